What follows belongs to an exercise in optimizing a design on an open flow for small area, a short achievable clock period and few clock cycles; a production flow would make more cautious choices. At most, simulation tests tie the RTL to the original design; equivalence was not proved. The runs stand in the order in which they began. Some may have run side by side, so a run need not build on the results above it, and the first need not be the original design. The series may have gaps, and a smaller design here may also do less where the tests do not look. No functional check of the RTL was part of run 2.

$ cat design.v
module dpdr_ram #(
   parameter int WIDTH = 8,
   parameter int DEPTH = 16
) (
   input  logic                     clock,
   input  logic                     wr_en,
   input  logic [$clog2(DEPTH)-1:0] wr_addr,
   input  logic [WIDTH-1:0]         wr_data,
   input  logic                     rd_en,
   input  logic [$clog2(DEPTH)-1:0] rd_addr,
   output logic [WIDTH-1:0]         rd_data
);
   logic [WIDTH-1:0] mem [DEPTH];
   logic [WIDTH-1:0] rd_data_ff;
   always_ff @(posedge clock) begin
      if (wr_en) begin
         mem[wr_addr] <= wr_data;
      end
      if (rd_en) begin
         rd_data_ff <= mem[rd_addr];
      end
   end
   assign rd_data = rd_data_ff;
endmodule
module dirty_page_display_refresh_core
(
   input  logic                                clock,
   input  logic                                reset,
   input  logic                                req_valid,
   output logic                                req_stall,
   input  logic [7:0]                          req_byte,
   input  logic                                req_frame_start,
   output logic                                rsp_valid,
   input  logic                                rsp_stall,
   output logic                                rsp_is_data,
   output logic [63:0]                         rsp_payload,
   output logic [3:0]                          rsp_byte_count,
   output logic                                rsp_write_end,
   output logic                                rsp_last,
   input  logic                                csr_valid,
   output logic                                csr_ready,
   input  logic [1:0]                          csr_index,
   input  logic [7:0]                          csr_wdata
);
   localparam int MAX_COLUMNS = 128;
   localparam int MAX_PAGES = 8;
   localparam int CHUNK_BYTES = 64;
   localparam int WORD_BYTES = 8;
   localparam int COL_W = $clog2(MAX_COLUMNS);
   localparam int PAGE_W = $clog2(MAX_PAGES);
   localparam int LANE_W = $clog2(WORD_BYTES);
   localparam int WSEL_W = COL_W - LANE_W;
   localparam int CHUNK_W = $clog2(CHUNK_BYTES);
   localparam int WORDS_PER_PAGE = MAX_COLUMNS / WORD_BYTES;
   localparam int RAM_DEPTH = MAX_PAGES * WORDS_PER_PAGE;
   localparam int RAM_ADDR_W = $clog2(RAM_DEPTH);
   localparam int WORD_W = 8 * WORD_BYTES;
   localparam int COLS_W = 8;
   localparam int PAGES_W = 4;
   localparam int PAYLOAD_W = 64;
   localparam int COUNT_W = 4;
   localparam int CSR_INDEX_W = 2;
   localparam logic [COLS_W-1:0] COLS_MAX = COLS_W'(MAX_COLUMNS);
   localparam logic [PAGES_W-1:0] PAGES_MAX = PAGES_W'(MAX_PAGES);
   localparam logic [COLS_W-1:0] COLS_RESET = 8'd128;
   localparam logic [PAGES_W-1:0] PAGES_RESET = 4'd8;
   localparam logic [CSR_INDEX_W-1:0] CSR_COLUMNS = 2'd0;
   localparam logic [CSR_INDEX_W-1:0] CSR_PAGE_COUNT = 2'd1;
   localparam logic [7:0] CMD_SET_PAGE = 8'hB0;
   localparam logic [7:0] CMD_LOW_COL = 8'h00;
   localparam logic [7:0] CMD_HIGH_COL = 8'h10;
   typedef struct packed {
      logic [7:0] byte_value;
      logic       frame_start;
   } req_beat_type;
   typedef struct packed {
      logic                 is_data;
      logic [PAYLOAD_W-1:0] payload;
      logic [COUNT_W-1:0]   byte_count;
      logic                 write_end;
      logic                 last;
   } rsp_beat_type;
   req_beat_type req_beat;
   rsp_beat_type rsp_beat;
   assign req_beat.byte_value = req_byte;
   assign req_beat.frame_start = req_frame_start;
   assign rsp_is_data = rsp_beat.is_data;
   assign rsp_payload = rsp_beat.payload;
   assign rsp_byte_count = rsp_beat.byte_count;
   assign rsp_write_end = rsp_beat.write_end;
   assign rsp_last = rsp_beat.last;
   typedef enum logic [4:0] {
      S_IDLE = 5'b00001,
      S_RMW  = 5'b00010,
      S_CMD  = 5'b00100,
      S_READ = 5'b01000,
      S_DATA = 5'b10000
   } state_type;
   localparam logic [1:0] STEP_PAGE = 2'd0;
   localparam logic [1:0] STEP_LOW = 2'd1;
   localparam logic [1:0] STEP_HIGH = 2'd2;
   state_type state_ff, state_in;
   logic [COLS_W-1:0]  cfg_columns_ff;
   logic [PAGES_W-1:0] cfg_pages_ff;
   logic [COLS_W-1:0]  cols_eff;
   logic [PAGES_W-1:0] pages_eff;
   logic [COL_W-1:0]  col_ff, col_in;
   logic [PAGE_W-1:0] page_ff, page_in;
   logic              changed_ff, changed_in;
   logic              first_ff, first_in;
   logic [7:0]        byte_ff;
   logic [PAGE_W-1:0] emit_page_ff, emit_page_in;
   logic [1:0]        step_ff, step_in;
   logic [WSEL_W-1:0] word_ff, word_in;
   logic         rsp_valid_ff, rsp_valid_in;
   rsp_beat_type rsp_beat_ff, rsp_beat_in;
   logic                  req_fire;
   logic                  out_free;
   logic                  load;
   logic [COL_W-1:0]      acc_col;
   logic [PAGE_W-1:0]     acc_page;
   logic                  ram_rd_en;
   logic [RAM_ADDR_W-1:0] ram_rd_addr;
   logic                  ram_wr_en;
   logic [RAM_ADDR_W-1:0] ram_wr_addr;
   logic [WORD_W-1:0]     ram_wr_data;
   logic [WORD_W-1:0]     ram_rd_data;
   logic [7:0]         old_byte;
   logic               page_end;
   logic [COLS_W-1:0]  data_base;
   logic [COLS_W-1:0]  data_rem;
   logic [COLS_W-1:0]  data_next;
   logic [COUNT_W-1:0] data_count;
   logic               data_final;
   logic [WORD_W-1:0]  data_word;
   logic [7:0]         cmd_byte;
   assign req_fire = req_valid && !req_stall;
   assign req_stall = (state_ff != S_IDLE);
   assign out_free = !rsp_valid_ff || !rsp_stall;
   assign csr_ready = 1'b1;
   assign rsp_valid = rsp_valid_ff;
   assign rsp_beat = rsp_beat_ff;
   always_comb begin
      if (cfg_columns_ff == '0) begin
         cols_eff = COLS_W'(1);
      end else if (cfg_columns_ff > COLS_MAX) begin
         cols_eff = COLS_MAX;
      end else begin
         cols_eff = cfg_columns_ff;
      end
      if (cfg_pages_ff == '0) begin
         pages_eff = PAGES_W'(1);
      end else if (cfg_pages_ff > PAGES_MAX) begin
         pages_eff = PAGES_MAX;
      end else begin
         pages_eff = cfg_pages_ff;
      end
   end
   assign acc_col = req_beat.frame_start ? '0 : col_ff;
   assign acc_page = req_beat.frame_start ? '0 : page_ff;
   dpdr_ram #(
      .WIDTH(WORD_W),
      .DEPTH(RAM_DEPTH)
   ) u_cache (
      .clock  (clock),
      .wr_en  (ram_wr_en),
      .wr_addr(ram_wr_addr),
      .wr_data(ram_wr_data),
      .rd_en  (ram_rd_en),
      .rd_addr(ram_rd_addr),
      .rd_data(ram_rd_data)
   );
   always_comb begin
      ram_rd_en = 1'b0;
      ram_rd_addr = {acc_page, acc_col[COL_W-1:LANE_W]};
      if (req_fire) begin
         ram_rd_en = 1'b1;
      end else if (state_ff == S_READ) begin
         ram_rd_en = 1'b1;
         ram_rd_addr = {emit_page_ff, word_ff};
      end
   end
   assign ram_wr_en = (state_ff == S_RMW);
   assign ram_wr_addr = {page_ff, col_ff[COL_W-1:LANE_W]};
   assign old_byte = ram_rd_data[8*col_ff[LANE_W-1:0] +: 8];
   always_comb begin
      ram_wr_data = ram_rd_data;
      ram_wr_data[8*col_ff[LANE_W-1:0] +: 8] = byte_ff;
   end
   assign page_end = ({1'b0, col_ff} + COLS_W'(1)) >= cols_eff;
   assign data_base = COLS_W'({word_ff, {LANE_W{1'b0}}});
   assign data_rem = cols_eff - data_base;
   assign data_next = data_base + COLS_W'(WORD_BYTES);
   assign data_final = data_rem <= COLS_W'(WORD_BYTES);
   assign data_count = data_final ? COUNT_W'(data_rem) : COUNT_W'(WORD_BYTES);
   always_comb begin
      data_word = '0;
      for (int i = 0; i < WORD_BYTES; i++) begin
         if (COUNT_W'(i) < data_count) begin
            data_word[8*i +: 8] = ram_rd_data[8*i +: 8];
         end
      end
   end
   always_comb begin
      case (step_ff)
         STEP_PAGE: cmd_byte = CMD_SET_PAGE + 8'(emit_page_ff);
         STEP_LOW:  cmd_byte = CMD_LOW_COL;
         STEP_HIGH: cmd_byte = CMD_HIGH_COL;
         default:   cmd_byte = CMD_HIGH_COL;
      endcase
   end
   always_comb begin
      state_in = state_ff;
      col_in = col_ff;
      page_in = page_ff;
      changed_in = changed_ff;
      first_in = first_ff;
      emit_page_in = emit_page_ff;
      step_in = step_ff;
      word_in = word_ff;
      load = 1'b0;
      rsp_beat_in = rsp_beat_ff;
      rsp_valid_in = rsp_valid_ff && rsp_stall;
      case (state_ff)
         S_IDLE: begin
            if (req_fire) begin
               col_in = acc_col;
               page_in = acc_page;
               if (req_beat.frame_start) begin
                  changed_in = 1'b0;
               end
               state_in = S_RMW;
            end
         end
         S_RMW: begin
            if (page_end) begin
               emit_page_in = page_ff;
               step_in = STEP_PAGE;
               word_in = '0;
               changed_in = 1'b0;
               col_in = '0;
               if (({1'b0, page_ff} + PAGES_W'(1)) >= pages_eff) begin
                  page_in = '0;
                  first_in = 1'b0;
               end else begin
                  page_in = page_ff + PAGE_W'(1);
               end
               state_in = (changed_ff || (old_byte != byte_ff) || first_ff) ? S_CMD : S_IDLE;
            end else begin
               changed_in = changed_ff || (old_byte != byte_ff);
               col_in = col_ff + COL_W'(1);
               state_in = S_IDLE;
            end
         end
         S_CMD: begin
            if (out_free) begin
               load = 1'b1;
               rsp_beat_in.is_data = 1'b0;
               rsp_beat_in.payload = PAYLOAD_W'(cmd_byte);
               rsp_beat_in.byte_count = COUNT_W'(1);
               rsp_beat_in.write_end = 1'b1;
               rsp_beat_in.last = 1'b0;
               if (step_ff == STEP_HIGH) begin
                  state_in = S_READ;
               end else begin
                  step_in = step_ff + 2'd1;
               end
            end
         end
         S_READ: begin
            state_in = S_DATA;
         end
         S_DATA: begin
            if (out_free) begin
               load = 1'b1;
               rsp_beat_in.is_data = 1'b1;
               rsp_beat_in.payload = PAYLOAD_W'(data_word);
               rsp_beat_in.byte_count = data_count;
               rsp_beat_in.write_end = data_final || (data_next[CHUNK_W-1:0] == '0);
               rsp_beat_in.last = data_final;
               if (data_final) begin
                  state_in = S_IDLE;
               end else begin
                  word_in = word_ff + WSEL_W'(1);
                  state_in = S_READ;
               end
            end
         end
         default: begin
            state_in = S_IDLE;
         end
      endcase
      if (load) begin
         rsp_valid_in = 1'b1;
      end
   end
   always_ff @(posedge clock) begin
      if (reset) begin
         state_ff <= S_IDLE;
         col_ff <= '0;
         page_ff <= '0;
         changed_ff <= 1'b0;
         first_ff <= 1'b1;
         rsp_valid_ff <= 1'b0;
         cfg_columns_ff <= COLS_RESET;
         cfg_pages_ff <= PAGES_RESET;
         step_ff <= STEP_PAGE;
         word_ff <= '0;
      end else begin
         state_ff <= state_in;
         col_ff <= col_in;
         page_ff <= page_in;
         changed_ff <= changed_in;
         first_ff <= first_in;
         rsp_valid_ff <= rsp_valid_in;
         step_ff <= step_in;
         word_ff <= word_in;
         if (csr_valid && csr_ready) begin
            if (csr_index == CSR_COLUMNS) begin
               cfg_columns_ff <= csr_wdata;
            end else if (csr_index == CSR_PAGE_COUNT) begin
               cfg_pages_ff <= csr_wdata[PAGES_W-1:0];
            end
         end
      end
   end
   always_ff @(posedge clock) begin
      if (req_fire) begin
         byte_ff <= req_beat.byte_value;
      end
      emit_page_ff <= emit_page_in;
      rsp_beat_ff <= rsp_beat_in;
   end
endmodule
$ cat run.sh
#!/bin/bash
# synth_recipe.tcl (not shown) runs the flow's synth.tcl, then flattens the netlist and writes it again
# the make line also repeats each setting of config.mk as NAME=value (left out here)
make -C /OpenROAD-flow-scripts/flow DESIGN_CONFIG=/design/flow/config.mk WORK_HOME=/design/flow/orfs CLKGATE_MAP_FILE= SYNTH_SCRIPT=/design/flow/synth_recipe.tcl finish
$ cat config.mk
export PLATFORM = sky130hd
export DESIGN_NAME = dirty_page_display_refresh_core
export DESIGN_NICKNAME = dirty_page_display_refresh_core
export VERILOG_FILES = /design/flow/design.v
export SDC_FILE = /design/flow/constraint.sdc
export NUM_CORES = 8
export LEC_CHECK = 0
export CAP_MARGIN = 20
export CORE_MARGIN = 2
export CORE_UTILIZATION = 30
export PLACE_DENSITY = 0.45
export SLEW_MARGIN = 20
export SYNTH_MEMORY_MAX_BITS = 16384
$ cat constraint.sdc
create_clock -name core_clock -period 8.0 [get_ports {clock}]
set_input_delay 1.6000 -clock core_clock [delete_from_list [all_inputs] [get_ports {clock}]]
set_output_delay 1.6000 -clock core_clock [all_outputs]
set_load 0.01 [all_outputs]
==> summary.md, run 1 <==
| Metric | Value |
|---|---|
| GP Congestion | ~0.86 |
| I/O pin count | 98 |
| Utilization after layout | 35.3% |
| Post-Layout Inst Area | approximately 390000 um^2 |
| Vias in the first global route | between 150k and 200k |
| Share of layout cells above drive strength 1 | between 10% and 20% |
| Post-synth top flop | edfxtp_1 |
| CTS Buffer Depth | 5 |
| Cells after Synth | about 22000 |
| Largest net degree at the start of global routing | ~130 |
| Drt first pass iters | 9 |
| Post-synth top area share | roughly three quarters |
| Post-DP HPWL | just over 800000 um |
| RSZ-0062 raised after global routing | false |
| DRC Markers | 0 |
| Slew headroom | 14.1% |
| Die area | between 1000000 and 1500000 um^2 |
| Total gr overflow | 0 |
| Gr usage total | between 20% and 30% |
| Sequential fraction of the synthesis area | about 76% |
| Post-synth EDFFs | approximately 8300 |
| Drt first-iter violations | about 34000 |
| Synthesized area per cell | about 15 um^2 |
| Top post-synthesis cells by area | edfxtp_1 (76%), nand2_1 (4.8%), mux2i_1 (4.5%) |
| CTS tree | built |
| Fin nets | roughly 23000 |
| Worst setup SP type | input port |
| Final setup viols | 0 |
| Initial Util | between 30% and 40% |
| Area grow syn2layout | 17.3% |
| Slew @ Worst Pin | about 1.3 ns |
| WL/cell | about 37 um |
| DP Area | approximately 360000 um^2 |
| Final ANT Viol Nets | 0 |
| Fmax achieved | 148 MHz |
| Hold-fix buffers at CTS | 0 |
| MaxCap Viol Count | 0 |
| Post-synthesis register bit count | around 8400 |
| Crit path DAT | between 7 and 8 ns |
| First-pass GRT wire length | roughly 1900000 um |
| Setup Buffers After CTS | 0 |
| Unique masters post-synth | just under 90 |
| Tcrit/Tclk final | between 80% and 90% |
| Layout Cells excl Fill | roughly 38000 |
| Setup Skew | around 0.12 ns |
| Synthesized area | approximately 330000 um^2 |
| Area leader, netlist | edfxtp_1 |
| Syn. warnings | 2 |
| Root Buffer Master | clkbuf_16 |
| Hold Slack | 0.475 ns |
| Core area | around 1100000 um^2 |
| Status | timing/DRC/antenna clean |
| Post-CTS sizing | 0 |
| CTS sink cnt | about 8400 |
| Cell count after placement | approximately 37000 |
| Synth async-reset ratio | 0% |
| Die Y | ~1100 um |
| Vias per inst | around 5.6 |
| CTS HTree Levels | 6 |
| Rows | 385 |
| Number of vias in the routed layout | about 220k |
| Syn_nets | around 22000 |
| Antenna violations before repair | ~140 |
| I/O Buffers | 96 |
| Chip width | 1050 um |
| Slew Viols, Final | 0 |
| WL final | around 1400000 um |
| Num CTS Buffers | 901 |
| Final Hold Viols | 0 |
| Clock latency at the later pin of the worst-skew pair | around 1.2 ns |
| Crit-path max FO | 31 |
| Worst hold path type | flop to flop |
| Min Tclk post-route | between 6 and 7 ns |
| Clock transition at the registers of the reported paths | 0.06 ns |
| Required time of the critical path | roughly 9 ns |
| WS Path Type | input port to flop |
| Crit end category | flop |
## cell usage after synthesis, drive strengths merged, types with 271 or more instances
cell    count
nand3    1128
o221ai    674
clkbuf    551
a31oi     342
nand2    4258
a21oi    1197
and3      426
a211oi    367
buf       924
edfxtp   8338
mux2i    1495
o21ai     276
nor3      271
## cell usage in the layout, fill, tap and decap left out, types with 28 or more instances in the layout
master	instances
buf_12	295
nand4_1	60
a22o_4	60
dfxtp_1	35
nor4_2	42
buf_4	1038
o22ai_1	146
nor3_1	245
clkinv_2	120
clkdlybuf4s50_1	95
edfxtp_1	8338
nand3_1	1122
clkbuf_16	917
o21ai_0	241
and3_1	426
o221ai_1	673
mux2i_1	1494
mux4_2	135
nor4_1	116
mux2_2	42
nor2_1	115
a2111oi_0	29
clkbuf_1	242
o32ai_1	52
and2_1	65
ha_1	28
bufinv_16	52
a21oi_1	1181
a311oi_1	109
nand2_1	4254
diode_2	87
a211oi_1	363
clkinv_1	231
a31oi_1	339
a22oi_1	36
nor2_4	136
## flip-flops by register name, summed over array words and instances, names as in the netlist
register            flops
changed_ff              1
u_cache.rd_data_ff     64
cfg_pages_ff            4
page_ff                 3
u_cache.mem          8192
state_ff                5
word_ff                 4
cfg_columns_ff          8
byte_ff                 8
rsp_beat_ff            71
first_ff                1
emit_page_ff            3
col_ff                  7
step_ff                 2
rsp_valid_ff            1
## critical path, cell delays in order
cell and delay (ns):
clkdlybuf4s50_1 1.06, nand2b_1 0.37, a21oi_2 0.20, nor2_8 0.62, buf_12 0.35, buf_12 0.29, buf_4 0.35, buf_4 0.32
mux2i_1 0.12, o221ai_1 0.25, a21oi_1 0.11, nor4_1 0.99, buf_4 0.33, nor4_4 0.07, buf_8 0.20, o22ai_1 0.28
## through the flow
stage | TNS [ns] | worst slack, ns
2_1_floorplan | -275.25 | -0.538
3_3_place_gp | -10.36 | -2.74
3_5_place_dp | 0 | 0.266
4_1_cts | 0 | 1.46
5_1_grt | 0 | 1.43
6_report | 0 | 1.27
## cells by family after synthesis
group,after synthesis,share of synthesized area [%]
XOR/XNOR,19,0.0503
adder cells (fa/ha/maj),29,0.112
other,1,0.00113
flip-flops,8374,75.9
AO/OA/AOI/OAI,3607,7.37
multiplexers,1676,5.60
buffers and inverters,1502,2.12
AND/OR/NAND/NOR,6722,8.80
## area by class of cell
class,count,area [um^2]
inverters,27,101
diodes,87,218
flip-flops and latches,8374,251000
well taps,14700,18400
fillers,105000,711000
clock inverters,443,3600
clock buffers,1161,23900
repair buffers,1449,15100
multi-input cells,12100,75300
## path summary, 6_finish.rpt
path / slack, ns / startpoint / end / cells after the start
worst min register to register: 0.47 / changed_ff$_SDFFE_PP0P_ / changed_ff$_SDFFE_PP0P_ / 2
worst max register to register: 2.12 / state_ff[0]$_SDFFE_PP1P_ / u_cache.rd_data_ff[13]$_DFFE_PP_ / 16
worst max-delay path: 1.27 / req_frame_start / u_cache.rd_data_ff[13]$_DFFE_PP_ / 16
worst min-delay path: 0.47 / changed_ff$_SDFFE_PP0P_ / changed_ff$_SDFFE_PP0P_ / 2
## layer usage
layer / part of all wire [%] / global-route usage, %
met4: 4.6 / 9.60
met1: 41 / 33.5
met5: 0.023 / 0
met3: 9.1 / 4.67
met2: 45 / 38.1
Testbench counts, summed over its fixed seeds: cycles 101,883.
Power of run 1 is not shown: the default activity estimate is doubtful for this run.
==> run 2: changes to the inputs <==
==> design.v (replaced) <==
module dpdr_ram #(
   parameter int N    = 1024,
   parameter int K    = 32,
   parameter int NWIN = 8,
   parameter int WOFF = 0
) (
   input  logic                   clock,
   input  logic                   wr_en,
   input  logic [$clog2(N/K)-1:0] wr_tap,
   input  logic [7:0]             wr_data,
   output logic [7:0]             old_data,
   input  logic [$clog2(NWIN)-1:0] rd_win,
   output logic [63:0]            rd_data
);
   localparam int NT = N / K;
   localparam int WS = N / NWIN;
   logic [8*N-1:0] ring;
   logic [8*N-1:0] ring_in;
   always_comb begin
      ring_in = {ring[7:0], ring[8*N-1:8]};
      for (int j = 0; j < NT; j++) begin
         if (wr_en && (wr_tap == j)) begin
            ring_in[8*((j*K+N-1)%N) +: 8] = wr_data;
         end
      end
   end
   always_ff @(posedge clock) begin
      ring <= ring_in;
   end
   always_comb begin
      old_data = '0;
      for (int j = 0; j < NT; j++) begin
         if (wr_tap == j) old_data = ring[8*(j*K) +: 8];
      end
   end
   always_comb begin
      rd_data = '0;
      for (int i = 0; i < NWIN; i++) begin
         if (rd_win == i) rd_data = ring[8*((WOFF+i*WS)%N) +: 64];
      end
   end
endmodule
module dirty_page_display_refresh_core
(
   input  logic                                clock,
   input  logic                                reset,
   input  logic                                req_valid,
   output logic                                req_stall,
   input  logic [7:0]                          req_byte,
   input  logic                                req_frame_start,
   output logic                                rsp_valid,
   input  logic                                rsp_stall,
   output logic                                rsp_is_data,
   output logic [63:0]                         rsp_payload,
   output logic [3:0]                          rsp_byte_count,
   output logic                                rsp_write_end,
   output logic                                rsp_last,
   input  logic                                csr_valid,
   output logic                                csr_ready,
   input  logic [1:0]                          csr_index,
   input  logic [7:0]                          csr_wdata
);
   localparam int N    = 1024;
   localparam int K    = 32;
   localparam int NWIN = 8;
   localparam int WOFF = 96;
   localparam int LK = $clog2(K);
   localparam int NT = N / K;
   localparam int LT = $clog2(NT);
   localparam int WS = N / NWIN;
   localparam int LS = $clog2(WS);
   localparam int LW = $clog2(NWIN);
   logic [7:0] cols_ff;     
   logic [3:0] pages_ff;    
   assign csr_ready = 1'b1;
   always_ff @(posedge clock) begin
      if (reset) begin
         cols_ff <= 8'd128;
         pages_ff <= 4'd8;
      end else if (csr_valid) begin
         if (csr_index == 2'd0) begin
            if (csr_wdata == 8'd0) cols_ff <= 8'd1;
            else if (csr_wdata > 8'd128) cols_ff <= 8'd128;
            else cols_ff <= csr_wdata;
         end else if (csr_index == 2'd1) begin
            if (csr_wdata[3:0] == 4'd0) pages_ff <= 4'd1;
            else if (csr_wdata[3:0] > 4'd8) pages_ff <= 4'd8;
            else pages_ff <= csr_wdata[3:0];
         end
      end
   end
   logic [9:0] t_ff;
   always_ff @(posedge clock) begin
      if (reset) t_ff <= '0;
      else t_ff <= t_ff + 10'd1;
   end
   logic           ram_wr_en;
   logic [LT-1:0]  ram_wr_tap;
   logic [7:0]     ram_wr_data;
   logic [7:0]     ram_old;
   logic [LW-1:0]  ram_rd_win;
   logic [63:0]    ram_rd_data;
   dpdr_ram #(.N(N), .K(K), .NWIN(NWIN), .WOFF(WOFF)) u_ring (
      .clock   (clock),
      .wr_en   (ram_wr_en),
      .wr_tap  (ram_wr_tap),
      .wr_data (ram_wr_data),
      .old_data(ram_old),
      .rd_win  (ram_rd_win),
      .rd_data (ram_rd_data)
   );
   logic       stall_ff;
   logic       take;
   assign req_stall = stall_ff;
   assign take = req_valid && !stall_ff;
   logic [6:0] col_ff;
   logic [2:0] page_ff;
   logic       first_ff;
   logic [6:0] p_col;
   logic [2:0] p_page;
   logic       p_end;
   logic       p_wrap;
   logic [9:0] p_slot;
   logic [9:0] slot_pos;
   logic [9:0] slot_zero;
   assign p_col  = req_frame_start ? 7'd0 : col_ff;
   assign p_page = req_frame_start ? 3'd0 : page_ff;
   assign p_end  = req_frame_start ? (cols_ff == 8'd1) : (({1'b0, col_ff} + 8'd1) >= cols_ff);
   assign p_wrap = req_frame_start ? (pages_ff == 4'd1) : (({1'b0, page_ff} + 4'd1) >= pages_ff);
   assign slot_pos = {page_ff, col_ff} - t_ff - 10'd1;
   assign slot_zero = 10'd0 - t_ff - 10'd1;
   assign p_slot = req_frame_start ? slot_zero : slot_pos;
   logic       a_valid;
   logic [7:0] a_byte;
   logic [9:0] a_slot;
   logic [2:0] a_page;
   logic       a_end;
   logic       a_fs;
   logic       a_first;
   logic       q_valid [2];
   logic [7:0] q_byte  [2];
   logic [9:0] q_slot  [2];
   logic [2:0] q_page  [2];
   logic       q_end   [2];
   logic       q_fs    [2];
   logic       q_first [2];
   logic [7:0] pend_ff;    
   logic       w_go;
   logic       pop;
   logic       move_a;
   logic [1:0] q_count;
   logic [1:0] q_count_next;
   logic       a_valid_next;
   assign q_count = 2'(q_valid[0]) + 2'(q_valid[1]);
   assign w_go = q_valid[0] && (q_slot[0][LK-1:0] == '0) && !pend_ff[q_page[0]];
   assign pop = w_go;
   assign move_a = a_valid && (!q_valid[1] || pop);
   assign q_count_next = q_count - 2'(pop) + 2'(move_a);
   assign a_valid_next = take || (a_valid && !move_a);
   assign ram_wr_en   = w_go;
   assign ram_wr_tap  = q_slot[0][9:LK];
   assign ram_wr_data = q_byte[0];
   always_ff @(posedge clock) begin
      if (reset) begin
         a_valid <= 1'b0;
         stall_ff <= 1'b0;
         col_ff <= '0;
         page_ff <= '0;
         first_ff <= 1'b1;
      end else begin
         a_valid <= a_valid_next;
         stall_ff <= ({1'b0, q_count_next} + 3'(a_valid_next)) >= 3'd3;
         if (take) begin
            if (p_end) begin
               col_ff <= '0;
               if (p_wrap) begin
                  page_ff <= '0;
                  first_ff <= 1'b0;
               end else begin
                  page_ff <= p_page + 3'd1;
               end
            end else begin
               col_ff <= p_col + 7'd1;
               page_ff <= p_page;
            end
         end
      end
   end
   always_ff @(posedge clock) begin
      if (take) begin
         a_byte <= req_byte;
         a_slot <= p_slot;
         a_page <= p_page;
         a_end <= p_end;
         a_fs <= req_frame_start;
         a_first <= first_ff;
      end else begin
         a_slot <= a_slot - 10'd1;
      end
   end
   logic q0_load_from_1;
   logic q0_load_from_a;
   logic q1_load_from_a;
   always_comb begin
      q0_load_from_1 = 1'b0;
      q0_load_from_a = 1'b0;
      q1_load_from_a = 1'b0;
      if (!q_valid[0] || pop) begin
         if (q_valid[1]) begin
            q0_load_from_1 = 1'b1;
            q1_load_from_a = move_a;
         end else begin
            q0_load_from_a = move_a;
         end
      end else begin
         q1_load_from_a = move_a;
      end
   end
   always_ff @(posedge clock) begin
      if (reset) begin
         q_valid[0] <= 1'b0;
         q_valid[1] <= 1'b0;
      end else begin
         q_valid[0] <= q0_load_from_1 || q0_load_from_a || (q_valid[0] && !pop);
         q_valid[1] <= q1_load_from_a || (q_valid[1] && !q0_load_from_1);
      end
   end
   always_ff @(posedge clock) begin
      if (q0_load_from_1) begin
         q_byte[0] <= q_byte[1];
         q_slot[0] <= q_slot[1] - 10'd1;
         q_page[0] <= q_page[1];
         q_end[0] <= q_end[1];
         q_fs[0] <= q_fs[1];
         q_first[0] <= q_first[1];
      end else if (q0_load_from_a) begin
         q_byte[0] <= a_byte;
         q_slot[0] <= a_slot - 10'd1;
         q_page[0] <= a_page;
         q_end[0] <= a_end;
         q_fs[0] <= a_fs;
         q_first[0] <= a_first;
      end else begin
         q_slot[0] <= q_slot[0] - 10'd1;
      end
      if (q1_load_from_a) begin
         q_byte[1] <= a_byte;
         q_slot[1] <= a_slot - 10'd1;
         q_page[1] <= a_page;
         q_end[1] <= a_end;
         q_fs[1] <= a_fs;
         q_first[1] <= a_first;
      end else begin
         q_slot[1] <= q_slot[1] - 10'd1;
      end
   end
   logic       d_valid;
   logic [7:0] d_old;
   logic [7:0] d_new;
   logic [2:0] d_page;
   logic       d_end;
   logic       d_fs;
   logic       d_first;
   logic       changed_ff;
   logic       d_ch;
   logic       d_send;
   assign d_ch = (!d_fs && changed_ff) || (d_old != d_new);
   assign d_send = d_valid && d_end && (d_ch || d_first);
   always_ff @(posedge clock) begin
      if (reset) begin
         d_valid <= 1'b0;
         changed_ff <= 1'b0;
      end else begin
         d_valid <= w_go;
         if (d_valid) changed_ff <= d_end ? 1'b0 : d_ch;
      end
   end
   always_ff @(posedge clock) begin
      if (w_go) begin
         d_old <= ram_old;
         d_new <= q_byte[0];
         d_page <= q_page[0];
         d_end <= q_end[0];
         d_fs <= q_fs[0];
         d_first <= q_first[0];
      end
   end
   logic [2:0] sq [8];
   logic [2:0] sq_rd;
   logic [2:0] sq_wr;
   logic [3:0] sq_count;
   logic       sq_pop;
   logic [2:0] h_page;
   assign h_page = sq[sq_rd];
   always_ff @(posedge clock) begin
      if (reset) begin
         sq_rd <= '0;
         sq_wr <= '0;
         sq_count <= '0;
      end else begin
         if (d_send) sq_wr <= sq_wr + 3'd1;
         if (sq_pop) sq_rd <= sq_rd + 3'd1;
         sq_count <= sq_count + 4'(d_send) - 4'(sq_pop);
      end
   end
   always_ff @(posedge clock) begin
      if (d_send) sq[sq_wr] <= d_page;
   end
   always_ff @(posedge clock) begin
      if (reset) begin
         pend_ff <= '0;
      end else begin
         for (int i = 0; i < 8; i++) begin
            if (w_go && q_end[0] && (q_page[0] == 3'(i))) begin
               pend_ff[i] <= 1'b1;
            end else if (d_valid && d_end && !d_send && (d_page == 3'(i))) begin
               pend_ff[i] <= 1'b0;
            end else if (sq_pop && (h_page == 3'(i))) begin
               pend_ff[i] <= 1'b0;
            end
         end
      end
   end
   logic [1:0] r_step;     
   logic [3:0] r_word;
   logic [9:0] r_slot;
   logic       r_match;
   logic [7:0] r_rem;
   logic       r_final;
   logic [3:0] r_count;
   logic [63:0] r_data;
   logic       out_free;
   logic       load;
   logic        rsp_valid_ff;
   logic        o_is_data;
   logic [63:0] o_payload;
   logic [3:0]  o_count;
   logic        o_wend;
   logic        o_last;
   assign out_free = !rsp_valid_ff || !rsp_stall;
   assign r_slot = {h_page, r_word, 3'd0} - t_ff;
   assign r_match = (r_slot[LS-1:0] == LS'(WOFF));
   assign ram_rd_win = LW'(r_slot[9:LS] - 10'(WOFF >> LS));
   assign r_rem = cols_ff - {1'b0, r_word, 3'd0};
   assign r_final = r_rem <= 8'd8;
   assign r_count = r_final ? r_rem[3:0] : 4'd8;
   always_comb begin
      r_data = '0;
      for (int i = 0; i < 8; i++) begin
         if (4'(i) < r_count) r_data[8*i +: 8] = ram_rd_data[8*i +: 8];
      end
   end
   assign load = out_free && (sq_count != 0) && ((r_step != 2'd3) || r_match);
   assign sq_pop = load && (r_step == 2'd3) && r_final;
   always_ff @(posedge clock) begin
      if (reset) begin
         r_step <= '0;
         r_word <= '0;
         rsp_valid_ff <= 1'b0;
      end else begin
         if (out_free) rsp_valid_ff <= load;
         if (load) begin
            if (r_step != 2'd3) begin
               r_step <= r_step + 2'd1;
            end else if (r_final) begin
               r_step <= 2'd0;
               r_word <= '0;
            end else begin
               r_word <= r_word + 4'd1;
            end
         end
      end
   end
   always_ff @(posedge clock) begin
      if (load) begin
         o_is_data <= (r_step == 2'd3);
         case (r_step)
            2'd0: o_payload <= {56'd0, 8'hB0 + {5'd0, h_page}};
            2'd1: o_payload <= 64'h00;
            2'd2: o_payload <= 64'h10;
            default: o_payload <= r_data;
         endcase
         o_count <= (r_step == 2'd3) ? r_count : 4'd1;
         o_wend <= (r_step != 2'd3) || r_final || (r_word[2:0] == 3'd7);
         o_last <= (r_step == 2'd3) && r_final;
      end
   end
   assign rsp_valid = rsp_valid_ff;
   assign rsp_is_data = o_is_data;
   assign rsp_payload = o_payload;
   assign rsp_byte_count = o_count;
   assign rsp_write_end = o_wend;
   assign rsp_last = o_last;
endmodule
==> run 2 against run 1 <==
  * Register-to-register slack better by 0.87 ns
  * Critical path depth decreased by 5
  * Maximum frequency up 34%
  * Clock skew decreased by 0.0064 ns
  * Non-clock buffer count down 1269
  * Clock-buffer cell count fell by 15
==> summary.md, run 2 <==
| Metric | Value |
|---|---|
| Filler cell count | roughly 58000 |
| Number of vias in the routed layout | roughly 74000 |
| I/O pin count | 98 |
| Worst setup SP type | flop |
| Worst path cell trace | mux4_2 > mux2i_1 > inv_1 > ha_1 > o2bb2ai_1 > xor2_4 > buf_4 > nand3_2 > buf_4 > o221ai_1 > o221ai_1 |
| CP delay by family, top | buffers and inverters |
| Setup Buffers After CTS | 0 |
| Post-DP HPWL | roughly 210000 um |
| Drt first-iter violations | 4009 |
| Tcrit/Tclk final | a little over three fifths |
| Biggest regs | u_ring.ring: 8192 flops, o_payload: 64 flops, sq: 24 flops |
| Chip width | 792 um |
| Total gr overflow | 0 |
| Die area | between 600000 and 700000 um^2 |
| First-pass GRT wire length | around 480000 um |
| Synthesized area | around 190000 um^2 |
| Met2 Use GR | between 15 and 20% |
| Largest register FFs | just over 8000 |
| Initial Util | between 30 and 40% |
| WP buf/inv | 3 |
| WS Path Type | flop to flop |
| WL final | roughly 330000 um |
| Post-CTS sizing | 0 |
| Leading cell type in the layout, fill and taps excluded | dfxtp_1 |
| Unique masters post-synth | 91 |
| Final ANT Viol Nets | 0 |
| CTS sink cnt | about 8400 |
| Vias per inst | around 3.6 |
| Clock transition at the registers of the reported paths | approximately 0.06 ns |
| Synthesized area per cell | approximately 18 um^2 |
| Fin nets | approximately 11000 |
| Die Y | between 700 and 800 um |
| CTS HTree Levels | 6 |
| M3 GR Usage | around 2.4% |
| Post-synth top flop | dfxtp_1 |
| Setup Total Neg Slack | 0 ns |
| Num CTS Buffers | 780 |
| Post-synth top area share | between 80% and 90% |
| Slew @ Worst Pin | approximately 1.3 ns |
| Final setup viols | 0 |
| Sequential fraction of the synthesis area | roughly nine tenths |
| Crit-path max FO | 40 |
| Synth async-reset ratio | 0% |
| Hold-fix buffers at CTS | 0 |
| CP peak stage delay | 0.68 ns |
| Largest net degree at the start of global routing | ~80 |
| Area grow syn2layout | 20.6% |
| Final Hold Viols | 0 |
| Post-synthesis register bit count | 8448 |
| Top post-synthesis cells by area | dfxtp_1 (89%), edfxtp_1 (2.6%), mux2_2 (1.4%) |
| Drt first pass iters | 5 |
| Most frequent cells in the layout | dfxtp_1 (8286), clkbuf_16 (794), nand2_1 (239) |
| Cells after Synth | between 10000 and 15000 |
| Area leader, netlist | dfxtp_1 |
| WL/cell | ~16 um |
| RSZ-0062 raised after global routing | false |
| Root Buffer Master | clkbuf_16 |
| CTS tree | built |
| Rows | a little under 300 |
| Slew Viols, Final | 0 |
| Gr usage total | about a tenth |
| Share of layout cells above drive strength 1 | between 10 and 15% |
| Min Tclk post-route | between 5 and 6 ns |
| Most used standard cell by instance count after synthesis | dfxtp_1 |
| Largest Register | u_ring.ring |
| Antenna violations before repair | 42 |
| Fmax achieved | about 200 MHz |
| MaxCap Viol Count | 0 |
| Post-synth EDFFs | about 160 |
| Setup Skew | 0.116 ns |
| Crit path max-delay cell type | nand3_2 |
| Core area | slightly above 600000 um^2 |
| Crit path DAT | 5.84 ns |
| I/O Buffers | 96 |
| FF-to-FF setup slack | 2.99 ns |
| Crit end category | flop |
| Worst hold path type | flop to flop |
| Vias in the first global route | about 70000 |
| Post-synth top cells | dfxtp_1 (8289), nand2_1 (240), mux2_2 (231), nor2_1 (164) |
| Syn. warnings | 9 |
| Syn_nets | roughly 11000 |
| GP Congestion | approximately 0.77 |
| Met1 Usage GRT | between 10% and 20% |
| CTS Buffer Depth | 4 |
| Gr busiest metal | met2 |
| Slew headroom | between 10 and 15% |
| Hold Slack | about 0.21 ns |
| Status | timing/DRC/antenna clean |
| Required time of the critical path | between 8 and 9 ns |
| Clock latency at the later pin of the worst-skew pair | roughly 1.1 ns |
| DRC Markers | 0 |
[run 2: cell types whose count changed in the layout (fill, tap and decap cells not counted), sizes merged, moves of 243 or more]
cell,change
a211oi,-321
a21oi,-1038
a31oi,-324
and3,-415
buf,-1269
dfxtp,+8253
edfxtp,-8179
mux2,+243
mux2i,-1429
nand2,-4015
nand3,-1086
o221ai,-664
[run 2: per-stage QoR]
step	util (%)	instance area (um^2)	std cells	setup slack, ns
after floorplan	-	186000	10600	1.94
after global placement	31.9	198000	18900	2.87
after detailed placement	31.9	198000	18900	2.88
after CTS	36.3	225000	20300	2.92
after global routing	36.3	225000	20300	2.63
final	36.3	225000	20300	2.99
[run 2: worst paths after layout]
path | start | endpoint | cells after the start
max | flop | o_payload[2]$_DFFE_PP_ | 11
min | u_ring.ring[2975]$_DFF_P_ | u_ring.ring[2967]$_DFF_P_ | 0
max reg2reg | flop | o_payload[2]$_DFFE_PP_ | 11
min reg2reg | u_ring.ring[2975]$_DFF_P_ | u_ring.ring[2967]$_DFF_P_ | 0
[run 2: layer usage]
| metal | up-vias | part of all wire [%] |
|---|---|---|
| li1 | 36100 | - |
| met1 | 35400 | 49 |
| met2 | 1617 | 42 |
| met3 | 724 | 5.5 |
| met4 | 0 | 3.6 |
| met5 | - | 0 |
[run 2: final cells by class]
| type | instances | area (um^2) | area share [%] |
|---|---|---|---|
| clock inverter | 275 | 4180 | 1.86 |
| antenna | 25 | 62.6 | 0.0278 |
| inverter | 66 | 249 | 0.111 |
| timing repair buffer | 180 | 1610 | 0.717 |
| tap | 8293 | 10400 | 4.61 |
| clock buffer | 1146 | 22900 | 10.2 |
| multi-input combinational | 1903 | 14800 | 6.57 |
| sequential | 8448 | 171000 | 75.9 |
[run 2: kinds of logic (layout without fill, tap and decap cells)]
logic type               count (synthesis)  after routing  share of synthesized area, %
buffers and inverters                  254           1667                         0.593
XOR/XNOR                                67             67                         0.315
AND/OR/NAND/NOR                        669            669                          1.82
adder cells (fa/ha/maj)                 61             61                         0.425
other                                    1             26                       0.00201
multiplexers                           399            399                          2.74
flip-flops                            8448           8448                          91.5
AO/OA/AOI/OAI                          706            706                          2.56
Power of run 2 is not shown: the default activity estimate is doubtful for this run.
==> run 3: changes to the inputs <==
==> design.v (replaced) <==
module dpdr_ram #(
   parameter int N    = 1024,
   parameter int K    = 16,
   parameter int NWIN = 16,
   parameter int WOFF = 32
) (
   input  logic                    clock,
   input  logic                    wr_en,
   input  logic [$clog2(N/K)-1:0]  wr_tap,
   input  logic [7:0]              wr_data,
   output logic [7:0]              tap_old,
   input  logic [$clog2(NWIN)-1:0] rd_win,
   output logic [63:0]             rd_data
);
   localparam int NT = N / K;
   localparam int WS = N / NWIN;
   logic [8*N-1:0] ring;
   logic [8*N-1:0] ring_in;
   logic [7:0]     tap_q [NT];
   logic [63:0]    win_q [NWIN];
   always_comb begin
      ring_in = {ring[7:0], ring[8*N-1:8]};
      for (int j = 0; j < NT; j++) begin
         if (wr_en && (wr_tap == j)) begin
            ring_in[8*((j*K+N-1)%N) +: 8] = wr_data;
         end
      end
   end
   always_ff @(posedge clock) begin
      ring <= ring_in;
   end
   always_comb begin
      for (int j = 0; j < NT; j++) tap_q[j] = ring[8*(j*K) +: 8];
      for (int i = 0; i < NWIN; i++) win_q[i] = ring[8*((WOFF+i*WS)%N) +: 64];
   end
   assign tap_old = tap_q[wr_tap];
   assign rd_data = win_q[rd_win];
endmodule
module dirty_page_display_refresh_core
(
   input  logic                                clock,
   input  logic                                reset,
   input  logic                                req_valid,
   output logic                                req_stall,
   input  logic [7:0]                          req_byte,
   input  logic                                req_frame_start,
   output logic                                rsp_valid,
   input  logic                                rsp_stall,
   output logic                                rsp_is_data,
   output logic [63:0]                         rsp_payload,
   output logic [3:0]                          rsp_byte_count,
   output logic                                rsp_write_end,
   output logic                                rsp_last,
   input  logic                                csr_valid,
   output logic                                csr_ready,
   input  logic [1:0]                          csr_index,
   input  logic [7:0]                          csr_wdata
);
   localparam int N    = 1024;
   localparam int K    = 16;
   localparam int NWIN = 16;
   localparam int WOFF = 32;
   localparam int LK = $clog2(K);
   localparam int NT = N / K;
   localparam int LT = $clog2(NT);
   localparam int WS = N / NWIN;
   localparam int LS = $clog2(WS);
   localparam int LW = $clog2(NWIN);
   logic [7:0] cols_ff;     
   logic [3:0] pages_ff;    
   assign csr_ready = 1'b1;
   always_ff @(posedge clock) begin
      if (reset) begin
         cols_ff <= 8'd128;
         pages_ff <= 4'd8;
      end else if (csr_valid) begin
         if (csr_index == 2'd0) begin
            if (csr_wdata == 8'd0) cols_ff <= 8'd1;
            else if (csr_wdata > 8'd128) cols_ff <= 8'd128;
            else cols_ff <= csr_wdata;
         end else if (csr_index == 2'd1) begin
            if (csr_wdata[3:0] == 4'd0) pages_ff <= 4'd1;
            else if (csr_wdata[3:0] > 4'd8) pages_ff <= 4'd8;
            else pages_ff <= csr_wdata[3:0];
         end
      end
   end
   logic [9:0] t_ff;
   always_ff @(posedge clock) begin
      if (reset) t_ff <= '0;
      else t_ff <= t_ff + 10'd1;
   end
   logic           ram_wr_en;
   logic [LT-1:0]  ram_wr_tap;
   logic [7:0]     ram_wr_data;
   logic [7:0]     ram_old;
   logic [LW-1:0]  ram_rd_win;
   logic [63:0]    ram_rd_data;
   dpdr_ram #(.N(N), .K(K), .NWIN(NWIN), .WOFF(WOFF)) u_ring (
      .clock  (clock),
      .wr_en  (ram_wr_en),
      .wr_tap (ram_wr_tap),
      .wr_data(ram_wr_data),
      .tap_old(ram_old),
      .rd_win (ram_rd_win),
      .rd_data(ram_rd_data)
   );
   logic       stall_ff;
   logic       take;
   assign req_stall = stall_ff;
   assign take = req_valid && !stall_ff;
   logic [6:0] col_ff;
   logic [2:0] page_ff;
   logic       first_ff;
   logic [6:0] p_col;
   logic [2:0] p_page;
   logic       p_end;
   logic       p_wrap;
   logic [9:0] p_slot;
   logic [9:0] slot_pos;
   logic [9:0] slot_zero;
   assign p_col  = req_frame_start ? 7'd0 : col_ff;
   assign p_page = req_frame_start ? 3'd0 : page_ff;
   assign p_end  = req_frame_start ? (cols_ff == 8'd1) : (({1'b0, col_ff} + 8'd1) >= cols_ff);
   assign p_wrap = req_frame_start ? (pages_ff == 4'd1) : (({1'b0, page_ff} + 4'd1) >= pages_ff);
   assign slot_pos = {page_ff, col_ff} - t_ff - 10'd1;
   assign slot_zero = 10'd0 - t_ff - 10'd1;
   assign p_slot = req_frame_start ? slot_zero : slot_pos;
   always_ff @(posedge clock) begin
      if (reset) begin
         col_ff <= '0;
         page_ff <= '0;
         first_ff <= 1'b1;
      end else if (take) begin
         if (p_end) begin
            col_ff <= '0;
            if (p_wrap) begin
               page_ff <= '0;
               first_ff <= 1'b0;
            end else begin
               page_ff <= p_page + 3'd1;
            end
         end else begin
            col_ff <= p_col + 7'd1;
            page_ff <= p_page;
         end
      end
   end
   logic       q_valid [2];
   logic [7:0] q_byte  [2];
   logic [9:0] q_slot  [2];
   logic [2:0] q_page  [2];
   logic       q_end   [2];
   logic       q_fs    [2];
   logic       q_first [2];
   logic          q_al;      
   logic [LT-1:0] q_tap;     
   logic [7:0] pend_ff;      
   logic       w_go;
   logic       q0_from_1;
   logic       q0_from_in;
   logic       q1_from_in;
   logic       q0_valid_next;
   logic       q1_valid_next;
   logic [9:0] q0_slot_next;
   logic [9:0] q1_slot_next;
   assign w_go = q_valid[0] && q_al && !pend_ff[q_page[0]];
   always_comb begin
      q0_from_1 = 1'b0;
      q0_from_in = 1'b0;
      q1_from_in = 1'b0;
      if (!q_valid[0] || w_go) begin
         if (q_valid[1]) begin
            q0_from_1 = 1'b1;
            q1_from_in = take;
         end else begin
            q0_from_in = take;
         end
      end else begin
         q1_from_in = take;
      end
      q0_valid_next = q0_from_1 || q0_from_in || (q_valid[0] && !w_go);
      q1_valid_next = q1_from_in || (q_valid[1] && !q0_from_1);
      if (q0_from_1) q0_slot_next = q_slot[1] - 10'd1;
      else if (q0_from_in) q0_slot_next = p_slot;
      else q0_slot_next = q_slot[0] - 10'd1;
      if (q1_from_in) q1_slot_next = p_slot;
      else q1_slot_next = q_slot[1] - 10'd1;
   end
   always_ff @(posedge clock) begin
      if (reset) begin
         q_valid[0] <= 1'b0;
         q_valid[1] <= 1'b0;
         stall_ff <= 1'b0;
      end else begin
         q_valid[0] <= q0_valid_next;
         q_valid[1] <= q1_valid_next;
         stall_ff <= q1_valid_next;
      end
   end
   always_ff @(posedge clock) begin
      q_slot[0] <= q0_slot_next;
      q_slot[1] <= q1_slot_next;
      q_al <= (q0_slot_next[LK-1:0] == '0);
      q_tap <= q0_slot_next[9:LK];
      if (q0_from_1) begin
         q_byte[0] <= q_byte[1];
         q_page[0] <= q_page[1];
         q_end[0] <= q_end[1];
         q_fs[0] <= q_fs[1];
         q_first[0] <= q_first[1];
      end else if (q0_from_in) begin
         q_byte[0] <= req_byte;
         q_page[0] <= p_page;
         q_end[0] <= p_end;
         q_fs[0] <= req_frame_start;
         q_first[0] <= first_ff;
      end
      if (q1_from_in) begin
         q_byte[1] <= req_byte;
         q_page[1] <= p_page;
         q_end[1] <= p_end;
         q_fs[1] <= req_frame_start;
         q_first[1] <= first_ff;
      end
   end
   assign ram_wr_en   = w_go;
   assign ram_wr_tap  = q_tap;
   assign ram_wr_data = q_byte[0];
   logic       d_valid;
   logic [7:0] d_old;
   logic [7:0] d_new;
   logic [2:0] d_page;
   logic       d_end;
   logic       d_fs;
   logic       d_first;
   logic       changed_ff;
   logic       d_ch;
   logic       d_send;
   assign d_ch = (!d_fs && changed_ff) || (d_old != d_new);
   assign d_send = d_valid && d_end && (d_ch || d_first);
   always_ff @(posedge clock) begin
      if (reset) begin
         d_valid <= 1'b0;
         changed_ff <= 1'b0;
      end else begin
         d_valid <= w_go;
         if (d_valid) changed_ff <= d_end ? 1'b0 : d_ch;
      end
   end
   always_ff @(posedge clock) begin
      d_old <= ram_old;
      d_new <= q_byte[0];
      d_page <= q_page[0];
      d_end <= q_end[0];
      d_fs <= q_fs[0];
      d_first <= q_first[0];
   end
   logic [2:0] sq [8];
   logic [2:0] sq_rd;
   logic [2:0] sq_wr;
   logic [3:0] sq_count;
   logic       sq_pop;
   always_ff @(posedge clock) begin
      if (reset) begin
         sq_rd <= '0;
         sq_wr <= '0;
         sq_count <= '0;
      end else begin
         if (d_send) sq_wr <= sq_wr + 3'd1;
         if (sq_pop) sq_rd <= sq_rd + 3'd1;
         sq_count <= sq_count + 4'(d_send) - 4'(sq_pop);
      end
   end
   always_ff @(posedge clock) begin
      if (d_send) sq[sq_wr] <= d_page;
   end
   logic          r_act;
   logic [2:0]    r_page;
   logic [1:0]    r_step;     
   logic [3:0]    r_word;
   logic [9:0]    r_slot;
   logic          r_match;
   logic [LW-1:0] r_win;
   logic [3:0]    r_count;
   logic          r_final;
   logic          r_done;
   logic        out_free;
   logic        load;
   logic        adv;
   logic [9:0]  r_slot_next;
   logic [3:0]  r_word_next;
   logic [7:0]  r_rem_next;
   logic [9:0]  r_slot_new;
   logic [9:0]  r_slot_adv;
   logic [9:0]  r_slot_dec;
   logic [63:0] r_data;
   logic        rsp_valid_ff;
   logic        o_is_data;
   logic [63:0] o_payload;
   logic [3:0]  o_count;
   logic        o_wend;
   logic        o_last;
   assign out_free = !rsp_valid_ff || !rsp_stall;
   assign load = out_free && r_act && ((r_step != 2'd3) || r_match);
   assign adv = load && (r_step == 2'd3);
   assign r_done = adv && r_final;
   assign sq_pop = (!r_act || r_done) && (sq_count != 4'd0);
   assign r_slot_new = {sq[sq_rd], 7'd0} - t_ff - 10'd1;
   assign r_slot_adv = r_slot + 10'd7;
   assign r_slot_dec = r_slot - 10'd1;
   always_comb begin
      if (sq_pop) begin
         r_slot_next = r_slot_new;
         r_word_next = 4'd0;
      end else if (adv) begin
         r_slot_next = r_slot_adv;
         r_word_next = r_word + 4'd1;
      end else begin
         r_slot_next = r_slot_dec;
         r_word_next = r_word;
      end
   end
   assign r_rem_next = cols_ff - {1'b0, r_word_next, 3'd0};
   always_ff @(posedge clock) begin
      if (reset) begin
         r_act <= 1'b0;
         r_step <= '0;
      end else begin
         if (sq_pop) begin
            r_act <= 1'b1;
            r_step <= 2'd0;
         end else if (r_done) begin
            r_act <= 1'b0;
         end else if (load && (r_step != 2'd3)) begin
            r_step <= r_step + 2'd1;
         end
      end
   end
   always_ff @(posedge clock) begin
      if (sq_pop) r_page <= sq[sq_rd];
      r_word <= r_word_next;
      r_slot <= r_slot_next;
      r_match <= (r_slot_next[LS-1:0] == LS'(WOFF));
      r_win <= LW'(r_slot_next[9:LS] - 10'(WOFF >> LS));
      r_final <= r_rem_next <= 8'd8;
      r_count <= (r_rem_next <= 8'd8) ? r_rem_next[3:0] : 4'd8;
   end
   always_comb begin
      r_data = '0;
      for (int i = 0; i < 8; i++) begin
         if (4'(i) < r_count) r_data[8*i +: 8] = ram_rd_data[8*i +: 8];
      end
   end
   assign ram_rd_win = r_win;
   always_ff @(posedge clock) begin
      if (reset) begin
         pend_ff <= '0;
      end else begin
         for (int i = 0; i < 8; i++) begin
            if (w_go && q_end[0] && (q_page[0] == 3'(i))) begin
               pend_ff[i] <= 1'b1;
            end else if (d_valid && d_end && !d_send && (d_page == 3'(i))) begin
               pend_ff[i] <= 1'b0;
            end else if (r_done && (r_page == 3'(i))) begin
               pend_ff[i] <= 1'b0;
            end
         end
      end
   end
   always_ff @(posedge clock) begin
      if (reset) begin
         rsp_valid_ff <= 1'b0;
         o_is_data <= 1'b0;
         o_payload <= '0;
         o_count <= '0;
         o_wend <= 1'b0;
         o_last <= 1'b0;
      end else if (out_free) begin
         rsp_valid_ff <= load;
         if (load) begin
            o_is_data <= (r_step == 2'd3);
            case (r_step)
               2'd0: o_payload <= {56'd0, 8'hB0 + {5'd0, r_page}};
               2'd1: o_payload <= 64'h00;
               2'd2: o_payload <= 64'h10;
               default: o_payload <= r_data;
            endcase
            o_count <= (r_step == 2'd3) ? r_count : 4'd1;
            o_wend <= (r_step != 2'd3) || r_final || (r_word[2:0] == 3'd7);
            o_last <= (r_step == 2'd3) && r_final;
         end
      end
   end
   assign rsp_valid = rsp_valid_ff;
   assign rsp_is_data = o_is_data;
   assign rsp_payload = o_payload;
   assign rsp_byte_count = o_count;
   assign rsp_write_end = o_wend;
   assign rsp_last = o_last;
endmodule
--- a/config.mk
+++ b/config.mk
@@ -7,6 +7,11 @@
 export LEC_CHECK = 0
+export ABC_CLOCK_PERIOD_IN_PS = 3000
 export CAP_MARGIN = 20
 export CORE_MARGIN = 2
-export CORE_UTILIZATION = 30
-export PLACE_DENSITY = 0.45
+export CORE_UTILIZATION = 50
+export CTS_BUF_LIST = sky130_fd_sc_hd__clkbuf_16
+export CTS_CLUSTER_DIAMETER = 60
+export CTS_CLUSTER_SIZE = 30
+export PLACE_DENSITY = 0.6
+export SETUP_SLACK_MARGIN = 5
 export SLEW_MARGIN = 20
==> run 3 against run 2 <==
  * Clock skew decreased by 0.043 ns
  * Global-route usage increased by 13 points
  * Die area decreased by 39%
  * Hold slack improved by 0.066 ns
  * Design area decreased by 4.2%
  * Synthesized area increased by 2.0%
  * Synthesized cell count increased by 6.4%
  * Maximum frequency increased by 59%
  * Wire length increased by 39%
  * Final cell count decreased by 16%
  * Utilization increased by 21 points
==> summary.md, run 3 <==
| Metric | Value |
|---|---|
| CTS HTree Levels | 5 |
| Cells after Synth | about 11000 |
| Setup Skew | 0.0731 ns |
| WP buf/inv | 1 |
| Syn. warnings | 11 |
| Crit-path max FO | 2 |
| Number of vias in the routed layout | 82800 |
| Total gr overflow | 0 |
| Fmax achieved | approximately 320 MHz |
| Post-synthesis mux area share | 3.21% |
| DRC Markers | 0 |
| Biggest regs | u_ring.ring: 8192 flops, o_payload: 64 flops, sq: 24 flops |
| Syn_nets | about 11000 |
| Setup Total Neg Slack | 0 ns |
| CP peak stage delay | 0.41 ns |
| Num CTS Buffers | ~440 |
| GP Congestion | roughly 0.96 |
| WL/cell | roughly 27 um |
| Synthesized area | approximately 190000 um^2 |
| Pre-CTS WS | 2.48 ns |
| Post-synth top flop | dfxtp_1 |
| Min Tclk post-route | approximately 3.1 ns |
| Final Hold Viols | 0 |
| Cell count after placement | 16300 |
| I/O pin count | 98 |
| Leading cell type in the layout, fill and taps excluded | dfxtp_1 |
| Worst path cell trace | buf_6 |
| Synth async-reset ratio | 0% |
| Worst r2r path cells | 9 |
| WS Path Type | flop to output port |
| MaxCap Viol Count | 0 |
| Filler cell count | slightly below 30000 |
| Post-synthesis register bit count | 8443 |
| CTS tree | built |
| Clock latency at the later pin of the worst-skew pair | just over 1 ns |
| Compound-Gate Fraction of Synth Area | under 10% |
| Vias in the first global route | roughly 80000 |
| Slew @ Worst Pin | around 1.2 ns |
| Layout Cells excl Fill | 17200 |
| Largest Register | u_ring.ring |
| Clock transition at the registers of the reported paths | ~0.1 ns |
| Area leader, netlist | dfxtp_1 |
| Post-DP HPWL | roughly 320000 um |
| Final setup margin | 4.86 ns |
| RSZ-0062 raised after global routing | true |
| Status | timing/DRC/antenna clean |
| Vias per inst | 4.82 |
| Unique masters post-synth | 79 |
| Register area | between 150000 and 200000 um^2 |
| Gr usage total | roughly a quarter |
| Crit path max-delay cell type | dfxtp_4 |
| Tcrit/Tclk final | around two fifths |
| Crit end category | output port |
| Most frequent cells in the layout | dfxtp_1 (8309), a22oi_1 (567), mux2_2 (516) |
| Largest register FFs | 8192 |
| Final ANT Viol Nets | 0 |
| Required time of the critical path | 6.40 ns |
| Fin nets | around 12000 |
| Hold wc startpoint | u_ring.ring[6190]$_DFF_P_ |
| Crit path DAT | 1.54 ns |
| Adder-Cell Fraction of Synth Area | 0.391% |
| Die Y | just over 600 um |
| WL final | roughly 460000 um |
| Largest family of logic cells by synthesized area | compound AO/OA/AOI/OAI gates |
| Initial Util | ~50% |
| Top post-synthesis cells by area | dfxtp_1 (88%), mux2_2 (3.1%), a22oi_1 (2.3%) |
| Synthesized area per cell | 16.9 um^2 |
| CTS sink cnt | 8443 |
| Cell depth of the worst hold path | 0 |
| Root Buffer Master | clkbuf_16 |
| Sequential fraction of the synthesis area | roughly nine tenths |
| Worst hold path type | flop to flop |
| Slew headroom | about 17% |
| CP delay by family, top | flip-flops |
| Share of layout cells above drive strength 1 | about 15% |
| Slew Viols, Final | 0 |
| Multi-input gate area | roughly 20000 um^2 |
| Antenna violations before repair | 90 |
| I/O Buffers | 96 |
| Die area | between 300000 and 400000 um^2 |
| Simple-gate share of the synthesized area | about 2.3% |
| Post-synth EDFFs | 55 |
| Reg2reg end | d_old[5]$_DFF_P_ |
| CTS Buffer Depth | 4 |
| First-pass GRT wire length | about 630000 um |
| Post-synth top cells | dfxtp_1 (8388), a22oi_1 (580), mux2_2 (516), nand2_1 (227), a21oi_1 (190) |
| Most used standard cell by instance count after synthesis | dfxtp_1 |
| Drt first pass iters | 6 |
| Core area | approximately 380000 um^2 |
| Worst R2R Start | q_slot[0][7]$_DFF_P_ |
| Hold-fix buffers at CTS | 0 |
| Worst setup SP type | flop |
| Post-synth top area share | roughly nine tenths |
| Worst Hold Path EP | u_ring.ring[6182]$_DFF_P_ |
| Final setup viols | 0 |
| Rows | ~230 |
| Largest net degree at the start of global routing | 63 |
| Chip width | ~620 um |
| FF-to-FF setup slack | about 4.9 ns |
| Drt first-iter violations | around 7300 |
| Post-synthesis xor/xnor area fraction | less than 1% |
| Area grow syn2layout | 13.2% |
[run 3: timing repair]
action | CTS | global route
endpoints found under the setup margin | 702 | 291
cloned | 2 | 2
pin swaps | 32 | 12
resized for setup | 698 | 30
setup buffers | 55 | 11
[run 3: cells by family after synthesis]
family          Yosys count
flops                  8443
compound gates         1077
simple gates            803
mux                     535
buf+inv                 306
xor+xnor                 60
fa+ha+maj                57
other cells               1
[run 3: worst max-delay path by stage]
| stage | start | endpoint | slack (ns) | cells after the start |
|---|---|---|---|---|
| after global placement | rsp_stall | o_payload[36]$_SDFFE_PP0P_ | 2.47 | 8 |
| after CTS | o_payload[60]$_SDFFE_PP0P_ | rsp_payload[60] | 4.74 | 1 |
| after global routing | o_payload[47]$_SDFFE_PP0P_ | rsp_payload[47] | 4.79 | 1 |
| final | o_payload[60]$_SDFFE_PP0P_ | rsp_payload[60] | 4.86 | 1 |
| after floorplan | rsp_stall | r_count[1]$_SDFF_PN0_ | 4.31 | 14 |
| after detailed placement | rsp_stall | o_payload[38]$_SDFFE_PP0P_ | 2.48 | 8 |
[run 3: final cells by class]
class	count	area share [%]
sequential	8443	78.8
multi-input combinational	2534	9.48
clock buffer	443	5.15
tap	5016	2.91
clock inverter	365	2.08
timing repair buffer	303	1.42
inverter	56	0.102
antenna	21	0.0244
[run 3: per-stage QoR]
step / instance area [um^2] / hold slack (ns) / utilization, %
global placement: 198000 / 0.310 / 52.2
global route: 215000 / 0.286 / 56.8
CTS: 215000 / 0.278 / 56.8
detailed placement: 198000 / 0.312 / 52.2
finish: 215000 / 0.280 / 56.8
floorplan: 190000 / 0.310 / -
[run 3: metal layers]
layer	vias to the layer above	part of all wire, %	GRT usage, %
met2	2799	43	35.3
li1	38600	-	-
met4	12	3.9	8.40
met5	-	0.015	0
met1	40600	45	32.7
met3	758	7.9	6.08
Testbench counts for the RTL of run 3, summed over its fixed seeds: cycles 50,839.
Power of run 3 is not shown: the default activity estimate is doubtful for this run.
==> run 4: changes to the inputs <==
--- a/design.v
+++ b/design.v
@@ -61,3 +61,3 @@
    localparam int NWIN = 16;
-   localparam int WOFF = 32;
+   localparam int WOFF = 5;
    localparam int LK = $clog2(K);
--- a/config.mk
+++ b/config.mk
@@ -12,3 +12,3 @@
 export CTS_BUF_LIST = sky130_fd_sc_hd__clkbuf_16
-export CTS_CLUSTER_DIAMETER = 60
+export CTS_CLUSTER_DIAMETER = 80
 export CTS_CLUSTER_SIZE = 30
==> run 4 against run 3 <==
  * Worst setup slack got worse by 0.025 ns
  * Maximum frequency decreased by 0.79%
  * Design area decreased by 3.3%
  * Register-to-register slack worse by 0.04 ns
  * Synthesized cell count is essentially flat
  * Highest routed layer unchanged
  * Via count is 0.88% higher
  * Die area about the same
  * Global-route usage up 1.2 points
  * Utilization down 1.9 points
==> summary.md, run 4 <==
| Metric | Value |
|---|---|
| Pre-CTS WS | 2.84 ns |
| Hold-fix buffers at CTS | 0 |
| WP buf/inv | 1 |
| Setup Total Neg Slack | 0 ns |
| Worst setup SP type | flop |
| Final setup margin | between 4 and 5 ns |
| First-pass GRT wire length | 649000 um |
| Slew headroom | 22.6% |
| Gr usage total | around a quarter |
| Utilization after layout | 55.0% |
| Synth async-reset ratio | 0% |
| Vias per inst | 4.99 |
| WL final | 484000 um |
| Worst hold path type | flop to flop |
| WS Path Type | flop to output port |
| FF-to-FF setup slack | around 4.9 ns |
| Most used standard cell by instance count after synthesis | dfxtp_1 |
| Most frequent cells in the layout | dfxtp_1 (8308), a22oi_1 (587), mux2_2 (497) |
| Min Tclk post-route | about 3.2 ns |
| CTS tree | built |
| Sequential fraction of the synthesis area | 89.2% |
| Crit path DAT | ~1.6 ns |
| Total gr overflow | 0 |
| Core area | about 380000 um^2 |
| I/O Buffers | 96 |
| Final Hold Viols | 0 |
| Slew Viols, Final | 0 |
| Post-DP HPWL | about 340000 um |
| Unique masters post-synth | between 80 and 90 |
| DRC Markers | 0 |
| Crit-path max FO | 2 |
| CTS HTree Levels | 5 |
| Syn. warnings | 11 |
| Die area | 385000 um^2 |
| WL/cell | a little under 30 um |
| CTS sink cnt | approximately 8400 |
| Setup Skew | slightly above 0.08 ns |
| Required time of the critical path | around 6.4 ns |
| Drt first pass iters | 10 |
| Die Y | roughly 620 um |
| Number of vias in the routed layout | 83500 |
| Fmax achieved | about 320 MHz |
| Area grow syn2layout | 9.57% |
| Post-synthesis register bit count | about 8400 |
| CP delay by family, top | flip-flops |
| Slew @ Worst Pin | 1.16 ns |
| Chip width | 621 um |
| Largest register FFs | slightly above 8000 |
| Crit path max-delay cell type | dfxtp_4 |
| Post-synth top area share | roughly 88% |
| Syn_nets | 11400 |
| Share of layout cells above drive strength 1 | a little under an eighth |
| Post-synth top cells | dfxtp_1 (8388), a22oi_1 (595), mux2_2 (498), nand2_1 (216) |
| Clock latency at the later pin of the worst-skew pair | 1.00 ns |
| Drt first-iter violations | a little under 9000 |
| Rows | between 200 and 250 |
| MaxCap Viol Count | 0 |
| Cells after Synth | between 10000 and 15000 |
| Post-synth top flop | dfxtp_1 |
| CTS Buffer Depth | 4 |
| Worst path cell trace | buf_6 |
| Status | timing/DRC/antenna clean |
| Synthesized area per cell | 16.9 um^2 |
| Area leader, netlist | dfxtp_1 |
| Crit end category | output port |
| Final setup viols | 0 |
| Fin nets | 11700 |
| Final ANT Viol Nets | 0 |
| CP peak stage delay | approximately 0.45 ns |
| Synthesized area | roughly 190000 um^2 |
| Num CTS Buffers | 333 |
| Root Buffer Master | clkbuf_16 |
| Antenna violations before repair | 80 |
| I/O pin count | 98 |
| Post-synth EDFFs | between 50 and 60 |
| Clock transition at the registers of the reported paths | approximately 0.1 ns |
| Largest net degree at the start of global routing | 66 |
| Largest Register | u_ring.ring |
| GP Congestion | ~1.0 |
| Leading cell type in the layout, fill and taps excluded | dfxtp_1 |
| Top post-synthesis cells by area | dfxtp_1 (88%), mux2_2 (2.9%), a22oi_1 (2.3%) |
| Biggest regs | u_ring.ring: 8192 flops, o_payload: 64 flops, sq: 24 flops |
| Hold Slack | approximately 0.28 ns |
| Vias in the first global route | 80500 |
| RSZ-0062 raised after global routing | true |
| Tcrit/Tclk final | between 30% and 40% |
| Initial Util | between 50% and 60% |
[run 4: kinds of logic (layout without fill, tap and decap cells)]
| logic type | count (synthesis) | count (layout) | share of synthesized area, % |
|---|---|---|---|
| other cells | 1 | 67 | 0.00197 |
| fa+ha+maj | 57 | 57 | 0.391 |
| compound gates | 1077 | 1077 | 4.06 |
| buf+inv | 316 | 681 | 0.654 |
| mux | 541 | 541 | 3.24 |
| xor+xnor | 61 | 61 | 0.281 |
| simple gates | 778 | 778 | 2.20 |
| flops | 8443 | 8443 | 89.2 |
[run 4: final timing paths]
path,endpoint,start,cells past startpoint
hold reg to reg,u_ring.ring[7190]$_DFF_P_,u_ring.ring[7198]$_DFF_P_,0
hold / removal,u_ring.ring[7190]$_DFF_P_,u_ring.ring[7198]$_DFF_P_,0
setup reg to reg,d_old[1]$_DFF_P_,q_tap[5]$_DFF_P_,8
setup / recovery,rsp_payload[63],o_payload[63]$_SDFFE_PP0P_,1
[run 4: final cells by class]
type / count / area [um^2]
Timing Repair Buffer: 229 / 2420
Sequential cell: 8443 / 170000
Multi-Input combinational cell: 2515 / 20100
Fill cell: 29900 / 171000
Antenna cell: 66 / 165
Clock inverter: 59 / 940
Inverter: 56 / 214
Tap cell: 5016 / 6280
Clock buffer: 337 / 8430
[run 4: routing by layer]
metal  wire (um)  share of wire, %  up-vias  global-route usage [%]
met3       37300               7.7     1023                    5.76
met1      210000                43    41500                    33.2
met4       28500               5.9       22                    12.4
met2      208000                43     3187                    37.3
li1            -                 -    37800                       -
met5         401             0.083        -                   0.379
[run 4: repair_timing]
action,in CTS,in global routing
setup buffers,29,10
gates resized for setup,595,56
pin swaps,12,14
endpoints found under the setup margin,757,244
cloned,1,0
[run 4: stage by stage]
step / instances / instance area, um^2
floorplan: 11300 / 190000
global placement: 16200 / 198000
detailed placement: 16200 / 198000
CTS: 16600 / 208000
global route: 16700 / 208000
finish: 16700 / 208000
Testbench counts for the RTL of run 4, summed over its fixed seeds: cycles 50,737.
Power of run 4 is not shown: the default activity estimate is doubtful for this run.
==> run 5: changes to the inputs <==
--- a/design.v
+++ b/design.v
@@ -8,3 +8,4 @@
    input  logic                    wr_en,
-   input  logic [$clog2(N/K)-1:0]  wr_tap,
+   input  logic [N/K/8-1:0]        wr_tap_hi,    
+   input  logic [7:0]              wr_tap_lo,    
    input  logic [7:0]              wr_data,
@@ -23,4 +24,6 @@
       for (int j = 0; j < NT; j++) begin
-         if (wr_en && (wr_tap == j)) begin
-            ring_in[8*((j*K+N-1)%N) +: 8] = wr_data;
+         if (wr_en && wr_tap_hi[j/8] && wr_tap_lo[j%8]) begin
+            ring_in[8*((j*K+N-1)%N) +: 8] = ~(wr_data ^ {8{j[0]}});
+         end else begin
+            ring_in[8*((j*K+N-1)%N) +: 8] = ~ring[8*(j*K) +: 8];
          end
@@ -35,3 +38,11 @@
    end
-   assign tap_old = tap_q[wr_tap];
+   logic [7:0] tap_grp [NT/8];
+   always_comb begin
+      for (int h = 0; h < NT/8; h++) begin
+         tap_grp[h] = '0;
+         for (int l = 0; l < 8; l++) tap_grp[h] |= tap_q[8*h+l] & {8{wr_tap_lo[l]}};
+      end
+      tap_old = '0;
+      for (int h = 0; h < NT/8; h++) tap_old |= tap_grp[h] & {8{wr_tap_hi[h]}};
+   end
    assign rd_data = win_q[rd_win];
@@ -93,3 +104,4 @@
    logic           ram_wr_en;
-   logic [LT-1:0]  ram_wr_tap;
+   logic [NT/8-1:0] ram_wr_tap_hi;
+   logic [7:0]     ram_wr_tap_lo;
    logic [7:0]     ram_wr_data;
@@ -101,3 +113,4 @@
       .wr_en  (ram_wr_en),
-      .wr_tap (ram_wr_tap),
+      .wr_tap_hi(ram_wr_tap_hi),
+      .wr_tap_lo(ram_wr_tap_lo),
       .wr_data(ram_wr_data),
@@ -155,4 +168,6 @@
    logic       q_first [2];
-   logic          q_al;      
-   logic [LT-1:0] q_tap;     
+   logic            q_go;      
+   logic [NT/8-1:0] q_tap_hi;  
+   logic [7:0]      q_tap_lo;
+   logic [7:0]      pend_next;
    logic [7:0] pend_ff;      
@@ -166,3 +181,4 @@
    logic [9:0] q1_slot_next;
-   assign w_go = q_valid[0] && q_al && !pend_ff[q_page[0]];
+   logic [2:0] q0_page_next;
+   assign w_go = q_go;
    always_comb begin
@@ -188,2 +204,5 @@
       else q1_slot_next = q_slot[1] - 10'd1;
+      if (q0_from_1) q0_page_next = q_page[1];
+      else if (q0_from_in) q0_page_next = p_page;
+      else q0_page_next = q_page[0];
    end
@@ -193,2 +212,3 @@
          q_valid[1] <= 1'b0;
+         q_go <= 1'b0;
          stall_ff <= 1'b0;
@@ -197,2 +217,3 @@
          q_valid[1] <= q1_valid_next;
+         q_go <= q0_valid_next && (q0_slot_next[LK-1:0] == '0) && !pend_next[q0_page_next];
          stall_ff <= q1_valid_next;
@@ -203,4 +224,4 @@
       q_slot[1] <= q1_slot_next;
-      q_al <= (q0_slot_next[LK-1:0] == '0);
-      q_tap <= q0_slot_next[9:LK];
+      for (int h = 0; h < NT/8; h++) q_tap_hi[h] <= (q0_slot_next[9:LK+3] == (LT-3)'(h));
+      for (int l = 0; l < 8; l++) q_tap_lo[l] <= (q0_slot_next[LK+2:LK] == 3'(l));
       if (q0_from_1) begin
@@ -227,6 +248,8 @@
    assign ram_wr_en   = w_go;
-   assign ram_wr_tap  = q_tap;
+   assign ram_wr_tap_hi = q_tap_hi;
+   assign ram_wr_tap_lo = q_tap_lo;
    assign ram_wr_data = q_byte[0];
    logic       d_valid;
-   logic [7:0] d_old;
+   logic [7:0] d_old;       
+   logic       d_inv;
    logic [7:0] d_new;
@@ -239,3 +262,3 @@
    logic       d_send;
-   assign d_ch = (!d_fs && changed_ff) || (d_old != d_new);
+   assign d_ch = (!d_fs && changed_ff) || ((d_old ^ {8{d_inv}}) != d_new);
    assign d_send = d_valid && d_end && (d_ch || d_first);
@@ -252,2 +275,3 @@
       d_old <= ram_old;
+      d_inv <= q_slot[0][LK];
       d_new <= q_byte[0];
@@ -355,14 +379,12 @@
    assign ram_rd_win = r_win;
-   always_ff @(posedge clock) begin
-      if (reset) begin
-         pend_ff <= '0;
-      end else begin
-         for (int i = 0; i < 8; i++) begin
-            if (w_go && q_end[0] && (q_page[0] == 3'(i))) begin
-               pend_ff[i] <= 1'b1;
-            end else if (d_valid && d_end && !d_send && (d_page == 3'(i))) begin
-               pend_ff[i] <= 1'b0;
-            end else if (r_done && (r_page == 3'(i))) begin
-               pend_ff[i] <= 1'b0;
-            end
+   always_comb begin
+      for (int i = 0; i < 8; i++) begin
+         if (w_go && q_end[0] && (q_page[0] == 3'(i))) begin
+            pend_next[i] = 1'b1;
+         end else if (d_valid && d_end && !d_send && (d_page == 3'(i))) begin
+            pend_next[i] = 1'b0;
+         end else if (r_done && (r_page == 3'(i))) begin
+            pend_next[i] = 1'b0;
+         end else begin
+            pend_next[i] = pend_ff[i];
          end
@@ -370,2 +392,6 @@
    end
+   always_ff @(posedge clock) begin
+      if (reset) pend_ff <= '0;
+      else pend_ff <= pend_next;
+   end
    always_ff @(posedge clock) begin
--- a/config.mk
+++ b/config.mk
@@ -10,3 +10,3 @@
 export CORE_MARGIN = 2
-export CORE_UTILIZATION = 50
+export CORE_UTILIZATION = 60
 export CTS_BUF_LIST = sky130_fd_sc_hd__clkbuf_16
@@ -14,3 +14,3 @@
 export CTS_CLUSTER_SIZE = 30
-export PLACE_DENSITY = 0.6
+export PLACE_DENSITY = 0.7
 export SETUP_SLACK_MARGIN = 5
==> run 5 against run 4 <==
  * Critical path depth did not move
  * Hold slack improved by 0.020 ns
  * Maximum frequency fell by 0.51%
  * Synthesized cell count is 3.5% higher
  * Critical endpoint is now rsp_payload[23]
  * Synthesized area down 0.23%
  * Register-to-register slack improved by 0.02 ns
  * Global-route usage rose by 0.43 points
  * Via count down 0.76%
  * Wire length down 15%
  * Still clean on timing, DRC and antenna
==> summary.md, run 5 <==
| Metric | Value |
|---|---|
| Syn_nets | approximately 12000 |
| GP Congestion | 0.991 |
| Synthesized area | around 190000 um^2 |
| Largest Register | u_ring.ring |
| Rows | a little over 200 |
| CTS tree | built |
| Clock latency at the later pin of the worst-skew pair | 0.98 ns |
| CP delay by family, top | flip-flops |
| WP buf/inv | 1 |
| FF-to-FF setup slack | 4.89 ns |
| Slew Viols, Final | 0 |
| Core area | ~310000 um^2 |
| Worst setup SP type | flop |
| RSZ-0062 raised after global routing | true |
| Post-synth EDFFs | 52 |
| Reg2reg end | d_old[1]$_DFF_P_ |
| Most used standard cell by instance count after synthesis | dfxtp_1 |
| Share of layout cells above drive strength 1 | under 10% |
| I/O Buffers | 96 |
| Worst r2r path cells | 5 |
| WL final | between 400000 and 500000 um |
| WL/cell | 25.6 um |
| Final Hold Viols | 0 |
| Antenna violations before repair | 56 |
| Unique masters post-synth | 73 |
| Status | timing/DRC/antenna clean |
| Crit path DAT | 1.58 ns |
| Most frequent cells in the layout | dfxtp_1 (8319), a22oi_1 (639), a21oi_1 (426) |
| Post-synth top cells | dfxtp_1 (8408), a22oi_1 (640), a21oi_1 (432), nor2_1 (430), clkbuf_1 (291) |
| Drt first-iter violations | 7797 |
| Crit path max-delay cell type | dfxtp_4 |
| Register area | about 170000 um^2 |
| Sequential fraction of the synthesis area | around 90% |
| Number of vias in the routed layout | about 83000 |
| Worst R2R Start | q_tap_lo[4]$_DFF_P_ |
| CTS sink cnt | ~8500 |
| Area grow syn2layout | 8.35% |
| Chip width | between 500 and 600 um |
| Post-synth top area share | about nine tenths |
| Min Tclk post-route | between 3 and 4 ns |
| Critical Path Sink | rsp_payload[23] |
| Worst path cell trace | buf_6 |
| Final setup viols | 0 |
| Fmax achieved | around 310 MHz |
| CP peak stage delay | around 0.46 ns |
| Vias in the first global route | 80700 |
| Crit path from | o_payload[23]$_SDFFE_PP0P_ |
| Required time of the critical path | about 6.4 ns |
| Drt first pass iters | 8 |
| Biggest regs | u_ring.ring: 8192 flops, o_payload: 64 flops, sq: 24 flops |
| Gr usage total | roughly a quarter |
| Post-DP HPWL | 281000 um |
| First-pass GRT wire length | about 580000 um |
| Post-synthesis register bit count | approximately 8500 |
| Setup Total Neg Slack | 0 ns |
| Post-synth top flop | dfxtp_1 |
| Slew @ Worst Pin | approximately 1.4 ns |
| Largest register FFs | around 8200 |
| Synth async-reset ratio | 0% |
| Hold-fix buffers at CTS | 0 |
| Vias per inst | a little over 5 |
| Gr busiest metal | met2 |
| Num CTS Buffers | about 330 |
| Met2 Use GR | between 30% and 40% |
| Final setup margin | 4.82 ns |
| Final ANT Viol Nets | 0 |
| WS Path Type | flop to output port |
| Met1 Usage GRT | a little over a third |
| CTS Buffer Depth | 4 |
| Multi-input gate area | ~19000 um^2 |
| Pre-CTS WS | 2.77 ns |
| Crit-path max FO | 2 |
| Crit end category | output port |
| M3 GR Usage | 4.09% |
| Die area | between 300000 and 400000 um^2 |
| Slew headroom | between 6 and 7% |
| Largest net degree at the start of global routing | 80 |
| Leading cell type in the layout, fill and taps excluded | dfxtp_1 |
| Root Buffer Master | clkbuf_16 |
| I/O pin count | 98 |
| Fin nets | between 10000 and 15000 |
| Initial Util | between 60% and 70% |
| Filler cell count | approximately 21000 |
| Total gr overflow | 0 |
| DRC Markers | 0 |
| Die Y | approximately 570 um |
| CTS HTree Levels | 5 |
| Setup Skew | around 0.069 ns |
| Top post-synthesis cells by area | dfxtp_1 (89%), a22oi_1 (2.5%), mux2i_1 (1.4%) |
| Synthesized area per cell | 16.3 um^2 |
| Clock transition at the registers of the reported paths | ~0.11 ns |
| Tcrit/Tclk final | approximately two fifths |
| Area leader, netlist | dfxtp_1 |
| Cells after Synth | 11700 |
| MaxCap Viol Count | 0 |
| Worst hold path type | flop to flop |
| Syn. warnings | 12 |
| Critical Path Stages | 1 |
## run 5: cell types whose count changed in the layout (fill, tap and decap cells not counted), sizes merged, moves of 9 or more
cell / before / now
buf: 207 / 185
mux2: 516 / 3
nor2b: 9 / 27
diode: 66 / 14
nand4: 135 / 156
and2: 6 / 15
a22oi: 595 / 640
dfxtp: 8388 / 8408
mux2i: 17 / 274
o221ai: 63 / 41
o21ai: 48 / 71
nor2: 173 / 430
nand2: 226 / 205
a21oi: 194 / 434
## run 5: cells by family after synthesis
| family | after synthesis | share of synthesized area [%] |
|---|---|---|
| xor+xnor | 64 | 0.295 |
| buf+inv | 406 | 0.824 |
| other cells | 1 | 0.00198 |
| fa+ha+maj | 57 | 0.392 |
| simple gates | 1034 | 2.56 |
| compound gates | 1363 | 4.85 |
| flops | 8460 | 89.5 |
| mux | 283 | 1.53 |
## run 5: layer usage
metal / routed length (um) / share of wire, %
met5: 345 / 0.084
met2: 176000 / 43
met4: 22400 / 5.4
met3: 26500 / 6.4
met1: 186000 / 45
## run 5: worst min path at each step
stage	slack [ns]	to	start	cells after the start
floorplan	0.31	u_ring.ring[0]$_DFF_P_	u_ring.ring[8]$_DFF_P_	0
global placement	0.31	u_ring.ring[4814]$_DFF_P_	u_ring.ring[4822]$_DFF_P_	0
detailed placement	0.31	u_ring.ring[1515]$_DFF_P_	u_ring.ring[1523]$_DFF_P_	0
CTS	0.30	u_ring.ring[7855]$_DFF_P_	u_ring.ring[7863]$_DFF_P_	0
global route	0.30	u_ring.ring[806]$_DFF_P_	u_ring.ring[814]$_DFF_P_	0
finish	0.30	u_ring.ring[806]$_DFF_P_	u_ring.ring[814]$_DFF_P_	0
## run 5: cell type report
| cell class | count | area share (%) |
|---|---|---|
| inverter | 66 | 0.130 |
| antenna | 14 | 0.0170 |
| tap | 4160 | 2.53 |
| clock inverter | 47 | 0.386 |
| timing repair buffer | 206 | 0.967 |
| sequential | 8460 | 82.8 |
| timing repair inverter | 1 | 0.00365 |
| clock buffer | 331 | 4.03 |
| multi-input combinational | 2803 | 9.15 |
## run 5: repair_timing
item	CTS	global route
endpoints found under the setup margin	216	127
endpoints found under the hold margin	0	0
gates cloned	2	0
setup buffers	26	9
pin swaps	14	17
resized for setup	583	42
## run 5: stage by stage
stage          cell area [um^2]  util, %  std cells  hold WS [ns]
2_1_floorplan            190000        -      11700         0.310
3_3_place_gp             195000     62.1      15700         0.310
3_5_place_dp             195000     62.1      15700         0.312
4_1_cts                  205000     65.2      16100         0.296
5_1_grt                  206000     65.3      16100         0.299
6_report                 206000     65.3      16100         0.303
Testbench counts for the RTL of run 5, summed over its fixed seeds: cycles 50,737.
Power of run 5 is not shown: the default activity estimate is doubtful for this run.
==> run 6: changes to the inputs <==
--- a/design.v
+++ b/design.v
@@ -7,5 +7,6 @@
    input  logic                    clock,
-   input  logic                    wr_en,
-   input  logic [N/K/8-1:0]        wr_tap_hi,    
-   input  logic [7:0]              wr_tap_lo,    
+   input  logic [N/K/8-1:0]        wr_hi,        
+   input  logic [7:0]              wr_lo,        
+   input  logic [N/K/8-1:0]        rd_hi,        
+   input  logic [7:0]              rd_lo,        
    input  logic [7:0]              wr_data,
@@ -24,3 +25,3 @@
       for (int j = 0; j < NT; j++) begin
-         if (wr_en && wr_tap_hi[j/8] && wr_tap_lo[j%8]) begin
+         if (wr_hi[j/8] && wr_lo[j%8]) begin
             ring_in[8*((j*K+N-1)%N) +: 8] = ~(wr_data ^ {8{j[0]}});
@@ -42,6 +43,6 @@
          tap_grp[h] = '0;
-         for (int l = 0; l < 8; l++) tap_grp[h] |= tap_q[8*h+l] & {8{wr_tap_lo[l]}};
+         for (int l = 0; l < 8; l++) tap_grp[h] |= tap_q[8*h+l] & {8{rd_lo[l]}};
       end
       tap_old = '0;
-      for (int h = 0; h < NT/8; h++) tap_old |= tap_grp[h] & {8{wr_tap_hi[h]}};
+      for (int h = 0; h < NT/8; h++) tap_old |= tap_grp[h] & {8{rd_hi[h]}};
    end
@@ -103,5 +104,6 @@
    end
-   logic           ram_wr_en;
-   logic [NT/8-1:0] ram_wr_tap_hi;
-   logic [7:0]     ram_wr_tap_lo;
+   logic [NT/8-1:0] ram_wr_hi;
+   logic [7:0]     ram_wr_lo;
+   logic [NT/8-1:0] ram_rd_hi;
+   logic [7:0]     ram_rd_lo;
    logic [7:0]     ram_wr_data;
@@ -112,5 +114,6 @@
       .clock  (clock),
-      .wr_en  (ram_wr_en),
-      .wr_tap_hi(ram_wr_tap_hi),
-      .wr_tap_lo(ram_wr_tap_lo),
+      .wr_hi  (ram_wr_hi),
+      .wr_lo  (ram_wr_lo),
+      .rd_hi  (ram_rd_hi),
+      .rd_lo  (ram_rd_lo),
       .wr_data(ram_wr_data),
@@ -171,2 +174,6 @@
    logic [7:0]      q_tap_lo;
+   logic [NT/8-1:0] q_wr_hi;   
+   logic [7:0]      q_wr_lo;
+   logic            q0_al_next;
+   logic            q0_go_next;
    logic [7:0]      pend_next;
@@ -183,2 +190,3 @@
    assign w_go = q_go;
+   assign q0_go_next = q0_valid_next && q0_al_next && !pend_next[q0_page_next];
    always_comb begin
@@ -199,5 +207,13 @@
       q1_valid_next = q1_from_in || (q_valid[1] && !q0_from_1);
-      if (q0_from_1) q0_slot_next = q_slot[1] - 10'd1;
-      else if (q0_from_in) q0_slot_next = p_slot;
-      else q0_slot_next = q_slot[0] - 10'd1;
+      if (q0_from_1) begin
+         q0_slot_next = q_slot[1] - 10'd1;
+         q0_al_next = (q_slot[1][LK-1:0] == LK'(1));
+      end else if (q0_from_in) begin
+         q0_slot_next = p_slot;
+         q0_al_next = req_frame_start ? (t_ff[LK-1:0] == '1)
+                                      : (col_ff[LK-1:0] == t_ff[LK-1:0] + LK'(1));
+      end else begin
+         q0_slot_next = q_slot[0] - 10'd1;
+         q0_al_next = (q_slot[0][LK-1:0] == LK'(1));
+      end
       if (q1_from_in) q1_slot_next = p_slot;
@@ -217,3 +233,3 @@
          q_valid[1] <= q1_valid_next;
-         q_go <= q0_valid_next && (q0_slot_next[LK-1:0] == '0) && !pend_next[q0_page_next];
+         q_go <= q0_go_next;
          stall_ff <= q1_valid_next;
@@ -224,4 +240,10 @@
       q_slot[1] <= q1_slot_next;
-      for (int h = 0; h < NT/8; h++) q_tap_hi[h] <= (q0_slot_next[9:LK+3] == (LT-3)'(h));
-      for (int l = 0; l < 8; l++) q_tap_lo[l] <= (q0_slot_next[LK+2:LK] == 3'(l));
+      for (int h = 0; h < NT/8; h++) begin
+         q_tap_hi[h] <= (q0_slot_next[9:LK+3] == (LT-3)'(h));
+         q_wr_hi[h] <= q0_go_next && (q0_slot_next[9:LK+3] == (LT-3)'(h));
+      end
+      for (int l = 0; l < 8; l++) begin
+         q_tap_lo[l] <= (q0_slot_next[LK+2:LK] == 3'(l));
+         q_wr_lo[l] <= q0_go_next && (q0_slot_next[LK+2:LK] == 3'(l));
+      end
       if (q0_from_1) begin
@@ -247,5 +269,6 @@
    end
-   assign ram_wr_en   = w_go;
-   assign ram_wr_tap_hi = q_tap_hi;
-   assign ram_wr_tap_lo = q_tap_lo;
+   assign ram_wr_hi = q_wr_hi;
+   assign ram_wr_lo = q_wr_lo;
+   assign ram_rd_hi = q_tap_hi;
+   assign ram_rd_lo = q_tap_lo;
    assign ram_wr_data = q_byte[0];
==> run 6 against run 5 <==
  * Still clean
  * Synthesized cell count up 0.48%
  * Sequential share of layout area down 0.26 points
  * Design area up 0.51%
  * Utilization up 0.23 points
  * Critical path depth unchanged
  * Critical path type unchanged
  * Critical endpoint is now rsp_payload[62]
==> summary.md, run 6 <==
| Metric | Value |
|---|---|
| Vias in the first global route | between 80000 and 90000 |
| Adder-Cell Fraction of Synth Area | less than 1% |
| Die Y | between 500 and 600 um |
| MaxCap Viol Count | 0 |
| Filler cell count | ~21000 |
| Fin nets | about 12000 |
| Gr usage total | 26.1% |
| Area grow syn2layout | 8.52% |
| WP buf/inv | 1 |
| Post-synthesis xor/xnor area fraction | 0.322% |
| Die area | about 320000 um^2 |
| Synthesized area | approximately 190000 um^2 |
| Clock latency at the later pin of the worst-skew pair | 0.97 ns |
| Leading cell type in the layout, fill and taps excluded | dfxtp_1 |
| Min Tclk post-route | 3.19 ns |
| Sequential fraction of the synthesis area | roughly nine tenths |
| Most frequent cells in the layout | dfxtp_1 (8322), a22oi_1 (612), nor2_1 (450) |
| Layout Cells excl Fill | 16200 |
| Vias per inst | between 5 and 6 |
| I/O pin count | 98 |
| Largest Register | u_ring.ring |
| Slew headroom | 21.9% |
| Drt first-iter violations | 7590 |
| Post-synth EDFFs | 52 |
| GP Congestion | 0.969 |
| CP delay by family, top | flip-flops |
| Slew Viols, Final | 0 |
| Tcrit/Tclk final | between 30% and 40% |
| Post-synthesis mux area share | 1.51% |
| I/O Buffers | 96 |
| Largest net degree at the start of global routing | 70 |
| WL final | about 430000 um |
| Post-synth top cells | dfxtp_1 (8424), a22oi_1 (623), nor2_1 (462), a21oi_1 (444), mux2i_1 (271) |
| Final setup margin | approximately 4.8 ns |
| Final Hold Viols | 0 |
| Synthesized area per cell | 16.2 um^2 |
| Rows | 206 |
| Post-DP HPWL | roughly 290000 um |
| Core area | 315000 um^2 |
| Root Buffer Master | clkbuf_16 |
| Hold-fix buffers at CTS | 0 |
| Crit path DAT | between 1.5 and 2 ns |
| Antenna violations before repair | 62 |
| Crit end category | output port |
| Cell count after placement | between 15000 and 20000 |
| Syn. warnings | 12 |
| Biggest regs | u_ring.ring: 8192 flops, o_payload: 64 flops, sq: 24 flops |
| Post-synth top area share | 88.6% |
| Crit path max-delay cell type | dfxtp_4 |
| Final ANT Viol Nets | 0 |
| Simple-gate share of the synthesized area | 2.62% |
| Share of layout cells above drive strength 1 | 6.89% |
| CTS HTree Levels | 5 |
| Drt first pass iters | 6 |
| RSZ-0062 raised after global routing | true |
| Slew @ Worst Pin | ~1.2 ns |
| Clock transition at the registers of the reported paths | 0.11 ns |
| Setup Total Neg Slack | 0 ns |
| Final setup viols | 0 |
| Worst setup SP type | flop |
| CTS Buffer Depth | 4 |
| Initial Util | 60.4% |
| CP peak stage delay | 0.48 ns |
| Number of vias in the routed layout | about 84000 |
| Most used standard cell by instance count after synthesis | dfxtp_1 |
| DRC Markers | 0 |
| Worst hold path type | flop to flop |
| Unique masters post-synth | between 90 and 100 |
| WS Path Type | flop to output port |
| Crit-path max FO | 2 |
| Cells after Synth | roughly 12000 |
| Post-synth top flop | dfxtp_1 |
| Compound-Gate Fraction of Synth Area | around 4.9% |
| Post-synthesis register bit count | around 8500 |
| Synth async-reset ratio | 0% |
| CTS tree | built |
| Largest register FFs | 8192 |
| Largest family of logic cells by synthesized area | compound AO/OA/AOI/OAI gates |
| Syn_nets | 11800 |
| WL/cell | roughly 26 um |
| Fmax achieved | 313 MHz |
| Chip width | between 500 and 600 um |
| Status | timing/DRC/antenna clean |
| Setup Skew | ~0.053 ns |
| Area leader, netlist | dfxtp_1 |
| Worst path cell trace | buf_6 |
| Total gr overflow | 0 |
| Pre-CTS WS | slightly above 3 ns |
| Required time of the critical path | between 6 and 7 ns |
| Num CTS Buffers | between 300 and 400 |
| First-pass GRT wire length | about 600000 um |
| Top post-synthesis cells by area | dfxtp_1 (89%), a22oi_1 (2.5%), mux2i_1 (1.4%) |
| CTS sink cnt | 8476 |
[run 6: changes by cell type in the layout (fill, tap and decap cells not counted), sizes merged, moves of 14 or more]
cell	before	now
nor2	430	463
a22oi	640	623
buf	185	201
dfxtp	8408	8424
inv	91	76
nand2	205	220
xor2	24	38
[run 6: worst paths after layout]
| check | from | end | slack [ns] | cells after the start |
|---|---|---|---|---|
| hold / removal | u_ring.ring[1736]$_DFF_P_ | u_ring.ring[1728]$_DFF_P_ | 0.30 | 0 |
| hold reg to reg | u_ring.ring[1736]$_DFF_P_ | u_ring.ring[1728]$_DFF_P_ | 0.30 | 0 |
| setup / recovery | o_payload[62]$_SDFFE_PP0P_ | rsp_payload[62] | 4.81 | 1 |
| setup reg to reg | q_tap_lo[1]$_DFF_P_ | d_old[0]$_DFF_P_ | 4.92 | 6 |
[run 6: cell type report]
type                            count  area, um^2  area share, %
Sequential cell                  8476      171000           82.5
Inverter                           57         241          0.117
Antenna cell                       27        67.6         0.0327
Clock inverter                     46         757          0.366
Multi-Input combinational cell   2858       19400           9.37
Timing Repair Buffer              222        2160           1.05
Clock buffer                      332        8310           4.02
Tap cell                         4160        5200           2.52
[run 6: through the flow]
stage               util, %  instance area [um^2]  hold WS (ns)
finish                 65.5                207000         0.299
global route           65.5                207000         0.306
CTS                    65.4                206000         0.302
detailed placement     62.3                196000         0.312
global placement       62.3                196000         0.310
floorplan                 -                191000         0.310
[run 6: cells by family (layout without fill, tap and decap cells)]
logic type	after synthesis	after routing
flops	8476	8476
compound gates	1381	1382
simple gates	1065	1066
buf+inv	392	657
mux	280	280
xor+xnor	70	70
fa+ha+maj	59	59
other cells	1	28
[run 6: per-layer routing]
layer | vias up | global-route usage, % | share of wire, %
met2 | 2638 | 39.7 | 44
met1 | 41700 | 37.0 | 45
met4 | 16 | 12.9 | 5.6
li1 | 38900 | - | -
met5 | - | 0 | 0.023
met3 | 741 | 3.64 | 5.6
[run 6: timing repair]
| action | 4_1_cts | 5_1_grt |
|---|---|---|
| pin swaps | 21 | 25 |
| setup endpoints to repair | 257 | 143 |
| setup buffers | 22 | 16 |
| gates resized for setup | 598 | 57 |
| gates cloned | 3 | 0 |
Testbench counts for the RTL of run 6, summed over its fixed seeds: cycles 50,737.
Power of run 6 is not shown: the default activity estimate is doubtful for this run.
==> run 7: changes to the inputs <==
--- a/design.v
+++ b/design.v
@@ -14,3 +14,3 @@
    input  logic [$clog2(NWIN)-1:0] rd_win,
-   output logic [63:0]             rd_data
+   output logic [63:0]             rd_data       
 );
@@ -21,3 +21,5 @@
    logic [7:0]     tap_q [NT];
-   logic [63:0]    win_q [NWIN];
+   logic [7:0]     win_q [NWIN];
+   logic [7:0]     rd_byte;
+   logic [55:0]    rd_hist;
    always_comb begin
@@ -37,3 +39,3 @@
       for (int j = 0; j < NT; j++) tap_q[j] = ring[8*(j*K) +: 8];
-      for (int i = 0; i < NWIN; i++) win_q[i] = ring[8*((WOFF+i*WS)%N) +: 64];
+      for (int i = 0; i < NWIN; i++) win_q[i] = ring[8*((WOFF+7+i*WS)%N) +: 8];
    end
@@ -48,3 +50,7 @@
    end
-   assign rd_data = win_q[rd_win];
+   assign rd_byte = win_q[rd_win];
+   always_ff @(posedge clock) begin
+      rd_hist <= {rd_byte, rd_hist[55:8]};
+   end
+   assign rd_data = {rd_byte, rd_hist};
 endmodule
@@ -331,2 +337,5 @@
    logic [LW-1:0] r_win;
+   logic [LW-1:0] r_win_next;
+   logic [2:0]    r_age;      
+   logic [2:0]    r_age_next;
    logic [3:0]    r_count;
@@ -371,2 +380,4 @@
    assign r_rem_next = cols_ff - {1'b0, r_word_next, 3'd0};
+   assign r_win_next = LW'((r_slot_next - 10'(WOFF)) >> LS);
+   assign r_age_next = (r_win_next != r_win) ? 3'd0 : ((r_age == 3'd7) ? 3'd7 : r_age + 3'd1);
    always_ff @(posedge clock) begin
@@ -375,3 +386,5 @@
          r_step <= '0;
+         r_age <= '0;
       end else begin
+         r_age <= r_age_next;
          if (sq_pop) begin
@@ -390,4 +403,4 @@
       r_slot <= r_slot_next;
-      r_match <= (r_slot_next[LS-1:0] == LS'(WOFF));
-      r_win <= LW'(r_slot_next[9:LS] - 10'(WOFF >> LS));
+      r_match <= (r_slot_next[LS-1:0] == LS'(WOFF)) && (r_age_next == 3'd7);
+      r_win <= r_win_next;
       r_final <= r_rem_next <= 8'd8;
==> run 7 against run 6 <==
  * Non-clock buffer count is 25 lower
  * Critical path type is now input port to flop
  * Clock-buffer cell count is 1 higher
  * Global-route usage is 5.7 points lower
  * Design area is 1.5% lower
  * Maximum frequency is 11% lower
  * Die area is 1.6% lower
  * Worst setup slack worse by 0.39 ns
  * Still clean on timing, DRC and antenna
  * Synthesized cell count is 5.1% lower
==> summary.md, run 7 <==
| Metric | Value |
|---|---|
| CP peak stage delay | around 0.54 ns |
| CTS HTree Levels | 5 |
| WS Path Type | input port to flop |
| Initial Util | between 60% and 70% |
| Final ANT Viol Nets | 0 |
| Gr usage total | about a fifth |
| WL final | about 330000 um |
| Largest Register | u_ring.ring |
| Synthesized area | approximately 190000 um^2 |
| Min Tclk post-route | between 3 and 4 ns |
| Syn_nets | 11200 |
| Die Y | between 500 and 600 um |
| WL/cell | 21.2 um |
| I/O pin count | between 90 and 100 |
| Setup Total Neg Slack | 0 ns |
| CTS tree | built |
| Total gr overflow | 0 |
| DRC Markers | 0 |
| Crit path DAT | 4.46 ns |
| CTS Buffer Depth | 4 |
| Drt first-iter violations | roughly 5600 |
| Fin nets | about 12000 |
| Final Hold Viols | 0 |
| Sequential fraction of the synthesis area | roughly nine tenths |
| Most used standard cell by instance count after synthesis | dfxtp_1 |
| Setup Skew | roughly 0.065 ns |
| Most frequent cells in the layout | dfxtp_1 (8386), nor2_1 (452), a22oi_1 (359) |
| Unique masters post-synth | between 80 and 90 |
| Cells after Synth | 11100 |
| Rows | 205 |
| Post-synth top cells | dfxtp_1 (8487), nor2_1 (460), a22oi_1 (359), a21oi_1 (351), mux2i_1 (283) |
| Number of vias in the routed layout | between 70000 and 80000 |
| CP delay by family, top | compound AO/OA/AOI/OAI gates |
| Worst r2r path cells | 11 |
| Required time of the critical path | around 8.9 ns |
| Tcrit/Tclk final | around 45% |
| Largest net degree at the start of global routing | a little under 100 |
| Root Buffer Master | clkbuf_16 |
| Layout Cells excl Fill | between 15000 and 20000 |
| RSZ-0062 raised after global routing | true |
| Slew Viols, Final | 0 |
| FF-to-FF setup slack | about 4.5 ns |
| Clock transition at the registers of the reported paths | about 0.1 ns |
| Hold-fix buffers at CTS | 0 |
| Syn. warnings | 12 |
| Antenna violations before repair | 34 |
| Drt first pass iters | 5 |
| Fmax achieved | approximately 280 MHz |
| CTS sink cnt | between 8000 and 9000 |
| Reg2reg end | r_age[0]$_SDFF_PP0_ |
| Vias in the first global route | around 73000 |
| Worst hold path type | flop to flop |
| Status | timing/DRC/antenna clean |
| Worst setup SP type | input port |
| Hold wc startpoint | u_ring.ring[5447]$_DFF_P_ |
| Post-synth EDFFs | 52 |
| I/O Buffers | 96 |
| Area leader, netlist | dfxtp_1 |
| Post-synthesis register bit count | about 8500 |
| MaxCap Viol Count | 0 |
| Post-synth top flop | dfxtp_1 |
| Cell depth of the worst hold path | 0 |
| Post-synth top area share | roughly 90% |
| Synthesized area per cell | ~17 um^2 |
| Crit path max-delay cell type | or4_4 |
| Final setup viols | 0 |
| Worst path cell trace | buf_8 > a21bo_4 > nor2_4 > clkinvlp_4 > buf_8 > ha_4 > a211oi_1 > o21ai_2 > o32a_1 > or4_4 > mux2_4 > o32ai_4 > o21bai_4 > a211oi_2 |
| Biggest regs | u_ring.ring: 8192 flops, o_payload: 64 flops, u_ring.rd_hist: 56 flops |
| Post-DP HPWL | between 200000 and 250000 um |
| Crit-path most repeated cell | buf_8 |
| Core area | slightly above 300000 um^2 |
| Worst Hold Path EP | u_ring.ring[5439]$_DFF_P_ |
| Share of layout cells above drive strength 1 | under 10% |
| First-pass GRT wire length | 474000 um |
| Vias per inst | a little under 5 |
| Synth async-reset ratio | 0% |
| Largest register FFs | ~8200 |
| Top post-synthesis cells by area | dfxtp_1 (91%), mux2i_1 (1.5%), a22oi_1 (1.4%) |
| Clock latency at the later pin of the worst-skew pair | 0.98 ns |
| Slew @ Worst Pin | between 1 and 1.5 ns |
| Die area | roughly 320000 um^2 |
| Num CTS Buffers | 328 |
| Slew headroom | approximately 28% |
| Leading cell type in the layout, fill and taps excluded | dfxtp_1 |
| Chip width | 563 um |
| Cell count after placement | 15200 |
| Crit-path max FO | 5 |
| Area grow syn2layout | 8.59% |
| Crit end category | flop |
| WP buf/inv | 3 |
| GP Congestion | between 0.8 and 0.9 |
-- run 7: worst reg2reg max path, stage by stage, from the launching register on --
cell and delay, ns:
dfxtp_1 0.52, mux4_2 0.56, mux2_2 0.30, ha_1 0.18, inv_1 0.06, fa_1 0.48, a211oi_4 0.32, xor2_2 0.25
mux2_4 0.35, o32ai_4 0.13, o21bai_4 0.11, a211oi_2 0.14
-- run 7: metrics by stage --
stage / instance area [um^2] / hold WS (ns) / util, % / setup slack (ns)
6_report: 203000 / 0.296 / 65.3 / 4.42
5_1_grt: 203000 / 0.301 / 65.3 / 4.32
4_1_cts: 203000 / 0.291 / 65.1 / 4.40
3_5_place_dp: 193000 / 0.312 / 62.0 / 2.21
3_3_place_gp: 193000 / 0.310 / 62.0 / 2.17
2_1_floorplan: 188000 / 0.310 / - / 3.46
-- run 7: how the worst max path moves through the flow --
stage | depth (start not counted) | start | end | slack (ns)
after floorplan | 14 | rsp_stall | r_age[0]$_SDFF_PP0_ | 3.46
after global placement | 14 | rsp_stall | r_age[0]$_SDFF_PP0_ | 2.17
after detailed placement | 14 | rsp_stall | r_age[0]$_SDFF_PP0_ | 2.21
after CTS | 16 | rsp_stall | r_age[0]$_SDFF_PP0_ | 4.40
after global routing | 15 | rsp_stall | r_age[0]$_SDFF_PP0_ | 4.32
final | 14 | rsp_stall | r_age[0]$_SDFF_PP0_ | 4.42
-- run 7: layout make-up --
class,count,area (um^2)
inverters,70,293
multi-input cells,2280,15500
repair buffers,197,1910
diodes,11,27.5
repair inverters,1,8.76
clock buffers,333,8330
clock inverters,39,591
fillers,21000,108000
flip-flops and latches,8539,172000
well taps,4140,5180
-- run 7: kinds of logic after synthesis --
family / share of synthesized area, %
DFF: 91.5
and+or+nand+nor: 2.29
AOI/OAI and AO/OA: 3.08
buffers and inverters: 0.640
muxes: 1.70
xor gates and xnor gates: 0.349
adders and majority gates: 0.429
other: 0.00200
-- run 7: metal layers --
metal / track usage, % / up-vias / wire [um]
li1: - / 36100 / -
met1: 30.0 / 36700 / 160000
met2: 31.4 / 1642 / 145000
met3: 2.69 / 518 / 15200
met4: 6.58 / 6 / 10600
met5: 0 / - / 41
-- run 7: repair_timing --
item	4_1_cts	5_1_grt
gates cloned	1	2
resized for setup	522	91
setup endpoints to repair	209	181
setup buffers	39	24
pin swaps	20	33
Testbench counts for the RTL of run 7, summed over its fixed seeds: cycles 50,801.
Power of run 7 is not shown: the default activity estimate is doubtful for this run.
==> run 8: changes to the inputs <==
--- a/design.v
+++ b/design.v
@@ -9,4 +9,4 @@
    input  logic [7:0]              wr_lo,        
-   input  logic [N/K/8-1:0]        rd_hi,        
-   input  logic [7:0]              rd_lo,        
+   input  logic [N/K/16-1:0]       rd_hi,        
+   input  logic [15:0]             rd_lo,        
    input  logic [7:0]              wr_data,
@@ -23,3 +23,3 @@
    logic [7:0]     rd_byte;
-   logic [55:0]    rd_hist;
+   logic [63:0]    rd_hist;
    always_comb begin
@@ -39,18 +39,26 @@
       for (int j = 0; j < NT; j++) tap_q[j] = ring[8*(j*K) +: 8];
-      for (int i = 0; i < NWIN; i++) win_q[i] = ring[8*((WOFF+7+i*WS)%N) +: 8];
+      for (int i = 0; i < NWIN; i++) win_q[i] = ring[8*((WOFF+8+i*WS)%N) +: 8];
    end
-   logic [7:0] tap_grp [NT/8];
+   logic [7:0] tap_grp [NT/16];
    always_comb begin
-      for (int h = 0; h < NT/8; h++) begin
+      for (int h = 0; h < NT/16; h++) begin
          tap_grp[h] = '0;
-         for (int l = 0; l < 8; l++) tap_grp[h] |= tap_q[8*h+l] & {8{rd_lo[l]}};
+         for (int l = 0; l < 16; l++) tap_grp[h] |= tap_q[16*h+l] & {8{rd_lo[l]}};
       end
       tap_old = '0;
-      for (int h = 0; h < NT/8; h++) tap_old |= tap_grp[h] & {8{rd_hi[h]}};
+      for (int h = 0; h < NT/16; h++) tap_old |= tap_grp[h] & {8{rd_hi[h]}};
+   end
+   localparam int RT0 = (WOFF + 8) / K + 1;
+   logic rd_inv;
+   always_comb begin
+      rd_inv = 1'b0;
+      for (int i = 0; i < NWIN; i++) begin
+         if (rd_win == i) rd_inv = ((RT0 + i*WS/K) % 2 == 0);
+      end
    end
-   assign rd_byte = win_q[rd_win];
+   assign rd_byte = win_q[rd_win] ^ {8{rd_inv}};
    always_ff @(posedge clock) begin
-      rd_hist <= {rd_byte, rd_hist[55:8]};
+      rd_hist <= {rd_byte, rd_hist[63:8]};
    end
-   assign rd_data = {rd_byte, rd_hist};
+   assign rd_data = rd_hist;
 endmodule
@@ -78,3 +86,3 @@
    localparam int K    = 16;
-   localparam int NWIN = 16;
+   localparam int NWIN = 64;
    localparam int WOFF = 5;
@@ -112,4 +120,4 @@
    logic [7:0]     ram_wr_lo;
-   logic [NT/8-1:0] ram_rd_hi;
-   logic [7:0]     ram_rd_lo;
+   logic [NT/16-1:0] ram_rd_hi;
+   logic [15:0]    ram_rd_lo;
    logic [7:0]     ram_wr_data;
@@ -178,4 +186,4 @@
    logic            q_go;      
-   logic [NT/8-1:0] q_tap_hi;  
-   logic [7:0]      q_tap_lo;
+   logic [NT/16-1:0] q_tap_hi;  
+   logic [15:0]     q_tap_lo;
    logic [NT/8-1:0] q_wr_hi;   
@@ -247,7 +255,7 @@
       for (int h = 0; h < NT/8; h++) begin
-         q_tap_hi[h] <= (q0_slot_next[9:LK+3] == (LT-3)'(h));
          q_wr_hi[h] <= q0_go_next && (q0_slot_next[9:LK+3] == (LT-3)'(h));
       end
+      for (int h = 0; h < NT/16; h++) q_tap_hi[h] <= (q0_slot_next[9:LK+4] == (LT-4)'(h));
+      for (int l = 0; l < 16; l++) q_tap_lo[l] <= (q0_slot_next[LK+3:LK] == 4'(l));
       for (int l = 0; l < 8; l++) begin
-         q_tap_lo[l] <= (q0_slot_next[LK+2:LK] == 3'(l));
          q_wr_lo[l] <= q0_go_next && (q0_slot_next[LK+2:LK] == 3'(l));
@@ -331,2 +339,3 @@
    logic          r_act;
+   logic          r_init;     
    logic [2:0]    r_page;
@@ -364,9 +373,27 @@
    assign sq_pop = (!r_act || r_done) && (sq_count != 4'd0);
-   assign r_slot_new = {sq[sq_rd], 7'd0} - t_ff - 10'd1;
+   assign r_slot_new = {r_page, 7'd0} - t_ff - 10'd1;
    assign r_slot_adv = r_slot + 10'd7;
    assign r_slot_dec = r_slot - 10'd1;
+   logic [LW-1:0] win_n, win_a, win_d;
+   logic          match_n, match_a, match_d;
+   logic [7:0]    rem_n, rem_a, rem_d;
+   assign win_n = LW'((r_slot_new - 10'(WOFF)) >> LS);
+   assign win_a = LW'((r_slot_adv - 10'(WOFF)) >> LS);
+   assign win_d = LW'((r_slot_dec - 10'(WOFF)) >> LS);
+   assign match_n = (r_slot_new[LS-1:0] == LS'(WOFF));
+   assign match_a = (r_slot_adv[LS-1:0] == LS'(WOFF));
+   assign match_d = (r_slot_dec[LS-1:0] == LS'(WOFF));
+   assign rem_n = cols_ff;
+   assign rem_a = cols_ff - {1'b0, r_word + 4'd1, 3'd0};
+   assign rem_d = cols_ff - {1'b0, r_word, 3'd0};
+   logic          r_match_next;
+   logic          r_same_next;
    always_comb begin
-      if (sq_pop) begin
+      if (r_init) begin
          r_slot_next = r_slot_new;
          r_word_next = 4'd0;
+         r_win_next = win_n;
+         r_match_next = match_n;
+         r_rem_next = rem_n;
+         r_same_next = (win_n == r_win);
       end else if (adv) begin
@@ -374,2 +401,6 @@
          r_word_next = r_word + 4'd1;
+         r_win_next = win_a;
+         r_match_next = match_a;
+         r_rem_next = rem_a;
+         r_same_next = (win_a == r_win);
       end else begin
@@ -377,7 +408,9 @@
          r_word_next = r_word;
+         r_win_next = win_d;
+         r_match_next = match_d;
+         r_rem_next = rem_d;
+         r_same_next = (win_d == r_win);
       end
    end
-   assign r_rem_next = cols_ff - {1'b0, r_word_next, 3'd0};
-   assign r_win_next = LW'((r_slot_next - 10'(WOFF)) >> LS);
-   assign r_age_next = (r_win_next != r_win) ? 3'd0 : ((r_age == 3'd7) ? 3'd7 : r_age + 3'd1);
+   assign r_age_next = !r_same_next ? 3'd0 : ((r_age == 3'd7) ? 3'd7 : r_age + 3'd1);
    always_ff @(posedge clock) begin
@@ -385,2 +418,3 @@
          r_act <= 1'b0;
+         r_init <= 1'b0;
          r_step <= '0;
@@ -388,2 +422,3 @@
       end else begin
+         r_init <= sq_pop;
          r_age <= r_age_next;
@@ -403,3 +438,3 @@
       r_slot <= r_slot_next;
-      r_match <= (r_slot_next[LS-1:0] == LS'(WOFF)) && (r_age_next == 3'd7);
+      r_match <= r_match_next && (r_age == 3'd7);
       r_win <= r_win_next;
--- a/config.mk
+++ b/config.mk
@@ -9,2 +9,3 @@
 export CAP_MARGIN = 20
+export CORE_ASPECT_RATIO = 2
 export CORE_MARGIN = 2
==> run 8 against run 7 <==
  * Still clean
  * Worst setup slack improved by 0.51 ns
  * Clock-buffer cell count increased by 1
  * Sequential cell count increased by 12
  * Maximum frequency increased by 17%
  * Synthesized area increased by 1.1%
  * Critical path type is now flop to output port
  * Highest routed layer unchanged
==> summary.md, run 8 <==
| Metric | Value |
|---|---|
| Status | timing/DRC/antenna clean |
| CTS HTree Levels | 5 |
| Syn. warnings | 12 |
| I/O pin count | 98 |
| Root Buffer Master | clkbuf_16 |
| Unique masters post-synth | a little under 90 |
| Top post-synthesis cells by area | dfxtp_1 (90%), a22oi_1 (1.7%), mux2i_1 (1.5%) |
| Post-Layout Inst Area | ~210000 um^2 |
| Post-synthesis xor/xnor area fraction | less than 1% |
| Initial Util | 60.3% |
| Crit path from | o_payload[35]$_SDFFE_PP0P_ |
| Slew headroom | 14.9% |
| WP buf/inv | 1 |
| Compound-Gate Fraction of Synth Area | 3.87% |
| Drt first-iter violations | 6636 |
| Cell depth of the worst hold path | 0 |
| Rows | approximately 290 |
| Vias per inst | about 5.1 |
| Die Y | approximately 800 um |
| Slew Viols, Final | 0 |
| Post-synth top flop | dfxtp_1 |
| Final Hold Viols | 0 |
| Post-synth top cells | dfxtp_1 (8499), nor2_1 (510), a22oi_1 (418), a21oi_1 (330), mux2i_1 (275) |
| RSZ-0062 raised after global routing | true |
| Chip width | 401 um |
| Number of vias in the routed layout | between 80000 and 90000 |
| Vias in the first global route | 83200 |
| Share of layout cells above drive strength 1 | around a tenth |
| Post-synth EDFFs | between 50 and 60 |
| Area grow syn2layout | 9.85% |
| Final ANT Viol Nets | 0 |
| CTS Buffer Depth | 4 |
| Crit-path max FO | 2 |
| WS Path Type | flop to output port |
| DRC Markers | 0 |
| Antenna violations before repair | 88 |
| Die area | between 300000 and 400000 um^2 |
| Crit path DAT | between 1 and 1.5 ns |
| Synthesized area | between 150000 and 200000 um^2 |
| WL/cell | between 30 and 40 um |
| WL final | around 500000 um |
| Tcrit/Tclk final | around two fifths |
| Cells after Synth | between 10000 and 15000 |
| Worst hold path type | flop to flop |
| Layout Cells excl Fill | roughly 16000 |
| CP delay by family, top | flip-flops |
| First-pass GRT wire length | approximately 670000 um |
| Num CTS Buffers | approximately 330 |
| Hold-fix buffers at CTS | 0 |
| Core area | ~310000 um^2 |
| Fmax achieved | roughly 330 MHz |
| Setup Total Neg Slack | 0 ns |
| Largest family of logic cells by synthesized area | compound AO/OA/AOI/OAI gates |
| Setup Skew | roughly 0.077 ns |
| Synth async-reset ratio | 0% |
| Slew @ Worst Pin | 1.27 ns |
| GP Congestion | roughly 1.0 |
| Simple-gate share of the synthesized area | under 10% |
| Largest Register | u_ring.ring |
| Gr usage total | 31.0% |
| Min Tclk post-route | approximately 3.1 ns |
| Final setup viols | 0 |
| Most frequent cells in the layout | dfxtp_1 (8378), nor2_1 (453), a22oi_1 (399) |
| Largest net degree at the start of global routing | ~70 |
| Crit end category | output port |
| Leading cell type in the layout, fill and taps excluded | dfxtp_1 |
| I/O Buffers | 96 |
| Drt first pass iters | 6 |
| Cell count after placement | around 16000 |
| Most used standard cell by instance count after synthesis | dfxtp_1 |
| Worst r2r path cells | 6 |
| Post-synthesis mux area share | ~1.5% |
| Critical Path Stages | 1 |
| CP peak stage delay | 0.36 ns |
| Total gr overflow | 0 |
| Syn_nets | around 11000 |
| Clock transition at the registers of the reported paths | around 0.11 ns |
| CTS sink cnt | 8551 |
| Utilization after layout | 66.3% |
| Worst path cell trace | buf_6 |
| Biggest regs | u_ring.ring: 8192 flops, o_payload: 64 flops, u_ring.rd_hist: 64 flops |
| Sequential fraction of the synthesis area | a little over 90% |
| Crit path max-delay cell type | dfxtp_2 |
| Worst R2R Start | q_tap_lo[14]$_DFF_P_ |
| CTS tree | built |
| Worst setup SP type | flop |
| Post-DP HPWL | 368000 um |
| Hold wc startpoint | u_ring.ring[4576]$_DFF_P_ |
| Required time of the critical path | between 6 and 7 ns |
| Clock latency at the later pin of the worst-skew pair | about 0.98 ns |
| Area leader, netlist | dfxtp_1 |
| Synthesized area per cell | between 15 and 20 um^2 |
| Fin nets | 12000 |
| Adder-Cell Fraction of Synth Area | 0.366% |
| MaxCap Viol Count | 0 |
| Largest register FFs | around 8200 |
| Post-synthesis register bit count | ~8600 |
| DP Area | ~200000 um^2 |
| Post-synth top area share | 89.8% |
==> run 8: stage by stage <==
stage          setup slack, ns  hold WS (ns)
3_3_place_gp              2.30         0.309
2_1_floorplan             4.38         0.310
4_1_cts                   4.88         0.288
5_1_grt                   4.85         0.293
6_report                  4.93         0.288
3_5_place_dp              2.30         0.312
==> run 8: kinds of logic (layout without fill, tap and decap cells) <==
kind of cell / count (synthesis) / in the layout
buffers and inverters: 290 / 815
adder cells (fa/ha/maj): 53 / 53
AO/OA/AOI/OAI: 1067 / 1068
other: 1 / 81
XOR/XNOR: 79 / 79
multiplexers: 285 / 285
AND/OR/NAND/NOR: 1065 / 1067
flip-flops: 8551 / 8551
==> run 8: area by class of cell <==
| class | count | area (um^2) |
|---|---|---|
| flip-flops and latches | 8551 | 172000 |
| fillers | 21400 | 106000 |
| multi-input cells | 2553 | 18100 |
| clock buffers | 334 | 8360 |
| well taps | 4102 | 5130 |
| repair buffers | 377 | 3340 |
| clock inverters | 42 | 684 |
| inverters | 62 | 260 |
| diodes | 80 | 200 |
==> run 8: worst paths after layout <==
kind / to / slack (ns)
worst max-delay path: rsp_payload[35] / 4.93
worst min-delay path: u_ring.ring[4568]$_DFF_P_ / 0.29
worst max register to register: d_old[4]$_DFF_P_ / 4.93
worst min register to register: u_ring.ring[4568]$_DFF_P_ / 0.29
==> run 8: repair_timing <==
item | in CTS | in global routing
endpoints found under the setup margin | 235 | 132
pin swaps | 61 | 61
gates cloned | 3 | 0
gates resized for setup | 718 | 110
setup buffers | 97 | 41
==> run 8: layer usage <==
| metal | vias to the layer above | global-route usage (%) | share of wire (%) |
|---|---|---|---|
| met5 | - | 0 | 0.036 |
| met4 | 28 | 25.8 | 9.9 |
| met3 | 1210 | 5.01 | 4.8 |
| met2 | 2722 | 54.0 | 50 |
| met1 | 41100 | 32.9 | 35 |
| li1 | 37900 | - | - |
Testbench counts for the RTL of run 8, summed over its fixed seeds: cycles 49,905.
Power of run 8 is not shown: the default activity estimate is doubtful for this run.
==> run 9: changes to the inputs <==
--- a/design.v
+++ b/design.v
@@ -204,3 +204,4 @@
    assign w_go = q_go;
-   assign q0_go_next = q0_valid_next && q0_al_next && !pend_next[q0_page_next];
+   assign q0_go_next = q0_valid_next && q0_al_next
+                       && !(pend_ff[q0_page_next] || (w_go && q_end[0] && (q_page[0] == q0_page_next)));
    always_comb begin
@@ -376,10 +377,8 @@
    assign r_slot_dec = r_slot - 10'd1;
-   logic [LW-1:0] win_n, win_a, win_d;
-   logic          match_n, match_a, match_d;
+   logic [LW-1:0] win_n, win_d;
+   logic          match_n, match_d;
    logic [7:0]    rem_n, rem_a, rem_d;
    assign win_n = LW'((r_slot_new - 10'(WOFF)) >> LS);
-   assign win_a = LW'((r_slot_adv - 10'(WOFF)) >> LS);
    assign win_d = LW'((r_slot_dec - 10'(WOFF)) >> LS);
    assign match_n = (r_slot_new[LS-1:0] == LS'(WOFF));
-   assign match_a = (r_slot_adv[LS-1:0] == LS'(WOFF));
    assign match_d = (r_slot_dec[LS-1:0] == LS'(WOFF));
@@ -401,6 +400,6 @@
          r_word_next = r_word + 4'd1;
-         r_win_next = win_a;
-         r_match_next = match_a;
+         r_win_next = r_win;
+         r_match_next = 1'b0;
          r_rem_next = rem_a;
-         r_same_next = (win_a == r_win);
+         r_same_next = 1'b1;
       end else begin
--- a/config.mk
+++ b/config.mk
@@ -13,4 +13,4 @@
 export CTS_BUF_LIST = sky130_fd_sc_hd__clkbuf_16
-export CTS_CLUSTER_DIAMETER = 80
-export CTS_CLUSTER_SIZE = 30
+export CTS_CLUSTER_DIAMETER = 60
+export CTS_CLUSTER_SIZE = 24
 export PLACE_DENSITY = 0.7
==> run 9 against run 8 <==
  * Largest cell class unchanged
  * Design area rose by 0.77%
  * First-iteration DRC count rose by 2.9%
  * Maximum frequency fell by 3.7%
  * Non-clock buffer count fell by 41
  * Hold slack got worse by 0.028 ns
  * Sequential share of layout area fell by 0.62 points
  * Utilization rose by 0.12 points
  * Wire length rose by 3.4%
  * Critical path depth rose by 10
  * Critical endpoint is now u_ring.rd_hist[57]$_DFF_P_
  * Final cell count rose by 0.73%
==> summary.md, run 9 <==
| Metric | Value |
|---|---|
| DP Area | 196000 um^2 |
| WS Path Type | flop to flop |
| Fmax achieved | around 310 MHz |
| Rows | between 200 and 300 |
| WL/cell | between 30 and 40 um |
| Vias in the first global route | between 80000 and 90000 |
| Crit path DAT | between 4 and 5 ns |
| Drt first-iter violations | ~6800 |
| Total gr overflow | 0 |
| WL final | 518000 um |
| Min Tclk post-route | around 3.2 ns |
| FF-to-FF setup slack | 4.81 ns |
| Final ANT Viol Nets | 0 |
| CTS sink cnt | approximately 8600 |
| DRC Markers | 0 |
| Worst setup SP type | flop |
| CTS tree | built |
| Antenna violations before repair | between 70 and 80 |
| Cell count after placement | around 16000 |
| Synth async-reset ratio | 0% |
| I/O Buffers | 96 |
| Post-synth top area share | 89.5% |
| Post-DP HPWL | 368000 um |
| GP Congestion | 0.979 |
| Unique masters post-synth | between 80 and 90 |
| Fin nets | roughly 12000 |
| Post-synth top flop | dfxtp_1 |
| Most used standard cell by instance count after synthesis | dfxtp_1 |
| Core area | between 300000 and 400000 um^2 |
| Number of vias in the routed layout | between 80000 and 90000 |
| Crit-path max FO | 16 |
| Final Hold Viols | 0 |
| Utilization after layout | 66.4% |
| CTS Buffer Depth | 4 |
| Sequential fraction of the synthesis area | between 90% and 100% |
| Gr usage total | 32.0% |
| Slew Viols, Final | 0 |
| Worst hold path type | flop to flop |
| First-pass GRT wire length | 687000 um |
| Area grow syn2layout | 10.4% |
| Slew @ Worst Pin | between 1 and 1.5 ns |
| Most frequent cells in the layout | dfxtp_1 (8389), nor2_1 (487), clkbuf_16 (416) |
| Syn. warnings | 12 |
| Post-Layout Inst Area | 210000 um^2 |
| RSZ-0062 raised after global routing | true |
| Largest Register | u_ring.ring |
| Leading cell type in the layout, fill and taps excluded | dfxtp_1 |
| Required time of the critical path | approximately 8.9 ns |
| Biggest regs | u_ring.ring: 8192 flops, o_payload: 64 flops, u_ring.rd_hist: 64 flops |
| Top post-synthesis cells by area | dfxtp_1 (90%), a22oi_1 (1.6%), mux2i_1 (1.5%) |
| Post-synthesis register bit count | around 8600 |
| Die area | approximately 320000 um^2 |
| Synthesized area | between 150000 and 200000 um^2 |
| Cells after Synth | 11500 |
| Layout Cells excl Fill | between 15000 and 20000 |
| Clock transition at the registers of the reported paths | around 0.090 ns |
| Largest register FFs | approximately 8200 |
| Tcrit/Tclk final | approximately 40% |
| Root Buffer Master | clkbuf_16 |
| Setup Skew | between 0.07 and 0.08 ns |
| Clock latency at the later pin of the worst-skew pair | roughly 1.0 ns |
| Setup Total Neg Slack | 0 ns |
| MaxCap Viol Count | 0 |
| Num CTS Buffers | 410 |
| CTS HTree Levels | 5 |
| Syn_nets | between 10000 and 15000 |
| Area leader, netlist | dfxtp_1 |
| Slew headroom | 15.8% |
| Post-synth top cells | dfxtp_1 (8493), nor2_1 (519), a22oi_1 (416), a21oi_1 (348), mux2i_1 (279) |
| Vias per inst | 5.19 |
| I/O pin count | 98 |
| Drt first pass iters | 6 |
| Crit end category | flop |
| Largest net degree at the start of global routing | 91 |
| Post-synth EDFFs | 58 |
| Final setup viols | 0 |
| Die Y | 800 um |
| Status | timing/DRC/antenna clean |
| Synthesized area per cell | 16.6 um^2 |
| Chip width | 402 um |
| Share of layout cells above drive strength 1 | approximately 8.9% |
| Initial Util | between 60% and 70% |
[run 9: cell types whose count changed in the layout (fill, tap and decap cells not counted), sizes merged, moves of 8 or more]
cell	previous run	this run
inv	81	98
clkbuf	334	417
o21ai	69	81
and2	14	6
nand4	85	95
nor2	511	519
buf	358	314
nand2	186	203
diode	80	72
xor2	25	39
nor3	49	39
clkinv	18	10
or4	13	5
a21oi	330	349
[run 9: cells by family after synthesis]
family	Yosys count	share of synthesized area, %
simple gates	1085	2.63
flops	8551	90.4
compound gates	1081	3.85
xor+xnor	102	0.500
other cells	1	0.00197
mux	292	1.60
buf+inv	297	0.596
fa+ha+maj	56	0.385
[run 9: final cells by class]
type	count	area, um^2
clock buffers	416	10400
repair buffers	336	3090
multi-input cells	2618	18000
clock inverters	48	604
fillers	21200	106000
inverters	62	240
well taps	4116	5150
flip-flops and latches	8551	172000
diodes	72	180
[run 9: metrics by stage]
step	setup slack, ns	hold WS [ns]
global route	4.83	0.275
CTS	4.84	0.272
floorplan	4.06	0.310
finish	4.81	0.260
global placement	2.76	0.309
detailed placement	2.76	0.312
[run 9: critical path, stage by stage, from the launching register on]
cell	delay [ns]
edfxtp_1	0.54
buf_4	0.20
nand2b_1	0.09
buf_8	0.22
nor2_1	0.14
buf_4	0.24
a22oi_2	0.40
nand4_1	0.24
nor4_2	0.46
nand3_4	0.21
o21ai_0	0.16
xnor2_1	0.17
[run 9: worst paths after layout]
check	endpoint	depth (start not counted)	start
max	u_ring.rd_hist[57]$_DFF_P_	11	r_win[4]$_DFFE_PP_
min	u_ring.ring[152]$_DFF_P_	0	u_ring.ring[160]$_DFF_P_
max reg2reg	u_ring.rd_hist[57]$_DFF_P_	11	r_win[4]$_DFFE_PP_
min reg2reg	u_ring.ring[152]$_DFF_P_	0	u_ring.ring[160]$_DFF_P_
[run 9: repair_timing]
item / in CTS / in global routing
cloned: 2 / 0
pin swaps: 32 / 31
endpoints found under the setup margin: 227 / 153
setup buffers: 56 / 34
hold buffers: 0 / 0
resized for setup: 652 / 82
[run 9: per-layer routing]
metal  track usage (%)  routed length, um  up-vias
met5                 0                 68        -
met4              28.1              54800       10
met3              5.06              24600     1325
met2              55.0             256000     3034
met1              34.2             183000    41700
li1                  -                  -    38200
Testbench counts for the RTL of run 9, summed over its fixed seeds: cycles 49,905.
Power of run 9 is not shown: the default activity estimate is doubtful for this run.
==> run 10: changes to the inputs <==
--- a/config.mk
+++ b/config.mk
@@ -13,4 +13,4 @@
 export CTS_BUF_LIST = sky130_fd_sc_hd__clkbuf_16
-export CTS_CLUSTER_DIAMETER = 60
-export CTS_CLUSTER_SIZE = 24
+export CTS_CLUSTER_DIAMETER = 70
+export CTS_CLUSTER_SIZE = 26
 export PLACE_DENSITY = 0.7
==> run 10 against run 9 <==
  * Sequential cell count did not move
  * Still clean
  * Critical path depth decreased by 6
  * Critical endpoint is now d_old[3]$_DFF_P_
  * First-iteration DRC count fell by 3.6%
  * Maximum frequency decreased by 1.9%
  * Die area stayed put
  * Non-clock buffer count is 6 higher
==> summary.md, run 10 <==
| Metric | Value |
|---|---|
| Status | timing/DRC/antenna clean |
| GP Congestion | just under 1 |
| Number of vias in the routed layout | between 80000 and 90000 |
| DRC Markers | 0 |
| Crit end category | flop |
| Min Tclk post-route | ~3.3 ns |
| Synthesized area | 190000 um^2 |
| Largest net degree at the start of global routing | 91 |
| Share of layout cells above drive strength 1 | under 10% |
| Setup Skew | approximately 0.077 ns |
| Syn_nets | between 10000 and 15000 |
| CTS Buffer Depth | 4 |
| CTS HTree Levels | 5 |
| Slew @ Worst Pin | ~1.3 ns |
| Fin nets | 12000 |
| Synth async-reset ratio | 0% |
| Root Buffer Master | clkbuf_16 |
| Crit path DAT | slightly below 4 ns |
| Crit-path max FO | 19 |
| Synthesized area per cell | 16.6 um^2 |
| WS Path Type | flop to flop |
| Sequential fraction of the synthesis area | 90.4% |
| Slew Viols, Final | 0 |
| MaxCap Viol Count | 0 |
| Initial Util | between 60 and 70% |
| Required time of the critical path | about 8.6 ns |
| Num CTS Buffers | 377 |
| Chip width | 402 um |
| Post-DP HPWL | between 300000 and 400000 um |
| WL final | about 520000 um |
| Drt first pass iters | 9 |
| Most frequent cells in the layout | dfxtp_1 (8388), nor2_1 (486), a22oi_1 (394) |
| Hold-fix buffers at CTS | 0 |
| Biggest regs | u_ring.ring: 8192 flops, o_payload: 64 flops, u_ring.rd_hist: 64 flops |
| CTS tree | built |
| Tcrit/Tclk final | 40.7% |
| Die Y | between 700 and 800 um |
| WL/cell | about 32 um |
| Final setup viols | 0 |
| Clock latency at the later pin of the worst-skew pair | 1.00 ns |
| Vias per inst | 5.19 |
| Post-synth top flop | dfxtp_1 |
| CTS sink cnt | roughly 8600 |
| Final Hold Viols | 0 |
| I/O Buffers | 96 |
| Gr usage total | 31.8% |
| First-pass GRT wire length | about 680000 um |
| Most used standard cell by instance count after synthesis | dfxtp_1 |
| Area grow syn2layout | 9.91% |
| Vias in the first global route | 83700 |
| I/O pin count | 98 |
| Drt first-iter violations | between 6000 and 7000 |
| Worst setup SP type | flop |
| Clock transition at the registers of the reported paths | 0.11 ns |
| Post-synth top cells | dfxtp_1 (8493), nor2_1 (519), a22oi_1 (416), a21oi_1 (348), mux2i_1 (279) |
| Rows | 292 |
| Fmax achieved | just over 300 MHz |
| Largest register FFs | just over 8000 |
| Final ANT Viol Nets | 0 |
| Core area | about 320000 um^2 |
| Slew headroom | ~15% |
| Setup Total Neg Slack | 0 ns |
| Total gr overflow | 0 |
| Post-synthesis register bit count | around 8600 |
| Top post-synthesis cells by area | dfxtp_1 (90%), a22oi_1 (1.6%), mux2i_1 (1.5%) |
| Area leader, netlist | dfxtp_1 |
| Largest Register | u_ring.ring |
| Worst hold path type | flop to flop |
| Syn. warnings | 12 |
| RSZ-0062 raised after global routing | true |
| Die area | around 320000 um^2 |
| Post-synth EDFFs | 58 |
| Cells after Synth | approximately 11000 |
| Unique masters post-synth | 86 |
| Antenna violations before repair | 74 |
| Post-synth top area share | about 90% |
| Leading cell type in the layout, fill and taps excluded | dfxtp_1 |
## run 10: cell types whose count changed in the layout (fill, tap and decap cells not counted), sizes merged
cell	before	now
clkbuf	417	384
inv	98	81
buf	314	322
clkinv	10	14
diode	72	76
bufinv	0	1
clkdlybuf4s15	1	0
## run 10: cell type report
class / instances / area, um^2
sequential: 8551 / 172000
fill: 21300 / 107000
multi-input combinational: 2618 / 18000
clock buffer: 384 / 9610
tap: 4116 / 5150
timing repair buffer: 342 / 3130
clock inverter: 36 / 484
inverter: 62 / 240
antenna: 76 / 190
## run 10: what timing repair did
action | CTS | global route
gates cloned | 2 | 0
pin swaps | 32 | 31
setup buffers | 56 | 39
resized for setup | 648 | 82
endpoints found under the setup margin | 226 | 150
## run 10: cell families after synthesis
| logic type | share of synthesized area (%) |
|---|---|
| flops | 90.4 |
| xor+xnor | 0.500 |
| mux | 1.60 |
| fa+ha+maj | 0.385 |
| compound gates | 3.85 |
| other cells | 0.00197 |
| simple gates | 2.63 |
| buf+inv | 0.596 |
## run 10: stage by stage
stage | worst slack, ns | util [%] | std cells | cell area, um^2 | hold slack, ns
global route | 4.84 | 66.1 | 16200 | 209000 | 0.275
CTS | 4.85 | 65.8 | 16100 | 208000 | 0.264
global placement | 2.76 | 62.2 | 15600 | 196000 | 0.309
floorplan | 4.06 | - | 11500 | 190000 | 0.310
detailed placement | 2.76 | 62.2 | 15600 | 196000 | 0.312
finish | 4.75 | 66.1 | 16200 | 209000 | 0.256
## run 10: worst paths after layout
| kind | end | from | slack, ns | cells after the start |
|---|---|---|---|---|
| worst min register to register | u_ring.ring[1603]$_DFF_P_ | u_ring.ring[1611]$_DFF_P_ | 0.26 | 0 |
| worst max-delay path | d_old[3]$_DFF_P_ | q_tap_lo[1]$_DFF_P_ | 4.75 | 5 |
| worst min-delay path | u_ring.ring[1603]$_DFF_P_ | u_ring.ring[1611]$_DFF_P_ | 0.26 | 0 |
| worst max register to register | d_old[3]$_DFF_P_ | q_tap_lo[1]$_DFF_P_ | 4.75 | 5 |
## run 10: layer usage
layer / part of all wire, % / vias up / global-route usage, %
met1: 35 / 41700 / 33.6
li1: - / 38100 / -
met4: 11 / 14 / 29.3
met3: 4.8 / 1261 / 5.24
met2: 49 / 2879 / 54.3
met5: 0.023 / - / 0
## run 10: critical path, cell delays in order (launching register included)
cell and delay, ns:
dfxtp_4 0.63, buf_4 0.45, a22oi_1 0.25, nand4_1 0.11, o21ai_0 0.75, nand4_1 0.68
Power of run 10 is not shown: the default activity estimate is doubtful for this run.
==> run 11: changes to the inputs <==
--- a/design.v
+++ b/design.v
@@ -3,14 +3,17 @@
    parameter int K    = 16,
-   parameter int NWIN = 16,
-   parameter int WOFF = 32
+   parameter int NWIN = 64,
+   parameter int WOFF = 5
 ) (
-   input  logic                    clock,
-   input  logic [N/K/8-1:0]        wr_hi,        
-   input  logic [7:0]              wr_lo,        
-   input  logic [N/K/16-1:0]       rd_hi,        
-   input  logic [15:0]             rd_lo,        
-   input  logic [7:0]              wr_data,
-   output logic [7:0]              tap_old,
-   input  logic [$clog2(NWIN)-1:0] rd_win,
-   output logic [63:0]             rd_data       
+   input  logic                 clock,
+   input  logic [N/K/8-1:0]     wr_hi,      
+   input  logic [7:0]           wr_lo,      
+   input  logic [7:0]           wr_data,
+   input  logic [N/K/16-1:0]    cmp_hi,     
+   input  logic [15:0]          cmp_lo,     
+   input  logic [7:0]           cmp_byte,
+   output logic [N/K/16-1:0]    cmp_diff,
+   input  logic [NWIN/16-1:0]   rd_hi,      
+   input  logic [15:0]          rd_lo,      
+   input  logic                 rd_inv,
+   output logic [63:0]          rd_data
 );
@@ -45,18 +48,17 @@
          tap_grp[h] = '0;
-         for (int l = 0; l < 16; l++) tap_grp[h] |= tap_q[16*h+l] & {8{rd_lo[l]}};
+         for (int l = 0; l < 16; l++) tap_grp[h] |= tap_q[16*h+l] & {8{cmp_lo[l]}};
+         cmp_diff[h] = cmp_hi[h] && ((tap_grp[h] ^ cmp_byte) != 8'd0);
       end
-      tap_old = '0;
-      for (int h = 0; h < NT/16; h++) tap_old |= tap_grp[h] & {8{rd_hi[h]}};
    end
-   localparam int RT0 = (WOFF + 8) / K + 1;
-   logic rd_inv;
+   logic [7:0] win_grp [NWIN/16];
    always_comb begin
-      rd_inv = 1'b0;
-      for (int i = 0; i < NWIN; i++) begin
-         if (rd_win == i) rd_inv = ((RT0 + i*WS/K) % 2 == 0);
+      rd_byte = '0;
+      for (int h = 0; h < NWIN/16; h++) begin
+         win_grp[h] = '0;
+         for (int l = 0; l < 16; l++) win_grp[h] |= win_q[16*h+l] & {8{rd_lo[l]}};
+         rd_byte |= win_grp[h] & {8{rd_hi[h]}};
       end
    end
-   assign rd_byte = win_q[rd_win] ^ {8{rd_inv}};
    always_ff @(posedge clock) begin
-      rd_hist <= {rd_byte, rd_hist[63:8]};
+      rd_hist <= {rd_byte ^ {8{rd_inv}}, rd_hist[63:8]};
    end
@@ -94,2 +96,3 @@
    localparam int LW = $clog2(NWIN);
+   localparam int RT0 = (WOFF + 8) / K + 1;
    logic [7:0] cols_ff;     
@@ -123,15 +126,21 @@
    logic [7:0]     ram_wr_data;
-   logic [7:0]     ram_old;
-   logic [LW-1:0]  ram_rd_win;
+   logic [3:0]     ram_cmp_diff;
+   logic [7:0]     ram_cmp_byte;
+   logic [NWIN/16-1:0] r_rd_hi;    
+   logic [15:0]    r_rd_lo;
+   logic           r_rd_inv;   
    logic [63:0]    ram_rd_data;
    dpdr_ram #(.N(N), .K(K), .NWIN(NWIN), .WOFF(WOFF)) u_ring (
-      .clock  (clock),
-      .wr_hi  (ram_wr_hi),
-      .wr_lo  (ram_wr_lo),
-      .rd_hi  (ram_rd_hi),
-      .rd_lo  (ram_rd_lo),
-      .wr_data(ram_wr_data),
-      .tap_old(ram_old),
-      .rd_win (ram_rd_win),
-      .rd_data(ram_rd_data)
+      .clock   (clock),
+      .wr_hi   (ram_wr_hi),
+      .wr_lo   (ram_wr_lo),
+      .wr_data (ram_wr_data),
+      .cmp_hi  (ram_rd_hi),
+      .cmp_lo  (ram_rd_lo),
+      .cmp_byte(ram_cmp_byte),
+      .cmp_diff(ram_cmp_diff),
+      .rd_hi   (r_rd_hi),
+      .rd_lo   (r_rd_lo),
+      .rd_inv  (r_rd_inv),
+      .rd_data (ram_rd_data)
    );
@@ -289,6 +298,5 @@
    assign ram_wr_data = q_byte[0];
+   assign ram_cmp_byte = q_byte[0] ^ {8{q_slot[0][LK]}};
    logic       d_valid;
-   logic [7:0] d_old;       
-   logic       d_inv;
-   logic [7:0] d_new;
+   logic [3:0] d_diff;      
    logic [2:0] d_page;
@@ -300,3 +308,3 @@
    logic       d_send;
-   assign d_ch = (!d_fs && changed_ff) || ((d_old ^ {8{d_inv}}) != d_new);
+   assign d_ch = (!d_fs && changed_ff) || (d_diff != 4'd0);
    assign d_send = d_valid && d_end && (d_ch || d_first);
@@ -312,5 +320,3 @@
    always_ff @(posedge clock) begin
-      d_old <= ram_old;
-      d_inv <= q_slot[0][LK];
-      d_new <= q_byte[0];
+      d_diff <= ram_cmp_diff;
       d_page <= q_page[0];
@@ -358,3 +364,2 @@
    logic [3:0]  r_word_next;
-   logic [7:0]  r_rem_next;
    logic [9:0]  r_slot_new;
@@ -380,2 +385,4 @@
    logic [7:0]    rem_n, rem_a, rem_d;
+   logic          fin_n, fin_a, fin_d;
+   logic [3:0]    cnt_n, cnt_a, cnt_d;
    assign win_n = LW'((r_slot_new - 10'(WOFF)) >> LS);
@@ -387,4 +394,12 @@
    assign rem_d = cols_ff - {1'b0, r_word, 3'd0};
+   assign fin_n = rem_n <= 8'd8;
+   assign fin_a = rem_a <= 8'd8;
+   assign fin_d = rem_d <= 8'd8;
+   assign cnt_n = fin_n ? rem_n[3:0] : 4'd8;
+   assign cnt_a = fin_a ? rem_a[3:0] : 4'd8;
+   assign cnt_d = fin_d ? rem_d[3:0] : 4'd8;
    logic          r_match_next;
    logic          r_same_next;
+   logic          r_final_next;
+   logic [3:0]    r_count_next;
    always_comb begin
@@ -395,3 +410,4 @@
          r_match_next = match_n;
-         r_rem_next = rem_n;
+         r_final_next = fin_n;
+         r_count_next = cnt_n;
          r_same_next = (win_n == r_win);
@@ -402,3 +418,4 @@
          r_match_next = 1'b0;
-         r_rem_next = rem_a;
+         r_final_next = fin_a;
+         r_count_next = cnt_a;
          r_same_next = 1'b1;
@@ -409,3 +426,4 @@
          r_match_next = match_d;
-         r_rem_next = rem_d;
+         r_final_next = fin_d;
+         r_count_next = cnt_d;
          r_same_next = (win_d == r_win);
@@ -439,4 +457,7 @@
       r_win <= r_win_next;
-      r_final <= r_rem_next <= 8'd8;
-      r_count <= (r_rem_next <= 8'd8) ? r_rem_next[3:0] : 4'd8;
+      r_final <= r_final_next;
+      r_count <= r_count_next;
+      for (int l = 0; l < 16; l++) r_rd_lo[l] <= (r_win_next[3:0] == 4'(l));
+      for (int h = 0; h < NWIN/16; h++) r_rd_hi[h] <= (r_win_next[LW-1:4] == (LW-4)'(h));
+      r_rd_inv <= ((RT0 + int'(r_win_next) * (WS/K)) % 2 == 0);
    end
@@ -448,3 +469,2 @@
    end
-   assign ram_rd_win = r_win;
    always_comb begin
==> run 11 against run 10 <==
  * Still clean on timing, DRC and antenna
  * Utilization decreased by 0.30 points
  * Final cell count decreased by 1.4%
  * Register-to-register slack improved by 0.18 ns
==> summary.md, run 11 <==
| Metric | Value |
|---|---|
| Status | timing/DRC/antenna clean |
| Number of vias in the routed layout | a little over 80000 |
| CTS tree | built |
| Worst path cell trace | buf_6 > a22o_1 > a221oi_1 > nand4_1 > xnor2_2 > nor4_4 > a21boi_1 |
| Gr usage total | between 20% and 30% |
| Largest net degree at the start of global routing | a little under 80 |
| Synthesized area | between 150000 and 200000 um^2 |
| WL/cell | around 25 um |
| Final ANT Viol Nets | 0 |
| Drt first-iter violations | around 6500 |
| Final setup viols | 0 |
| Post-DP HPWL | ~250000 um |
| Crit path max-delay cell type | nor4_4 |
| Root Buffer Master | clkbuf_16 |
| Post-synth EDFFs | 52 |
| Fmax achieved | about 330 MHz |
| WP buf/inv | 1 |
| Worst hold path type | flop to flop |
| I/O pin count | between 90 and 100 |
| Clock latency at the later pin of the worst-skew pair | ~0.94 ns |
| Worst setup SP type | flop |
| Drt first pass iters | 10 |
| Met2 wire len | ~200000 um |
| MaxCap Viol Count | 0 |
| Slew Viols, Final | 0 |
| Area grow syn2layout | 9.25% |
| Total gr overflow | 0 |
| Rows | 292 |
| Die area | about 320000 um^2 |
| Share of layout cells above drive strength 1 | slightly below 8% |
| Core area | approximately 320000 um^2 |
| Chip width | 402 um |
| Die Y | approximately 800 um |
| Unique masters post-synth | between 80 and 90 |
| Syn. warnings | 13 |
| Top post-synthesis cells by area | dfxtp_1 (90%), mux2i_1 (1.5%), a221oi_1 (1.2%) |
| Biggest regs | u_ring.ring: 8192 flops, o_payload: 64 flops, u_ring.rd_hist: 64 flops |
| Cells after Synth | ~11000 |
| Largest Register | u_ring.ring |
| Most frequent cells in the layout | dfxtp_1 (8389), nor2_1 (444), clkbuf_16 (380) |
| GP Congestion | slightly below 0.9 |
| I/O Buffers | between 90 and 100 |
| CTS HTree Levels | 5 |
| CTS Buffer Depth | 4 |
| Post-synth top cells | dfxtp_1 (8506), nor2_1 (450), a21oi_1 (329), mux2i_1 (276), a221oi_1 (257) |
| Crit-path max FO | 12 |
| Syn_nets | approximately 11000 |
| Clock transition at the registers of the reported paths | approximately 0.10 ns |
| Crit path DAT | between 3 and 4 ns |
| Num CTS Buffers | between 300 and 400 |
| Most used standard cell by instance count after synthesis | dfxtp_1 |
| Sequential fraction of the synthesis area | roughly 90% |
| Utilization after layout | 65.8% |
| Synthesized area per cell | roughly 17 um^2 |
| Final Hold Viols | 0 |
| RSZ-0062 raised after global routing | true |
| CTS sink cnt | 8558 |
| Vias per inst | 5.10 |
| CP peak stage delay | around 0.63 ns |
| Leading cell type in the layout, fill and taps excluded | dfxtp_1 |
| Synth async-reset ratio | 0% |
| WS Path Type | flop to flop |
| Area leader, netlist | dfxtp_1 |
| Setup Total Neg Slack | 0 ns |
| Post-synthesis register bit count | 8558 |
| Required time of the critical path | about 8.8 ns |
| CP delay by family, top | simple AND/OR/NAND/NOR gates |
| Fin nets | 11900 |
| First-pass GRT wire length | between 500000 and 600000 um |
| Slew @ Worst Pin | ~1.2 ns |
| Highest metal used | met5 |
| Metal-1 WL | roughly 160000 um |
| Largest register FFs | 8192 |
| DRC Markers | 0 |
| Vias in the first global route | about 83000 |
| Setup Skew | approximately 0.065 ns |
| Tcrit/Tclk final | 38.4% |
| Post-synth top flop | dfxtp_1 |
| Min Tclk post-route | just over 3 ns |
| Antenna violations before repair | 29 |
| Crit end category | flop |
| Hold-fix buffers at CTS | 0 |
| Met3 WL | roughly 22000 um |
| WL final | 406000 um |
| Post-synth top area share | about 90% |
| Initial Util | 60.3% |
| Slew headroom | around 19% |
run 11: final cells by class:
| class | count | area [um^2] |
|---|---|---|
| Sequential cell | 8558 | 172000 |
| Clock inverter | 28 | 233 |
| Clock buffer | 380 | 9510 |
| Tap cell | 4116 | 5150 |
| Antenna cell | 17 | 42.5 |
| Multi-Input combinational cell | 2495 | 17600 |
| Inverter | 61 | 239 |
| Fill cell | 21000 | 108000 |
| Timing Repair Buffer | 306 | 2950 |
run 11: layer usage:
layer | track usage (%) | up-vias
li1 | - | 37700
met1 | 29.6 | 40100
met2 | 42.1 | 2578
met3 | 3.98 | 1061
met4 | 16.1 | 8
met5 | 0 | -
run 11: logic make-up (layout without fill, tap and decap cells):
kind of cell / after synthesis / after routing / synth area share, %
compound gates: 1057 / 1058 / 4.04
xor+xnor: 145 / 145 / 0.675
fa+ha+maj: 61 / 61 / 0.421
buf+inv: 340 / 775 / 0.685
flops: 8558 / 8558 / 90.4
mux: 290 / 290 / 1.57
other cells: 1 / 18 / 0.00197
simple gates: 939 / 940 / 2.25
run 11: repair_timing:
| item | 4_1_cts | 5_1_grt |
|---|---|---|
| endpoints found under the setup margin | 244 | 144 |
| gates cloned | 2 | 1 |
| setup buffers | 48 | 22 |
| resized for setup | 575 | 41 |
| endpoints found under the hold margin | 0 | 0 |
| pin swaps | 18 | 21 |
run 11: path summary, 6_finish.rpt:
check / from / endpoint / slack, ns / depth (start not counted)
min reg2reg: u_ring.ring[1336]$_DFF_P_ / u_ring.ring[1328]$_DFF_P_ / 0.27 / 0
max reg2reg: q_tap_lo[8]$_DFF_P_ / d_diff[1]$_DFF_P_ / 4.93 / 7
min: u_ring.ring[1336]$_DFF_P_ / u_ring.ring[1328]$_DFF_P_ / 0.27 / 0
max: q_tap_lo[8]$_DFF_P_ / d_diff[1]$_DFF_P_ / 4.93 / 7
run 11: through the flow:
step | worst slack [ns] | cells | hold slack (ns) | cell area, um^2
after global routing | 4.91 | 16000 | 0.268 | 208000
after floorplan | 4.30 | 11400 | 0.310 | 190000
final | 4.93 | 16000 | 0.273 | 208000
after CTS | 4.88 | 15900 | 0.264 | 207000
after global placement | 2.81 | 15500 | 0.310 | 197000
after detailed placement | 2.92 | 15500 | 0.312 | 197000
Testbench counts for the RTL of run 11, summed over its fixed seeds: cycles 49,905.
Power of run 11 is not shown: the default activity estimate is doubtful for this run.
==> run 12: changes to the inputs <==
--- a/design.v
+++ b/design.v
@@ -42,3 +42,3 @@
       for (int j = 0; j < NT; j++) tap_q[j] = ring[8*(j*K) +: 8];
-      for (int i = 0; i < NWIN; i++) win_q[i] = ring[8*((WOFF+8+i*WS)%N) +: 8];
+      for (int i = 0; i < NWIN; i++) win_q[i] = ring[8*((WOFF+9+i*WS)%N) +: 8];
    end
@@ -53,4 +53,5 @@
    logic [7:0] win_grp [NWIN/16];
+   logic [7:0] win_grp_ff [NWIN/16];
+   logic [NWIN/16-1:0] rd_hi_ff;
    always_comb begin
-      rd_byte = '0;
       for (int h = 0; h < NWIN/16; h++) begin
@@ -58,6 +59,9 @@
          for (int l = 0; l < 16; l++) win_grp[h] |= win_q[16*h+l] & {8{rd_lo[l]}};
-         rd_byte |= win_grp[h] & {8{rd_hi[h]}};
       end
+      rd_byte = '0;
+      for (int h = 0; h < NWIN/16; h++) rd_byte |= win_grp_ff[h] & {8{rd_hi_ff[h]}};
    end
    always_ff @(posedge clock) begin
+      for (int h = 0; h < NWIN/16; h++) win_grp_ff[h] <= win_grp[h];
+      rd_hi_ff <= rd_hi;
       rd_hist <= {rd_byte ^ {8{rd_inv}}, rd_hist[63:8]};
@@ -96,3 +100,3 @@
    localparam int LW = $clog2(NWIN);
-   localparam int RT0 = (WOFF + 8) / K + 1;
+   localparam int RT0 = (WOFF + 9) / K + 1;
    logic [7:0] cols_ff;     
@@ -130,3 +134,4 @@
    logic [15:0]    r_rd_lo;
-   logic           r_rd_inv;   
+   logic           r_rd_inv_e;  
+   logic           r_rd_inv;    
    logic [63:0]    ram_rd_data;
@@ -355,2 +360,3 @@
    logic [2:0]    r_age;      
+   logic [2:0]    r_age_d;    
    logic [2:0]    r_age_next;
@@ -455,3 +461,4 @@
       r_slot <= r_slot_next;
-      r_match <= r_match_next && (r_age == 3'd7);
+      r_match <= r_match_next && (r_age_d == 3'd7);
+      r_age_d <= r_age;
       r_win <= r_win_next;
@@ -461,3 +468,4 @@
       for (int h = 0; h < NWIN/16; h++) r_rd_hi[h] <= (r_win_next[LW-1:4] == (LW-4)'(h));
-      r_rd_inv <= ((RT0 + int'(r_win_next) * (WS/K)) % 2 == 0);
+      r_rd_inv_e <= ((RT0 + int'(r_win_next) * (WS/K)) % 2 == 0);
+      r_rd_inv <= r_rd_inv_e;
    end
==> run 12 against run 11 <==
  * Highest routed layer unchanged
  * Via count rose by 1.5%
  * Final cell count rose by 0.54%
  * Sequential share of layout area fell by 0.13 points
  * Hold slack got worse by 0.024 ns
  * Critical path type is now flop to output port
  * Register-to-register slack improved by 0.05 ns
  * Critical endpoint is now rsp_payload[24]
==> summary.md, run 12 <==
| Metric | Value |
|---|---|
| Reg2reg end | d_diff[3]$_DFF_P_ |
| RSZ-0062 raised after global routing | true |
| Cell count after placement | ~16000 |
| Crit-path max FO | 2 |
| Final setup viols | 0 |
| Unique masters post-synth | 91 |
| GP Congestion | about 0.9 |
| CTS HTree Levels | 5 |
| First-pass GRT wire length | 578000 um |
| Worst Hold Path EP | u_ring.ring[2804]$_DFF_P_ |
| Min Tclk post-route | 3.09 ns |
| Slew @ Worst Pin | around 1.2 ns |
| Filler cell count | between 20000 and 25000 |
| Vias in the first global route | 84100 |
| Tcrit/Tclk final | 38.6% |
| Vias per inst | around 5 |
| Worst r2r path cells | 8 |
| DRC Markers | 0 |
| Syn. warnings | 14 |
| Initial Util | roughly three fifths |
| Number of vias in the routed layout | slightly above 80000 |
| FF-to-FF setup slack | ~5 ns |
| Simple-gate share of the synthesized area | around 2.2% |
| Crit path max-delay cell type | dfxtp_4 |
| Num CTS Buffers | between 300 and 400 |
| Die area | approximately 320000 um^2 |
| Worst R2R Start | q_tap_lo[1]$_DFF_P_ |
| Crit path DAT | around 1.5 ns |
| Share of layout cells above drive strength 1 | around 8% |
| Required time of the critical path | around 6.4 ns |
| Fmax achieved | around 320 MHz |
| Hold Slack | 0.249 ns |
| Die Y | 803 um |
| Hold-fix buffers at CTS | 0 |
| I/O Buffers | 96 |
| Post-synth top cells | dfxtp_1 (8546), nor2_1 (421), a21oi_1 (339), mux2i_1 (274), a22o_1 (270) |
| Rows | 293 |
| Synth async-reset ratio | 0% |
| CTS Buffer Depth | 4 |
| Final ANT Viol Nets | 0 |
| Hold wc startpoint | u_ring.ring[2812]$_DFF_P_ |
| Gr usage total | approximately 25% |
| Setup Total Neg Slack | 0 ns |
| Post-synth top area share | about 89% |
| Leading cell type in the layout, fill and taps excluded | dfxtp_1 |
| Root Buffer Master | clkbuf_16 |
| Worst setup SP type | flop |
| MaxCap Viol Count | 0 |
| Largest register FFs | between 8000 and 9000 |
| Post-DP HPWL | about 260000 um |
| Largest family of logic cells by synthesized area | compound AO/OA/AOI/OAI gates |
| Area grow syn2layout | 9.20% |
| I/O pin count | 98 |
| Area leader, netlist | dfxtp_1 |
| Most frequent cells in the layout | dfxtp_1 (8426), nor2_1 (416), clkbuf_16 (378) |
| Cells after Synth | roughly 11000 |
| Drt first-iter violations | 6568 |
| Synthesized area per cell | roughly 17 um^2 |
| CTS tree | built |
| Status | timing/DRC/antenna clean |
| Synthesized area | about 190000 um^2 |
| Syn_nets | around 12000 |
| Clock latency at the later pin of the worst-skew pair | 0.98 ns |
| Final Hold Viols | 0 |
| Post-synth EDFFs | 52 |
| Sequential fraction of the synthesis area | 90.2% |
| Chip width | 403 um |
| Compound-Gate Fraction of Synth Area | 4.29% |
| Largest net degree at the start of global routing | 87 |
| Crit end category | output port |
| Core area | 318000 um^2 |
| Top post-synthesis cells by area | dfxtp_1 (89%), mux2i_1 (1.4%), a22o_1 (1.2%) |
| CTS sink cnt | 8598 |
| Post-synthesis xor/xnor area fraction | less than 1% |
| Post-synthesis register bit count | between 8000 and 9000 |
| Total gr overflow | 0 |
| Slew headroom | 20.8% |
| Post-synth top flop | dfxtp_1 |
| Setup Skew | about 0.091 ns |
| Drt first pass iters | 7 |
| WL/cell | between 20 and 30 um |
| Clock transition at the registers of the reported paths | approximately 0.09 ns |
| Post-synthesis mux area share | between 1.5 and 2% |
| Biggest regs | u_ring.ring: 8192 flops, o_payload: 64 flops, u_ring.rd_hist: 64 flops |
| Slew Viols, Final | 0 |
| Most used standard cell by instance count after synthesis | dfxtp_1 |
| Layout Cells excl Fill | 16000 |
| Cell depth of the worst hold path | 0 |
| Worst hold path type | flop to flop |
| CP delay by family, top | flip-flops |
| WL final | a little over 400000 um |
| Largest Register | u_ring.ring |
| Fin nets | 11900 |
| CP peak stage delay | 0.40 ns |
| Antenna violations before repair | 32 |
| Worst path cell trace | buf_6 |
| Adder-Cell Fraction of Synth Area | less than 1% |
| WP buf/inv | 1 |
| WS Path Type | flop to output port |
-- run 12: cell count changes after synthesis, moves of 10 or more --
cell / delta
a21oi_1: +10
a221oi_1: +11
a22o_1: +15
a22oi_1: -24
dfxtp_1: +40
inv_1: +13
nand2_1: -12
nand3_1: -15
nor2_1: -29
nor3_1: +31
o21ai_0: +16
xor2_1: -20
-- run 12: logic make-up (layout without fill, tap and decap cells) --
group,Yosys count,count (layout)
muxes,285,285
DFF,8598,8598
AOI/OAI and AO/OA,1115,1115
and+or+nand+nor,913,913
adders and majority gates,61,61
other,1,23
xor gates and xnor gates,134,134
buffers and inverters,361,788
-- run 12: final cells by class --
class	instances	area (um^2)	share of cell area [%]
diodes	22	55.1	0.0263
clock buffers	378	9460	4.52
clock inverters	34	407	0.194
inverters	73	285	0.136
multi-input cells	2509	18100	8.64
flip-flops and latches	8598	173000	82.7
well taps	4130	5170	2.47
repair buffers	303	2830	1.35
-- run 12: worst max-delay path by stage --
stage / slack [ns] / from / to / cells past startpoint
after floorplan: 4.41 / rsp_stall / sq_count[3]$_SDFF_PP0_ / 13
after global placement: 3.11 / q_byte[0][2]$_DFFE_PP_ / d_diff[3]$_DFF_P_ / 5
after detailed placement: 3.11 / req_valid / q_wr_hi[0]$_DFF_P_ / 8
after CTS: 4.83 / o_payload[20]$_SDFFE_PP0P_ / rsp_payload[20] / 1
after global routing: 4.85 / o_payload[17]$_SDFFE_PP0P_ / rsp_payload[17] / 1
final: 4.91 / o_payload[24]$_SDFFE_PP0P_ / rsp_payload[24] / 1
-- run 12: per-stage QoR --
step / utilization [%] / worst slack (ns) / instance area [um^2]
global route: 65.8 / 4.85 / 209000
global placement: 62.2 / 3.11 / 198000
CTS: 65.6 / 4.83 / 209000
detailed placement: 62.2 / 3.11 / 198000
floorplan: - / 4.41 / 192000
finish: 65.8 / 4.91 / 209000
-- run 12: repair_timing --
item                       4_1_cts  5_1_grt
resized for setup              561       50
setup endpoints to repair      195      131
pin swaps                       12       19
hold endpoints to repair         0        0
setup buffers                   50       31
gates cloned                     2        0
-- run 12: per-layer routing --
layer	track usage (%)	vias to the layer above	part of all wire, %
met2	42.0	2816	48
met5	0	-	0.0083
met4	15.8	6	7.2
met3	4.18	1117	5.8
met1	29.8	40700	39
li1	-	38000	-
Testbench counts for the RTL of run 12, summed over its fixed seeds: cycles 50,049.
Power of run 12 is not shown: the default activity estimate is doubtful for this run.
==> run 13: changes to the inputs <==
--- a/design.v
+++ b/design.v
@@ -13,3 +13,3 @@
    input  logic [7:0]           cmp_byte,
-   output logic [N/K/16-1:0]    cmp_diff,
+   output logic                 cmp_diff,
    input  logic [NWIN/16-1:0]   rd_hi,      
@@ -44,3 +44,7 @@
    end
-   logic [7:0] tap_grp [NT/16];
+   logic [7:0]         tap_grp [NT/16];
+   logic [7:0]         tap_grp_ff [NT/16];
+   logic [NT/16-1:0]   cmp_hi_ff;
+   logic [7:0]         cmp_byte_ff;
+   logic [7:0]         tap_sel;
    always_comb begin
@@ -49,4 +53,11 @@
          for (int l = 0; l < 16; l++) tap_grp[h] |= tap_q[16*h+l] & {8{cmp_lo[l]}};
-         cmp_diff[h] = cmp_hi[h] && ((tap_grp[h] ^ cmp_byte) != 8'd0);
       end
+      tap_sel = '0;
+      for (int h = 0; h < NT/16; h++) tap_sel |= tap_grp_ff[h] & {8{cmp_hi_ff[h]}};
+      cmp_diff = (tap_sel != cmp_byte_ff);
+   end
+   always_ff @(posedge clock) begin
+      for (int h = 0; h < NT/16; h++) tap_grp_ff[h] <= tap_grp[h];
+      cmp_hi_ff <= cmp_hi;
+      cmp_byte_ff <= cmp_byte;
    end
@@ -130,3 +141,3 @@
    logic [7:0]     ram_wr_data;
-   logic [3:0]     ram_cmp_diff;
+   logic           ram_cmp_diff;
    logic [7:0]     ram_cmp_byte;
@@ -304,4 +315,9 @@
    assign ram_cmp_byte = q_byte[0] ^ {8{q_slot[0][LK]}};
+   logic       x_valid;     
+   logic [2:0] x_page;
+   logic       x_end;
+   logic       x_fs;
+   logic       x_first;
    logic       d_valid;
-   logic [3:0] d_diff;      
+   logic       d_diff;      
    logic [2:0] d_page;
@@ -313,3 +329,3 @@
    logic       d_send;
-   assign d_ch = (!d_fs && changed_ff) || (d_diff != 4'd0);
+   assign d_ch = (!d_fs && changed_ff) || d_diff;
    assign d_send = d_valid && d_end && (d_ch || d_first);
@@ -317,2 +333,3 @@
       if (reset) begin
+         x_valid <= 1'b0;
          d_valid <= 1'b0;
@@ -320,3 +337,4 @@
       end else begin
-         d_valid <= w_go;
+         x_valid <= w_go;
+         d_valid <= x_valid;
          if (d_valid) changed_ff <= d_end ? 1'b0 : d_ch;
@@ -325,7 +343,11 @@
    always_ff @(posedge clock) begin
+      x_page <= q_page[0];
+      x_end <= q_end[0];
+      x_fs <= q_fs[0];
+      x_first <= q_first[0];
       d_diff <= ram_cmp_diff;
-      d_page <= q_page[0];
-      d_end <= q_end[0];
-      d_fs <= q_fs[0];
-      d_first <= q_first[0];
+      d_page <= x_page;
+      d_end <= x_end;
+      d_fs <= x_fs;
+      d_first <= x_first;
    end
==> run 13 against run 12 <==
  * Maximum frequency about the same
  * Final cell count down 0.25%
  * Critical endpoint is now rsp_payload[17]
  * Hold slack worse by 0.0017 ns
  * Clock-buffer cell count up 3
  * Wire length down 2.5%
==> summary.md, run 13 <==
| Metric | Value |
|---|---|
| Cells after Synth | 11500 |
| Syn. warnings | 15 |
| Slew Viols, Final | 0 |
| Synthesized area per cell | ~17 um^2 |
| Largest register FFs | between 8000 and 9000 |
| DP Area | roughly 200000 um^2 |
| I/O Buffers | 96 |
| Post-synth top area share | 89.6% |
| Post-synth top flop | dfxtp_1 |
| Tcrit/Tclk final | 38.6% |
| Post-synth top cells | dfxtp_1 (8594), nor2_1 (439), a21oi_1 (334), mux2i_1 (279), a221oi_1 (276) |
| Worst hold path type | flop to flop |
| Leading cell type in the layout, fill and taps excluded | dfxtp_1 |
| Drt first pass iters | 6 |
| Vias in the first global route | around 84000 |
| GP Congestion | ~0.85 |
| FF-to-FF setup slack | between 5 and 6 ns |
| Clock latency at the later pin of the worst-skew pair | slightly below 1 ns |
| CP peak stage delay | 0.41 ns |
| Layout Cells excl Fill | 16000 |
| Crit-path max FO | 2 |
| Share of layout cells above drive strength 1 | a little over 7% |
| Post-DP HPWL | around 240000 um |
| Cell count after placement | ~16000 |
| Antenna violations before repair | 31 |
| WL final | about 400000 um |
| Clock transition at the registers of the reported paths | approximately 0.1 ns |
| Largest net degree at the start of global routing | between 90 and 100 |
| CTS tree | built |
| Largest Register | u_ring.ring |
| Num CTS Buffers | 375 |
| Fmax achieved | 324 MHz |
| Synth async-reset ratio | 0% |
| Status | timing/DRC/antenna clean |
| CTS Buffer Depth | 4 |
| Setup Total Neg Slack | 0 ns |
| Area grow syn2layout | 8.78% |
| Biggest regs | u_ring.ring: 8192 flops, o_payload: 64 flops, u_ring.rd_hist: 64 flops |
| Crit path DAT | ~1.5 ns |
| Slew headroom | 16.7% |
| Chip width | between 400 and 500 um |
| Area leader, netlist | dfxtp_1 |
| Fin nets | 11900 |
| Unique masters post-synth | between 80 and 90 |
| Slew @ Worst Pin | 1.25 ns |
| Vias per inst | about 5.1 |
| I/O pin count | 98 |
| Core area | 318000 um^2 |
| Final ANT Viol Nets | 0 |
| Worst setup SP type | flop |
| MaxCap Viol Count | 0 |
| Post-synthesis register bit count | between 8000 and 9000 |
| Post-Layout Inst Area | roughly 210000 um^2 |
| Total gr overflow | 0 |
| Required time of the critical path | between 6 and 7 ns |
| Sequential fraction of the synthesis area | approximately nine tenths |
| Final Hold Viols | 0 |
| Initial Util | between 60% and 70% |
| Worst path cell trace | buf_6 |
| Syn_nets | between 10000 and 15000 |
| CTS HTree Levels | 5 |
| Most used standard cell by instance count after synthesis | dfxtp_1 |
| Top post-synthesis cells by area | dfxtp_1 (90%), mux2i_1 (1.5%), a221oi_1 (1.3%) |
| WL/cell | 24.9 um |
| Crit end category | output port |
| Die Y | between 800 and 900 um |
| CP delay by family, top | flip-flops |
| WS Path Type | flop to output port |
| Post-synth EDFFs | 52 |
| DRC Markers | 0 |
| Setup Skew | between 0.08 and 0.09 ns |
| Root Buffer Master | clkbuf_16 |
| Min Tclk post-route | a little over 3 ns |
| Final setup viols | 0 |
| First-pass GRT wire length | 568000 um |
| Most frequent cells in the layout | dfxtp_1 (8479), nor2_1 (433), clkbuf_16 (381) |
| WP buf/inv | 1 |
| Gr usage total | ~24% |
| Rows | 293 |
| RSZ-0062 raised after global routing | true |
| Synthesized area | roughly 190000 um^2 |
| Number of vias in the routed layout | 82100 |
| Drt first-iter violations | between 6000 and 7000 |
| Die area | between 300000 and 400000 um^2 |
| Crit path max-delay cell type | dfxtp_4 |
| CTS sink cnt | between 8000 and 9000 |
| Hold-fix buffers at CTS | 0 |
run 13: changes by cell type after synthesis, sizes merged, moves of 7 or more:
cell	delta
nand2b	+7
a221oi	+7
a22oi	-9
nor3	-17
a2111oi	-7
nand2	+16
nor4	-18
dfxtp	+48
nor2	+18
a21o	-10
xnor2	-20
run 13: what timing repair did:
action / 4_1_cts / 5_1_grt
pin swaps: 6 / 7
resized for setup: 524 / 32
setup buffers: 33 / 19
setup endpoints to repair: 223 / 108
cloned: 2 / 0
run 13: path summary, 6_finish.rpt:
kind,from,end,depth (start not counted)
hold / removal,u_ring.ring[8011]$_DFF_P_,u_ring.ring[8003]$_DFF_P_,0
setup reg to reg,col_ff[2]$_SDFFE_PP0P_,col_ff[4]$_SDFFE_PP0P_,12
hold reg to reg,u_ring.ring[8011]$_DFF_P_,u_ring.ring[8003]$_DFF_P_,0
setup / recovery,o_payload[17]$_SDFFE_PP0P_,rsp_payload[17],1
run 13: metrics by stage:
stage / setup WS, ns / hold WS (ns) / util, %
CTS: 4.83 / 0.248 / 65.5
finish: 4.91 / 0.247 / 65.6
floorplan: 4.33 / 0.310 / -
detailed placement: 2.90 / 0.312 / 62.2
global route: 4.86 / 0.260 / 65.6
global placement: 2.91 / 0.310 / 62.2
run 13: worst register-to-register path, delay by kind of cell (launching register included):
kind	cells	cell delay [ns]
fa+ha+maj	1	0.28
xor+xnor	1	0.16
buf+inv	1	0.10
flops	1	0.43
simple gates	4	0.96
compound gates	5	1.01
run 13: metal layers:
| metal | global-route usage, % | share of wire [%] | vias to the layer above |
|---|---|---|---|
| met2 | 40.2 | 47 | 2895 |
| met3 | 4.24 | 6.0 | 1075 |
| li1 | - | - | 37800 |
| met4 | 15.2 | 7.2 | 4 |
| met1 | 29.6 | 39 | 40300 |
| met5 | 0 | 0.0055 | - |
run 13: area by class of cell:
type | count | area, um^2
timing repair buffer | 245 | 2230
clock buffer | 381 | 9530
sequential | 8646 | 174000
antenna | 28 | 70.1
clock inverter | 40 | 359
tap | 4130 | 5170
inverter | 69 | 260
multi-input combinational | 2468 | 17400
fill | 21400 | 109000
run 13: cell families (layout without fill, tap and decap cells):
logic type               count (synthesis)  in the layout  share of synthesized area (%)
flip-flops                            8646           8646                           90.4
other                                    1             29                        0.00195
AND/OR/NAND/NOR                        919            920                           2.18
multiplexers                           293            293                           1.59
adder cells (fa/ha/maj)                 61             61                          0.417
XOR/XNOR                               112            112                          0.522
buffers and inverters                  352            735                          0.722
AO/OA/AOI/OAI                         1081           1081                           4.13
Testbench counts for the RTL of run 13, summed over its fixed seeds: cycles 50,049.
Power of run 13 is not shown: the default activity estimate is doubtful for this run.
==> run 14: changes to the inputs <==
--- a/design.v
+++ b/design.v
@@ -17,3 +17,3 @@
    input  logic                 rd_inv,
-   output logic [63:0]          rd_data
+   output logic [7:0]           rd_byte
 );
@@ -25,4 +25,2 @@
    logic [7:0]     win_q [NWIN];
-   logic [7:0]     rd_byte;
-   logic [63:0]    rd_hist;
    always_comb begin
@@ -66,2 +64,3 @@
    logic [NWIN/16-1:0] rd_hi_ff;
+   logic [7:0]         rd_sel;
    always_comb begin
@@ -71,4 +70,4 @@
       end
-      rd_byte = '0;
-      for (int h = 0; h < NWIN/16; h++) rd_byte |= win_grp_ff[h] & {8{rd_hi_ff[h]}};
+      rd_sel = '0;
+      for (int h = 0; h < NWIN/16; h++) rd_sel |= win_grp_ff[h] & {8{rd_hi_ff[h]}};
    end
@@ -77,5 +76,4 @@
       rd_hi_ff <= rd_hi;
-      rd_hist <= {rd_byte ^ {8{rd_inv}}, rd_hist[63:8]};
    end
-   assign rd_data = rd_hist;
+   assign rd_byte = rd_sel ^ {8{rd_inv}};
 endmodule
@@ -147,3 +145,3 @@
    logic           r_rd_inv;    
-   logic [63:0]    ram_rd_data;
+   logic [7:0]     ram_rd_byte;
    dpdr_ram #(.N(N), .K(K), .NWIN(NWIN), .WOFF(WOFF)) u_ring (
@@ -160,3 +158,3 @@
       .rd_inv  (r_rd_inv),
-      .rd_data (ram_rd_data)
+      .rd_byte (ram_rd_byte)
    );
@@ -378,4 +376,3 @@
    logic [9:0]    r_slot;
-   logic          r_match;
-   logic [LW-1:0] r_win;
+   logic [LW-1:0] r_win;      
    logic [LW-1:0] r_win_next;
@@ -384,2 +381,3 @@
    logic [2:0]    r_age_next;
+   logic [2:0]    r_run;      
    logic [3:0]    r_count;
@@ -388,4 +386,6 @@
    logic        out_free;
-   logic        load;
-   logic        adv;
+   logic        cmd_load;
+   logic        shift;
+   logic        word_in;    
+   logic        adv;        
    logic [9:0]  r_slot_next;
@@ -395,3 +395,4 @@
    logic [9:0]  r_slot_dec;
-   logic [63:0] r_data;
+   logic [3:0]  in_pos;     
+   logic [7:0]  in_byte;
    logic        rsp_valid_ff;
@@ -403,5 +404,6 @@
    assign out_free = !rsp_valid_ff || !rsp_stall;
-   assign load = out_free && r_act && ((r_step != 2'd3) || r_match);
-   assign adv = load && (r_step == 2'd3);
-   assign r_done = adv && r_final;
+   assign cmd_load = out_free && ((r_act && (r_step != 2'd3)) || sq_pop);
+   assign shift = out_free && !cmd_load;
+   assign adv = rsp_valid_ff && !rsp_stall && o_is_data;
+   assign r_done = adv && o_last;
    assign sq_pop = (!r_act || r_done) && (sq_count != 4'd0);
@@ -410,4 +412,4 @@
    assign r_slot_dec = r_slot - 10'd1;
-   logic [LW-1:0] win_n, win_d;
-   logic          match_n, match_d;
+   logic [LW-1:0] win_n, win_a, win_d;
+   logic          match_n, match_a, match_d;
    logic [7:0]    rem_n, rem_a, rem_d;
@@ -416,4 +418,6 @@
    assign win_n = LW'((r_slot_new - 10'(WOFF)) >> LS);
+   assign win_a = LW'((r_slot_adv - 10'(WOFF)) >> LS);
    assign win_d = LW'((r_slot_dec - 10'(WOFF)) >> LS);
    assign match_n = (r_slot_new[LS-1:0] == LS'(WOFF));
+   assign match_a = (r_slot_adv[LS-1:0] == LS'(WOFF));
    assign match_d = (r_slot_dec[LS-1:0] == LS'(WOFF));
@@ -428,3 +432,3 @@
    assign cnt_d = fin_d ? rem_d[3:0] : 4'd8;
-   logic          r_match_next;
+   logic          r_match_next;   
    logic          r_same_next;
@@ -444,7 +448,7 @@
          r_word_next = r_word + 4'd1;
-         r_win_next = r_win;
-         r_match_next = 1'b0;
+         r_win_next = win_a;
+         r_match_next = match_a;
          r_final_next = fin_a;
          r_count_next = cnt_a;
-         r_same_next = 1'b1;
+         r_same_next = (win_a == r_win);
       end else begin
@@ -460,2 +464,6 @@
    assign r_age_next = !r_same_next ? 3'd0 : ((r_age == 3'd7) ? 3'd7 : r_age + 3'd1);
+   assign word_in = r_act && (r_step == 2'd3) && !adv && shift && (r_run == 3'd7)
+                    && r_match_next && (r_age_d == 3'd7);
+   assign in_pos = 4'(WOFF + 8) - r_slot[3:0];
+   assign in_byte = (adv || (in_pos < r_count)) ? ram_rd_byte : 8'd0;
    always_ff @(posedge clock) begin
@@ -466,2 +474,3 @@
          r_age <= '0;
+         r_run <= '0;
       end else begin
@@ -469,8 +478,9 @@
          r_age <= r_age_next;
+         r_run <= !shift ? 3'd0 : ((r_run == 3'd7) ? 3'd7 : r_run + 3'd1);
          if (sq_pop) begin
             r_act <= 1'b1;
-            r_step <= 2'd0;
+            r_step <= 2'd1;
          end else if (r_done) begin
             r_act <= 1'b0;
-         end else if (load && (r_step != 2'd3)) begin
+         end else if (cmd_load) begin
             r_step <= r_step + 2'd1;
@@ -483,3 +493,2 @@
       r_slot <= r_slot_next;
-      r_match <= r_match_next && (r_age_d == 3'd7);
       r_age_d <= r_age;
@@ -494,8 +503,2 @@
    always_comb begin
-      r_data = '0;
-      for (int i = 0; i < 8; i++) begin
-         if (4'(i) < r_count) r_data[8*i +: 8] = ram_rd_data[8*i +: 8];
-      end
-   end
-   always_comb begin
       for (int i = 0; i < 8; i++) begin
@@ -525,14 +528,17 @@
       end else if (out_free) begin
-         rsp_valid_ff <= load;
-         if (load) begin
-            o_is_data <= (r_step == 2'd3);
-            case (r_step)
-               2'd0: o_payload <= {56'd0, 8'hB0 + {5'd0, r_page}};
-               2'd1: o_payload <= 64'h00;
-               2'd2: o_payload <= 64'h10;
-               default: o_payload <= r_data;
-            endcase
-            o_count <= (r_step == 2'd3) ? r_count : 4'd1;
-            o_wend <= (r_step != 2'd3) || r_final || (r_word[2:0] == 3'd7);
-            o_last <= (r_step == 2'd3) && r_final;
+         rsp_valid_ff <= cmd_load || word_in;
+         if (cmd_load) begin
+            o_is_data <= 1'b0;
+            if (sq_pop) o_payload <= {56'd0, 8'hB0 + {5'd0, sq[sq_rd]}};
+            else if (r_step == 2'd1) o_payload <= 64'h00;
+            else o_payload <= 64'h10;
+            o_count <= 4'd1;
+            o_wend <= 1'b1;
+            o_last <= 1'b0;
+         end else begin
+            o_payload <= {in_byte, o_payload[63:8]};
+            o_is_data <= 1'b1;
+            o_count <= r_count;
+            o_wend <= r_final || (r_word[2:0] == 3'd7);
+            o_last <= r_final;
          end
==> run 14 against run 13 <==
  * Maximum frequency grew 1.5%
  * Sequential cell count shrank 59
  * Design area shrank 0.78%
  * Synthesized area shrank 1.0%
  * Utilization is essentially flat
  * Final cell count shrank 1.3%
  * Register-to-register slack gained 0.13 ns
  * Clock-buffer cell count shrank 1
  * Wire length shrank 0.70%
  * Global-route usage grew 0.080 points
  * First-iteration DRC count shrank 11%
  * Critical path type unchanged
  * Largest cell class unchanged
==> summary.md, run 14 <==
| Metric | Value |
|---|---|
| Clock latency at the later pin of the worst-skew pair | 0.95 ns |
| CP peak stage delay | 0.41 ns |
| Worst setup SP type | flop |
| First-pass GRT wire length | roughly 560000 um |
| Slew headroom | between 15 and 20% |
| Rows | 292 |
| Share of layout cells above drive strength 1 | ~7.6% |
| Reg2reg end | q_wr_hi[4]$_DFF_P_ |
| Chip width | 402 um |
| Crit path from | o_payload[62]$_SDFFE_PP0N_ |
| CTS Buffer Depth | 4 |
| Post-synth top cells | dfxtp_1 (8535), nor2_1 (394), a22o_1 (332), a21oi_1 (314), a221oi_1 (275) |
| Final setup margin | ~5 ns |
| Drt first-iter violations | around 6000 |
| Largest net degree at the start of global routing | 81 |
| Vias per inst | approximately 5 |
| CP delay by family, top | flip-flops |
| Unique masters post-synth | 85 |
| Die area | between 300000 and 400000 um^2 |
| WP buf/inv | 1 |
| Core area | approximately 320000 um^2 |
| Met1 Usage GRT | between 20% and 30% |
| Initial Util | about three fifths |
| M3 GR Usage | 3.98% |
| I/O Buffers | 96 |
| Tcrit/Tclk final | between 30% and 40% |
| WL/cell | around 25 um |
| Area leader, netlist | dfxtp_1 |
| Critical Path Stages | 1 |
| Cell depth of the worst hold path | 0 |
| Crit end category | output port |
| Number of vias in the routed layout | approximately 81000 |
| Post-synth EDFFs | 52 |
| Clock transition at the registers of the reported paths | about 0.1 ns |
| Sequential fraction of the synthesis area | 90.7% |
| Cells after Synth | ~11000 |
| Biggest regs | u_ring.ring: 8192 flops, o_payload: 64 flops |
| Final ANT Viol Nets | 0 |
| Most frequent cells in the layout | dfxtp_1 (8421), nor2_1 (386), clkbuf_16 (380) |
| Total gr overflow | 0 |
| Worst R2R Start | t_ff[1]$_SDFF_PP0_ |
| Largest Register | u_ring.ring |
| Status | timing/DRC/antenna clean |
| Vias in the first global route | ~82000 |
| Worst r2r path cells | 12 |
| Slew Viols, Final | 0 |
| Pre-CTS WS | 2.99 ns |
| Worst path cell trace | buf_6 |
| Largest register FFs | 8192 |
| Synth async-reset ratio | 0% |
| Antenna violations before repair | 32 |
| Crit path DAT | roughly 1.4 ns |
| RSZ-0062 raised after global routing | true |
| GP Congestion | a little under 0.9 |
| Post-synth top area share | 89.9% |
| Gr usage total | approximately 24% |
| Syn. warnings | 15 |
| MaxCap Viol Count | 0 |
| Hold Slack | around 0.28 ns |
| Leading cell type in the layout, fill and taps excluded | dfxtp_1 |
| Post-synth top flop | dfxtp_1 |
| Slew @ Worst Pin | between 1 and 1.5 ns |
| Syn_nets | around 11000 |
| Synthesized area | about 190000 um^2 |
| Setup Skew | about 0.065 ns |
| Post-synthesis register bit count | between 8000 and 9000 |
| WS Path Type | flop to output port |
| I/O pin count | 98 |
| Crit path max-delay cell type | dfxtp_4 |
| Final setup viols | 0 |
| Critical Path Sink | rsp_payload[62] |
| Worst hold path type | flop to flop |
| Fmax achieved | around 330 MHz |
| CTS HTree Levels | 5 |
| Num CTS Buffers | 373 |
| WL final | 396000 um |
| Top post-synthesis cells by area | dfxtp_1 (90%), a22o_1 (1.5%), mux2i_1 (1.4%) |
| Gr busiest metal | met2 |
| Drt first pass iters | 6 |
| Synthesized area per cell | between 15 and 20 um^2 |
| Fin nets | roughly 12000 |
| Min Tclk post-route | between 3 and 4 ns |
| Post-DP HPWL | around 240000 um |
| FF-to-FF setup slack | approximately 5.1 ns |
| Crit-path max FO | 2 |
| DRC Markers | 0 |
| CTS tree | built |
| Root Buffer Master | clkbuf_16 |
| Die Y | approximately 800 um |
| Required time of the critical path | roughly 6.4 ns |
| CTS sink cnt | about 8600 |
| Final Hold Viols | 0 |
| Area grow syn2layout | 9.04% |
| Met2 Use GR | 41.1% |
| Setup Total Neg Slack | 0 ns |
| Hold-fix buffers at CTS | 0 |
| Most used standard cell by instance count after synthesis | dfxtp_1 |
run 14: cell types whose count changed after synthesis, sizes merged, moves of 13 or more:
cell / change
nor2: -44
nand2: -13
a22o: +60
clkbuf: -16
o21ai: -13
dfxtp: -59
a21oi: -20
nand3: -15
a22oi: -32
run 14: logic make-up after synthesis:
group	count (synthesis)	synth area share, %
buf+inv	341	0.698
other cells	1	0.00197
flops	8587	90.7
mux	282	1.54
simple gates	820	1.98
fa+ha+maj	64	0.441
xor+xnor	94	0.467
compound gates	1052	4.13
run 14: worst min path at each step:
| stage | slack, ns | endpoint | start |
|---|---|---|---|
| after detailed placement | 0.31 | u_ring.ring[1015]$_DFF_P_ | u_ring.ring[1023]$_DFF_P_ |
| after CTS | 0.27 | u_ring.ring[5575]$_DFF_P_ | u_ring.ring[5583]$_DFF_P_ |
| after floorplan | 0.31 | d_end$_DFF_P_ | x_end$_DFF_P_ |
| after global routing | 0.28 | u_ring.ring[4559]$_DFF_P_ | u_ring.ring[4567]$_DFF_P_ |
| after global placement | 0.31 | u_ring.ring[2836]$_DFF_P_ | u_ring.ring[2844]$_DFF_P_ |
| final | 0.28 | u_ring.ring[5575]$_DFF_P_ | u_ring.ring[5583]$_DFF_P_ |
run 14: per-layer routing:
metal / vias up / wire (um)
met5: - / 34
li1: 37200 / -
met3: 989 / 22900
met4: 6 / 28700
met1: 39700 / 155000
met2: 2750 / 189000
run 14: stage by stage:
stage          std cells  area [um^2]  utilization (%)
2_1_floorplan      11200       190000                -
3_3_place_gp       15300       196000             62.1
3_5_place_dp       15300       196000             62.1
4_1_cts            15800       207000             65.5
5_1_grt            15800       207000             65.6
6_report           15800       207000             65.6
run 14: repair_timing:
| action | 4_1_cts | 5_1_grt |
|---|---|---|
| pin swaps | 14 | 9 |
| cloned | 1 | 0 |
| setup endpoints to repair | 222 | 122 |
| setup buffers | 84 | 11 |
| gates resized for setup | 503 | 44 |
run 14: cell type report:
cell class / count / area, um^2
Inverter: 76 / 304
Sequential cell: 8587 / 173000
Clock buffer: 380 / 9510
Clock inverter: 29 / 309
Tap cell: 4116 / 5150
Timing Repair Buffer: 283 / 2580
Fill cell: 21200 / 108000
Antenna cell: 19 / 47.5
Multi-Input combinational cell: 2313 / 16700
Testbench counts for the RTL of run 14, summed over its fixed seeds: cycles 50,179.
Power of run 14 is not shown: the default activity estimate is doubtful for this run.
==> run 15: changes to the inputs <==
--- a/design.v
+++ b/design.v
@@ -103,2 +103,3 @@
    localparam int WOFF = 5;
+   localparam int PMAX = 4;    
    localparam int LK = $clog2(K);
@@ -226,5 +227,14 @@
    logic [2:0] q0_page_next;
+   logic       q0_end_next;
    assign w_go = q_go;
+   logic       pend_full;
+   logic [3:0] pend_n;
+   always_comb begin
+      pend_n = '0;
+      for (int i = 0; i < 8; i++) pend_n = pend_n + 4'(pend_ff[i]);
+   end
+   assign pend_full = (pend_n >= 4'(PMAX)) || (w_go && q_end[0] && (pend_n >= 4'(PMAX - 1)));
    assign q0_go_next = q0_valid_next && q0_al_next
-                       && !(pend_ff[q0_page_next] || (w_go && q_end[0] && (q_page[0] == q0_page_next)));
+                       && !(pend_ff[q0_page_next] || (w_go && q_end[0] && (q_page[0] == q0_page_next)))
+                       && !(q0_end_next && pend_full);
    always_comb begin
@@ -258,5 +268,12 @@
       else q1_slot_next = q_slot[1] - 10'd1;
-      if (q0_from_1) q0_page_next = q_page[1];
-      else if (q0_from_in) q0_page_next = p_page;
-      else q0_page_next = q_page[0];
+      if (q0_from_1) begin
+         q0_page_next = q_page[1];
+         q0_end_next = q_end[1];
+      end else if (q0_from_in) begin
+         q0_page_next = p_page;
+         q0_end_next = p_end;
+      end else begin
+         q0_page_next = q_page[0];
+         q0_end_next = q_end[0];
+      end
    end
@@ -351,6 +368,6 @@
    end
-   logic [2:0] sq [8];
-   logic [2:0] sq_rd;
-   logic [2:0] sq_wr;
-   logic [3:0] sq_count;
+   logic [2:0] sq [PMAX];
+   logic [1:0] sq_rd;
+   logic [1:0] sq_wr;
+   logic [2:0] sq_count;
    logic       sq_pop;
@@ -362,5 +379,5 @@
       end else begin
-         if (d_send) sq_wr <= sq_wr + 3'd1;
-         if (sq_pop) sq_rd <= sq_rd + 3'd1;
-         sq_count <= sq_count + 4'(d_send) - 4'(sq_pop);
+         if (d_send) sq_wr <= sq_wr + 2'd1;
+         if (sq_pop) sq_rd <= sq_rd + 2'd1;
+         sq_count <= sq_count + 3'(d_send) - 3'(sq_pop);
       end
@@ -408,3 +425,3 @@
    assign r_done = adv && o_last;
-   assign sq_pop = (!r_act || r_done) && (sq_count != 4'd0);
+   assign sq_pop = (!r_act || r_done) && (sq_count != 3'd0);
    assign r_slot_new = {r_page, 7'd0} - t_ff - 10'd1;
==> run 15 against run 14 <==
  * Still clean
  * Clock skew increased by 0.040 ns
  * Sequential cell count fell by 16
  * Via count up 0.15%
  * Design area about the same
  * Synthesized area is 0.23% lower
  * Utilization grew 0.35 points
  * Maximum frequency shrank 18%
  * Worst setup slack got worse by 0.67 ns
  * Wire length increased by 0.50%
  * First-iteration DRC count is 2.4% higher
  * Sequential share of layout area fell by 0.27 points
  * Critical endpoint is now q_wr_hi[1]$_DFF_P_
  * Largest cell class unchanged
==> summary.md, run 15 <==
| Metric | Value |
|---|---|
| Status | timing/DRC/antenna clean |
| Drt first-iter violations | about 6100 |
| Top post-synthesis cells by area | dfxtp_1 (90%), a22o_1 (1.5%), mux2i_1 (1.4%) |
| Chip width | 401 um |
| Cells after Synth | ~11000 |
| Slew @ Worst Pin | around 1.2 ns |
| Fmax achieved | approximately 270 MHz |
| Post-Layout Inst Area | just over 200000 um^2 |
| Biggest regs | u_ring.ring: 8192 flops, o_payload: 64 flops |
| Clock latency at the later pin of the worst-skew pair | roughly 1 ns |
| Die Y | 799 um |
| WL/cell | 25.1 um |
| Slew Viols, Final | 0 |
| Syn_nets | roughly 11000 |
| Post-synth EDFFs | 39 |
| Largest Register | u_ring.ring |
| WS Path Type | flop to flop |
| Crit path DAT | about 4.5 ns |
| I/O Buffers | 96 |
| Worst hold path type | flop to flop |
| Post-synth top cells | dfxtp_1 (8532), nor2_1 (403), a22o_1 (333), a21oi_1 (323), a221oi_1 (277) |
| Core area | 314000 um^2 |
| Antenna violations before repair | 31 |
| Rows | slightly below 300 |
| Required time of the critical path | 8.82 ns |
| Root Buffer Master | clkbuf_16 |
| Die area | around 320000 um^2 |
| Largest register FFs | between 8000 and 9000 |
| Filler cell count | between 20000 and 25000 |
| Cell count after placement | ~15000 |
| Most used standard cell by instance count after synthesis | dfxtp_1 |
| Final Hold Viols | 0 |
| Synth async-reset ratio | 0% |
| Syn. warnings | 15 |
| Drt first pass iters | 7 |
| Post-synth top flop | dfxtp_1 |
| Num CTS Buffers | approximately 370 |
| Post-DP HPWL | roughly 250000 um |
| Vias per inst | between 5 and 6 |
| Tcrit/Tclk final | roughly 46% |
| Synthesized area | ~190000 um^2 |
| Gr usage total | between 20% and 30% |
| Min Tclk post-route | approximately 3.7 ns |
| CTS HTree Levels | 5 |
| DRC Markers | 0 |
| RSZ-0062 raised after global routing | true |
| Fin nets | about 12000 |
| Unique masters post-synth | 80 |
| Slew headroom | between 10% and 20% |
| Number of vias in the routed layout | about 80000 |
| Area grow syn2layout | 9.37% |
| Setup Skew | about 0.10 ns |
| Crit end category | flop |
| Final setup viols | 0 |
| Area leader, netlist | dfxtp_1 |
| Leading cell type in the layout, fill and taps excluded | dfxtp_1 |
| Synthesized area per cell | ~17 um^2 |
| CTS sink cnt | 8571 |
| Largest net degree at the start of global routing | 75 |
| Total gr overflow | 0 |
| Hold Slack | between 0.2 and 0.3 ns |
| CTS Buffer Depth | 4 |
| Share of layout cells above drive strength 1 | 7.85% |
| Most frequent cells in the layout | dfxtp_1 (8417), nor2_1 (396), clkbuf_16 (386) |
| Initial Util | between 60% and 70% |
| Final ANT Viol Nets | 0 |
| DP Area | just under 200000 um^2 |
| Layout Cells excl Fill | 15800 |
| Clock transition at the registers of the reported paths | 0.10 ns |
| Sequential fraction of the synthesis area | just over 90% |
| I/O pin count | 98 |
| First-pass GRT wire length | 565000 um |
| Vias in the first global route | about 83000 |
| Worst setup SP type | flop |
| Setup Total Neg Slack | 0 ns |
| Crit-path max FO | 7 |
| GP Congestion | between 0.8 and 0.9 |
| WL final | about 400000 um |
| Post-synth top area share | approximately nine tenths |
| CTS tree | built |
| Post-synthesis register bit count | between 8000 and 9000 |
| MaxCap Viol Count | 0 |
[run 15: cell count changes after synthesis, sizes merged, moves of 6 or more]
cell | before | now
inv | 75 | 84
edfxtp | 52 | 39
and2 | 9 | 19
nor3 | 50 | 27
a21oi | 316 | 323
buf | 30 | 14
a31oi | 13 | 7
nor2 | 396 | 404
o21ai | 42 | 34
nor2b | 20 | 27
clkbuf | 235 | 251
[run 15: what timing repair did]
| action | in CTS | in global routing |
|---|---|---|
| setup buffers | 78 | 30 |
| resized for setup | 510 | 51 |
| hold buffers | 0 | 0 |
| hold endpoints to repair | 0 | 0 |
| setup endpoints to repair | 239 | 137 |
| pin swaps | 16 | 25 |
| cloned | 1 | 1 |
[run 15: metrics by stage]
step	setup WS (ns)	util (%)
after floorplan	4.16	-
after global placement	2.91	62.3
after detailed placement	2.91	62.3
after CTS	4.29	65.8
after global routing	4.14	66.0
final	4.29	66.0
[run 15: routing by layer]
metal	up-vias	global-route usage, %	wire length, um
met5	-	0	38
met4	6	14.0	25500
met3	955	3.75	20700
met2	2578	42.6	197000
met1	40000	29.0	155000
li1	37200	-	-
[run 15: critical path, stage by stage (launching register included)]
cell and delay, ns:
dfxtp_4 0.36, fa_1 0.53, inv_1 0.05, fa_1 0.49
fa_1 0.41, inv_1 0.08, ha_2 0.18, inv_2 0.04
fa_2 0.36, a2111oi_4 0.21, a21oi_2 0.07, o21a_2 0.24
or3_4 0.41, nor4_2 0.17
[run 15: worst paths after layout]
path                                  start                        end  slack [ns]  depth (start not counted)
hold reg to reg   u_ring.ring[4142]$_DFF_P_  u_ring.ring[4134]$_DFF_P_        0.26                          0
setup reg to reg    pend_ff[0]$_SDFFE_PP0P_         q_wr_hi[1]$_DFF_P_        4.29                         13
hold / removal    u_ring.ring[4142]$_DFF_P_  u_ring.ring[4134]$_DFF_P_        0.26                          0
setup / recovery    pend_ff[0]$_SDFFE_PP0P_         q_wr_hi[1]$_DFF_P_        4.29                         13
[run 15: final cells by class]
class	count	area, um^2	area share [%]
sequential	8571	172000	83.0
multi-input combinational	2323	16800	8.09
timing repair buffer	317	2820	1.36
inverter	86	347	0.167
tap	4102	5130	2.48
antenna	18	45.0	0.0217
clock buffer	386	9660	4.66
clock inverter	32	365	0.176
[run 15: kinds of logic after synthesis]
| group | synth area share [%] |
|---|---|
| compound gates | 4.15 |
| xor+xnor | 0.477 |
| fa+ha+maj | 0.498 |
| buf+inv | 0.706 |
| flops | 90.7 |
| mux | 1.50 |
| other cells | 0.00198 |
| simple gates | 1.96 |
Testbench counts for the RTL of run 15, summed over its fixed seeds: cycles 50,179.
Power of run 15 is not shown: the default activity estimate is doubtful for this run.
==> run 16: changes to the inputs <==
--- a/design.v
+++ b/design.v
@@ -103,3 +103,2 @@
    localparam int WOFF = 5;
-   localparam int PMAX = 4;    
    localparam int LK = $clog2(K);
@@ -137,4 +136,4 @@
    logic [7:0]     ram_wr_lo;
-   logic [NT/16-1:0] ram_rd_hi;
-   logic [15:0]    ram_rd_lo;
+   logic [NT/16-1:0] ram_cmp_hi;
+   logic [15:0]    ram_cmp_lo;
    logic [7:0]     ram_wr_data;
@@ -152,4 +151,4 @@
       .wr_data (ram_wr_data),
-      .cmp_hi  (ram_rd_hi),
-      .cmp_lo  (ram_rd_lo),
+      .cmp_hi  (ram_cmp_hi),
+      .cmp_lo  (ram_cmp_lo),
       .cmp_byte(ram_cmp_byte),
@@ -211,3 +210,3 @@
    logic [NT/16-1:0] q_tap_hi;  
-   logic [15:0]     q_tap_lo;
+   logic [15:0]     q_tap_lo;   
    logic [NT/8-1:0] q_wr_hi;   
@@ -227,14 +226,5 @@
    logic [2:0] q0_page_next;
-   logic       q0_end_next;
    assign w_go = q_go;
-   logic       pend_full;
-   logic [3:0] pend_n;
-   always_comb begin
-      pend_n = '0;
-      for (int i = 0; i < 8; i++) pend_n = pend_n + 4'(pend_ff[i]);
-   end
-   assign pend_full = (pend_n >= 4'(PMAX)) || (w_go && q_end[0] && (pend_n >= 4'(PMAX - 1)));
    assign q0_go_next = q0_valid_next && q0_al_next
-                       && !(pend_ff[q0_page_next] || (w_go && q_end[0] && (q_page[0] == q0_page_next)))
-                       && !(q0_end_next && pend_full);
+                       && !(pend_ff[q0_page_next] || (w_go && q_end[0] && (q_page[0] == q0_page_next)));
    always_comb begin
@@ -268,12 +258,5 @@
       else q1_slot_next = q_slot[1] - 10'd1;
-      if (q0_from_1) begin
-         q0_page_next = q_page[1];
-         q0_end_next = q_end[1];
-      end else if (q0_from_in) begin
-         q0_page_next = p_page;
-         q0_end_next = p_end;
-      end else begin
-         q0_page_next = q_page[0];
-         q0_end_next = q_end[0];
-      end
+      if (q0_from_1) q0_page_next = q_page[1];
+      else if (q0_from_in) q0_page_next = p_page;
+      else q0_page_next = q_page[0];
    end
@@ -326,4 +309,4 @@
    assign ram_wr_lo = q_wr_lo;
-   assign ram_rd_hi = q_tap_hi;
-   assign ram_rd_lo = q_tap_lo;
+   assign ram_cmp_hi = q_tap_hi;
+   assign ram_cmp_lo = q_tap_lo;
    assign ram_wr_data = q_byte[0];
@@ -368,6 +351,6 @@
    end
-   logic [2:0] sq [PMAX];
-   logic [1:0] sq_rd;
-   logic [1:0] sq_wr;
-   logic [2:0] sq_count;
+   logic [2:0] sq [8];
+   logic [2:0] sq_rd;
+   logic [2:0] sq_wr;
+   logic [3:0] sq_count;
    logic       sq_pop;
@@ -379,5 +362,5 @@
       end else begin
-         if (d_send) sq_wr <= sq_wr + 2'd1;
-         if (sq_pop) sq_rd <= sq_rd + 2'd1;
-         sq_count <= sq_count + 3'(d_send) - 3'(sq_pop);
+         if (d_send) sq_wr <= sq_wr + 3'd1;
+         if (sq_pop) sq_rd <= sq_rd + 3'd1;
+         sq_count <= sq_count + 4'(d_send) - 4'(sq_pop);
       end
@@ -425,3 +408,3 @@
    assign r_done = adv && o_last;
-   assign sq_pop = (!r_act || r_done) && (sq_count != 3'd0);
+   assign sq_pop = (!r_act || r_done) && (sq_count != 4'd0);
    assign r_slot_new = {r_page, 7'd0} - t_ff - 10'd1;
--- a/config.mk
+++ b/config.mk
@@ -13,4 +13,4 @@
 export CTS_BUF_LIST = sky130_fd_sc_hd__clkbuf_16
-export CTS_CLUSTER_DIAMETER = 70
-export CTS_CLUSTER_SIZE = 26
+export CTS_CLUSTER_DIAMETER = 65
+export CTS_CLUSTER_SIZE = 28
 export PLACE_DENSITY = 0.7
==> run 16 against run 15 <==
  * Design area shrank 0.30%
  * Wire length shrank 0.81%
  * Critical path depth shrank 12
  * Sequential share of layout area grew 0.47 points
  * Clock-buffer cell count shrank 27
  * Highest routed layer unchanged
==> summary.md, run 16 <==
| Metric | Value |
|---|---|
| Status | timing/DRC/antenna clean |
| Min Tclk post-route | between 3 and 4 ns |
| Required time of the critical path | 6.40 ns |
| Crit path max-delay cell type | dfxtp_4 |
| WP buf/inv | 1 |
| Post-synth top cells | dfxtp_1 (8535), nor2_1 (394), a22o_1 (332), a21oi_1 (314), a221oi_1 (275) |
| First-pass GRT wire length | about 560000 um |
| Crit end category | output port |
| Syn. warnings | 15 |
| Final ANT Viol Nets | 0 |
| Area leader, netlist | dfxtp_1 |
| Unique masters post-synth | 85 |
| Largest Register | u_ring.ring |
| Core area | roughly 320000 um^2 |
| Vias in the first global route | roughly 82000 |
| Slew @ Worst Pin | about 1.2 ns |
| Largest net degree at the start of global routing | between 80 and 90 |
| MaxCap Viol Count | 0 |
| Post-DP HPWL | 243000 um |
| Syn_nets | 11300 |
| Number of vias in the routed layout | roughly 80000 |
| I/O Buffers | 96 |
| Met2 Use GR | about 41% |
| Total gr overflow | 0 |
| Synthesized area per cell | 16.9 um^2 |
| I/O pin count | 98 |
| Critical Path Stages | 1 |
| CP peak stage delay | about 0.38 ns |
| Worst R2R Start | t_ff[1]$_SDFF_PP0_ |
| Setup Skew | 0.0652 ns |
| Root Buffer Master | clkbuf_16 |
| Worst r2r path cells | 12 |
| Final setup margin | just under 5 ns |
| Share of layout cells above drive strength 1 | ~7.4% |
| Worst setup SP type | flop |
| Critical Path Sink | rsp_payload[21] |
| Slew headroom | a little under a fifth |
| Synthesized area | between 150000 and 200000 um^2 |
| Largest register FFs | 8192 |
| Synth async-reset ratio | 0% |
| Largest family of logic cells by synthesized area | compound AO/OA/AOI/OAI gates |
| Slew Viols, Final | 0 |
| Tcrit/Tclk final | 38.1% |
| CP delay by family, top | flip-flops |
| Clock transition at the registers of the reported paths | roughly 0.1 ns |
| Fin nets | ~12000 |
| Reg2reg end | q_wr_hi[5]$_DFF_P_ |
| CTS Buffer Depth | 4 |
| Antenna violations before repair | 34 |
| Post-synth top area share | 89.9% |
| Worst hold path type | flop to flop |
| Post-synth top flop | dfxtp_1 |
| Crit path DAT | about 1.5 ns |
| Gr busiest metal | met2 |
| Drt first pass iters | 7 |
| Fmax achieved | about 330 MHz |
| Filler cell count | 21300 |
| GP Congestion | 0.868 |
| M3 GR Usage | between 4 and 5% |
| Compound-Gate Fraction of Synth Area | ~4.1% |
| Post-synth EDFFs | 52 |
| Hold-fix buffers at CTS | 0 |
| Setup Total Neg Slack | 0 ns |
| Chip width | roughly 400 um |
| Top post-synthesis cells by area | dfxtp_1 (90%), a22o_1 (1.5%), mux2i_1 (1.4%) |
| Most used standard cell by instance count after synthesis | dfxtp_1 |
| Sequential fraction of the synthesis area | about nine tenths |
| Initial Util | roughly three fifths |
| CTS sink cnt | around 8600 |
| WL/cell | 25.0 um |
| Worst path cell trace | buf_6 |
| Die Y | between 700 and 800 um |
| Simple-gate share of the synthesized area | between 1.5 and 2% |
| Biggest regs | u_ring.ring: 8192 flops, o_payload: 64 flops |
| Vias per inst | slightly above 5 |
| Final setup viols | 0 |
| Pre-CTS WS | 2.99 ns |
| Post-synthesis register bit count | approximately 8600 |
| Die area | about 320000 um^2 |
| Area grow syn2layout | 8.78% |
| Most frequent cells in the layout | dfxtp_1 (8421), nor2_1 (388), clkbuf_16 (359) |
| Adder-Cell Fraction of Synth Area | less than 1% |
| DRC Markers | 0 |
| Clock latency at the later pin of the worst-skew pair | around 0.94 ns |
| CTS HTree Levels | 5 |
| WL final | between 300000 and 400000 um |
| WS Path Type | flop to output port |
| Drt first-iter violations | 6000 |
| FF-to-FF setup slack | slightly above 5 ns |
| RSZ-0062 raised after global routing | true |
| Gr usage total | about 24% |
| Leading cell type in the layout, fill and taps excluded | dfxtp_1 |
| CTS tree | built |
| Num CTS Buffers | 350 |
| Final Hold Viols | 0 |
| Post-synthesis mux area share | roughly 1.5% |
| Post-synthesis xor/xnor area fraction | less than 1% |
| Met1 Usage GRT | 29.0% |
| Crit-path max FO | 2 |
| Crit path from | o_payload[21]$_SDFFE_PP0N_ |
| Rows | roughly 290 |
| Cells after Synth | 11200 |
==> run 16: cell count changes in the layout (fill, tap and decap cells not counted), sizes merged, moves of 7 or more <==
cell,delta
a21oi,-7
and2,-10
buf,-34
clkbuf,-26
diode,+10
edfxtp,+13
inv,-8
nor2,-8
nor2b,-7
nor3,+23
o21ai,+8
==> run 16: what timing repair did <==
action                     CTS  global route
setup endpoints to repair  221           120
setup buffers               84            12
pin swaps                   14             8
gates cloned                 1             0
gates resized for setup    505            44
==> run 16: cells by family after synthesis <==
family / after synthesis
and+or+nand+nor: 820
DFF: 8587
muxes: 282
xor gates and xnor gates: 94
AOI/OAI and AO/OA: 1052
buffers and inverters: 341
adders and majority gates: 64
other: 1
==> run 16: metrics by stage <==
step / instance area (um^2) / util, % / hold slack, ns / std cells
after CTS: 206000 / 65.4 / 0.278 / 15800
after floorplan: 190000 / - / 0.310 / 11200
after global routing: 207000 / 65.5 / 0.273 / 15800
after global placement: 196000 / 62.1 / 0.309 / 15300
final: 207000 / 65.5 / 0.275 / 15800
after detailed placement: 196000 / 62.1 / 0.312 / 15300
==> run 16: routing by layer <==
metal  vias up  wire (um)
met4        12      28400
li1      37100          -
met5         -         83
met2      2724     188000
met1     39500     154000
met3      1020      23700
==> run 16: cell type report <==
| class | instances | area (um^2) | share of cell area, % |
|---|---|---|---|
| antenna | 28 | 70.1 | 0.0339 |
| clock buffer | 359 | 8980 | 4.35 |
| clock inverter | 31 | 317 | 0.153 |
| inverter | 76 | 304 | 0.147 |
| multi-input combinational | 2313 | 16700 | 8.06 |
| sequential | 8587 | 173000 | 83.5 |
| tap | 4116 | 5150 | 2.49 |
| timing repair buffer | 283 | 2580 | 1.25 |
==> run 16: worst min-delay path by stage <==
| stage | slack, ns | from | end | depth (start not counted) |
|---|---|---|---|---|
| 2_1_floorplan | 0.31 | x_end$_DFF_P_ | d_end$_DFF_P_ | 0 |
| 5_1_grt | 0.27 | u_ring.ring[2068]$_DFF_P_ | u_ring.ring[2060]$_DFF_P_ | 0 |
| 3_3_place_gp | 0.31 | u_ring.ring[2844]$_DFF_P_ | u_ring.ring[2836]$_DFF_P_ | 0 |
| 6_report | 0.27 | u_ring.ring[2068]$_DFF_P_ | u_ring.ring[2060]$_DFF_P_ | 0 |
| 3_5_place_dp | 0.31 | u_ring.ring[1023]$_DFF_P_ | u_ring.ring[1015]$_DFF_P_ | 0 |
| 4_1_cts | 0.28 | u_ring.ring[2068]$_DFF_P_ | u_ring.ring[2060]$_DFF_P_ | 0 |
Testbench counts for the RTL of run 16, summed over its fixed seeds: cycles 50,179.
Power of run 16 is not shown: the default activity estimate is doubtful for this run.
==> run 17: changes to the inputs <==
--- a/config.mk
+++ b/config.mk
@@ -13,4 +13,4 @@
 export CTS_BUF_LIST = sky130_fd_sc_hd__clkbuf_16
-export CTS_CLUSTER_DIAMETER = 65
-export CTS_CLUSTER_SIZE = 28
+export CTS_CLUSTER_DIAMETER = 60
+export CTS_CLUSTER_SIZE = 30
 export PLACE_DENSITY = 0.7
==> run 17 against run 16 <==
  * Global-route usage down 0.10 points
  * Register-to-register slack lost 0.03 ns
  * Critical endpoint is now rsp_payload[60]
  * Design area shrank 0.23%
  * Synthesized cell count did not move
  * Highest routed layer unchanged
  * Utilization fell by 0.15 points
  * Die area stayed put
  * Via count rose by 0.34%
  * First-iteration DRC count up 4.7%
  * Critical path type unchanged
  * Still clean
==> summary.md, run 17 <==
| Metric | Value |
|---|---|
| Status | timing/DRC/antenna clean |
| Post-DP HPWL | ~240000 um |
| Biggest regs | u_ring.ring: 8192 flops, o_payload: 64 flops |
| Num CTS Buffers | 331 |
| Setup Total Neg Slack | 0 ns |
| Final Hold Viols | 0 |
| Rows | between 200 and 300 |
| Die Y | 800 um |
| Worst path cell trace | buf_6 |
| Final ANT Viol Nets | 0 |
| Worst setup SP type | flop |
| Fin nets | around 12000 |
| Die area | approximately 320000 um^2 |
| Root Buffer Master | clkbuf_16 |
| WL/cell | approximately 25 um |
| Total gr overflow | 0 |
| CTS HTree Levels | 5 |
| Synthesized area | about 190000 um^2 |
| I/O pin count | 98 |
| Fmax achieved | between 300 and 400 MHz |
| Vias in the first global route | approximately 80000 |
| Sequential fraction of the synthesis area | between 90% and 100% |
| Syn. warnings | 15 |
| CP delay by family, top | flip-flops |
| CTS sink cnt | 8587 |
| Min Tclk post-route | around 3.0 ns |
| Cells after Synth | 11200 |
| Crit-path max FO | 2 |
| Vias per inst | 5.11 |
| Final setup viols | 0 |
| Post-synth top cells | dfxtp_1 (8535), nor2_1 (394), a22o_1 (332), a21oi_1 (314), a221oi_1 (275) |
| Number of vias in the routed layout | 80600 |
| MaxCap Viol Count | 0 |
| Post-synthesis register bit count | ~8600 |
| CTS tree | built |
| Crit path max-delay cell type | dfxtp_4 |
| Initial Util | 60.2% |
| Post-synth EDFFs | between 50 and 60 |
| Drt first pass iters | 9 |
| WL final | 394000 um |
| Core area | approximately 320000 um^2 |
| Gr usage total | between 20% and 30% |
| Crit path DAT | about 1.4 ns |
| Leading cell type in the layout, fill and taps excluded | dfxtp_1 |
| WP buf/inv | 1 |
| CTS Buffer Depth | 4 |
| Slew @ Worst Pin | about 1.2 ns |
| I/O Buffers | 96 |
| Worst hold path type | flop to flop |
| CP peak stage delay | slightly above 0.4 ns |
| Tcrit/Tclk final | 38.0% |
| Required time of the critical path | ~6.4 ns |
| Filler cell count | 21400 |
| Register area | around 170000 um^2 |
| Most used standard cell by instance count after synthesis | dfxtp_1 |
| Synthesized area per cell | between 15 and 20 um^2 |
| Post-synth top flop | dfxtp_1 |
| Synth async-reset ratio | 0% |
| Most frequent cells in the layout | dfxtp_1 (8421), nor2_1 (387), clkbuf_16 (340) |
| Unique masters post-synth | 85 |
| Syn_nets | around 11000 |
| Antenna violations before repair | 33 |
| GP Congestion | 0.868 |
| Clock latency at the later pin of the worst-skew pair | about 0.94 ns |
| Multi-input gate area | ~17000 um^2 |
| Crit end category | output port |
| Setup Skew | between 0.05 and 0.06 ns |
| Slew headroom | between 10% and 20% |
| WS Path Type | flop to output port |
| Post-synth top area share | around nine tenths |
| Drt first-iter violations | approximately 6300 |
| First-pass GRT wire length | approximately 560000 um |
| Chip width | approximately 400 um |
| Top post-synthesis cells by area | dfxtp_1 (90%), a22o_1 (1.5%), mux2i_1 (1.4%) |
| Slew Viols, Final | 0 |
| Largest Register | u_ring.ring |
| Area grow syn2layout | 8.53% |
| Largest net degree at the start of global routing | a little over 80 |
| DRC Markers | 0 |
| Clock transition at the registers of the reported paths | around 0.11 ns |
| Largest register FFs | between 8000 and 9000 |
| RSZ-0062 raised after global routing | true |
| Share of layout cells above drive strength 1 | between 7 and 8% |
| Area leader, netlist | dfxtp_1 |
## run 17: cell counts after synthesis
Identical to the previous run, type by type.
## run 17: routing by layer
metal	GRT usage (%)	vias up	wire length [um]
li1	-	37100	-
met1	29.2	39700	154000
met2	40.8	2758	188000
met3	4.04	1025	22900
met4	14.6	16	28600
met5	0	-	99
## run 17: cell families (layout without fill, tap and decap cells)
logic type | Yosys count | in the layout | share of synthesized area [%]
other cells | 1 | 19 | 0.00197
buf+inv | 341 | 733 | 0.698
compound gates | 1052 | 1052 | 4.13
xor+xnor | 94 | 94 | 0.467
fa+ha+maj | 64 | 64 | 0.441
flops | 8587 | 8587 | 90.7
simple gates | 820 | 820 | 1.98
mux | 282 | 282 | 1.54
## run 17: final timing paths
kind / start / endpoint / slack, ns / cells past startpoint
worst max-delay path: o_payload[60]$_SDFFE_PP0N_ / rsp_payload[60] / 4.96 / 1
worst min-delay path: u_ring.ring[5567]$_DFF_P_ / u_ring.ring[5559]$_DFF_P_ / 0.28 / 0
worst max register to register: t_ff[2]$_SDFF_PP0_ / q_wr_lo[2]$_DFF_P_ / 5.11 / 12
worst min register to register: u_ring.ring[5567]$_DFF_P_ / u_ring.ring[5559]$_DFF_P_ / 0.28 / 0
## run 17: area by class of cell
cell class | instances | area share (%)
clock buffers | 340 | 4.13
repair buffers | 289 | 1.28
clock inverters | 28 | 0.138
flip-flops and latches | 8587 | 83.7
multi-input cells | 2313 | 8.08
diodes | 18 | 0.0218
inverters | 76 | 0.144
well taps | 4116 | 2.50
## run 17: repair_timing
| action | in CTS | in global routing |
|---|---|---|
| resized for setup | 508 | 39 |
| pin swaps | 14 | 15 |
| cloned | 1 | 0 |
| setup buffers | 84 | 18 |
| hold buffers | 0 | 0 |
| endpoints found under the setup margin | 221 | 120 |
## run 17: stage by stage
| stage | utilization (%) | hold WS [ns] | instances | worst slack [ns] | area, um^2 |
|---|---|---|---|---|---|
| detailed placement | 62.1 | 0.312 | 15300 | 2.99 | 196000 |
| CTS | 65.2 | 0.289 | 15700 | 4.88 | 206000 |
| floorplan | - | 0.310 | 11200 | 4.42 | 190000 |
| global placement | 62.1 | 0.309 | 15300 | 3.06 | 196000 |
| finish | 65.3 | 0.283 | 15800 | 4.96 | 206000 |
| global route | 65.3 | 0.301 | 15800 | 4.91 | 206000 |
Power of run 17 is not shown: the default activity estimate is doubtful for this run.
==> run 18: changes to the inputs <==
--- a/config.mk
+++ b/config.mk
@@ -11,7 +11,7 @@
 export CORE_MARGIN = 2
-export CORE_UTILIZATION = 60
+export CORE_UTILIZATION = 65
 export CTS_BUF_LIST = sky130_fd_sc_hd__clkbuf_16
-export CTS_CLUSTER_DIAMETER = 60
-export CTS_CLUSTER_SIZE = 30
-export PLACE_DENSITY = 0.7
+export CTS_CLUSTER_DIAMETER = 65
+export CTS_CLUSTER_SIZE = 28
+export PLACE_DENSITY = 0.75
 export SETUP_SLACK_MARGIN = 5
==> run 18 against run 17 <==
  * Utilization is 5.5 points higher
  * Largest cell class unchanged
  * Maximum frequency is 1.5% lower
  * Worst setup slack worse by 0.046 ns
  * Wire length is 2.6% higher
  * Critical path type unchanged
  * Synthesized area stayed put
  * First-iteration DRC count is 11% higher
==> summary.md, run 18 <==
| Metric | Value |
|---|---|
| Vias in the first global route | 85100 |
| GP Congestion | between 0.8 and 0.9 |
| Drt first-iter violations | just under 7000 |
| WL final | 405000 um |
| Cells after Synth | ~11000 |
| Chip width | 386 um |
| Root Buffer Master | clkbuf_16 |
| Worst R2R Start | q_wr_lo[2]$_DFF_P_ |
| Antenna violations before repair | 35 |
| CTS sink cnt | approximately 8600 |
| CTS Buffer Depth | 4 |
| Unique masters post-synth | between 80 and 90 |
| Min Tclk post-route | roughly 3.1 ns |
| Top post-synthesis cells by area | dfxtp_1 (90%), a22o_1 (1.5%), mux2i_1 (1.4%) |
| Crit path max-delay cell type | dfxtp_4 |
| Leading cell type in the layout, fill and taps excluded | dfxtp_1 |
| Clock transition at the registers of the reported paths | 0.11 ns |
| Crit-path max FO | 2 |
| WS Path Type | flop to output port |
| Required time of the critical path | around 6.4 ns |
| Slew @ Worst Pin | around 1.2 ns |
| Worst path cell trace | buf_6 |
| DRC Markers | 0 |
| Tcrit/Tclk final | approximately 39% |
| Filler cell count | about 17000 |
| Crit end category | output port |
| MaxCap Viol Count | 0 |
| Fmax achieved | 324 MHz |
| Post-synth top cells | dfxtp_1 (8535), nor2_1 (394), a22o_1 (332), a21oi_1 (314), a221oi_1 (275) |
| Gr usage total | 27.2% |
| Most used standard cell by instance count after synthesis | dfxtp_1 |
| Worst setup SP type | flop |
| Most frequent cells in the layout | dfxtp_1 (8419), nor2_1 (388), clkbuf_16 (353) |
| CP delay by family, top | flip-flops |
| Num CTS Buffers | between 300 and 400 |
| Post-synth EDFFs | 52 |
| Status | timing/DRC/antenna clean |
| Die area | 297000 um^2 |
| Slew Viols, Final | 0 |
| Biggest regs | u_ring.ring: 8192 flops, o_payload: 64 flops |
| CTS HTree Levels | 5 |
| Setup Skew | a little over 0.08 ns |
| I/O Buffers | between 90 and 100 |
| Final ANT Viol Nets | 0 |
| Fin nets | around 12000 |
| Post-DP HPWL | around 240000 um |
| Drt first pass iters | 6 |
| CP peak stage delay | about 0.38 ns |
| Clock latency at the later pin of the worst-skew pair | a little under 1 ns |
| Worst Hold Path EP | u_ring.ring[2311]$_DFF_P_ |
| Synth async-reset ratio | 0% |
| Post-synth top flop | dfxtp_1 |
| Core area | between 200000 and 300000 um^2 |
| Share of layout cells above drive strength 1 | around 7.3% |
| Syn_nets | 11300 |
| Cell depth of the worst hold path | 0 |
| WP buf/inv | 1 |
| Syn. warnings | 15 |
| Largest register FFs | a little over 8000 |
| Crit path DAT | roughly 1.5 ns |
| Initial Util | 65.3% |
| Area leader, netlist | dfxtp_1 |
| Hold wc startpoint | u_ring.ring[2319]$_DFF_P_ |
| Number of vias in the routed layout | 81800 |
| Largest net degree at the start of global routing | 66 |
| Sequential fraction of the synthesis area | between 90% and 100% |
| Largest Register | u_ring.ring |
| Setup Total Neg Slack | 0 ns |
| Post-synthesis register bit count | 8587 |
| WL/cell | around 26 um |
| I/O pin count | 98 |
| Rows | 280 |
| First-pass GRT wire length | 576000 um |
| Final setup viols | 0 |
| Reg2reg end | u_ring.ring[5374]$_DFF_P_ |
| Synthesized area | 190000 um^2 |
| Post-synth top area share | around 90% |
| Slew headroom | 18.0% |
| Synthesized area per cell | around 17 um^2 |
| Total gr overflow | 0 |
| Worst r2r path cells | 2 |
| CTS tree | built |
| RSZ-0062 raised after global routing | true |
| Die Y | between 700 and 800 um |
| Final Hold Viols | 0 |
| FF-to-FF setup slack | approximately 5 ns |
| Vias per inst | roughly 5.3 |
| Area grow syn2layout | 8.39% |
| Worst hold path type | flop to flop |
-- run 18: cell types whose count changed in the layout (fill, tap and decap cells not counted), moves of 3 or more --
cell,before,now
buf_4,178,167
buf_12,9,2
nor3_2,8,4
inv_6,6,9
nor3_1,40,44
inv_1,72,75
diode_2,18,25
clkbuf_16,340,353
-- run 18: stage by stage --
step / instance area [um^2] / hold slack (ns) / std cells / setup slack (ns) / utilization, %
after floorplan: 190000 / 0.310 / 11200 / 4.42 / -
after global placement: 195000 / 0.309 / 15000 / 2.65 / 67.2
after detailed placement: 195000 / 0.312 / 15000 / 2.66 / 67.2
after CTS: 206000 / 0.263 / 15400 / 4.85 / 70.7
after global routing: 206000 / 0.273 / 15500 / 4.87 / 70.8
final: 206000 / 0.265 / 15500 / 4.91 / 70.8
-- run 18: cell type report --
type                       count  area (um^2)  area share [%]
clock inverter                30          283           0.137
sequential                  8587       173000            83.8
timing repair buffer         272         2450            1.19
clock buffer                 353         8830            4.29
tap                         3807         4760            2.31
inverter                      76          294           0.143
multi-input combinational   2313        16600            8.08
antenna                       25         62.6          0.0304
-- run 18: repair_timing --
item	4_1_cts	5_1_grt
setup buffers	80	22
gates resized for setup	507	43
pin swaps	10	15
endpoints found under the setup margin	200	114
hold buffers	0	0
-- run 18: worst max path at each step --
stage,start,endpoint,cells after the start
after global placement,req_frame_start,q_wr_lo[1]$_DFF_P_,11
after detailed placement,req_frame_start,q_wr_lo[0]$_DFF_P_,11
final,o_payload[13]$_SDFFE_PP0N_,rsp_payload[13],1
after CTS,o_payload[13]$_SDFFE_PP0N_,rsp_payload[13],1
after global routing,o_payload[13]$_SDFFE_PP0N_,rsp_payload[13],1
after floorplan,rsp_stall,r_age[0]$_SDFF_PP0_,10
-- run 18: layer usage --
metal  vias to the layer above  part of all wire, %  global-route usage, %
met5                         -                0.010                      0
li1                      37100                    -                      -
met3                      1220                  5.8                   4.53
met4                         6                  7.9                   17.7
met2                      3080                   49                   45.5
met1                     40400                   38                   32.4
-- run 18: cell families (layout without fill, tap and decap cells) --
family / after synthesis / after routing / share of synthesized area (%)
XOR/XNOR: 94 / 94 / 0.467
multiplexers: 282 / 282 / 1.54
flip-flops: 8587 / 8587 / 90.7
AO/OA/AOI/OAI: 1052 / 1052 / 4.13
AND/OR/NAND/NOR: 820 / 820 / 1.98
buffers and inverters: 341 / 731 / 0.698
other: 1 / 26 / 0.00197
adder cells (fa/ha/maj): 64 / 64 / 0.441
Power of run 18 is not shown: the default activity estimate is doubtful for this run.

[separate check: timing with driven ports]
In the flow no input, the clock included, has a driving cell. The finished layouts below were timed again as built, in two steps.
Step 1: set_driving_cell puts a clkbuf_16 on clock and a buf_2 on each other input, an assumption about the parent block.
Step 2 moves the port delays by t, midway between the first and last clock arrival at a register: inputs arrive t later, outputs are due t later. That takes back most of the time a late clock gives input paths.
a / b / c = ideal / step 1 / step 2; a / b = the first two.
run | t, ns | slack for setup (ns) | pins driven straight from the clock port
run 1 | 1.254 | 1.265 / 1.392 / 0.138 | 1
run 2 | 1.177 | 2.992 / 2.992 / 2.992 | 1
run 3 | 1.081 | 4.859 / 4.751 / 3.989 | 1
run 4 | 1.078 | 4.833 / 4.718 / 4.021 | 1
run 5 | 1.042 | 4.817 / 4.721 / 3.948 | 1
run 6 | 1.056 | 4.808 / 4.696 / 4.028 | 1
run 7 | 1.032 | 4.416 / 4.454 / 3.422 | 1
run 8 | 1.040 | 4.927 / 4.824 / 3.948 | 1
run 9 | 1.089 | 4.808 / 4.773 / 3.888 | 1
run 10 | 1.064 | 4.746 / 4.746 / 3.887 | 1
run 11 | 1.021 | 4.928 / 4.864 / 4.141 | 1
run 12 | 1.052 | 4.914 / 4.795 / 4.122 | 1
run 13 | 1.026 | 4.912 / 4.817 / 4.089 | 1
run 14 | 1.018 | 4.958 / 4.863 / 4.066 | 1
run 15 | 1.035 | 4.292 / 4.292 / 3.376 | 1
run 16 | 1.008 | 4.949 / 4.855 / 4.057 | 1
run 17 | 1.002 | 4.959 / 4.864 / 4.060 | 1
run 18 | 1.030 | 4.914 / 4.821 / 4.057 | 1
After both steps every run listed still meets setup and hold. For run 1, which loses most, drivers alone change the setup slack by +0.127 ns; drivers and shift together by -1.127 ns.
